Background: an optimization exercise with open tools, aiming at small area, a short achievable clock period and few clock cycles per item. Do not read the settings as production practice.
Where RTL was checked, it was by simulation tests only, not by an equivalence proof against the original.
Order is by start time. A run may have started before the one above it ended, and the first run may already hold edits.
The series may have gaps, and a smaller design here may also do less where the tests do not look.
The RTL of runs 2 to 9, 15, 16, 21 to 25 and 29 was laid out without a check of its function.
No activity file was given, so power comes from the tool's default toggle rates.

$ cat design/flow/design.v
package sil_pkg;
	localparam int CAPACITY_DEF = 16;
	localparam int VALUE_W      = 32;
	localparam int POS_W        = 4;
endpackage
module sil_ctrl (
	input  logic       clk,
	input  logic       arst_n,
	input  logic       start,
	input  logic       lt,         
	output logic       take_ok,    
	output logic       sel_k,      
	output logic       inc,        
	output logic [4:0] n,          
	output logic       busy,
	output logic       strobe,
	output logic [3:0] position,
	output logic       last,
	output logic       rejected
);
	logic [4:0] n_q;
	logic [3:0] ph_q;       
	logic       act_q;      
	logic       grow_q;     
	logic       placed_q;   
	logic       busy_q;
	logic       strobe_q;
	logic [3:0] pos_q;
	logic       last_q;
	logic       rej_q;
	logic [3:0] lim;
	logic       at_lim;
	logic       take;
	logic [4:0] n_d;
	logic       act_d;
	logic [3:0] ph_d;
	assign lim     = (act_q && grow_q) ? n_q[3:0] : 4'(n_q - 5'd1);
	assign at_lim  = (ph_q == lim);
	assign take_ok = act_q ? at_lim : (at_lim || (n_q == 5'd0));
	assign take    = start && !busy_q;
	assign inc     = act_q && grow_q && at_lim;
	assign sel_k   = act_q && grow_q && (at_lim || placed_q || lt);
	assign n_d     = n_q + {4'd0, inc};
	assign act_d   = take || (act_q && !at_lim);
	assign ph_d    = take_ok ? 4'd0 : ph_q + 4'd1;
	logic [3:0] lim_d;
	logic       grow_d;
	assign grow_d = take ? (n_d != 5'd16) : grow_q;
	assign lim_d  = (act_d && grow_d) ? n_d[3:0] : 4'(n_d - 5'd1);
	always_ff @(posedge clk or negedge arst_n) begin
		if (!arst_n) begin
			n_q      <= '0;
			ph_q     <= '0;
			act_q    <= 1'b0;
			busy_q   <= 1'b0;
			strobe_q <= 1'b0;
		end else begin
			n_q      <= n_d;
			ph_q     <= ph_d;
			act_q    <= act_d;
			busy_q   <= !((ph_d == lim_d) || (!act_d && (n_d == 5'd0)));
			strobe_q <= act_q;
		end
	end
	always_ff @(posedge clk) begin
		grow_q   <= grow_d;
		placed_q <= !take_ok && (placed_q || sel_k);
		pos_q    <= ph_q;
		last_q   <= at_lim;
		rej_q    <= !grow_q;
	end
	assign n        = n_q;
	assign busy     = busy_q;
	assign strobe   = strobe_q;
	assign position = pos_q;
	assign last     = last_q;
	assign rejected = rej_q;
endmodule
module sil_datapath #(
	parameter int CAPACITY = sil_pkg::CAPACITY_DEF
) (
	input  logic                               clk,
	input  logic                               take_ok,
	input  logic                               sel_k,
	input  logic                               inc,
	input  logic [4:0]                         n,
	input  logic signed [sil_pkg::VALUE_W-1:0] value,
	output logic                               lt,
	output logic signed [sil_pkg::VALUE_W-1:0] element
);
	localparam int W = sil_pkg::VALUE_W;
	logic signed [W-1:0] cells_q [CAPACITY];
	logic signed [W-1:0] k_q;      
	logic signed [W-1:0] head_q;   
	logic signed [W-1:0] out;
	logic signed [W-1:0] nxt;      
	assign lt  = (k_q < head_q);
	assign out = sel_k ? k_q : head_q;
	always_comb begin
		nxt = '0;
		for (int p = 1; p < CAPACITY; p++) begin
			if ((n == 5'(17 - p)) || (p == CAPACITY - 1 && n == 5'd1)) nxt = nxt | cells_q[p];
		end
	end
	always_ff @(posedge clk) begin
		for (int i = 0; i < CAPACITY - 1; i++) cells_q[i] <= cells_q[i+1];
		cells_q[CAPACITY-1] <= out;
		if (take_ok)    k_q <= value;
		else if (sel_k) k_q <= head_q;
		if (!inc)             head_q <= nxt;
		else if (n == 5'd0)   head_q <= k_q;
		else if (n == 5'd1)   head_q <= cells_q[CAPACITY-1];
	end
	assign element = cells_q[CAPACITY-1];
endmodule
module sorted_insert_list #(
	parameter int CAPACITY = sil_pkg::CAPACITY_DEF
) (
	input  logic                              clk,
	input  logic                              arst_n,
	input  logic                              start,
	input  logic signed [sil_pkg::VALUE_W-1:0] value,
	output logic                              busy,
	output logic                              strobe,
	output logic signed [sil_pkg::VALUE_W-1:0] element,
	output logic [sil_pkg::POS_W-1:0]         position,
	output logic                              last,
	output logic                              rejected
);
	logic       lt;
	logic       take_ok;
	logic       sel_k;
	logic       inc;
	logic [4:0] n;
	sil_ctrl u_ctrl (
		.clk      (clk),
		.arst_n   (arst_n),
		.start    (start),
		.lt       (lt),
		.take_ok  (take_ok),
		.sel_k    (sel_k),
		.inc      (inc),
		.n        (n),
		.busy     (busy),
		.strobe   (strobe),
		.position (position),
		.last     (last),
		.rejected (rejected)
	);
	sil_datapath #(
		.CAPACITY (CAPACITY)
	) u_datapath (
		.clk     (clk),
		.take_ok (take_ok),
		.sel_k   (sel_k),
		.inc     (inc),
		.n       (n),
		.value   (value),
		.lt      (lt),
		.element (element)
	);
endmodule
$ cat design/flow/run.sh
#!/bin/bash
# synth_recipe.tcl (not shown) runs the flow's synth.tcl, then flattens the netlist and writes it again
# the make line also repeats each setting of config.mk as NAME=value (left out here)
make -C /OpenROAD-flow-scripts/flow DESIGN_CONFIG=/design/flow/config.mk WORK_HOME=/design/flow/orfs CLKGATE_MAP_FILE= SYNTH_SCRIPT=/design/flow/synth_recipe.tcl finish
$ cat design/flow/config.mk
export PLATFORM = sky130hd
export DESIGN_NAME = sorted_insert_list
export DESIGN_NICKNAME = sorted_insert_list
export VERILOG_FILES = /design/flow/design.v
export SDC_FILE = /design/flow/constraint.sdc
export NUM_CORES = 4
export LEC_CHECK = 0
export CAP_MARGIN = 20
export CORE_MARGIN = 2
export CORE_UTILIZATION = 40
export SLEW_MARGIN = 20
$ cat design/flow/constraint.sdc
create_clock -name core_clock -period 5.5 [get_ports {clk}]
set_input_delay 1.1000 -clock core_clock [delete_from_list [all_inputs] [get_ports {clk}]]
set_output_delay 1.1000 -clock core_clock [all_outputs]
set_load 0.01 [all_outputs]
==> results of run 1 <==
critical path, stage by stage, from the launching register on:
cell and delay (ns):
dfrtp_1 0.49, inv_1 0.14, ha_1 0.30, a21boi_0 0.22
or3_1 0.14, o2111a_1 0.41, nor2b_4 0.23, ha_1 0.20
ha_1 0.23, nand3_1 0.13, xnor2_1 0.20, and3_1 0.20
a31oi_1 0.33, nand4_1 0.19, o22ai_1 0.20, mux2i_1 0.09
o2bb2ai_1 0.12
flip-flops by register name, summed over array words and instances (netlist names):
name and cells:
u_ctrl.busy_q 1, u_ctrl.ph_q 4, u_ctrl.n_q 5, u_datapath.head_q 32, u_ctrl.pos_q 4, u_datapath.k_q 32, u_ctrl.placed_q 1, u_ctrl.grow_q 1
u_datapath.cells_q 480, u_ctrl.last_q 1, u_ctrl.rej_q 1, u_ctrl.strobe_q 1, u_ctrl.act_q 1
per-stage QoR:
step	util [%]	hold WS, ns	setup slack (ns)	std cells
2_1_floorplan	-	0.330	1.51	1391
3_3_place_gp	43.7	0.333	1.83	1988
3_5_place_dp	43.8	0.337	1.71	1989
4_1_cts	48.0	0.327	1.63	2087
5_1_grt	48.0	0.339	1.19	2087
6_report	48.0	0.334	1.55	2087
worst max path at each step:
stage	endpoint	from	depth (start not counted)	slack (ns)
2_1_floorplan	u_datapath.k_q[0]	u_datapath.k_q[25]	9	1.51
3_3_place_gp	u_ctrl.busy_q	u_ctrl.n_q[0]	16	1.83
3_5_place_dp	u_ctrl.busy_q	u_ctrl.n_q[1]	16	1.71
4_1_cts	u_ctrl.busy_q	u_ctrl.n_q[1]	16	1.63
5_1_grt	u_ctrl.busy_q	u_ctrl.n_q[0]	16	1.19
6_report	u_ctrl.busy_q	u_ctrl.n_q[1]	16	1.55
synth_stat cells, types with 12 or more instances:
cell      number
ha_1          41
nor2_1        17
a31oi_1       33
edfxtp_1      64
nand3_1       58
mux2_4        30
inv_1         41
clkbuf_1      67
a222oi_1      32
nor3_1        38
o21ai_1       34
a221oi_1      23
a22o_1        23
nand2_1      106
a22oi_1      148
nand4_1       16
dfrtp_1       12
dfxtp_1      488
a21o_1        16
power breakdown:
group | internal (mW) | total [mW] | switching (mW)
Combinational | 1.77 | 4.27 | 2.50
Sequential | 6.26 | 7.37 | 1.11
Clock | 2.18 | 3.74 | 1.56
per-layer routing:
| metal | global-route usage, % | share of wire (%) | vias up |
|---|---|---|---|
| li1 | - | - | 5281 |
| met1 | 29.5 | 46 | 5797 |
| met2 | 31.9 | 44 | 439 |
| met3 | 3.44 | 6.6 | 95 |
| met4 | 7.21 | 2.9 | 0 |
| met5 | 0 | 0 | - |
final cells by class:
type	instances	area share, %
Sequential cell	564	58.0
Multi-Input combinational cell	699	24.2
Clock buffer	74	7.38
Timing Repair Buffer	100	4.74
Tap cell	585	3.54
Clock inverter	24	1.36
Inverter	41	0.744
logic make-up after synthesis:
family,share of synthesized area [%]
flops,68.6
compound gates,14.7
buf+inv,2.98
fa+ha+maj,2.93
simple gates,7.23
mux,2.76
xor+xnor,0.808
==> results.yml, run 1 <==
cells_and_area:
  drive_above_1_share_pct: 10.1
  final_common_cell: "dfxtp_1"
  multi_input_area_um2: 5010
  area_delta_synth_final_pct: 18.2
  final_area_um2: 20700
  n_fill_cell: 3850
  diodes: 0
  register_area_um2: 12000
  final_cell_mix: "488 x dfxtp_1, 148 x a22oi_1, 106 x nand2_1"
  finish.net_count: 1534
pwr:
  leakage_nw: 8.25
  ir_worst_vdd_v: 0.000472
  p_total_mw: 15.4
  power_density_nw_per_um2: 744
global_route:
  first_global_vias: 11781
  grt_max_degree: 66
  grt_first_pass_wirelength_um: 70900
  grt_overflow_total: 0
  antenna_found_initial: 0
  grtUsageTotal_pct: 20.7
clocking:
  cts-root-buf: "clkbuf_16"
  cts_tree: "done"
  cts_buffers: 52
  clkTransAtPathRegs_ns: 0.07
  insertion_delay_ns: 0.59
  clock-sinks: 564
  cts_resized: 0
  cts_setup_buffers: 0
  ctsLongestPathBuffers: 3
  h-tree-depth: 2
  ctsHoldBuffers: 0
sta:
  setup_viol_count_final: 0
  timing.fmax_mhz: 253
  rsz0062_at_grt: "no"
  slew-limit-headroom_pct: 23.6
  final-max-slew-violation-count: 0
  hold_viol_final: 0
  final.setup.tns_ns: 0
  worstMarginPinSlew_ns: 1.15
  fin_worst_skew_ns: 0.0217
  fin_crit_ns: 3.95
  fin_crit_sh_pct: 71.9
yosys:
  synth_seq_area_share_pct: 68.6
  synth_top_area_share_pct: 55.8
  syn_inst: 1391
  syn-num-nets: 1467
  syn_area_um2: 17500
  ys_types: 57
  yosys-top-cells-area: "dfxtp_1 56%, edfxtp_1 11%, a22oi_1 6.4%, ha_1 2.9%, mux2_4 2.6%"
  synth_edf_count: 64
  synthArstFlopShare_pct: 2.13
  ys.flop_type: "dfxtp_1"
  yosysWarningCount: 3
  yosysTopAreaCell: "dfxtp_1"
  synth.ff_latch_count: 564
  syn_avg_cell_area_um2: 12.6
floorplan:
  ios: 75
  start_util_pct: 40.6
  core_area_um2: 43100
  fp.dieArea_um2: 45400
  std_cell_rows: 76
  die-height_um: 213
  die_w_um: 213
setup_path:
  r2r-end: "u_ctrl.busy_q"
  end_kind: "flip-flop"
  rrSetupSlack_ns: 1.55
  arrival_ns: 4.41
  r2r_start: "u_ctrl.n_q[1]"
  worst-endpoint-required_ns: 5.96
  start_kind: "flip-flop"
  critical_path_class: "reg -> reg"
  reg2reg_depth: 16
  cp_max_fo: 11
detailed_routing:
  drt_pre_antenna_iters: 6
  wl_per_cell_um: 22.5
  viasPerCell: 5.56
  ant_nets: 0
  vias: 11612
  drtIter0Drc: 1107
  drc: 0
  routed_wl_um: 47000
placed_design:
  dp_hpwl_um: 28000
  port_buffers: 74
  dpl_cell_area_um2: 18900
  place.gp.congestion: 0.839
min_path:
  holdPathEnd: "u_datapath.cells_q[11][15]"
  hp-class: "reg -> reg"
  min_path_cells: 0
  min-delay-start: "u_datapath.cells_q[12][15]"
run:
  max_cap_viol_count: 0
run_status:
  status: "complete, no violations"
Testbench counts, summed over its fixed seeds: cycles 24,607, items 2,755.
==> run 2, diff against run 1 <==
--- a/design/flow/design.v
+++ b/design/flow/design.v
@@ -21,51 +21,57 @@
 	logic [4:0] n_q;
 	logic [3:0] ph_q;       
+	logic [3:0] rem_q;      
+	logic       busy_q;     
 	logic       act_q;      
 	logic       grow_q;     
 	logic       placed_q;   
-	logic       busy_q;
 	logic       strobe_q;
 	logic [3:0] pos_q;
 	logic       last_q;
 	logic       rej_q;
-	logic [3:0] lim;
-	logic       at_lim;
+	logic       z;
 	logic       take;
 	logic [4:0] n_d;
-	logic       act_d;
-	logic [3:0] ph_d;
-	assign lim     = (act_q && grow_q) ? n_q[3:0] : 4'(n_q - 5'd1);
-	assign at_lim  = (ph_q == lim);
-	assign take_ok = act_q ? at_lim : (at_lim || (n_q == 5'd0));
-	assign take    = start && !busy_q;
-	assign inc     = act_q && grow_q && at_lim;
-	assign sel_k   = act_q && grow_q && (at_lim || placed_q || lt);
+	logic [3:0] rem_d;
+	logic       busy_d;
+	assign z       = !busy_q;
+	assign take_ok = z;
+	assign take    = start && z;
+	assign inc     = act_q && grow_q && z;
+	assign sel_k   = act_q && grow_q && (z || placed_q || lt);
 	assign n_d     = n_q + {4'd0, inc};
-	assign act_d   = take || (act_q && !at_lim);
-	assign ph_d    = take_ok ? 4'd0 : ph_q + 4'd1;
-	logic [3:0] lim_d;
-	logic       grow_d;
-	assign grow_d = take ? (n_d != 5'd16) : grow_q;
-	assign lim_d  = (act_d && grow_d) ? n_d[3:0] : 4'(n_d - 5'd1);
+	always_comb begin
+		if (!z) begin
+			rem_d  = rem_q - 4'd1;
+			busy_d = (rem_q != 4'd1);
+		end else if (take) begin
+			rem_d  = n_d[4] ? 4'd15 : n_d[3:0];
+			busy_d = (n_d != 5'd0);
+		end else begin
+			rem_d  = (n_d == 5'd0) ? 4'd0 : 4'(n_d - 5'd1);
+			busy_d = (n_d > 5'd1);
+		end
+	end
 	always_ff @(posedge clk or negedge arst_n) begin
 		if (!arst_n) begin
 			n_q      <= '0;
-			ph_q     <= '0;
+			rem_q    <= '0;
+			busy_q   <= 1'b0;
 			act_q    <= 1'b0;
-			busy_q   <= 1'b0;
 			strobe_q <= 1'b0;
 		end else begin
 			n_q      <= n_d;
-			ph_q     <= ph_d;
-			act_q    <= act_d;
-			busy_q   <= !((ph_d == lim_d) || (!act_d && (n_d == 5'd0)));
+			rem_q    <= rem_d;
+			busy_q   <= busy_d;
+			act_q    <= take || (act_q && !z);
 			strobe_q <= act_q;
 		end
 	end
 	always_ff @(posedge clk) begin
-		grow_q   <= grow_d;
-		placed_q <= !take_ok && (placed_q || sel_k);
+		ph_q     <= z ? 4'd0 : ph_q + 4'd1;
+		grow_q   <= take ? !n_d[4] : grow_q;
+		placed_q <= !z && (placed_q || sel_k);
 		pos_q    <= ph_q;
-		last_q   <= at_lim;
+		last_q   <= z;
 		rej_q    <= !grow_q;
 	end
@@ -95,5 +101,37 @@
 	logic signed [W-1:0] out;
 	logic signed [W-1:0] nxt;      
-	assign lt  = (k_q < head_q);
+	logic [W-1:0] l0, g0;
+	logic [15:0]  l1, g1;
+	logic [7:0]   l2, g2;
+	logic [3:0]   l3, g3;
+	logic [1:0]   l4, g4;
+	always_comb begin
+		for (int b = 0; b < W; b++) begin
+			if (b == W - 1) begin
+				l0[b] = k_q[b] & ~head_q[b];
+				g0[b] = ~k_q[b] & head_q[b];
+			end else begin
+				l0[b] = ~k_q[b] & head_q[b];
+				g0[b] = k_q[b] & ~head_q[b];
+			end
+		end
+		for (int b = 0; b < 16; b++) begin
+			l1[b] = l0[2*b+1] | (~g0[2*b+1] & l0[2*b]);
+			g1[b] = g0[2*b+1] | (~l0[2*b+1] & g0[2*b]);
+		end
+		for (int b = 0; b < 8; b++) begin
+			l2[b] = l1[2*b+1] | (~g1[2*b+1] & l1[2*b]);
+			g2[b] = g1[2*b+1] | (~l1[2*b+1] & g1[2*b]);
+		end
+		for (int b = 0; b < 4; b++) begin
+			l3[b] = l2[2*b+1] | (~g2[2*b+1] & l2[2*b]);
+			g3[b] = g2[2*b+1] | (~l2[2*b+1] & g2[2*b]);
+		end
+		for (int b = 0; b < 2; b++) begin
+			l4[b] = l3[2*b+1] | (~g3[2*b+1] & l3[2*b]);
+			g4[b] = g3[2*b+1] | (~l3[2*b+1] & g3[2*b]);
+		end
+	end
+	assign lt  = l4[1] | (~g4[1] & l4[0]);
 	assign out = sel_k ? k_q : head_q;
 	always_comb begin
--- a/design/flow/config.mk
+++ b/design/flow/config.mk
@@ -6,6 +6,8 @@
 export NUM_CORES = 4
 export LEC_CHECK = 0
+export ABC_CLOCK_PERIOD_IN_PS = 2000
 export CAP_MARGIN = 20
 export CORE_MARGIN = 2
-export CORE_UTILIZATION = 40
+export CORE_UTILIZATION = 60
+export SETUP_SLACK_MARGIN = 2.5
 export SLEW_MARGIN = 20
==> results.yml, run 2 <==
run_status:
  status: "complete, no violations"
yosys:
  syn_avg_cell_area_um2: 12.8
  yosysWarningCount: 3
  syn_inst: 1355
  yosys-top-cells-area: "dfxtp_1 57%, edfxtp_1 11%, a22oi_1 6.0%, a221oi_1 2.4%, mux2_2 2.3%"
  synth.ff_latch_count: 568
  ys_types: 51
  synth_top_area_share_pct: 56.6
  synth_seq_area_share_pct: 69.6
  yosysTopAreaCell: "dfxtp_1"
  yosysMostFrequentCell: "dfxtp_1"
  synth_edf_count: 65
  synthArstFlopShare_pct: 2.11
  ys.flop_type: "dfxtp_1"
  syn_area_um2: 17400
  syn-num-nets: 1397
  synthTopCellsByCount: "491 x dfxtp_1, 138 x a22oi_1, 76 x nand2_1, 65 x edfxtp_1, 63 x clkbuf_1"
sta:
  final.setup.tns_ns: 0
  fin_worst_skew_ns: 0.0218
  final-max-slew-violation-count: 0
  setup_viol_count_final: 0
  worstMarginPinSlew_ns: 0.877
  fin_crit_ns: 2.96
  timing.fmax_mhz: 338
  rsz0062_at_grt: "yes"
  fin_crit_sh_pct: 53.7
  hold_ws_ns: 0.335
  slew-limit-headroom_pct: 41.5
  hold_viol_final: 0
placed_design:
  dpl_cell_area_um2: 18500
  dp_hpwl_um: 25200
  port_buffers: 74
  dp_cells: 1763
  place.gp.congestion: 0.782
setup_path:
  cp_common_cell: "maj3_2"
  r2r-end: "u_datapath.cells_q[15][24]"
  cp_slowest_cell: "edfxtp_1"
  rrSetupSlack_ns: 2.54
  cp_max_fo: 16
  critPathTopFamily: "adder cells"
  start_kind: "flip-flop"
  reg2reg_depth: 10
  path_cells: "nor2b_1 -> maj3_2 -> maj3_2 -> maj3_2 -> a41oi_2 -> nand4_1 -> a21oi_4 -> buf_12 -> clkbuf_16 -> mux2_4"
  arrival_ns: 3.40
  path_buf_inv: 2
  critPathMaxStageDelay_ns: 0.42
  worst-endpoint-required_ns: 5.94
  r2r_start: "u_datapath.k_q[24]"
  end_kind: "flip-flop"
  critical_path_class: "reg -> reg"
clocking:
  ctsLongestPathBuffers: 3
  cts-root-buf: "clkbuf_16"
  cts_tree: "done"
  clkTransAtPathRegs_ns: 0.06
  h-tree-depth: 2
  clock-sinks: 568
  ctsHoldBuffers: 0
  insertion_delay_ns: 0.57
  cts_buffers: 53
floorplan:
  start_util_pct: 60.6
  ios: 75
  std_cell_rows: 62
  core_area_um2: 28600
  fp.dieArea_um2: 30300
  die_w_um: 174
  die-height_um: 174
pwr:
  leakage_nw: 7.96
  sw_frac_of_total_pct: 31.7
  power.net_switching_mw: 4.38
  power_density_nw_per_um2: 678
  ir_worst_vdd_v: 0.000464
  sequentialPowerShare_pct: 52.3
  power_frac_comb_pct: 22.3
  p_clk_share_pct: 25.4
  p_int_mw: 9.41
cells_and_area:
  final_cell_mix: "491 x dfxtp_1, 138 x a22oi_1, 76 x nand2_1"
  largest_register_ffs: 480
  top_register: "u_datapath.cells_q"
  top_regs: "u_datapath.cells_q x480, u_datapath.head_q x32, u_datapath.k_q x32"
  finish.net_count: 1482
  drive_above_1_share_pct: 12.9
  diodes: 0
  final_common_cell: "dfxtp_1"
  final_area_um2: 20300
  stdcell_count: 1860
  area_delta_synth_final_pct: 17.2
detailed_routing:
  routed_wl_um: 43400
  viasPerCell: 6.02
  drc: 0
  vias: 11188
  wl_per_cell_um: 23.4
  drtIter0Drc: 1004
  ant_nets: 0
  drt_pre_antenna_iters: 5
global_route:
  first_global_vias: 11034
  grt_first_pass_wirelength_um: 65800
  grt_overflow_total: 0
  grtUsageTotal_pct: 28.4
  grt_max_degree: 47
  antenna_found_initial: 3
min_path:
  hp-class: "reg -> reg"
  holdPathEnd: "u_datapath.cells_q[11][21]"
  min_path_cells: 0
  min-delay-start: "u_datapath.cells_q[12][21]"
run:
  max_cap_viol_count: 0
==> run 2: final cells by class <==
cell class,count,area [um^2]
inverters,33,124
fillers,1984,8280
flip-flops and latches,568,12100
multi-input cells,683,4960
well taps,384,480
repair buffers,101,1020
clock buffers,81,1560
clock inverters,10,115
==> run 2: power by group through the flow <==
stage | clock, mW | combinational, mW | sequential (mW)
2_1_floorplan | 0 | 1.93 | 6.83
3_3_place_gp | 0 | 2.89 | 7.18
3_5_place_dp | 0 | 2.92 | 7.23
4_1_cts | 3.53 | 2.95 | 7.18
5_1_grt | 3.71 | 3.32 | 7.39
6_report | 3.50 | 3.08 | 7.21
==> run 2: per-layer routing <==
metal	vias up	wire length, um	GRT usage, %
met1	5550	19800	41.7
li1	5156	-	-
met3	69	3330	5.16
met4	2	797	6.62
met2	411	19500	43.9
met5	-	10	0
==> run 2: cell families (layout without fill, tap and decap cells) <==
kind of cell | Yosys count | count (layout) | share of synthesized area (%)
adders and majority gates | 28 | 28 | 1.74
muxes | 64 | 64 | 4.64
AOI/OAI and AO/OA | 338 | 338 | 14.4
and+or+nand+nor | 242 | 243 | 6.58
xor gates and xnor gates | 10 | 10 | 0.505
buffers and inverters | 105 | 225 | 2.52
DFF | 568 | 568 | 69.6
==> run 2: stage by stage <==
stage / worst slack [ns] / util, % / power, mW
CTS: 2.48 / 70.7 / 13.7
global route: 2.46 / 71.1 / 14.4
finish: 2.54 / 71.1 / 13.8
floorplan: 2.51 / - / 8.76
detailed placement: 2.32 / 64.8 / 10.1
global placement: 2.37 / 64.8 / 10.1
==> run 2: repair_timing <==
item | in CTS | in global routing
pin swaps | 0 | 4
endpoints found under the setup margin | 31 | 39
gates cloned | 0 | 3
setup buffers | 0 | 3
gates resized for setup | 5 | 2
==> run 2: how the worst max path moves through the flow <==
stage / from / endpoint / slack, ns / cells past startpoint
global placement: u_datapath.k_q[8] / u_datapath.cells_q[15][2] / 2.37 / 9
floorplan: u_datapath.k_q[16] / u_datapath.k_q[0] / 2.51 / 9
finish: u_datapath.k_q[24] / u_datapath.cells_q[15][24] / 2.54 / 10
global route: u_datapath.k_q[24] / u_datapath.cells_q[15][28] / 2.46 / 10
CTS: u_datapath.k_q[24] / u_datapath.k_q[31] / 2.48 / 8
detailed placement: u_datapath.k_q[24] / u_datapath.cells_q[15][2] / 2.32 / 9
==> run 3, diff against run 2 <==
--- a/design/flow/design.v
+++ b/design/flow/design.v
@@ -23,4 +23,5 @@
 	logic [3:0] rem_q;      
 	logic       busy_q;     
+	logic       z_q;        
 	logic       act_q;      
 	logic       grow_q;     
@@ -35,5 +36,5 @@
 	logic [3:0] rem_d;
 	logic       busy_d;
-	assign z       = !busy_q;
+	assign z       = z_q;
 	assign take_ok = z;
 	assign take    = start && z;
@@ -58,4 +59,5 @@
 			rem_q    <= '0;
 			busy_q   <= 1'b0;
+			z_q      <= 1'b1;
 			act_q    <= 1'b0;
 			strobe_q <= 1'b0;
@@ -64,4 +66,5 @@
 			rem_q    <= rem_d;
 			busy_q   <= busy_d;
+			z_q      <= !busy_d;
 			act_q    <= take || (act_q && !z);
 			strobe_q <= act_q;
--- a/design/flow/config.mk
+++ b/design/flow/config.mk
@@ -10,4 +10,4 @@
 export CORE_MARGIN = 2
 export CORE_UTILIZATION = 60
-export SETUP_SLACK_MARGIN = 2.5
+export SETUP_SLACK_MARGIN = 3.5
 export SLEW_MARGIN = 20
==> results.yml, run 3 <==
run_status:
  status: "complete, no violations"
cells_and_area:
  finish.net_count: 1622
  largest_register_ffs: 480
  top_regs: "u_datapath.cells_q x480, u_datapath.head_q x32, u_datapath.k_q x32"
  multi_input_area_um2: 6170
  finish.utilization_pct: 81.9
  n_fill_cell: 1458
  final_cell_mix: "455 x dfxtp_1, 84 x nand2_1, 66 x buf_6"
  final_common_cell: "dfxtp_1"
  stdcell_count: 2006
  register_area_um2: 12200
  area_delta_synth_final_pct: 34.9
  top_register: "u_datapath.cells_q"
  final_area_um2: 23400
  drive_above_1_share_pct: 34.4
global_route:
  antenna_found_initial: 2
  grt_first_pass_wirelength_um: 74200
  grtUsageTotal_pct: 32.7
  grt_max_degree: 45
  grt_overflow_total: 0
  first_global_vias: 12282
placed_design:
  place.gp.congestion: 0.791
  dp_hpwl_um: 24500
  port_buffers: 74
  dp_cells: 1785
  dpl_cell_area_um2: 18700
  post-place-ws_ns: 2.04
sta:
  timing.fmax_mhz: 335
  fin_ws_ns: 2.52
  fin_crit_sh_pct: 54.2
  fin_crit_ns: 2.98
  hold_viol_final: 0
  final.setup.tns_ns: 0
  final-max-slew-violation-count: 0
  rsz0062_at_grt: "yes"
  fin_worst_skew_ns: 0.0237
  slew-limit-headroom_pct: 58.8
  setup_viol_count_final: 0
  worstMarginPinSlew_ns: 0.616
  hold_ws_ns: 0.333
detailed_routing:
  viasPerCell: 6.23
  drt_pre_antenna_iters: 5
  drtIter0Drc: 1361
  routed_wl_um: 53700
  drc: 0
  wl_per_cell_um: 26.8
  vias: 12495
  ant_nets: 0
floorplan:
  ios: 75
  start_util_pct: 60.7
  std_cell_rows: 62
  fp.dieArea_um2: 30300
  die-height_um: 174
  core_area_um2: 28600
  die_w_um: 174
yosys:
  synthSimpleGateAreaFrac_pct: 6.96
  synth_fa_ha_area_share_pct: 1.71
  synth_seq_area_share_pct: 69.7
  ys.flop_type: "dfxtp_1"
  synth_xor_area_share_pct: 0.403
  synthArstFlopShare_pct: 2.28
  synthTopCellsByCount: "491 x dfxtp_1, 98 x a22oi_1, 88 x nand2_1, 69 x nand3_1, 66 x a221oi_1"
  synth_edf_count: 65
  syn_avg_cell_area_um2: 12.6
  syn-num-nets: 1423
  syn_area_um2: 17400
  yosysMostFrequentCell: "dfxtp_1"
  yosysWarningCount: 3
  synthMuxAreaShare_pct: 3.63
  ys_types: 55
  synth.ff_latch_count: 569
  yosysTopAreaCell: "dfxtp_1"
  synth_comb_area_leader: "compound AO/OA/AOI/OAI gates"
  yosys-top-cells-area: "dfxtp_1 57%, edfxtp_1 11%, a22oi_1 4.2%, a221oi_1 3.3%, a22o_1 3.2%"
  synth_top_area_share_pct: 56.6
  synth_compound_area_share_pct: 15.2
  syn_inst: 1381
clocking:
  ctsHoldBuffers: 0
  h-tree-depth: 2
  cts_tree: "done"
  ctsLongestPathBuffers: 3
  cts-root-buf: "clkbuf_16"
  insertion_delay_ns: 0.59
  cts_buffers: 52
  clkTransAtPathRegs_ns: 0.07
  clock-sinks: 569
setup_path:
  end_kind: "flip-flop"
  cp_max_fo: 6
  start_kind: "flip-flop"
  critical_path_class: "reg -> reg"
  arrival_ns: 3.43
  worst-endpoint-required_ns: 5.95
run:
  max_cap_viol_count: 0
pwr:
  ir_worst_vdd_v: 0.000438
  leakage_nw: 9.45
  p_total_mw: 17.4
  power_density_nw_per_um2: 743
min_path:
  hp-class: "reg -> reg"
[run 3: area by class of cell]
cell class	count	area share (%)
antenna	1	0.0107
clock buffer	80	6.96
clock inverter	15	0.806
inverter	34	0.544
multi-input combinational	708	26.3
sequential	569	52.1
tap	384	2.05
timing repair buffer	215	11.2
[run 3: worst paths after layout]
path / from / to / slack [ns] / depth (start not counted)
max: u_datapath.k_q[24] / u_datapath.cells_q[15][29] / 2.52 / 10
min: u_datapath.cells_q[6][30] / u_datapath.cells_q[5][30] / 0.33 / 0
max reg2reg: u_datapath.k_q[24] / u_datapath.cells_q[15][29] / 2.52 / 10
min reg2reg: u_datapath.cells_q[6][30] / u_datapath.cells_q[5][30] / 0.33 / 0
max in group asynchronous: arst_n / u_ctrl.n_q[3] / 4.13 / 1
min in group asynchronous: arst_n / u_ctrl.busy_q / 0.91 / 1
[run 3: power breakdown]
| part | switching, mW | internal (mW) |
|---|---|---|
| logic | 3.13 | 2.77 |
| clock network | 1.57 | 2.19 |
| registers | 1.35 | 6.40 |
| total | 6.05 | 11.4 |
[run 3: layer usage]
layer | routed length (um) | vias to the layer above | share of wire, % | track usage [%]
met4 | 2000 | 0 | 3.7 | 11.5
met5 | 0 | - | 0 | 0
met1 | 22200 | 6238 | 41 | 44.2
met2 | 24500 | 633 | 46 | 51.6
met3 | 5030 | 124 | 9.4 | 8.11
li1 | - | 5500 | - | -
[run 3: what timing repair did]
item / 4_1_cts / 5_1_grt
setup buffers: 75 / 26
resized for setup: 426 / 122
pin swaps: 102 / 94
hold endpoints to repair: 0 / 0
setup endpoints to repair: 187 / 146
gates cloned: 15 / 9
[run 3: cells by family after synthesis]
logic type / Yosys count
flip-flops: 569
AO/OA/AOI/OAI: 358
AND/OR/NAND/NOR: 261
buffers and inverters: 108
multiplexers: 50
adder cells (fa/ha/maj): 27
XOR/XNOR: 8
[run 3: worst max-delay path, stage by stage, from the launching register on]
cell and delay [ns]:
edfxtp_1 0.42, nor2b_4 0.15, maj3_2 0.29, maj3_2 0.30, maj3_2 0.35, a211oi_4 0.31, a31oi_2 0.17, a21oi_4 0.21
buf_6 0.18, buf_12 0.14, mux2_1 0.33
==> run 4, diff against run 3 <==
--- a/design/flow/config.mk
+++ b/design/flow/config.mk
@@ -6,5 +6,5 @@
 export NUM_CORES = 4
 export LEC_CHECK = 0
-export ABC_CLOCK_PERIOD_IN_PS = 2000
+export ABC_CLOCK_PERIOD_IN_PS = 1000
 export CAP_MARGIN = 20
 export CORE_MARGIN = 2
==> results.yml, run 4 <==
clocking:
  cts_buffers: 52
  clock-sinks: 569
  clkTransAtPathRegs_ns: 0.07
  h-tree-depth: 2
  cts-root-buf: "clkbuf_16"
  cts_tree: "done"
  insertion_delay_ns: 0.59
  ctsLongestPathBuffers: 3
setup_path:
  cp_slowest_cell: "edfxtp_1"
  reg2reg_depth: 10
  end_kind: "flip-flop"
  cp_max_fo: 6
  rrSetupSlack_ns: 2.52
  critical_path_class: "reg -> reg"
  start_kind: "flip-flop"
  worst-endpoint-required_ns: 5.95
  arrival_ns: 3.43
  endpoint: "u_datapath.cells_q[15][29]"
  cp_common_cell: "maj3_2"
  critPathMaxStageDelay_ns: 0.42
  path_cells: "nor2b_4 -> maj3_2 -> maj3_2 -> maj3_2 -> a211oi_4 -> a31oi_2 -> a21oi_4 -> buf_6 -> buf_12 -> mux2_1"
  r2r_start: "u_datapath.k_q[24]"
  critPathLaunch: "u_datapath.k_q[24]"
  r2r-end: "u_datapath.cells_q[15][29]"
yosys:
  ys.flop_type: "dfxtp_1"
  yosys-top-cells-area: "dfxtp_1 57%, edfxtp_1 11%, a22oi_1 4.2%, a221oi_1 3.3%, a22o_1 3.2%"
  syn_area_um2: 17400
  synth_edf_count: 65
  yosysWarningCount: 3
  synthTopCellsByCount: "491 x dfxtp_1, 98 x a22oi_1, 88 x nand2_1, 69 x nand3_1, 66 x a221oi_1"
  synth.ff_latch_count: 569
  ys_types: 55
  synth_top_area_share_pct: 56.6
  syn_inst: 1381
  synth_seq_area_share_pct: 69.7
  syn_avg_cell_area_um2: 12.6
  yosysTopAreaCell: "dfxtp_1"
  synthArstFlopShare_pct: 2.28
  yosysMostFrequentCell: "dfxtp_1"
  syn-num-nets: 1423
global_route:
  grt_util_met2_pct: 51.6
  grt_max_degree: 45
  met1_usage_pct: 44.2
  grt_overflow_total: 0
  antenna_found_initial: 2
  grtUsageTotal_pct: 32.7
  grt_first_pass_wirelength_um: 74200
  gr-max-usage-layer: "met2"
  use_met3_pct: 8.11
  first_global_vias: 12282
placed_design:
  post-place-ws_ns: 2.04
  dp_hpwl_um: 24500
  port_buffers: 74
  place.gp.congestion: 0.791
sta:
  fin_ws_ns: 2.52
  rsz0062_at_grt: "yes"
  fin_crit_sh_pct: 54.2
  final.setup.tns_ns: 0
  slew-limit-headroom_pct: 58.8
  fin_crit_ns: 2.98
  timing.fmax_mhz: 335
  final-max-slew-violation-count: 0
  setup_viol_count_final: 0
  worstMarginPinSlew_ns: 0.616
  hold_viol_final: 0
  fin_worst_skew_ns: 0.0237
pwr:
  ir_worst_vdd_v: 0.000438
  p_int_mw: 11.4
  leakage_nw: 9.45
  power_frac_comb_pct: 33.9
  power.net_switching_mw: 6.05
  power_density_nw_per_um2: 743
  p_clk_share_pct: 21.6
  p_total_mw: 17.4
  sw_frac_of_total_pct: 34.7
  sequentialPowerShare_pct: 44.5
detailed_routing:
  drc: 0
  drtIter0Drc: 1361
  vias: 12495
  drt_pre_antenna_iters: 5
  routed_wl_um: 53700
  ant_nets: 0
  wl_per_cell_um: 26.8
  viasPerCell: 6.23
cells_and_area:
  area_delta_synth_final_pct: 34.9
  final_cell_mix: "455 x dfxtp_1, 84 x nand2_1, 66 x buf_6"
  top_register: "u_datapath.cells_q"
  top_regs: "u_datapath.cells_q x480, u_datapath.head_q x32, u_datapath.k_q x32"
  n_fill_cell: 1458
  final_common_cell: "dfxtp_1"
  finish.net_count: 1622
  drive_above_1_share_pct: 34.4
  finish.utilization_pct: 81.9
  largest_register_ffs: 480
floorplan:
  ios: 75
  start_util_pct: 60.7
  die-height_um: 174
  die_w_um: 174
  std_cell_rows: 62
  fp.dieArea_um2: 30300
  core_area_um2: 28600
run:
  max_cap_viol_count: 0
run_status:
  status: "complete, no violations"
min_path:
  hp-class: "reg -> reg"
==> run 4: cells by family (layout without fill, tap and decap cells) <==
| logic type | after synthesis | after routing | share of synthesized area (%) |
|---|---|---|---|
| muxes | 50 | 50 | 3.63 |
| xor gates and xnor gates | 8 | 8 | 0.403 |
| AOI/OAI and AO/OA | 358 | 358 | 15.2 |
| other | 0 | 1 | 0 |
| and+or+nand+nor | 261 | 265 | 6.96 |
| adders and majority gates | 27 | 27 | 1.71 |
| buffers and inverters | 108 | 344 | 2.46 |
| DFF | 569 | 569 | 69.7 |
==> run 4: layout make-up <==
cell class	instances	area (um^2)	share of cell area, %
clock buffer	80	1630	6.96
antenna	1	2.50	0.0107
timing repair buffer	215	2620	11.2
sequential	569	12200	52.1
clock inverter	15	189	0.806
tap	384	480	2.05
inverter	34	128	0.544
multi-input combinational	708	6170	26.3
==> run 4: worst min path at each step <==
stage | to | slack [ns] | from | depth (start not counted)
final | u_datapath.cells_q[5][30] | 0.33 | u_datapath.cells_q[6][30] | 0
after global routing | u_datapath.cells_q[6][20] | 0.35 | u_datapath.cells_q[7][20] | 0
after CTS | u_datapath.cells_q[4][12] | 0.33 | u_datapath.cells_q[5][12] | 0
after detailed placement | u_datapath.cells_q[11][9] | 0.34 | u_datapath.cells_q[12][9] | 0
after global placement | u_datapath.cells_q[4][26] | 0.33 | u_datapath.cells_q[5][26] | 0
after floorplan | u_datapath.cells_q[10][11] | 0.33 | u_datapath.cells_q[11][11] | 0
==> run 4: layer usage <==
layer	part of all wire (%)	routed length [um]
met1	41	22200
met2	46	24500
met3	9.4	5030
met4	3.7	2000
met5	0	0
==> run 4: what timing repair did <==
action | 4_1_cts | 5_1_grt
endpoints found under the setup margin | 187 | 146
setup buffers | 75 | 26
pin swaps | 102 | 94
cloned | 15 | 9
hold buffers | 0 | 0
resized for setup | 426 | 122
==> run 4: worst max-delay path: cells and delay by family (launching register included) <==
kind,cells,cell delay [ns]
AO/OA/AOI/OAI,3,0.69
adder cells (fa/ha/maj),3,0.94
buffers and inverters,2,0.32
flip-flops,1,0.42
multiplexers,1,0.33
AND/OR/NAND/NOR,1,0.15
==> run 4: metrics by stage <==
step	area, um^2	instances	hold WS (ns)
floorplan	17600	1381	0.331
global placement	18700	1785	0.332
detailed placement	18700	1785	0.335
CTS	22400	1970	0.328
global route	23400	2005	0.345
finish	23400	2006	0.333
==> run 4: power by group through the flow <==
stage               logic [mW]  clock network (mW)  registers (mW)
finish                    5.91                3.76            7.76
global route              6.18                3.94            7.92
CTS                       5.02                3.76            7.58
detailed placement        3.58                   0            7.61
global placement          3.54                   0            7.55
floorplan                 2.41                   0            7.18
==> run 5, diff against run 4 <==
--- a/design/flow/design.v
+++ b/design/flow/design.v
@@ -8,5 +8,5 @@
 	input  logic       arst_n,
 	input  logic       start,
-	input  logic       lt,         
+	input  logic       lt_d,       
 	output logic       take_ok,    
 	output logic       sel_k,      
@@ -27,4 +27,5 @@
 	logic       grow_q;     
 	logic       placed_q;   
+	logic       selk_q;     
 	logic       strobe_q;
 	logic [3:0] pos_q;
@@ -40,5 +41,5 @@
 	assign take    = start && z;
 	assign inc     = act_q && grow_q && z;
-	assign sel_k   = act_q && grow_q && (z || placed_q || lt);
+	assign sel_k   = selk_q;
 	assign n_d     = n_q + {4'd0, inc};
 	always_comb begin
@@ -54,4 +55,8 @@
 		end
 	end
+	logic act_d, grow_d, placed_d;
+	assign act_d    = take || (act_q && !z);
+	assign grow_d   = take ? !n_d[4] : grow_q;
+	assign placed_d = !z && (placed_q || sel_k);
 	always_ff @(posedge clk or negedge arst_n) begin
 		if (!arst_n) begin
@@ -61,4 +66,5 @@
 			z_q      <= 1'b1;
 			act_q    <= 1'b0;
+			selk_q   <= 1'b0;
 			strobe_q <= 1'b0;
 		end else begin
@@ -67,5 +73,6 @@
 			busy_q   <= busy_d;
 			z_q      <= !busy_d;
-			act_q    <= take || (act_q && !z);
+			act_q    <= act_d;
+			selk_q   <= act_d && grow_d && (!busy_d || placed_d || lt_d);
 			strobe_q <= act_q;
 		end
@@ -73,6 +80,6 @@
 	always_ff @(posedge clk) begin
 		ph_q     <= z ? 4'd0 : ph_q + 4'd1;
-		grow_q   <= take ? !n_d[4] : grow_q;
-		placed_q <= !z && (placed_q || sel_k);
+		grow_q   <= grow_d;
+		placed_q <= placed_d;
 		pos_q    <= ph_q;
 		last_q   <= z;
@@ -95,47 +102,36 @@
 	input  logic [4:0]                         n,
 	input  logic signed [sil_pkg::VALUE_W-1:0] value,
-	output logic                               lt,
+	output logic                               lt_d,
 	output logic signed [sil_pkg::VALUE_W-1:0] element
 );
 	localparam int W = sil_pkg::VALUE_W;
+	function automatic logic less(input logic [W-1:0] a, input logic [W-1:0] b);
+		logic [W-1:0] l, g;
+		for (int i = 0; i < W; i++) begin
+			if (i == W - 1) begin
+				l[i] = a[i] & ~b[i];
+				g[i] = ~a[i] & b[i];
+			end else begin
+				l[i] = ~a[i] & b[i];
+				g[i] = a[i] & ~b[i];
+			end
+		end
+		for (int s = 1; s < W; s = s * 2) begin
+			for (int i = 0; i + s < W; i = i + 2 * s) begin
+				l[i] = l[i+s] | (~g[i+s] & l[i]);
+				g[i] = g[i+s] | (~l[i+s] & g[i]);
+			end
+		end
+		less = l[0];
+	endfunction
 	logic signed [W-1:0] cells_q [CAPACITY];
 	logic signed [W-1:0] k_q;      
 	logic signed [W-1:0] head_q;   
+	logic signed [W-1:0] k_d;
+	logic signed [W-1:0] head_d;
 	logic signed [W-1:0] out;
 	logic signed [W-1:0] nxt;      
-	logic [W-1:0] l0, g0;
-	logic [15:0]  l1, g1;
-	logic [7:0]   l2, g2;
-	logic [3:0]   l3, g3;
-	logic [1:0]   l4, g4;
-	always_comb begin
-		for (int b = 0; b < W; b++) begin
-			if (b == W - 1) begin
-				l0[b] = k_q[b] & ~head_q[b];
-				g0[b] = ~k_q[b] & head_q[b];
-			end else begin
-				l0[b] = ~k_q[b] & head_q[b];
-				g0[b] = k_q[b] & ~head_q[b];
-			end
-		end
-		for (int b = 0; b < 16; b++) begin
-			l1[b] = l0[2*b+1] | (~g0[2*b+1] & l0[2*b]);
-			g1[b] = g0[2*b+1] | (~l0[2*b+1] & g0[2*b]);
-		end
-		for (int b = 0; b < 8; b++) begin
-			l2[b] = l1[2*b+1] | (~g1[2*b+1] & l1[2*b]);
-			g2[b] = g1[2*b+1] | (~l1[2*b+1] & g1[2*b]);
-		end
-		for (int b = 0; b < 4; b++) begin
-			l3[b] = l2[2*b+1] | (~g2[2*b+1] & l2[2*b]);
-			g3[b] = g2[2*b+1] | (~l2[2*b+1] & g2[2*b]);
-		end
-		for (int b = 0; b < 2; b++) begin
-			l4[b] = l3[2*b+1] | (~g3[2*b+1] & l3[2*b]);
-			g4[b] = g3[2*b+1] | (~l3[2*b+1] & g3[2*b]);
-		end
-	end
-	assign lt  = l4[1] | (~g4[1] & l4[0]);
 	assign out = sel_k ? k_q : head_q;
+	assign k_d = take_ok ? value : (sel_k ? head_q : k_q);
 	always_comb begin
 		nxt = '0;
@@ -144,12 +140,16 @@
 		end
 	end
+	always_comb begin
+		if (!inc)            head_d = nxt;
+		else if (n == 5'd0)  head_d = k_q;
+		else if (n == 5'd1)  head_d = cells_q[CAPACITY-1];
+		else                 head_d = head_q;
+	end
+	assign lt_d = less(k_d, head_d);
 	always_ff @(posedge clk) begin
 		for (int i = 0; i < CAPACITY - 1; i++) cells_q[i] <= cells_q[i+1];
 		cells_q[CAPACITY-1] <= out;
-		if (take_ok)    k_q <= value;
-		else if (sel_k) k_q <= head_q;
-		if (!inc)             head_q <= nxt;
-		else if (n == 5'd0)   head_q <= k_q;
-		else if (n == 5'd1)   head_q <= cells_q[CAPACITY-1];
+		k_q    <= k_d;
+		head_q <= head_d;
 	end
 	assign element = cells_q[CAPACITY-1];
@@ -169,5 +169,5 @@
 	output logic                              rejected
 );
-	logic       lt;
+	logic       lt_d;
 	logic       take_ok;
 	logic       sel_k;
@@ -178,5 +178,5 @@
 		.arst_n   (arst_n),
 		.start    (start),
-		.lt       (lt),
+		.lt_d     (lt_d),
 		.take_ok  (take_ok),
 		.sel_k    (sel_k),
@@ -198,5 +198,5 @@
 		.n       (n),
 		.value   (value),
-		.lt      (lt),
+		.lt_d    (lt_d),
 		.element (element)
 	);
--- a/design/flow/config.mk
+++ b/design/flow/config.mk
@@ -6,8 +6,7 @@
 export NUM_CORES = 4
 export LEC_CHECK = 0
-export ABC_CLOCK_PERIOD_IN_PS = 1000
 export CAP_MARGIN = 20
 export CORE_MARGIN = 2
 export CORE_UTILIZATION = 60
-export SETUP_SLACK_MARGIN = 3.5
+export SETUP_SLACK_MARGIN = 3.0
 export SLEW_MARGIN = 20
==> results.yml, run 5 <==
run_status:
  status: "complete, no violations"
yosys:
  syn-num-nets: 1604
  yosysMostFrequentCell: "dfxtp_1"
  synth_xor_area_share_pct: 0.440
  syn_inst: 1562
  synth_compound_area_share_pct: 15.4
  synthSimpleGateAreaFrac_pct: 10.3
  syn_area_um2: 17900
  synth_top_area_share_pct: 62.1
  synth_edf_count: 0
  synthTopCellsByCount: "556 x dfxtp_1, 179 x a22oi_1, 114 x nand2_1, 89 x nor2_1, 60 x a21oi_1"
  synth_fa_ha_area_share_pct: 1.49
  yosys-top-cells-area: "dfxtp_1 62%, a22oi_1 7.5%, nand2_1 2.4%, mux2i_1 2.3%, mux2_2 2.1%"
  ys_types: 79
  ys.flop_type: "dfxtp_1"
  synth.ff_latch_count: 570
  synth_comb_area_leader: "compound AO/OA/AOI/OAI gates"
  synthArstFlopShare_pct: 2.46
  yosysWarningCount: 3
  synthMuxAreaShare_pct: 4.48
  synth_seq_area_share_pct: 64.1
  syn_avg_cell_area_um2: 11.5
  yosysTopAreaCell: "dfxtp_1"
global_route:
  grt_overflow_total: 0
  antenna_found_initial: 0
  grt_first_pass_wirelength_um: 79600
  grtUsageTotal_pct: 34.1
  grt_max_degree: 42
  first_global_vias: 13076
floorplan:
  start_util_pct: 60.6
  std_cell_rows: 63
  core_area_um2: 29600
  die_w_um: 177
  die-height_um: 177
  ios: 75
  fp.dieArea_um2: 31300
cells_and_area:
  top_regs: "u_datapath.cells_q x480, u_datapath.head_q x32, u_datapath.k_q x32"
  final_cell_mix: "528 x dfxtp_1, 175 x a22oi_1, 112 x nand2_1"
  finish.utilization_pct: 74.4
  largest_register_ffs: 480
  n_fill_cell: 2021
  finish.net_count: 1758
  final_common_cell: "dfxtp_1"
  area_delta_synth_final_pct: 22.7
  diodes: 0
  drive_above_1_share_pct: 20.4
  top_register: "u_datapath.cells_q"
sta:
  worstMarginPinSlew_ns: 0.829
  setup_viol_count_final: 0
  timing.fmax_mhz: 286
  fin_crit_ns: 3.49
  final.setup.tns_ns: 0
  slew-limit-headroom_pct: 44.6
  hold_viol_final: 0
  rsz0062_at_grt: "yes"
  hold_ws_ns: 0.344
  final-max-slew-violation-count: 0
  fin_crit_sh_pct: 63.5
  fin_worst_skew_ns: 0.0174
detailed_routing:
  viasPerCell: 6.22
  drc: 0
  vias: 13357
  wl_per_cell_um: 25.3
  drt_pre_antenna_iters: 5
  ant_nets: 0
  drtIter0Drc: 1427
  routed_wl_um: 54300
placed_design:
  place.gp.congestion: 0.894
  port_buffers: 74
  dp_hpwl_um: 32000
pwr:
  sequentialPowerShare_pct: 46.6
  p_clk_share_pct: 28.1
  power_density_nw_per_um2: 602
  ir_worst_vdd_v: 0.000365
  p_int_mw: 8.94
  power_frac_comb_pct: 25.4
  leakage_nw: 9.08
  sw_frac_of_total_pct: 32.6
  power.net_switching_mw: 4.32
setup_path:
  worst-endpoint-required_ns: 5.98
  critical_path_class: "reg -> reg"
  arrival_ns: 3.97
  cp_max_fo: 7
  end_kind: "flip-flop"
  start_kind: "flip-flop"
clocking:
  cts_buffers: 53
  cts_tree: "done"
  ctsHoldBuffers: 0
  ctsLongestPathBuffers: 3
  clkTransAtPathRegs_ns: 0.06
  cts-root-buf: "clkbuf_16"
  clock-sinks: 570
  insertion_delay_ns: 0.57
  h-tree-depth: 2
run:
  max_cap_viol_count: 0
min_path:
  hp-class: "reg -> reg"
-- run 5: cell types whose count changed in the layout (fill, tap and decap cells not counted), moves of 29 or more --
cell / before / now
a221oi_2: 47 / 1
a22o_1: 62 / 6
a22oi_1: 65 / 175
a22oi_2: 33 / 4
buf_6: 66 / 22
dfxtp_1: 455 / 528
dlygate4sd2_1: 0 / 36
edfxtp_1: 65 / 0
mux2i_1: 6 / 42
nand3_1: 44 / 14
nand4_1: 0 / 37
nor2_1: 12 / 80
-- run 5: final timing paths --
kind / start / to / slack [ns] / depth (start not counted)
max: u_ctrl.n_q[4] / u_ctrl.selk_q / 2.01 / 13
min in group asynchronous: arst_n / u_ctrl.strobe_q / 1.01 / 1
max reg2reg: u_ctrl.n_q[4] / u_ctrl.selk_q / 2.01 / 13
min reg2reg: u_datapath.cells_q[5][31] / u_datapath.cells_q[4][31] / 0.34 / 0
min: u_datapath.cells_q[5][31] / u_datapath.cells_q[4][31] / 0.34 / 0
max in group asynchronous: arst_n / u_ctrl.selk_q / 3.88 / 1
-- run 5: through the flow --
step           power [mW]  instances  worst slack [ns]  area [um^2]
4_1_cts              13.1       2137              2.10        21700
3_5_place_dp         9.01       1963              1.15        18900
3_3_place_gp         8.96       1963              1.28        18900
2_1_floorplan        7.84       1562              2.47        18000
5_1_grt              13.7       2148              1.97        22000
6_report             13.3       2148              2.01        22000
-- run 5: cell type report --
cell class              count  area, um^2  share of cell area, %
clock buffers              78        1570                   7.14
clock inverters            19         211                  0.961
inverters                  41         166                  0.756
multi-input cells         864        6130                   27.9
flip-flops and latches    570       11500                   52.5
well taps                 390         488                   2.22
repair buffers            185        1880                   8.57
repair inverters            1        8.76                 0.0398
-- run 5: timing repair --
item	4_1_cts	5_1_grt
setup buffers	73	10
resized for setup	147	40
endpoints found under the setup margin	79	15
cloned	4	1
pin swaps	26	16
endpoints found under the hold margin	0	0
-- run 5: cell families (layout without fill, tap and decap cells) --
logic type,count (synthesis),count (layout)
simple gates,363,366
buf+inv,131,324
mux,76,76
xor+xnor,9,9
flops,570,570
compound gates,389,389
fa+ha+maj,24,24
-- run 5: power groups by stage --
stage                     combinational [mW]  sequential (mW)  clock [mW]
after floorplan                         1.96             5.88           0
after global placement                  2.73             6.23           0
after detailed placement                2.77             6.24           0
after CTS                               3.21             6.13        3.73
after global routing                    3.56             6.27        3.90
final                                   3.36             6.17        3.72
-- run 5: worst max-delay path, stage by stage (launching register included) --
cell and delay (ns):
dfrtp_4 0.48, buf_6 0.15, or3b_4 0.47, nor2_4 0.44, buf_6 0.18, a22o_1 0.12
a221oi_1 0.05, nand4_1 0.10, o22a_1 0.19, a31oi_1 0.11, maj3_1 0.41, maj3_1 0.38
a31o_2 0.26, o211ai_2 0.07
-- run 5: per-layer routing --
| layer | global-route usage, % | vias up | part of all wire (%) |
|---|---|---|---|
| met1 | 46.6 | 6518 | 41 |
| li1 | - | 5962 | - |
| met5 | 0 | - | 0.15 |
| met4 | 15.1 | 2 | 4.8 |
| met2 | 52.0 | 714 | 45 |
| met3 | 7.50 | 161 | 9.2 |
==> run 6, diff against run 5 <==
--- a/design/flow/config.mk
+++ b/design/flow/config.mk
@@ -9,4 +9,3 @@
 export CORE_MARGIN = 2
 export CORE_UTILIZATION = 60
-export SETUP_SLACK_MARGIN = 3.0
 export SLEW_MARGIN = 20
==> results.yml, run 6 <==
yosys:
  synth_top_area_share_pct: 62.1
  syn-num-nets: 1604
  yosys-top-cells-area: "dfxtp_1 62%, a22oi_1 7.5%, nand2_1 2.4%, mux2i_1 2.3%, mux2_2 2.1%"
  ys_types: 79
  syn_area_um2: 17900
  synth_edf_count: 0
  synth.ff_latch_count: 570
  yosysWarningCount: 3
  synthTopCellsByCount: "556 x dfxtp_1, 179 x a22oi_1, 114 x nand2_1, 89 x nor2_1, 60 x a21oi_1"
  yosysMostFrequentCell: "dfxtp_1"
  yosysTopAreaCell: "dfxtp_1"
  syn_inst: 1562
  synthArstFlopShare_pct: 2.46
  syn_avg_cell_area_um2: 11.5
  synth_seq_area_share_pct: 64.1
  ys.flop_type: "dfxtp_1"
setup_path:
  worst-endpoint-required_ns: 5.98
  cp_slowest_cell: "nor2_4"
  start_kind: "flip-flop"
  critical_path_class: "reg -> reg"
  r2r_start: "u_ctrl.n_q[4]"
  critPathMaxStageDelay_ns: 0.94
  end_kind: "flip-flop"
  cp_max_fo: 26
  arrival_ns: 4.85
  critPathTopFamily: "simple AND/OR/NAND/NOR gates"
  path_cells: "or3b_1 -> nor2_4 -> a22oi_1 -> nand4_1 -> o31a_1 -> nor3b_1 -> o21ai_0 -> a221oi_1 -> o211ai_1 -> a2111o_1 -> o211ai_2"
  r2r-end: "u_ctrl.selk_q"
  path_buf_inv: 0
  rrSetupSlack_ns: 1.13
  reg2reg_depth: 11
sta:
  final-max-slew-violation-count: 0
  fin_crit_sh_pct: 79.4
  fin_crit_ns: 4.37
  timing.fmax_mhz: 229
  slew-limit-headroom_pct: 22.1
  hold_viol_final: 0
  rsz0062_at_grt: "no"
  hold_ws_ns: 0.344
  fin_worst_skew_ns: 0.0148
  final.setup.tns_ns: 0
  setup_viol_count_final: 0
  worstMarginPinSlew_ns: 1.16
  fin_ws_ns: 1.13
clocking:
  ctsLongestPathBuffers: 3
  cts_buffers: 52
  cts_resized: 0
  cts_setup_buffers: 0
  cts-root-buf: "clkbuf_16"
  clock-sinks: 570
  cts_tree: "done"
  h-tree-depth: 2
  ctsHoldBuffers: 0
  insertion_delay_ns: 0.56
  clkTransAtPathRegs_ns: 0.06
floorplan:
  core_area_um2: 29600
  ios: 75
  fp.dieArea_um2: 31300
  die_w_um: 177
  die-height_um: 177
  start_util_pct: 60.6
  std_cell_rows: 63
pwr:
  leakage_nw: 8.31
  p_total_mw: 12.6
  ir_worst_vdd_v: 0.000373
  sequentialPowerShare_pct: 48.7
  p_clk_share_pct: 28.2
  power_density_nw_per_um2: 611
  sw_frac_of_total_pct: 32.1
  power_frac_comb_pct: 23.0
  power.net_switching_mw: 4.05
  p_int_mw: 8.58
min_path:
  hp-class: "reg -> reg"
  min-delay-start: "u_datapath.cells_q[3][14]"
  min_path_cells: 0
  holdPathEnd: "u_datapath.cells_q[2][14]"
run_status:
  status: "complete, no violations"
detailed_routing:
  drc: 0
  wl_per_cell_um: 24.0
  drtIter0Drc: 1159
  viasPerCell: 6.08
  routed_wl_um: 49600
  vias: 12572
  ant_nets: 0
  drt_pre_antenna_iters: 6
run:
  max_cap_viol_count: 0
placed_design:
  port_buffers: 74
  post-place-ws_ns: 1.28
  dp_hpwl_um: 32400
  place.gp.congestion: 0.892
cells_and_area:
  final_cell_mix: "556 x dfxtp_1, 179 x a22oi_1, 113 x nand2_1"
  area_delta_synth_final_pct: 15.2
  finish.net_count: 1677
  largest_register_ffs: 480
  top_register: "u_datapath.cells_q"
  top_regs: "u_datapath.cells_q x480, u_datapath.head_q x32, u_datapath.k_q x32"
  finish.utilization_pct: 69.9
  drive_above_1_share_pct: 11.8
  final_common_cell: "dfxtp_1"
global_route:
  grt_max_degree: 67
  antenna_found_initial: 2
  first_global_vias: 12291
  grt_first_pass_wirelength_um: 73800
  grtUsageTotal_pct: 31.4
  grt_overflow_total: 0
==> run 6: cells by family after synthesis <==
group	share of synthesized area (%)
muxes	4.48
xor gates and xnor gates	0.440
buffers and inverters	3.80
DFF	64.1
AOI/OAI and AO/OA	15.4
and+or+nand+nor	10.3
adders and majority gates	1.49
==> run 6: how the worst max path moves through the flow <==
stage                        from       endpoint  slack (ns)  cells past startpoint
finish              u_ctrl.n_q[4]  u_ctrl.selk_q        1.13                     11
global route        u_ctrl.n_q[4]  u_ctrl.selk_q        0.97                     11
CTS                 u_ctrl.n_q[4]  u_ctrl.selk_q        1.25                     11
detailed placement  u_ctrl.n_q[4]  u_ctrl.selk_q        1.28                     11
global placement    u_ctrl.n_q[4]  u_ctrl.selk_q        1.35                     11
floorplan              u_ctrl.z_q  u_ctrl.selk_q        1.69                     18
==> run 6: power groups by stage <==
stage               Clock, mW  Combinational [mW]  Sequential (mW)
floorplan                   0                1.94             5.87
global placement            0                2.81             6.17
detailed placement          0                2.85             6.19
CTS                      3.60                2.87             6.13
global route             3.76                3.14             6.26
finish                   3.57                2.91             6.15
==> run 6: cell type report <==
| cell class | instances | area [um^2] |
|---|---|---|
| Sequential cell | 570 | 11500 |
| Fill cell | 2186 | 8910 |
| Multi-Input combinational cell | 861 | 5780 |
| Clock buffer | 78 | 1570 |
| Timing Repair Buffer | 109 | 1020 |
| Tap cell | 390 | 488 |
| Inverter | 41 | 154 |
| Clock inverter | 16 | 143 |
| Antenna cell | 2 | 5.00 |
==> run 6: through the flow <==
stage | std cells | area, um^2
6_report | 2067 | 20600
2_1_floorplan | 1562 | 17900
5_1_grt | 2065 | 20600
3_5_place_dp | 1971 | 18900
3_3_place_gp | 1971 | 18900
4_1_cts | 2065 | 20600
==> run 6: metal layers <==
metal	track usage, %	part of all wire (%)	vias up
met1	43.5	44	6130
met2	48.5	44	530
met5	0	0	-
li1	-	-	5799
met4	12.1	3.7	0
met3	6.55	7.7	113
==> run 7, diff against run 6 <==
==> design/flow/design.v: back to that of run 3 <==
--- a/design/flow/config.mk
+++ b/design/flow/config.mk
@@ -9,3 +9,4 @@
 export CORE_MARGIN = 2
 export CORE_UTILIZATION = 60
+export SETUP_SLACK_MARGIN = 2.5
 export SLEW_MARGIN = 20
==> results.yml, run 7 <==
run_status:
  status: "complete, no violations"
cells_and_area:
  top_regs: "u_datapath.cells_q x480, u_datapath.head_q x32, u_datapath.k_q x32"
  top_register: "u_datapath.cells_q"
  finish.net_count: 1501
  diodes: 0
  drive_above_1_share_pct: 12.4
  area_delta_synth_final_pct: 17.8
  final_cell_mix: "491 x dfxtp_1, 98 x a22oi_1, 88 x nand2_1"
  largest_register_ffs: 480
  finish.utilization_pct: 71.5
  final_common_cell: "dfxtp_1"
floorplan:
  start_util_pct: 60.7
  die-height_um: 174
  std_cell_rows: 62
  ios: 75
  die_w_um: 174
  core_area_um2: 28600
  fp.dieArea_um2: 30300
pwr:
  ir_worst_vdd_v: 0.000390
  power_frac_comb_pct: 24.2
  sequentialPowerShare_pct: 50.4
  leakage_nw: 8.09
  power.net_switching_mw: 4.88
  p_clk_share_pct: 25.4
  p_int_mw: 10.1
  sw_frac_of_total_pct: 32.5
  power_density_nw_per_um2: 733
setup_path:
  critPathTopFamily: "adder cells"
  cp_common_cell: "maj3_2"
  arrival_ns: 3.20
  end_kind: "flip-flop"
  cp_max_fo: 16
  path_cells: "nor2b_1 -> maj3_2 -> maj3_2 -> maj3_2 -> a211oi_2 -> nand4bb_1 -> a21oi_4 -> or2_2"
  critPathMaxStageDelay_ns: 0.42
  path_buf_inv: 0
  cp_slowest_cell: "or2_2"
  worst-endpoint-required_ns: 5.72
  critical_path_class: "reg -> reg"
  start_kind: "flip-flop"
yosys:
  yosys-top-cells-area: "dfxtp_1 57%, edfxtp_1 11%, a22oi_1 4.2%, a221oi_1 3.3%, a22o_1 3.2%"
  synth_top_area_share_pct: 56.6
  synth.ff_latch_count: 569
  synthArstFlopShare_pct: 2.28
  syn_area_um2: 17400
  synth_seq_area_share_pct: 69.7
  yosysTopAreaCell: "dfxtp_1"
  yosysWarningCount: 3
  synth_edf_count: 65
  yosysMostFrequentCell: "dfxtp_1"
  ys_types: 55
  synthTopCellsByCount: "491 x dfxtp_1, 98 x a22oi_1, 88 x nand2_1, 69 x nand3_1, 66 x a221oi_1"
  syn_avg_cell_area_um2: 12.6
  ys.flop_type: "dfxtp_1"
  syn_inst: 1381
  syn-num-nets: 1423
global_route:
  grtUsageTotal_pct: 28.1
  first_global_vias: 11285
  grt_max_degree: 69
  grt_overflow_total: 0
  antenna_found_initial: 1
  grt_first_pass_wirelength_um: 65000
sta:
  hold_viol_final: 0
  slew-limit-headroom_pct: 38.8
  final.setup.tns_ns: 0
  hold_ws_ns: 0.333
  rsz0062_at_grt: "yes"
  final-max-slew-violation-count: 0
  timing.fmax_mhz: 336
  worstMarginPinSlew_ns: 0.919
  setup_viol_count_final: 0
  fin_ws_ns: 2.52
  fin_crit_sh_pct: 54.2
  fin_worst_skew_ns: 0.0170
  fin_crit_ns: 2.98
clocking:
  ctsHoldBuffers: 0
  h-tree-depth: 2
  clkTransAtPathRegs_ns: 0.07
  cts_setup_buffers: 0
  cts-root-buf: "clkbuf_16"
  cts_tree: "done"
  ctsLongestPathBuffers: 3
  cts_buffers: 53
  clock-sinks: 569
  insertion_delay_ns: 0.58
detailed_routing:
  ant_nets: 0
  drc: 0
  vias: 11218
  drtIter0Drc: 926
  wl_per_cell_um: 22.6
  drt_pre_antenna_iters: 5
  viasPerCell: 5.94
  routed_wl_um: 42700
placed_design:
  port_buffers: 74
  dp_hpwl_um: 24700
  post-place-ws_ns: 2.34
  place.gp.congestion: 0.863
min_path:
  hp-class: "reg -> reg"
run:
  max_cap_viol_count: 0
[run 7: cell count changes after synthesis, moves of 53 or more]
| cell | before | now |
|---|---|---|
| a221oi_1 | 10 | 66 |
| a22oi_1 | 179 | 98 |
| nand3_1 | 16 | 69 |
| dfxtp_1 | 556 | 491 |
| edfxtp_1 | 0 | 65 |
| a22o_1 | 6 | 63 |
[run 7: stage by stage]
stage	area, um^2	power, mW	instances
detailed placement	18600	11.1	1786
CTS	20400	15.0	1885
global placement	18600	11.0	1786
finish	20500	15.0	1887
floorplan	17400	9.47	1381
global route	20500	15.7	1887
[run 7: final timing paths]
| path | from | end | slack (ns) | cells after the start |
|---|---|---|---|---|
| max | u_datapath.k_q[24] | u_datapath.k_q[28] | 2.52 | 8 |
| min | u_datapath.cells_q[13][25] | u_datapath.cells_q[12][25] | 0.33 | 0 |
| max reg2reg | u_datapath.k_q[24] | u_datapath.k_q[28] | 2.52 | 8 |
| min reg2reg | u_datapath.cells_q[13][25] | u_datapath.cells_q[12][25] | 0.33 | 0 |
| max in group asynchronous | arst_n | u_ctrl.rem_q[3] | 4.19 | 1 |
| min in group asynchronous | arst_n | u_ctrl.strobe_q | 0.91 | 1 |
[run 7: logic make-up (layout without fill, tap and decap cells)]
kind of cell | after synthesis | count (layout) | share of synthesized area [%]
mux | 50 | 50 | 3.63
compound gates | 358 | 358 | 15.2
xor+xnor | 8 | 8 | 0.403
simple gates | 261 | 262 | 6.96
flops | 569 | 569 | 69.7
buf+inv | 108 | 229 | 2.46
fa+ha+maj | 27 | 27 | 1.71
[run 7: per-layer routing]
metal  vias to the layer above  part of all wire [%]  GRT usage (%)
li1                       5241                     -              -
met1                      5509                    47           40.9
met2                       377                    45           43.7
met3                        89                   5.7           4.31
met4                         2                   2.2           8.02
met5                         -                 0.016              0
[run 7: timing repair]
action,CTS,global route
pin swaps,0,1
gates resized for setup,4,2
setup endpoints to repair,30,61
gates cloned,0,2
[run 7: final cells by class]
| cell class | count | area [um^2] |
|---|---|---|
| Clock inverter | 23 | 282 |
| Sequential cell | 569 | 12100 |
| Fill cell | 1991 | 8150 |
| Inverter | 34 | 128 |
| Clock buffer | 76 | 1580 |
| Tap cell | 384 | 480 |
| Multi-Input combinational cell | 705 | 4950 |
| Timing Repair Buffer | 96 | 942 |
[run 7: power by group through the flow]
stage / sequential (mW) / clock [mW] / combinational [mW]
floorplan: 7.18 / 0 / 2.30
global placement: 7.53 / 0 / 3.48
detailed placement: 7.58 / 0 / 3.54
CTS: 7.54 / 3.85 / 3.57
global route: 7.76 / 4.02 / 3.93
finish: 7.56 / 3.81 / 3.63
==> run 8, diff against run 7 <==
--- a/design/flow/config.mk
+++ b/design/flow/config.mk
@@ -9,4 +9,6 @@
 export CORE_MARGIN = 2
 export CORE_UTILIZATION = 60
+export CTS_BUF_LIST = sky130_fd_sc_hd__clkbuf_4 sky130_fd_sc_hd__clkbuf_8
+export CTS_CLUSTER_SIZE = 30
 export SETUP_SLACK_MARGIN = 2.5
 export SLEW_MARGIN = 20
==> results.yml, run 8 <==
detailed_routing:
  drtIter0Drc: 1005
  routed_wl_um: 43200
  drc: 0
  route.met2.wl_um: 19300
  viasPerCell: 5.91
  route.met3.wl_um: 2660
  vias: 11515
  drt-met1-wl_um: 20200
  wl_per_cell_um: 22.2
  routed.top_layer: "met4"
  drt_pre_antenna_iters: 5
  ant_nets: 0
floorplan:
  ios: 75
  fp.dieArea_um2: 30300
  die-height_um: 174
  std_cell_rows: 62
  start_util_pct: 60.7
  core_area_um2: 28600
  die_w_um: 174
cells_and_area:
  top_register: "u_datapath.cells_q"
  stdcell_count: 1948
  final_cell_mix: "491 x dfxtp_1, 110 x clkbuf_8, 98 x a22oi_1"
  diodes: 0
  area_delta_synth_final_pct: 18.0
  top_regs: "u_datapath.cells_q x480, u_datapath.head_q x32, u_datapath.k_q x32"
  largest_register_ffs: 480
  finish.net_count: 1537
  finish.utilization_pct: 71.6
  final_common_cell: "dfxtp_1"
  final_area_um2: 20500
  n_fill_cell: 1989
  drive_above_1_share_pct: 16.5
clocking:
  h-tree-depth: 3
  ctsLongestPathBuffers: 3
  insertion_delay_ns: 0.62
  cts-root-buf: "clkbuf_8"
  clock-sinks: 569
  cts_buffers: 85
  ctsHoldBuffers: 0
  cts_tree: "done"
  clkTransAtPathRegs_ns: 0.07
sta:
  fin_crit_sh_pct: 54.1
  fin_ws_ns: 2.53
  fin_crit_ns: 2.97
  rsz0062_at_grt: "yes"
  final.setup.tns_ns: 0
  hold_ws_ns: 0.328
  fin_worst_skew_ns: 0.0378
  worstMarginPinSlew_ns: 0.949
  setup_viol_count_final: 0
  hold_viol_final: 0
  timing.fmax_mhz: 336
  slew-limit-headroom_pct: 36.7
  final-max-slew-violation-count: 0
global_route:
  grt_max_degree: 69
  grt_first_pass_wirelength_um: 65700
  grtUsageTotal_pct: 28.3
  antenna_found_initial: 0
  grt_overflow_total: 0
  first_global_vias: 11651
setup_path:
  arrival_ns: 3.45
  cp_max_fo: 17
  critical_path_class: "reg -> reg"
  worst-endpoint-required_ns: 5.98
  start_kind: "flip-flop"
  end_kind: "flip-flop"
pwr:
  power_density_nw_per_um2: 723
  p_clk_share_pct: 24.1
  leakage_nw: 8.19
  sequentialPowerShare_pct: 51.0
  p_total_mw: 14.8
  p_int_mw: 9.88
  ir_worst_vdd_v: 0.000338
  sw_frac_of_total_pct: 33.3
  power.net_switching_mw: 4.94
  power_frac_comb_pct: 24.8
placed_design:
  post-place-ws_ns: 2.34
  dp_cells: 1786
  port_buffers: 74
  place.gp.congestion: 0.863
  dpl_cell_area_um2: 18600
  dp_hpwl_um: 24700
yosys:
  syn-num-nets: 1423
  syn_area_um2: 17400
  yosys-top-cells-area: "dfxtp_1 57%, edfxtp_1 11%, a22oi_1 4.2%, a221oi_1 3.3%, a22o_1 3.2%"
  syn_avg_cell_area_um2: 12.6
  synth_top_area_share_pct: 56.6
  yosysTopAreaCell: "dfxtp_1"
  synth_edf_count: 65
  synthTopCellsByCount: "491 x dfxtp_1, 98 x a22oi_1, 88 x nand2_1, 69 x nand3_1, 66 x a221oi_1"
  yosysWarningCount: 3
  syn_inst: 1381
  synth.ff_latch_count: 569
  yosysMostFrequentCell: "dfxtp_1"
  ys_types: 55
  ys.flop_type: "dfxtp_1"
  synth_seq_area_share_pct: 69.7
  synthArstFlopShare_pct: 2.28
run:
  max_cap_viol_count: 0
min_path:
  hp-class: "reg -> reg"
run_status:
  status: "complete, no violations"
-- run 8: changes by cell type in the layout (fill, tap and decap cells not counted), sizes merged --
| cell | before | now |
|---|---|---|
| clkbuf | 78 | 134 |
| clkinvlp | 3 | 1 |
| clkinv | 11 | 18 |
| buf | 20 | 25 |
| bufinv | 5 | 0 |
-- run 8: path summary, 6_finish.rpt --
path	start	endpoint	slack [ns]	depth (start not counted)
max in group asynchronous	arst_n	u_ctrl.rem_q[0]	4.23	1
min in group asynchronous	arst_n	u_ctrl.rem_q[2]	0.87	1
min	u_datapath.cells_q[3][3]	u_datapath.cells_q[2][3]	0.33	0
max	u_datapath.k_q[24]	u_datapath.cells_q[15][30]	2.53	10
min reg2reg	u_datapath.cells_q[3][3]	u_datapath.cells_q[2][3]	0.33	0
max reg2reg	u_datapath.k_q[24]	u_datapath.cells_q[15][30]	2.53	10
-- run 8: what timing repair did --
| item | CTS | global route |
|---|---|---|
| resized for setup | 4 | 5 |
| cloned | 0 | 2 |
| setup buffers | 0 | 4 |
| endpoints found under the setup margin | 29 | 59 |
-- run 8: critical path: stages (launching register included) --
cell and delay, ns:
edfxtp_1 0.42, nor2b_1 0.16, maj3_2 0.31, maj3_2 0.31, maj3_2 0.33, a211oi_2 0.24
nand4bb_1 0.19, a21oi_4 0.23, buf_4 0.15, buf_12 0.17, mux2_1 0.33
-- run 8: layout make-up --
cell class                      instances  area (um^2)  area share [%]
Timing Repair Buffer                  100          978            4.77
Sequential cell                       569        12100            59.1
Multi-Input combinational cell        705         4960            24.2
Clock inverter                         23          164           0.799
Clock buffer                          133         1690            8.23
Inverter                               34          128           0.622
Tap cell                              384          480            2.34
-- run 8: power by group through the flow --
stage / clock network [mW] / logic [mW] / registers [mW]
4_1_cts: 3.64 / 3.57 / 7.53
5_1_grt: 3.82 / 3.97 / 7.77
6_report: 3.58 / 3.68 / 7.56
3_3_place_gp: 0 / 3.48 / 7.53
2_1_floorplan: 0 / 2.30 / 7.18
3_5_place_dp: 0 / 3.54 / 7.58
-- run 8: per-layer routing --
layer / vias up / global-route usage [%]
met4: 0 / 10.7
met3: 97 / 4.44
met5: - / 0
li1: 5330 / -
met1: 5673 / 40.8
met2: 415 / 43.4
-- run 8: cells by family after synthesis --
logic type / synth area share, %
XOR/XNOR: 0.403
AO/OA/AOI/OAI: 15.2
adder cells (fa/ha/maj): 1.71
multiplexers: 3.63
AND/OR/NAND/NOR: 6.96
flip-flops: 69.7
buffers and inverters: 2.46
==> run 9, diff against run 8 <==
==> design/flow/design.v (replaced) <==
package sil_pkg;
	localparam int CAPACITY_DEF = 16;
	localparam int VALUE_W      = 32;
	localparam int POS_W        = 4;
endpackage
module sil_ctrl (
	input  logic       clk,
	input  logic       arst_n,
	input  logic       start,
	input  logic       lt_d,       
	output logic       dtake,      
	output logic       pk_en,      
	output logic       xfer,       
	output logic       sel_k,      
	output logic       dload,      
	output logic [4:0] m,          
	output logic       busy,
	output logic       strobe,
	output logic [3:0] position,
	output logic       last,
	output logic       rejected
);
	logic [4:0] n_q;        
	logic [3:0] ph_q;       
	logic [3:0] rem_q;      
	logic       z_q;        
	logic       act_q;      
	logic       grow_q;     
	logic       placed_q;   
	logic       selk_q;     
	logic       pv_q;       
	logic       npv_q;      
	logic       xfer_q;     
	logic       dload_q;    
	logic [4:0] m_q;        
	logic       strobe_q;
	logic [3:0] pos_q;
	logic       last_q;
	logic       rej_q;
	logic       z;
	logic       take;
	logic       inc;
	logic       nstart;
	logic [4:0] n_d;
	logic [3:0] rem_d;
	logic       z_d;
	logic       act_d;
	logic       grow_d;
	logic       placed_d;
	assign z      = z_q;
	assign take   = start && npv_q;
	assign dload  = dload_q;
	assign dtake  = take && dload;
	logic ptake;
	assign ptake  = take && !dload;
	assign pk_en  = npv_q;
	assign xfer   = xfer_q;
	assign nstart = xfer || dtake;
	assign inc    = act_q && grow_q && z;
	assign n_d    = n_q + {4'd0, inc};
	assign m      = m_q;
	assign sel_k  = selk_q;
	always_comb begin
		if (!z) begin
			rem_d = rem_q - 4'd1;
			z_d   = (rem_q == 4'd1);
		end else if (nstart) begin
			rem_d = n_d[4] ? 4'd15 : n_d[3:0];
			z_d   = (n_d == 5'd0);
		end else begin
			rem_d = (n_d == 5'd0) ? 4'd0 : 4'(n_d - 5'd1);
			z_d   = (n_d <= 5'd1);
		end
	end
	assign act_d    = nstart || (act_q && !z);
	assign grow_d   = nstart ? !n_d[4] : grow_q;
	assign placed_d = !z && (placed_q || sel_k);
	logic       pv_d;
	logic       dload_d;
	logic       inc2;
	assign pv_d    = (!npv_q && !xfer) || ptake;
	assign dload_d = !act_d && (n_d == 5'd0);
	assign inc2    = (act_q && grow_q && !z && (rem_q == 4'd2)) || (xfer && (n_d == 5'd1));
	always_ff @(posedge clk or negedge arst_n) begin
		if (!arst_n) begin
			n_q      <= '0;
			rem_q    <= '0;
			z_q      <= 1'b1;
			act_q    <= 1'b0;
			selk_q   <= 1'b0;
			pv_q     <= 1'b0;
			npv_q    <= 1'b1;
			xfer_q   <= 1'b0;
			dload_q  <= 1'b1;
			m_q      <= 5'd1;
			strobe_q <= 1'b0;
		end else begin
			n_q      <= n_d;
			rem_q    <= rem_d;
			z_q      <= z_d;
			act_q    <= act_d;
			selk_q   <= act_d && grow_d && (z_d || placed_d || lt_d);
			pv_q     <= pv_d;
			npv_q    <= !pv_d;
			xfer_q   <= z_d && pv_d;
			dload_q  <= dload_d;
			m_q      <= dload_d ? 5'd1 : m_q + {4'd0, inc2};
			strobe_q <= act_q;
		end
	end
	always_ff @(posedge clk) begin
		ph_q     <= z ? 4'd0 : ph_q + 4'd1;
		grow_q   <= grow_d;
		placed_q <= placed_d;
		pos_q    <= ph_q;
		last_q   <= z;
		rej_q    <= !grow_q;
	end
	assign busy     = pv_q;
	assign strobe   = strobe_q;
	assign position = pos_q;
	assign last     = last_q;
	assign rejected = rej_q;
endmodule
module sil_datapath #(
	parameter int CAPACITY = sil_pkg::CAPACITY_DEF
) (
	input  logic                               clk,
	input  logic                               dtake,
	input  logic                               pk_en,
	input  logic                               xfer,
	input  logic                               sel_k,
	input  logic                               dload,
	input  logic [4:0]                         m,
	input  logic signed [sil_pkg::VALUE_W-1:0] value,
	output logic                               lt_d,
	output logic signed [sil_pkg::VALUE_W-1:0] element
);
	localparam int W = sil_pkg::VALUE_W;
	function automatic logic less(input logic [W-1:0] a, input logic [W-1:0] b);
		logic [W-1:0] l, g;
		for (int i = 0; i < W; i++) begin
			if (i == W - 1) begin
				l[i] = a[i] & ~b[i];
				g[i] = ~a[i] & b[i];
			end else begin
				l[i] = ~a[i] & b[i];
				g[i] = a[i] & ~b[i];
			end
		end
		for (int s = 1; s < W; s = s * 2) begin
			for (int i = 0; i + s < W; i = i + 2 * s) begin
				l[i] = l[i+s] | (~g[i+s] & l[i]);
				g[i] = g[i+s] | (~l[i+s] & g[i]);
			end
		end
		less = l[0];
	endfunction
	logic signed [W-1:0] cells_q [CAPACITY];
	logic signed [W-1:0] k_q;      
	logic signed [W-1:0] pk_q;     
	logic signed [W-1:0] head_q;   
	logic signed [W-1:0] hn_q;     
	logic signed [W-1:0] out;
	logic signed [W-1:0] hn_d;
	assign out = sel_k ? k_q : head_q;
	always_comb begin
		hn_d = '0;
		if (m == 5'd1) begin
			hn_d = dload ? value : hn_q;
		end else if (m == 5'd2) begin
			hn_d = out;
		end else begin
			for (int p = 2; p < CAPACITY; p++) begin
				if (m == 5'(18 - p)) hn_d = hn_d | cells_q[p];
			end
		end
	end
	assign lt_d = less(xfer ? pk_q : k_q, hn_q);
	always_ff @(posedge clk) begin
		for (int i = 0; i < CAPACITY - 1; i++) cells_q[i] <= cells_q[i+1];
		cells_q[CAPACITY-1] <= out;
		if (dload)      k_q <= value;
		else if (xfer)  k_q <= pk_q;
		else if (sel_k) k_q <= head_q;
		if (pk_en) pk_q <= value;
		head_q <= hn_q;
		hn_q   <= hn_d;
	end
	assign element = cells_q[CAPACITY-1];
endmodule
module sorted_insert_list #(
	parameter int CAPACITY = sil_pkg::CAPACITY_DEF
) (
	input  logic                              clk,
	input  logic                              arst_n,
	input  logic                              start,
	input  logic signed [sil_pkg::VALUE_W-1:0] value,
	output logic                              busy,
	output logic                              strobe,
	output logic signed [sil_pkg::VALUE_W-1:0] element,
	output logic [sil_pkg::POS_W-1:0]         position,
	output logic                              last,
	output logic                              rejected
);
	logic       lt_d;
	logic       dtake;
	logic       pk_en;
	logic       xfer;
	logic       sel_k;
	logic       dload;
	logic [4:0] m;
	sil_ctrl u_ctrl (
		.clk      (clk),
		.arst_n   (arst_n),
		.start    (start),
		.lt_d     (lt_d),
		.dtake    (dtake),
		.pk_en    (pk_en),
		.xfer     (xfer),
		.sel_k    (sel_k),
		.dload    (dload),
		.m        (m),
		.busy     (busy),
		.strobe   (strobe),
		.position (position),
		.last     (last),
		.rejected (rejected)
	);
	sil_datapath #(
		.CAPACITY (CAPACITY)
	) u_datapath (
		.clk     (clk),
		.dtake   (dtake),
		.pk_en   (pk_en),
		.xfer    (xfer),
		.sel_k   (sel_k),
		.dload   (dload),
		.m       (m),
		.value   (value),
		.lt_d    (lt_d),
		.element (element)
	);
endmodule
--- a/design/flow/config.mk
+++ b/design/flow/config.mk
@@ -9,6 +9,4 @@
 export CORE_MARGIN = 2
 export CORE_UTILIZATION = 60
-export CTS_BUF_LIST = sky130_fd_sc_hd__clkbuf_4 sky130_fd_sc_hd__clkbuf_8
-export CTS_CLUSTER_SIZE = 30
-export SETUP_SLACK_MARGIN = 2.5
+export SETUP_SLACK_MARGIN = 3.0
 export SLEW_MARGIN = 20
==> results.yml, run 9 <==
pwr:
  p_int_mw: 11.0
  leakage_nw: 8.70
  ir_worst_vdd_v: 0.000396
  power_density_nw_per_um2: 719
  p_clk_share_pct: 26.4
  power_frac_comb_pct: 20.7
  power.net_switching_mw: 5.09
  sequentialPowerShare_pct: 53.0
  sw_frac_of_total_pct: 31.6
yosys:
  syn-num-nets: 1500
  yosysMostFrequentCell: "dfxtp_1"
  syn_avg_cell_area_um2: 12.9
  synth_seq_area_share_pct: 70.8
  yosys-top-cells-area: "dfxtp_1 52%, edfxtp_1 15%, a22oi_1 6.6%, mux2i_1 3.1%, nand2_1 2.4%"
  synth_edf_count: 96
  yosysWarningCount: 3
  ys_types: 60
  yosysTopAreaCell: "dfxtp_1"
  synthTopCellsByCount: "492 x dfxtp_1, 166 x a22oi_1, 121 x nand2_1, 96 x edfxtp_1, 64 x clkbuf_1"
  synthArstFlopShare_pct: 3.61
  synth_top_area_share_pct: 52.5
  synth.ff_latch_count: 610
  syn_area_um2: 18800
  syn_inst: 1454
  ys.flop_type: "dfxtp_1"
floorplan:
  start_util_pct: 61.2
  std_cell_rows: 64
  core_area_um2: 30700
  fp.dieArea_um2: 32700
  die_w_um: 181
  ios: 75
  die-height_um: 181
run:
  max_cap_viol_count: 0
global_route:
  antenna_found_initial: 1
  first_global_vias: 12157
  grtUsageTotal_pct: 28.5
  grt_overflow_total: 0
  grt_first_pass_wirelength_um: 72000
  grt_max_degree: 51
setup_path:
  start_kind: "flip-flop"
  cp_common_cell: "ha_4"
  critPathMaxStageDelay_ns: 0.62
  cp_slowest_cell: "dfstp_4"
  arrival_ns: 3.04
  cp_max_fo: 4
  end_kind: "flip-flop"
  worst-endpoint-required_ns: 5.96
  path_cells: "and3_4 -> ha_4 -> ha_4 -> inv_4 -> ha_4 -> a211o_1 -> o2111ai_2 -> nand2_2 -> a2111oi_4 -> nand2_1 -> o2111a_1"
  critical_path_class: "reg -> reg"
detailed_routing:
  vias: 12339
  routed_wl_um: 47500
  drtIter0Drc: 1360
  ant_nets: 0
  drc: 0
  viasPerCell: 6.17
  drt_pre_antenna_iters: 6
  wl_per_cell_um: 23.8
sta:
  fin_crit_sh_pct: 47.0
  hold_viol_final: 0
  rsz0062_at_grt: "yes"
  worstMarginPinSlew_ns: 0.707
  final-max-slew-violation-count: 0
  slew-limit-headroom_pct: 52.8
  setup_viol_count_final: 0
  timing.fmax_mhz: 387
  final.setup.tns_ns: 0
  fin_crit_ns: 2.58
  fin_worst_skew_ns: 0.0211
clocking:
  ctsHoldBuffers: 0
  ctsLongestPathBuffers: 3
  clock-sinks: 610
  clkTransAtPathRegs_ns: 0.06
  insertion_delay_ns: 0.59
  h-tree-depth: 2
  cts_buffers: 57
  cts-root-buf: "clkbuf_16"
  cts_tree: "done"
cells_and_area:
  finish.net_count: 1599
  finish.utilization_pct: 73.1
  n_fill_cell: 2135
  drive_above_1_share_pct: 14.8
  top_register: "u_datapath.cells_q"
  largest_register_ffs: 448
  final_common_cell: "dfxtp_1"
  final_area_um2: 22400
  final_cell_mix: "489 x dfxtp_1, 166 x a22oi_1, 119 x nand2_1"
  stdcell_count: 1999
  area_delta_synth_final_pct: 19.5
min_path:
  hp-class: "reg -> reg"
placed_design:
  port_buffers: 74
  dpl_cell_area_um2: 19900
  dp_hpwl_um: 27700
  place.gp.congestion: 0.826
  dp_cells: 1870
run_status:
  status: "complete, no violations"
-- run 9: cell types whose count changed after synthesis, moves of 20 or more --
| cell | before | now |
|---|---|---|
| a22oi_1 | 98 | 166 |
| edfxtp_1 | 65 | 96 |
| a31oi_1 | 36 | 10 |
| nand4_1 | 0 | 36 |
| a221oi_1 | 66 | 1 |
| a22o_1 | 63 | 0 |
| o22ai_1 | 4 | 34 |
| mux2_4 | 20 | 0 |
| nand3_1 | 69 | 40 |
| mux2i_1 | 6 | 59 |
| nand2_1 | 88 | 121 |
| inv_1 | 34 | 13 |
| a222oi_1 | 0 | 33 |
-- run 9: cell type report --
type	count	area [um^2]	share of cell area, %
antenna	2	5.00	0.0223
clock buffer	74	1580	7.06
clock inverter	33	495	2.21
inverter	13	51.3	0.229
multi-input combinational	757	5420	24.2
sequential	610	13300	59.3
tap	396	495	2.21
timing repair buffer	114	1070	4.79
-- run 9: what timing repair did --
action                     in CTS  in global routing
gates resized for setup        61                 32
cloned                          1                  0
setup endpoints to repair     110                 62
setup buffers                   8                 11
pin swaps                       9                 16
hold endpoints to repair        0                  0
-- run 9: routing by layer --
layer	track usage [%]	part of all wire [%]
met1	42.5	45
met2	42.0	43
met3	6.05	8.8
met4	8.55	2.2
met5	0	0
-- run 9: final timing paths --
path | from | endpoint | slack [ns] | depth (start not counted)
min | u_datapath.cells_q[8][16] | u_datapath.cells_q[7][16] | 0.34 | 0
min reg2reg | u_datapath.cells_q[8][16] | u_datapath.cells_q[7][16] | 0.34 | 0
min in group asynchronous | arst_n | u_ctrl.n_q[2] | 0.50 | 1
max in group asynchronous | arst_n | u_ctrl.xfer_q | 4.60 | 1
max | u_ctrl.z_q | u_ctrl.selk_q | 2.92 | 11
max reg2reg | u_ctrl.z_q | u_ctrl.selk_q | 2.92 | 11
-- run 9: power groups by stage --
| stage | registers, mW | clock network, mW | logic, mW |
|---|---|---|---|
| 3_3_place_gp | 8.53 | 0 | 3.02 |
| 5_1_grt | 8.77 | 4.48 | 3.61 |
| 2_1_floorplan | 8.09 | 0 | 1.96 |
| 6_report | 8.54 | 4.25 | 3.33 |
| 4_1_cts | 8.51 | 4.30 | 3.13 |
| 3_5_place_dp | 8.58 | 0 | 3.09 |
-- run 9: critical path: cells and delay by family, from the launching register on --
kind,cells,cell delay (ns)
flops,1,0.62
fa+ha+maj,3,0.46
simple gates,3,0.40
compound gates,4,0.93
buf+inv,1,0.05
-- run 9: kinds of logic (layout without fill, tap and decap cells) --
logic type	after synthesis	count (layout)	share of synthesized area [%]
buffers and inverters	88	234	1.95
AO/OA/AOI/OAI	357	357	13.5
flip-flops	610	610	70.8
AND/OR/NAND/NOR	270	271	6.54
adder cells (fa/ha/maj)	21	21	1.29
multiplexers	96	96	5.39
other	0	2	0
XOR/XNOR	12	12	0.560
-- run 9: metrics by stage --
| stage | power [mW] | worst slack [ns] | hold WS (ns) |
|---|---|---|---|
| floorplan | 10.0 | 3.01 | 0.330 |
| global placement | 11.5 | 2.32 | 0.333 |
| detailed placement | 11.7 | 2.28 | 0.336 |
| CTS | 15.9 | 2.76 | 0.336 |
| global route | 16.9 | 2.84 | 0.351 |
| finish | 16.1 | 2.92 | 0.343 |
==> run 10, diff against run 9 <==
--- a/design/flow/design.v
+++ b/design/flow/design.v
@@ -5,41 +5,53 @@
 endpackage
 module sil_ctrl (
-	input  logic       clk,
-	input  logic       arst_n,
-	input  logic       start,
-	input  logic       lt_d,       
-	output logic       dtake,      
-	output logic       pk_en,      
-	output logic       xfer,       
-	output logic       sel_k,      
-	output logic       dload,      
-	output logic [4:0] m,          
-	output logic       busy,
-	output logic       strobe,
-	output logic [3:0] position,
-	output logic       last,
-	output logic       rejected
+	input  logic        clk,
+	input  logic        arst_n,
+	input  logic        start,
+	input  logic        lt_d,       
+	output logic        pk_en,      
+	output logic        xfer,       
+	output logic        sel_k,      
+	output logic        dload,      
+	output logic [16:1] msel,       
+	output logic        busy,
+	output logic        strobe,
+	output logic [3:0]  position,
+	output logic        last,
+	output logic        rejected
 );
-	logic [4:0] n_q;        
-	logic [3:0] ph_q;       
-	logic [3:0] rem_q;      
-	logic       z_q;        
-	logic       act_q;      
-	logic       grow_q;     
-	logic       placed_q;   
-	logic       selk_q;     
-	logic       pv_q;       
-	logic       npv_q;      
-	logic       xfer_q;     
-	logic       dload_q;    
-	logic [4:0] m_q;        
-	logic       strobe_q;
-	logic [3:0] pos_q;
-	logic       last_q;
-	logic       rej_q;
-	logic       z;
-	logic       take;
-	logic       inc;
-	logic       nstart;
+	logic [4:0]  n_q;        
+	logic [3:0]  ph_q;       
+	logic [3:0]  rem_q;      
+	logic        z_q;        
+	logic        act_q;      
+	logic        grow_q;     
+	logic        placed_q;   
+	logic        selk_q;     
+	logic        pv_q;       
+	logic        npv_q;      
+	logic        xfer_q;     
+	logic        dload_q;    
+	logic [16:1] msel_q;     
+	logic        strobe_q;
+	logic [3:0]  pos_q;
+	logic        last_q;
+	logic        rej_q;
+	logic z;
+	logic take;
+	logic dtake;
+	logic ptake;
+	logic nstart;
+	logic inc;
+	logic n0, n1, n15, n16;
+	assign z      = z_q;
+	assign n0     = (n_q == 5'd0);
+	assign n1     = (n_q == 5'd1);
+	assign n15    = (n_q == 5'd15);
+	assign n16    = n_q[4];
+	assign take   = start && npv_q;
+	assign dtake  = take && dload_q;
+	assign ptake  = take && !dload_q;
+	assign nstart = xfer_q || dtake;
+	assign inc    = act_q && grow_q && z;
 	logic [4:0] n_d;
 	logic [3:0] rem_d;
@@ -48,17 +60,8 @@
 	logic       grow_d;
 	logic       placed_d;
-	assign z      = z_q;
-	assign take   = start && npv_q;
-	assign dload  = dload_q;
-	assign dtake  = take && dload;
-	logic ptake;
-	assign ptake  = take && !dload;
-	assign pk_en  = npv_q;
-	assign xfer   = xfer_q;
-	assign nstart = xfer || dtake;
-	assign inc    = act_q && grow_q && z;
-	assign n_d    = n_q + {4'd0, inc};
-	assign m      = m_q;
-	assign sel_k  = selk_q;
+	logic       pv_d;
+	logic       dload_d;
+	logic       inc2;
+	assign n_d = n_q + {4'd0, inc};
 	always_comb begin
 		if (!z) begin
@@ -66,20 +69,18 @@
 			z_d   = (rem_q == 4'd1);
 		end else if (nstart) begin
-			rem_d = n_d[4] ? 4'd15 : n_d[3:0];
-			z_d   = (n_d == 5'd0);
+			rem_d = (n16 || (n15 && inc)) ? 4'd15 : 4'(n_d);
+			z_d   = dload_q;
 		end else begin
-			rem_d = (n_d == 5'd0) ? 4'd0 : 4'(n_d - 5'd1);
-			z_d   = (n_d <= 5'd1);
+			rem_d = (n0 || inc) ? n_q[3:0] : n_q[3:0] - 4'd1;
+			z_d   = n0 || (n1 && !inc);
 		end
 	end
 	assign act_d    = nstart || (act_q && !z);
-	assign grow_d   = nstart ? !n_d[4] : grow_q;
-	assign placed_d = !z && (placed_q || sel_k);
-	logic       pv_d;
-	logic       dload_d;
-	logic       inc2;
-	assign pv_d    = (!npv_q && !xfer) || ptake;
-	assign dload_d = !act_d && (n_d == 5'd0);
-	assign inc2    = (act_q && grow_q && !z && (rem_q == 4'd2)) || (xfer && (n_d == 5'd1));
+	assign grow_d   = nstart ? !(n16 || (n15 && inc)) : grow_q;
+	assign placed_d = !z && (placed_q || selk_q);
+	assign pv_d     = (!npv_q && !xfer_q) || ptake;
+	assign dload_d  = n0 && !inc && !act_d;
+	assign inc2     = (act_q && grow_q && !z && (rem_q == 4'd2)) ||
+	                  (xfer_q && ((n1 && !inc) || (n0 && inc)));
 	always_ff @(posedge clk or negedge arst_n) begin
 		if (!arst_n) begin
@@ -93,5 +94,5 @@
 			xfer_q   <= 1'b0;
 			dload_q  <= 1'b1;
-			m_q      <= 5'd1;
+			msel_q   <= 16'd1;
 			strobe_q <= 1'b0;
 		end else begin
@@ -105,5 +106,6 @@
 			xfer_q   <= z_d && pv_d;
 			dload_q  <= dload_d;
-			m_q      <= dload_d ? 5'd1 : m_q + {4'd0, inc2};
+			if (dload_d)   msel_q <= 16'd1;
+			else if (inc2) msel_q <= {msel_q[15:1], 1'b0};
 			strobe_q <= act_q;
 		end
@@ -117,4 +119,9 @@
 		rej_q    <= !grow_q;
 	end
+	assign pk_en    = npv_q;
+	assign xfer     = xfer_q;
+	assign sel_k    = selk_q;
+	assign dload    = dload_q;
+	assign msel     = msel_q;
 	assign busy     = pv_q;
 	assign strobe   = strobe_q;
@@ -127,10 +134,9 @@
 ) (
 	input  logic                               clk,
-	input  logic                               dtake,
 	input  logic                               pk_en,
 	input  logic                               xfer,
 	input  logic                               sel_k,
 	input  logic                               dload,
-	input  logic [4:0]                         m,
+	input  logic [16:1]                        msel,
 	input  logic signed [sil_pkg::VALUE_W-1:0] value,
 	output logic                               lt_d,
@@ -167,11 +173,10 @@
 	always_comb begin
 		hn_d = '0;
-		if (m == 5'd1) begin
+		if (msel[1]) begin
 			hn_d = dload ? value : hn_q;
-		end else if (m == 5'd2) begin
-			hn_d = out;
 		end else begin
+			if (msel[2]) hn_d = out;
 			for (int p = 2; p < CAPACITY; p++) begin
-				if (m == 5'(18 - p)) hn_d = hn_d | cells_q[p];
+				if (msel[18-p]) hn_d = hn_d | cells_q[p];
 			end
 		end
@@ -205,10 +210,9 @@
 );
 	logic       lt_d;
-	logic       dtake;
 	logic       pk_en;
 	logic       xfer;
 	logic       sel_k;
 	logic       dload;
-	logic [4:0] m;
+	logic [16:1] msel;
 	sil_ctrl u_ctrl (
 		.clk      (clk),
@@ -216,10 +220,9 @@
 		.start    (start),
 		.lt_d     (lt_d),
-		.dtake    (dtake),
 		.pk_en    (pk_en),
 		.xfer     (xfer),
 		.sel_k    (sel_k),
 		.dload    (dload),
-		.m        (m),
+		.msel     (msel),
 		.busy     (busy),
 		.strobe   (strobe),
@@ -232,10 +235,9 @@
 	) u_datapath (
 		.clk     (clk),
-		.dtake   (dtake),
 		.pk_en   (pk_en),
 		.xfer    (xfer),
 		.sel_k   (sel_k),
 		.dload   (dload),
-		.m       (m),
+		.msel    (msel),
 		.value   (value),
 		.lt_d    (lt_d),
==> results.yml, run 10 <==
detailed_routing:
  routed_wl_um: 47600
  ant_nets: 0
  wl_per_cell_um: 24.4
  vias: 12012
  drtIter0Drc: 1096
  drt_pre_antenna_iters: 5
  drc: 0
  viasPerCell: 6.15
yosys:
  syn_avg_cell_area_um2: 13.3
  synthArstFlopShare_pct: 5.31
  yosysWarningCount: 3
  synthMuxAreaShare_pct: 6.23
  synth_compound_area_share_pct: 13.8
  syn_inst: 1436
  synth_fa_ha_area_share_pct: 0.937
  syn_area_um2: 19100
  yosysMostFrequentCell: "dfxtp_1"
  synthTopCellsByCount: "492 x dfxtp_1, 165 x a22oi_1, 96 x edfxtp_1, 83 x nand2_1, 80 x clkbuf_1"
  ys_types: 57
  synth_edf_count: 96
  synthSimpleGateAreaFrac_pct: 5.07
  synth_seq_area_share_pct: 71.0
  synth_comb_area_leader: "compound AO/OA/AOI/OAI gates"
  yosysTopAreaCell: "dfxtp_1"
  synth.ff_latch_count: 621
  synth_top_area_share_pct: 51.6
  synth_xor_area_share_pct: 0.459
  ys.flop_type: "dfxtp_1"
  yosys-top-cells-area: "dfxtp_1 52%, edfxtp_1 15%, a22oi_1 6.5%, mux2i_1 4.0%, dfrtp_1 3.8%"
  syn-num-nets: 1481
sta:
  worstMarginPinSlew_ns: 1.15
  final.setup.tns_ns: 0
  setup_viol_count_final: 0
  timing.fmax_mhz: 408
  rsz0062_at_grt: "yes"
  fin_ws_ns: 3.05
  slew-limit-headroom_pct: 23.4
  fin_crit_sh_pct: 44.6
  fin_crit_ns: 2.45
  final-max-slew-violation-count: 0
  hold_viol_final: 0
  fin_worst_skew_ns: 0.0176
min_path:
  hp-class: "reg -> reg"
clocking:
  cts_tree: "done"
  clock-sinks: 621
  clkTransAtPathRegs_ns: 0.07
  ctsLongestPathBuffers: 3
  cts_buffers: 57
  insertion_delay_ns: 0.61
  h-tree-depth: 2
  ctsHoldBuffers: 0
  cts-root-buf: "clkbuf_16"
cells_and_area:
  final_cell_mix: "487 x dfxtp_1, 165 x a22oi_1, 96 x edfxtp_1"
  final_area_um2: 22200
  finish.utilization_pct: 70.5
  area_delta_synth_final_pct: 16.3
  n_fill_cell: 2256
  drive_above_1_share_pct: 11.6
  top_register: "u_datapath.cells_q"
  register_area_um2: 13600
  diodes: 0
  multi_input_area_um2: 5140
  largest_register_ffs: 448
  final_common_cell: "dfxtp_1"
  finish.net_count: 1548
global_route:
  grt_first_pass_wirelength_um: 72300
  use_met3_pct: 4.99
  grt_max_degree: 46
  grtUsageTotal_pct: 29.0
  antenna_found_initial: 0
  grt_util_met2_pct: 46.1
  grt_overflow_total: 0
  first_global_vias: 12203
  gr-max-usage-layer: "met2"
  met1_usage_pct: 40.5
placed_design:
  place.gp.congestion: 0.798
  port_buffers: 74
  dp_hpwl_um: 26700
  post-place-ws_ns: 1.64
  dpl_cell_area_um2: 20100
setup_path:
  start_kind: "flip-flop"
  worst-endpoint-required_ns: 5.97
  end_kind: "flip-flop"
  critPathTopFamily: "compound AO/OA/AOI/OAI gates"
  path_buf_inv: 1
  path_cells: "buf_12 -> mux2i_2 -> a22oi_1 -> nor2_1 -> maj3_2 -> maj3_2 -> o32ai_2 -> a21oi_1"
  arrival_ns: 2.92
  critPathMaxStageDelay_ns: 0.55
  cp_slowest_cell: "dfrtp_4"
  cp_common_cell: "maj3_2"
  cp_max_fo: 11
  critical_path_class: "reg -> reg"
floorplan:
  start_util_pct: 60.7
  die_w_um: 182
  die-height_um: 182
  core_area_um2: 31500
  ios: 75
  fp.dieArea_um2: 33300
  std_cell_rows: 65
pwr:
  ir_worst_vdd_v: 0.000446
  leakage_nw: 8.43
  power_density_nw_per_um2: 697
  p_total_mw: 15.5
run_status:
  status: "complete, no violations"
run:
  max_cap_viol_count: 0
==> run 10: changes by cell type after synthesis, sizes merged, moves of 6 or more <==
cell    previous run  this run
clkbuf            64        80
mux2i             61        79
a31oi             11         4
nand3             40         8
nand2            121        83
o22ai             34         7
dfrtp             18        29
nor2              46        40
o22a               0        33
nand4             36        64
==> run 10: repair_timing <==
item                       CTS  global route
pin swaps                    0             1
setup endpoints to repair  126            50
gates resized for setup     56            10
setup buffers                3             3
==> run 10: final timing paths <==
| path | from | endpoint | slack, ns | cells past startpoint |
|---|---|---|---|---|
| worst min register to register | u_datapath.cells_q[3][11] | u_datapath.cells_q[2][11] | 0.33 | 0 |
| worst max-delay path | u_ctrl.xfer_q | u_ctrl.selk_q | 3.05 | 8 |
| min in group asynchronous | arst_n | u_ctrl.rem_q[2] | 0.91 | 2 |
| worst max register to register | u_ctrl.xfer_q | u_ctrl.selk_q | 3.05 | 8 |
| max in group asynchronous | arst_n | u_ctrl.dload_q | 4.25 | 2 |
| worst min-delay path | u_datapath.cells_q[3][11] | u_datapath.cells_q[2][11] | 0.33 | 0 |
==> run 10: worst register-to-register path: cells and delay by family, from the launching register on <==
kind,cells,cell delay (ns)
compound gates,3,0.66
fa+ha+maj,2,0.65
flops,1,0.55
buf+inv,1,0.19
mux,1,0.19
simple gates,1,0.07
==> run 10: where the power goes <==
group          switching, mW  internal, mW  total [mW]
Sequential              1.42          7.09        8.51
Clock                   1.66          2.38        4.04
Combinational           1.65          1.26        2.91
Total                   4.74          10.7        15.5
==> run 10: area by class of cell <==
type | count | share of cell area (%)
clock buffers | 91 | 8.08
clock inverters | 17 | 0.755
inverters | 18 | 0.304
multi-input cells | 705 | 23.2
flip-flops and latches | 621 | 61.2
well taps | 402 | 2.27
repair buffers | 100 | 4.27
==> run 10: through the flow <==
stage | hold WS [ns] | instances
6_report | 0.334 | 1954
5_1_grt | 0.348 | 1954
4_1_cts | 0.344 | 1951
3_5_place_dp | 0.336 | 1840
3_3_place_gp | 0.332 | 1840
2_1_floorplan | 0.330 | 1436
==> run 10: kinds of logic (layout without fill, tap and decap cells) <==
family                     Yosys count  in the layout
AOI/OAI and AO/OA                  361            361
xor gates and xnor gates            10             10
adders and majority gates           15             15
buffers and inverters              110            226
DFF                                621            621
muxes                              113            113
and+or+nand+nor                    206            206
==> run 10: routing by layer <==
metal / vias to the layer above / wire (um)
met5: - / 37
met4: 2 / 1120
met3: 75 / 3080
met2: 410 / 22000
met1: 6009 / 21400
li1: 5516 / -
Testbench counts for the RTL of run 10, summed over its fixed seeds: cycles 24,799, items 2,755.
==> run 11, diff against run 10 <==
--- a/design/flow/config.mk
+++ b/design/flow/config.mk
@@ -9,4 +9,6 @@
 export CORE_MARGIN = 2
 export CORE_UTILIZATION = 60
-export SETUP_SLACK_MARGIN = 3.0
+export CTS_CLUSTER_DIAMETER = 100
+export CTS_CLUSTER_SIZE = 25
+export SETUP_SLACK_MARGIN = 3.2
 export SLEW_MARGIN = 20
==> results.yml, run 11 <==
run_status:
  status: "complete, no violations"
sta:
  final.setup.tns_ns: 0
  worstMarginPinSlew_ns: 1.15
  setup_viol_count_final: 0
  fin_ws_ns: 3.16
  slew-limit-headroom_pct: 23.4
  fin_crit_sh_pct: 42.6
  final-max-slew-violation-count: 0
  timing.fmax_mhz: 427
  fin_crit_ns: 2.34
  fin_worst_skew_ns: 0.0252
  hold_viol_final: 0
  rsz0062_at_grt: "yes"
  hold_ws_ns: 0.342
clocking:
  clkTransAtPathRegs_ns: 0.10
  insertion_delay_ns: 0.60
  cts_tree: "done"
  ctsLongestPathBuffers: 3
  clock-sinks: 621
  cts-root-buf: "clkbuf_16"
  cts_buffers: 28
  h-tree-depth: 1
  ctsHoldBuffers: 0
placed_design:
  port_buffers: 74
  post-place-ws_ns: 1.64
  dp_hpwl_um: 26700
  place.gp.congestion: 0.798
global_route:
  grt_overflow_total: 0
  grtUsageTotal_pct: 28.5
  grt_first_pass_wirelength_um: 71600
  antenna_found_initial: 0
  first_global_vias: 11951
  grt_max_degree: 46
detailed_routing:
  drc: 0
  viasPerCell: 6.20
  routed_wl_um: 47400
  route.met2.wl_um: 21900
  routed.top_layer: "met4"
  drt_pre_antenna_iters: 7
  route.met3.wl_um: 2880
  vias: 11883
  drt-met1-wl_um: 21400
  ant_nets: 0
  wl_per_cell_um: 24.7
  drtIter0Drc: 1159
cells_and_area:
  top_register: "u_datapath.cells_q"
  area_delta_synth_final_pct: 12.1
  final_common_cell: "dfxtp_1"
  finish.net_count: 1539
  final_cell_mix: "460 x dfxtp_1, 165 x a22oi_1, 96 x edfxtp_1"
  drive_above_1_share_pct: 14.4
  n_fill_cell: 2323
  diodes: 0
  largest_register_ffs: 448
yosys:
  syn_avg_cell_area_um2: 13.3
  synthArstFlopShare_pct: 5.31
  syn_inst: 1436
  yosysWarningCount: 3
  synthTopCellsByCount: "492 x dfxtp_1, 165 x a22oi_1, 96 x edfxtp_1, 83 x nand2_1, 80 x clkbuf_1"
  syn_area_um2: 19100
  ys.flop_type: "dfxtp_1"
  synth.ff_latch_count: 621
  synth_edf_count: 96
  yosysTopAreaCell: "dfxtp_1"
  synth_top_area_share_pct: 51.6
  syn-num-nets: 1481
  synth_seq_area_share_pct: 71.0
  yosysMostFrequentCell: "dfxtp_1"
  ys_types: 57
  yosys-top-cells-area: "dfxtp_1 52%, edfxtp_1 15%, a22oi_1 6.5%, mux2i_1 4.0%, dfrtp_1 3.8%"
pwr:
  power.net_switching_mw: 4.56
  sw_frac_of_total_pct: 32.2
  power_density_nw_per_um2: 661
  ir_worst_vdd_v: 0.000413
  p_clk_share_pct: 16.8
  power_frac_comb_pct: 23.1
  sequentialPowerShare_pct: 60.2
  p_int_mw: 9.58
  leakage_nw: 7.96
min_path:
  hp-class: "reg -> reg"
  min-delay-start: "u_datapath.cells_q[8][14]"
setup_path:
  start_kind: "flip-flop"
  cp_common_cell: "a21oi_2"
  cp_max_fo: 5
  path_buf_inv: 3
  critPathMaxStageDelay_ns: 0.51
  cp_slowest_cell: "dfrtp_4"
  path_cells: "buf_12 -> buf_8 -> mux2i_4 -> or2_4 -> o2111a_2 -> a311oi_4 -> buf_4 -> a21oi_2 -> o211ai_1 -> a21oi_2"
  critPathTopFamily: "compound AO/OA/AOI/OAI gates"
  end_kind: "flip-flop"
  worst-endpoint-required_ns: 5.97
  r2r_start: "u_ctrl.xfer_q"
  critPathLaunch: "u_ctrl.xfer_q"
  rrSetupSlack_ns: 3.16
  arrival_ns: 2.81
  critical_path_class: "reg -> reg"
floorplan:
  core_area_um2: 31500
  die_w_um: 182
  die-height_um: 182
  std_cell_rows: 65
  start_util_pct: 60.7
  ios: 75
  fp.dieArea_um2: 33300
run:
  max_cap_viol_count: 0
## run 11: cell types whose count changed in the layout (fill, tap and decap cells not counted), sizes merged
cell	previous run	this run
clkinv	11	1
clkdlybuf4s15	0	14
clkinvlp	1	0
buf	26	62
bufinv	3	1
inv	20	18
clkbuf	91	55
dlygate4sd2	40	2
bufbuf	0	1
## run 11: final timing paths
kind,to,cells after the start
min,u_datapath.cells_q[7][14],0
min reg2reg,u_datapath.cells_q[7][14],0
max in group asynchronous,u_ctrl.xfer_q,2
max reg2reg,u_ctrl.selk_q,10
max,u_ctrl.selk_q,10
min in group asynchronous,u_ctrl.msel_q[4],2
## run 11: cell type report
cell class	count	area (um^2)	share of cell area (%)
Sequential cell	621	13600	63.7
Multi-Input combinational cell	705	5270	24.6
Timing Repair Buffer	120	1110	5.17
Clock buffer	48	776	3.62
Tap cell	402	503	2.35
Inverter	18	67.6	0.316
Clock inverter	2	46.3	0.216
## run 11: metrics by stage
stage	instances	total power [mW]	utilization [%]	cell area [um^2]
floorplan	1436	9.95	-	19100
global placement	1840	11.3	63.8	20100
detailed placement	1840	11.4	63.8	20100
CTS	1909	14.0	67.8	21300
global route	1916	14.9	68.0	21400
finish	1916	14.1	68.0	21400
## run 11: power by group through the flow
| stage | clock network (mW) | logic (mW) | registers [mW] |
|---|---|---|---|
| after CTS | 2.40 | 3.15 | 8.47 |
| after floorplan | 0 | 1.93 | 8.02 |
| after global routing | 2.57 | 3.52 | 8.76 |
| final | 2.37 | 3.26 | 8.51 |
| after detailed placement | 0 | 2.80 | 8.56 |
| after global placement | 0 | 2.78 | 8.52 |
## run 11: cell families after synthesis
kind of cell               synth area share, %
AOI/OAI and AO/OA                         13.8
xor gates and xnor gates                 0.459
adders and majority gates                0.937
buffers and inverters                     2.46
DFF                                       71.0
muxes                                     6.23
and+or+nand+nor                           5.07
## run 11: routing by layer
metal / global-route usage, % / vias to the layer above
met4: 7.39 / 0
li1: - / 5459
met2: 46.4 / 393
met3: 4.53 / 75
met1: 40.1 / 5956
met5: 0 / -
## run 11: repair_timing
action                                  CTS  global route
cloned                                    1             1
pin swaps                                 7            11
endpoints found under the setup margin  130            76
gates resized for setup                 175            45
setup buffers                            18             6
==> run 12, diff against run 11 <==
--- a/design/flow/config.mk
+++ b/design/flow/config.mk
@@ -10,5 +10,5 @@
 export CORE_UTILIZATION = 60
 export CTS_CLUSTER_DIAMETER = 100
-export CTS_CLUSTER_SIZE = 25
-export SETUP_SLACK_MARGIN = 3.2
+export CTS_CLUSTER_SIZE = 30
+export SETUP_SLACK_MARGIN = 3.4
 export SLEW_MARGIN = 20
==> results.yml, run 12 <==
floorplan:
  die_w_um: 182
  fp.dieArea_um2: 33300
  die-height_um: 182
  std_cell_rows: 65
  ios: 75
  start_util_pct: 60.7
  core_area_um2: 31500
sta:
  final.setup.tns_ns: 0
  hold_viol_final: 0
  hold_ws_ns: 0.346
  rsz0062_at_grt: "yes"
  fin_crit_sh_pct: 41.9
  fin_ws_ns: 3.20
  setup_viol_count_final: 0
  worstMarginPinSlew_ns: 0.835
  final-max-slew-violation-count: 0
  fin_worst_skew_ns: 0.0201
  timing.fmax_mhz: 434
  fin_crit_ns: 2.30
  slew-limit-headroom_pct: 44.3
global_route:
  grt_first_pass_wirelength_um: 72700
  first_global_vias: 12046
  grt_overflow_total: 0
  antenna_found_initial: 0
  grt_max_degree: 49
  grtUsageTotal_pct: 28.6
pwr:
  sw_frac_of_total_pct: 32.5
  power_frac_comb_pct: 24.5
  p_int_mw: 9.67
  power_density_nw_per_um2: 661
  p_clk_share_pct: 15.4
  sequentialPowerShare_pct: 60.1
  ir_worst_vdd_v: 0.000374
  power.net_switching_mw: 4.66
  leakage_nw: 8.09
run_status:
  status: "complete, no violations"
placed_design:
  port_buffers: 74
  place.gp.congestion: 0.835
  dp_hpwl_um: 27700
  post-place-ws_ns: 2.15
  dp_cells: 1839
yosys:
  synthArstFlopShare_pct: 5.31
  synth_top_area_share_pct: 51.6
  synth.ff_latch_count: 621
  syn_area_um2: 19100
  synthTopCellsByCount: "492 x dfxtp_1, 165 x a22oi_1, 96 x edfxtp_1, 83 x nand2_1, 80 x clkbuf_1"
  syn-num-nets: 1481
  yosysWarningCount: 3
  yosysMostFrequentCell: "dfxtp_1"
  synth_edf_count: 96
  ys_types: 57
  syn_avg_cell_area_um2: 13.3
  synth_seq_area_share_pct: 71.0
  syn_inst: 1436
  yosys-top-cells-area: "dfxtp_1 52%, edfxtp_1 15%, a22oi_1 6.5%, mux2i_1 4.0%, dfrtp_1 3.8%"
  yosysTopAreaCell: "dfxtp_1"
  ys.flop_type: "dfxtp_1"
cells_and_area:
  top_register: "u_datapath.cells_q"
  finish.net_count: 1557
  final_common_cell: "dfxtp_1"
  final_cell_mix: "459 x dfxtp_1, 165 x a22oi_1, 96 x edfxtp_1"
  diodes: 0
  drive_above_1_share_pct: 16.2
  finish.utilization_pct: 68.8
  area_delta_synth_final_pct: 13.5
  stdcell_count: 1932
  largest_register_ffs: 448
clocking:
  cts_buffers: 24
  clkTransAtPathRegs_ns: 0.12
  ctsHoldBuffers: 0
  cts_tree: "done"
  cts-root-buf: "clkbuf_16"
  clock-sinks: 621
  ctsLongestPathBuffers: 3
  insertion_delay_ns: 0.58
  h-tree-depth: 1
setup_path:
  critPathLaunch: "u_ctrl.xfer_q"
  start_kind: "flip-flop"
  reg2reg_depth: 8
  rrSetupSlack_ns: 3.20
  cp_max_fo: 6
  r2r_start: "u_ctrl.xfer_q"
  arrival_ns: 2.78
  critical_path_class: "reg -> reg"
  worst-endpoint-required_ns: 5.97
  end_kind: "flip-flop"
detailed_routing:
  wl_per_cell_um: 25.0
  routed_wl_um: 48300
  drc: 0
  ant_nets: 0
  drt_pre_antenna_iters: 5
  vias: 12022
  drtIter0Drc: 1291
  viasPerCell: 6.22
run:
  max_cap_viol_count: 0
min_path:
  min_path_cells: 0
  min-delay-start: "u_datapath.cells_q[3][10]"
  hp-class: "reg -> reg"
-- run 12: worst max-delay path, cell delays in order, from the launching register on --
cell and delay [ns]:
dfrtp_4 0.59, buf_8 0.18, mux2i_4 0.19, a22oi_1 0.17
nor2_1 0.07, maj3_2 0.30, maj3_2 0.33, o32ai_4 0.27
a21oi_2 0.08
-- run 12: final cells by class --
class / instances / area [um^2]
flip-flops and latches: 621 / 13600
fillers: 2287 / 9810
multi-input cells: 706 / 5310
repair buffers: 141 / 1440
clock buffers: 43 / 693
well taps: 402 / 503
inverters: 18 / 67.6
clock inverters: 1 / 11.3
-- run 12: metal layers --
| metal | share of wire, % | track usage, % |
|---|---|---|
| met4 | 2.1 | 6.45 |
| met3 | 5.6 | 3.09 |
| met5 | 0 | 0 |
| met1 | 46 | 42.4 |
| met2 | 46 | 45.8 |
-- run 12: power by group through the flow --
stage / sequential [mW] / clock [mW] / combinational [mW]
finish: 8.60 / 2.21 / 3.51
global route: 8.84 / 2.39 / 3.77
CTS: 8.57 / 2.24 / 3.15
detailed placement: 8.64 / 0 / 2.75
global placement: 8.59 / 0 / 2.70
floorplan: 8.03 / 0 / 1.94
-- run 12: logic make-up after synthesis --
family	count (synthesis)	synth area share, %
compound gates	361	13.8
simple gates	206	5.07
xor+xnor	10	0.459
flops	621	71.0
mux	113	6.23
buf+inv	110	2.46
fa+ha+maj	15	0.937
-- run 12: path summary, 6_finish.rpt --
path,to
setup / recovery,u_ctrl.selk_q
hold / removal,u_datapath.cells_q[2][10]
setup reg to reg,u_ctrl.selk_q
hold reg to reg,u_datapath.cells_q[2][10]
max in group asynchronous,u_ctrl.msel_q[15]
min in group asynchronous,u_ctrl.n_q[0]
-- run 12: repair_timing --
action,4_1_cts,5_1_grt
gates cloned,1,3
pin swaps,4,15
setup buffers,31,14
resized for setup,253,43
endpoints found under the setup margin,171,113
-- run 12: per-stage QoR --
| step | total power, mW | area, um^2 |
|---|---|---|
| after detailed placement | 11.4 | 20100 |
| after global placement | 11.3 | 20100 |
| after global routing | 15.0 | 21700 |
| after CTS | 14.0 | 21300 |
| after floorplan | 9.96 | 19100 |
| final | 14.3 | 21700 |
==> run 13, diff against run 12 <==
--- a/design/flow/design.v
+++ b/design/flow/design.v
@@ -173,8 +173,8 @@
 	always_comb begin
 		hn_d = '0;
-		if (msel[1]) begin
-			hn_d = dload ? value : hn_q;
+		if (msel[1] && dload) begin
+			hn_d = value;
 		end else begin
-			if (msel[2]) hn_d = out;
+			if (msel[1] || msel[2]) hn_d = out;
 			for (int p = 2; p < CAPACITY; p++) begin
 				if (msel[18-p]) hn_d = hn_d | cells_q[p];
--- a/design/flow/config.mk
+++ b/design/flow/config.mk
@@ -8,7 +8,7 @@
 export CAP_MARGIN = 20
 export CORE_MARGIN = 2
-export CORE_UTILIZATION = 60
+export CORE_UTILIZATION = 72
 export CTS_CLUSTER_DIAMETER = 100
-export CTS_CLUSTER_SIZE = 30
-export SETUP_SLACK_MARGIN = 3.4
+export CTS_CLUSTER_SIZE = 25
+export SETUP_SLACK_MARGIN = 3.3
 export SLEW_MARGIN = 20
==> results.yml, run 13 <==
placed_design:
  place.gp.congestion: 0.840
  dp_hpwl_um: 27800
  post-place-ws_ns: 2.21
  port_buffers: 74
  dpl_cell_area_um2: 20000
sta:
  hold_viol_final: 0
  setup_viol_count_final: 0
  fin_ws_ns: 3.15
  final.setup.tns_ns: 0
  fin_crit_ns: 2.35
  slew-limit-headroom_pct: 57.9
  fin_worst_skew_ns: 0.0204
  final-max-slew-violation-count: 0
  rsz0062_at_grt: "yes"
  fin_crit_sh_pct: 42.8
  timing.fmax_mhz: 425
  worstMarginPinSlew_ns: 0.632
global_route:
  grt_first_pass_wirelength_um: 71100
  met1_usage_pct: 46.0
  grt_util_met2_pct: 52.6
  grtUsageTotal_pct: 32.7
  antenna_found_initial: 0
  grt_max_degree: 69
  grt_overflow_total: 0
  use_met3_pct: 5.37
  first_global_vias: 12575
  gr-max-usage-layer: "met2"
cells_and_area:
  multi_input_area_um2: 5470
  top_register: "u_datapath.cells_q"
  final_cell_mix: "492 x dfxtp_1, 105 x nor2_1, 98 x a22oi_1"
  final_area_um2: 21200
  largest_register_ffs: 448
  finish.net_count: 1629
  final_common_cell: "dfxtp_1"
  drive_above_1_share_pct: 14.5
  finish.utilization_pct: 81.3
  area_delta_synth_final_pct: 10.9
  n_fill_cell: 1498
  diodes: 0
  register_area_um2: 13300
setup_path:
  worst-endpoint-required_ns: 5.96
  arrival_ns: 2.82
  r2r_start: "u_ctrl.xfer_q"
  cp_slowest_cell: "dfrtp_4"
  path_buf_inv: 1
  start_kind: "flip-flop"
  path_cells: "buf_12 -> mux2i_4 -> o211ai_1 -> nand2_1 -> maj3_2 -> a221o_1 -> a21oi_2 -> nor4_2"
  critPathTopFamily: "compound AO/OA/AOI/OAI gates"
  end_kind: "flip-flop"
  critical_path_class: "reg -> reg"
  cp_max_fo: 7
  critPathLaunch: "u_ctrl.xfer_q"
  critPathMaxStageDelay_ns: 0.58
yosys:
  synth.ff_latch_count: 621
  syn-num-nets: 1563
  yosysTopAreaCell: "dfxtp_1"
  yosys-top-cells-area: "dfxtp_1 55%, edfxtp_1 10%, mux2i_1 4.0%, a22oi_1 3.9%, dfrtp_1 3.8%"
  synthMuxAreaShare_pct: 6.06
  synth_edf_count: 64
  synth_fa_ha_area_share_pct: 0.872
  synthArstFlopShare_pct: 5.31
  ys.flop_type: "dfxtp_1"
  syn_inst: 1518
  syn_avg_cell_area_um2: 12.6
  ys_types: 62
  synth_comb_area_leader: "compound AO/OA/AOI/OAI gates"
  synth_xor_area_share_pct: 0.459
  yosysMostFrequentCell: "dfxtp_1"
  synth_seq_area_share_pct: 69.4
  synth_top_area_share_pct: 55.0
  synthTopCellsByCount: "524 x dfxtp_1, 106 x nor2_1, 99 x a22oi_1, 85 x nand2_1, 83 x clkbuf_1"
  yosysWarningCount: 3
  syn_area_um2: 19100
  synth_compound_area_share_pct: 13.9
  synthSimpleGateAreaFrac_pct: 6.82
run_status:
  status: "complete, no violations"
floorplan:
  die_w_um: 167
  ios: 75
  std_cell_rows: 59
  die-height_um: 167
  core_area_um2: 26100
  fp.dieArea_um2: 27800
  start_util_pct: 73.3
detailed_routing:
  drtIter0Drc: 1777
  wl_per_cell_um: 24.3
  viasPerCell: 6.55
  ant_nets: 0
  drc: 0
  drt_pre_antenna_iters: 6
  vias: 12665
  routed_wl_um: 46900
clocking:
  ctsLongestPathBuffers: 3
  ctsHoldBuffers: 0
  insertion_delay_ns: 0.59
  clkTransAtPathRegs_ns: 0.10
  cts-root-buf: "clkbuf_16"
  clock-sinks: 621
  h-tree-depth: 1
  cts_buffers: 28
  cts_tree: "done"
pwr:
  p_total_mw: 14.2
  power_density_nw_per_um2: 668
  leakage_nw: 8.19
  ir_worst_vdd_v: 0.000563
run:
  max_cap_viol_count: 0
min_path:
  min-delay-start: "u_datapath.cells_q[6][21]"
  hp-class: "reg -> reg"
[run 13: stage by stage]
stage	hold slack (ns)	cells
6_report	0.352	1933
5_1_grt	0.353	1933
4_1_cts	0.348	1924
3_5_place_dp	0.336	1855
3_3_place_gp	0.333	1855
2_1_floorplan	0.330	1518
[run 13: cell families after synthesis]
kind of cell	after synthesis
compound gates	363
xor+xnor	10
fa+ha+maj	14
buf+inv	109
flops	621
mux	110
simple gates	291
[run 13: worst reg2reg max path: cells and delay by family, from the launching register on]
| family | cells | cell delay (ns) |
|---|---|---|
| fa+ha+maj | 1 | 0.31 |
| mux | 1 | 0.19 |
| compound gates | 3 | 0.80 |
| buf+inv | 1 | 0.18 |
| simple gates | 2 | 0.17 |
| flops | 1 | 0.58 |
[run 13: layout make-up]
class | count | share of cell area, %
timing repair buffer | 130 | 5.19
clock buffer | 43 | 3.68
sequential | 621 | 62.9
clock inverter | 1 | 0.142
multi-input combinational | 788 | 25.8
tap | 335 | 1.98
inverter | 15 | 0.266
[run 13: worst paths after layout]
path,cells after the start,to,slack (ns)
worst max-delay path,8,u_ctrl.selk_q,3.15
worst min register to register,0,u_datapath.cells_q[5][21],0.35
max in group asynchronous,2,u_ctrl.dload_q,4.26
min in group asynchronous,2,u_ctrl.rem_q[0],0.90
worst min-delay path,0,u_datapath.cells_q[5][21],0.35
worst max register to register,8,u_ctrl.selk_q,3.15
[run 13: routing by layer]
metal  up-vias  share of wire, %  wire length (um)
li1       5650                 -                 -
met1      6282                42             19600
met2       642                47             22100
met3        91               8.7              4100
met4         0               2.4              1150
met5         -                 0                 0
[run 13: report_power, final]
group	internal, mW	total [mW]	switching (mW)
logic	1.42	3.16	1.74
registers	7.10	8.64	1.53
clock network	1.03	2.35	1.33
[run 13: repair_timing]
item | CTS | global route
pin swaps | 1 | 14
setup buffers | 25 | 9
resized for setup | 214 | 34
endpoints found under the setup margin | 127 | 42
Testbench counts for the RTL of run 13, summed over its fixed seeds: cycles 24,799, items 2,755.
==> run 14, diff against run 13 <==
--- a/design/flow/config.mk
+++ b/design/flow/config.mk
@@ -8,7 +8,7 @@
 export CAP_MARGIN = 20
 export CORE_MARGIN = 2
-export CORE_UTILIZATION = 72
-export CTS_CLUSTER_DIAMETER = 100
-export CTS_CLUSTER_SIZE = 25
+export CORE_UTILIZATION = 60
+export CTS_CLUSTER_DIAMETER = 60
+export CTS_CLUSTER_SIZE = 40
 export SETUP_SLACK_MARGIN = 3.3
 export SLEW_MARGIN = 20
==> results.yml, run 14 <==
setup_path:
  arrival_ns: 2.67
  worst-endpoint-required_ns: 5.91
  critical_path_class: "reg -> reg"
  end_kind: "flip-flop"
  cp_max_fo: 6
  start_kind: "flip-flop"
cells_and_area:
  final_common_cell: "dfxtp_1"
  finish.net_count: 1647
  diodes: 0
  n_fill_cell: 2308
  final_cell_mix: "491 x dfxtp_1, 103 x nor2_1, 97 x a22oi_1"
  largest_register_ffs: 448
  area_delta_synth_final_pct: 14.4
  top_register: "u_datapath.cells_q"
  drive_above_1_share_pct: 17.5
yosys:
  ys_types: 62
  syn_avg_cell_area_um2: 12.6
  yosysWarningCount: 3
  synth_comb_area_leader: "compound AO/OA/AOI/OAI gates"
  syn_inst: 1518
  synth_fa_ha_area_share_pct: 0.872
  synth.ff_latch_count: 621
  synth_edf_count: 64
  synthArstFlopShare_pct: 5.31
  ys.flop_type: "dfxtp_1"
  synth_compound_area_share_pct: 13.9
  synthMuxAreaShare_pct: 6.06
  synthTopCellsByCount: "524 x dfxtp_1, 106 x nor2_1, 99 x a22oi_1, 85 x nand2_1, 83 x clkbuf_1"
  yosys-top-cells-area: "dfxtp_1 55%, edfxtp_1 10%, mux2i_1 4.0%, a22oi_1 3.9%, dfrtp_1 3.8%"
  synth_xor_area_share_pct: 0.459
  yosysTopAreaCell: "dfxtp_1"
  syn_area_um2: 19100
  syn-num-nets: 1563
  yosysMostFrequentCell: "dfxtp_1"
  synth_seq_area_share_pct: 69.4
  synthSimpleGateAreaFrac_pct: 6.82
  synth_top_area_share_pct: 55.0
clocking:
  cts_buffers: 37
  clock-sinks: 621
  ctsLongestPathBuffers: 3
  h-tree-depth: 2
  clkTransAtPathRegs_ns: 0.10
  insertion_delay_ns: 0.55
  cts_tree: "done"
  cts-root-buf: "clkbuf_16"
detailed_routing:
  viasPerCell: 6.12
  drtIter0Drc: 1103
  wl_per_cell_um: 23.6
  drt_pre_antenna_iters: 6
  ant_nets: 0
  vias: 12416
  drc: 0
  routed_wl_um: 47800
sta:
  slew-limit-headroom_pct: 39.4
  fin_worst_skew_ns: 0.0261
  hold_viol_final: 0
  rsz0062_at_grt: "yes"
  timing.fmax_mhz: 441
  setup_viol_count_final: 0
  final-max-slew-violation-count: 0
  fin_crit_sh_pct: 41.2
  worstMarginPinSlew_ns: 0.909
  final.setup.tns_ns: 0
  fin_crit_ns: 2.27
placed_design:
  place.gp.congestion: 0.815
  dp_hpwl_um: 27900
  port_buffers: 74
pwr:
  p_total_mw: 14.8
  power.net_switching_mw: 4.81
  ir_worst_vdd_v: 0.000368
  leakage_nw: 8.47
  power_frac_comb_pct: 22.1
  sw_frac_of_total_pct: 32.5
  p_int_mw: 10.0
  power_density_nw_per_um2: 679
  p_clk_share_pct: 20.4
  sequentialPowerShare_pct: 57.5
run_status:
  status: "complete, no violations"
floorplan:
  die-height_um: 182
  core_area_um2: 31500
  die_w_um: 182
  ios: 75
  fp.dieArea_um2: 33300
  std_cell_rows: 65
  start_util_pct: 60.6
global_route:
  grt_overflow_total: 0
  grt_max_degree: 69
  grt_first_pass_wirelength_um: 72600
  antenna_found_initial: 0
  first_global_vias: 12420
  grtUsageTotal_pct: 28.7
run:
  max_cap_viol_count: 0
min_path:
  hp-class: "reg -> reg"
==> run 14: worst paths after layout <==
| check | start | endpoint | slack, ns | depth (start not counted) |
|---|---|---|---|---|
| worst max register to register | u_ctrl.xfer_q | u_ctrl.selk_q | 3.23 | 9 |
| worst min register to register | u_datapath.cells_q[7][14] | u_datapath.cells_q[6][14] | 0.34 | 0 |
| min in group asynchronous | arst_n | u_ctrl.xfer_q | 0.96 | 2 |
| worst max-delay path | u_ctrl.xfer_q | u_ctrl.selk_q | 3.23 | 9 |
| worst min-delay path | u_datapath.cells_q[7][14] | u_datapath.cells_q[6][14] | 0.34 | 0 |
| max in group asynchronous | arst_n | u_ctrl.dload_q | 4.19 | 2 |
==> run 14: per-layer routing <==
metal / GRT usage, % / wire [um] / vias to the layer above
met3: 3.43 / 2880 / 71
met5: 0 / 30 / -
met2: 46.5 / 22300 / 426
li1: - / - / 5749
met4: 8.23 / 1230 / 2
met1: 41.0 / 21400 / 6168
==> run 14: cell type report <==
cell class,count,area (um^2),share of cell area [%]
flip-flops and latches,621,13300,61.0
inverters,15,56.3,0.258
repair buffers,139,1180,5.39
clock buffers,41,992,4.54
clock inverters,24,287,1.31
well taps,402,503,2.30
multi-input cells,788,5500,25.2
==> run 14: timing repair <==
action,in CTS,in global routing
endpoints found under the hold margin,0,0
endpoints found under the setup margin,102,12
hold buffers,0,0
gates cloned,1,1
gates resized for setup,204,33
pin swaps,7,15
setup buffers,33,9
==> run 14: logic make-up after synthesis <==
group / Yosys count
flip-flops: 621
AND/OR/NAND/NOR: 291
multiplexers: 110
AO/OA/AOI/OAI: 363
adder cells (fa/ha/maj): 14
XOR/XNOR: 10
buffers and inverters: 109
==> run 14: stage by stage <==
stage	utilization, %	instances	hold WS [ns]	setup slack [ns]	instance area (um^2)
CTS	68.8	2020	0.346	3.24	21600
global route	69.4	2030	0.341	3.15	21800
floorplan	-	1518	0.330	3.34	19100
global placement	63.8	1921	0.333	2.21	20100
detailed placement	63.8	1921	0.337	2.15	20100
finish	69.4	2030	0.344	3.23	21800
==> run 14: critical path, stage by stage, from the launching register on <==
cell and delay [ns]:
dfrtp_4 0.51, buf_12 0.16, buf_12 0.14, mux2i_2 0.18
o22a_1 0.25, a21boi_1 0.15, nor4_2 0.31, o221ai_2 0.15
a211oi_2 0.23, nor4_2 0.07
==> run 14: power by group through the flow <==
stage	clock network, mW	logic (mW)	registers, mW
floorplan	0	1.96	8.06
global placement	0	2.81	8.55
detailed placement	0	2.85	8.59
CTS	3.07	3.09	8.47
global route	3.24	3.57	8.77
finish	3.03	3.28	8.52
==> run 15, diff against run 14 <==
--- a/design/flow/design.v
+++ b/design/flow/design.v
@@ -86,28 +86,27 @@
 		if (!arst_n) begin
 			n_q      <= '0;
-			rem_q    <= '0;
 			z_q      <= 1'b1;
 			act_q    <= 1'b0;
-			selk_q   <= 1'b0;
 			pv_q     <= 1'b0;
 			npv_q    <= 1'b1;
 			xfer_q   <= 1'b0;
 			dload_q  <= 1'b1;
-			msel_q   <= 16'd1;
 			strobe_q <= 1'b0;
 		end else begin
 			n_q      <= n_d;
-			rem_q    <= rem_d;
 			z_q      <= z_d;
 			act_q    <= act_d;
-			selk_q   <= act_d && grow_d && (z_d || placed_d || lt_d);
 			pv_q     <= pv_d;
 			npv_q    <= !pv_d;
 			xfer_q   <= z_d && pv_d;
 			dload_q  <= dload_d;
-			if (dload_d)   msel_q <= 16'd1;
-			else if (inc2) msel_q <= {msel_q[15:1], 1'b0};
 			strobe_q <= act_q;
 		end
+	end
+	always_ff @(posedge clk) begin
+		rem_q    <= rem_d;
+		selk_q   <= act_d && grow_d && (z_d || placed_d || lt_d);
+		if (dload_d)   msel_q <= 16'd1;
+		else if (inc2) msel_q <= {msel_q[15:1], 1'b0};
 	end
 	always_ff @(posedge clk) begin
--- a/design/flow/config.mk
+++ b/design/flow/config.mk
@@ -9,6 +9,6 @@
 export CORE_MARGIN = 2
 export CORE_UTILIZATION = 60
-export CTS_CLUSTER_DIAMETER = 60
-export CTS_CLUSTER_SIZE = 40
+export CTS_CLUSTER_DIAMETER = 100
+export CTS_CLUSTER_SIZE = 25
 export SETUP_SLACK_MARGIN = 3.3
 export SLEW_MARGIN = 20
==> results.yml, run 15 <==
run_status:
  status: "complete, no violations"
pwr:
  p_clk_share_pct: 15.7
  sw_frac_of_total_pct: 33.4
  power.net_switching_mw: 4.88
  sequentialPowerShare_pct: 58.6
  power_frac_comb_pct: 25.6
  ir_worst_vdd_v: 0.000493
  p_total_mw: 14.6
  leakage_nw: 8.19
  power_density_nw_per_um2: 686
  p_int_mw: 9.71
detailed_routing:
  wl_per_cell_um: 23.3
  drt_pre_antenna_iters: 5
  drc: 0
  routed_wl_um: 46900
  viasPerCell: 6.17
  ant_nets: 0
  vias: 12398
  drtIter0Drc: 1154
placed_design:
  dp_hpwl_um: 28600
  place.gp.congestion: 0.814
  port_buffers: 74
sta:
  worstMarginPinSlew_ns: 0.952
  rsz0062_at_grt: "yes"
  hold_viol_final: 0
  final-max-slew-violation-count: 0
  slew-limit-headroom_pct: 36.4
  hold_ws_ns: 0.351
  final.setup.tns_ns: 0
  timing.fmax_mhz: 415
  setup_viol_count_final: 0
  fin_crit_sh_pct: 43.8
  fin_worst_skew_ns: 0.0135
  fin_crit_ns: 2.41
setup_path:
  end_kind: "flip-flop"
  worst-endpoint-required_ns: 5.98
  arrival_ns: 2.88
  cp_max_fo: 27
  start_kind: "flip-flop"
  critical_path_class: "reg -> reg"
clocking:
  cts-root-buf: "clkbuf_16"
  insertion_delay_ns: 0.59
  clkTransAtPathRegs_ns: 0.10
  cts_buffers: 28
  ctsHoldBuffers: 0
  h-tree-depth: 1
  clock-sinks: 621
  cts_tree: "done"
  ctsLongestPathBuffers: 3
yosys:
  syn_inst: 1523
  syn_area_um2: 18900
  yosysWarningCount: 3
  synth.ff_latch_count: 621
  syn-num-nets: 1568
  synthTopCellsByCount: "545 x dfxtp_1, 105 x nor2_1, 100 x a22oi_1, 83 x clkbuf_1, 83 x nand2_1"
  yosys-top-cells-area: "dfxtp_1 58%, edfxtp_1 10%, a22oi_1 4.0%, mux2i_1 3.9%, mux2_2 2.2%"
  synth_top_area_share_pct: 57.6
  synthArstFlopShare_pct: 1.93
  ys_types: 54
  syn_avg_cell_area_um2: 12.4
  ys.flop_type: "dfxtp_1"
  yosysMostFrequentCell: "dfxtp_1"
  synth_seq_area_share_pct: 69.4
  synth_edf_count: 64
  yosysTopAreaCell: "dfxtp_1"
cells_and_area:
  drive_above_1_share_pct: 14.3
  finish.utilization_pct: 67.9
  diodes: 0
  largest_register_ffs: 448
  top_register: "u_datapath.cells_q"
  finish.net_count: 1645
  n_fill_cell: 2351
  final_common_cell: "dfxtp_1"
  area_delta_synth_final_pct: 12.4
  final_cell_mix: "511 x dfxtp_1, 104 x nor2_1, 100 x a22oi_1"
global_route:
  grt_overflow_total: 0
  grt_util_met2_pct: 45.3
  gr-max-usage-layer: "met2"
  use_met3_pct: 3.19
  first_global_vias: 12082
  antenna_found_initial: 0
  grt_max_degree: 68
  grtUsageTotal_pct: 27.8
  grt_first_pass_wirelength_um: 70600
  met1_usage_pct: 40.3
floorplan:
  die-height_um: 182
  die_w_um: 182
  core_area_um2: 31300
  fp.dieArea_um2: 33000
  std_cell_rows: 65
  start_util_pct: 60.5
  ios: 75
run:
  max_cap_viol_count: 0
min_path:
  hp-class: "reg -> reg"
## run 15: changes by cell type after synthesis, sizes merged, moves of 5 or more
cell / before / now
dfxtp: 524 / 545
dfrtp: 29 / 9
or2: 5 / 0
a211oi: 9 / 4
mux2: 32 / 37
o21ai: 71 / 78
nor3: 4 / 9
## run 15: cells by family after synthesis
group / Yosys count / synth area share (%)
DFF: 621 / 69.4
muxes: 111 / 6.11
buffers and inverters: 114 / 2.58
adders and majority gates: 12 / 0.767
AOI/OAI and AO/OA: 367 / 13.9
xor gates and xnor gates: 10 / 0.463
and+or+nand+nor: 288 / 6.75
## run 15: final timing paths
path	endpoint	cells past startpoint	from	slack, ns
setup / recovery	u_ctrl.selk_q	8	u_ctrl.xfer_q	3.09
hold / removal	u_datapath.cells_q[13][26]	0	u_datapath.cells_q[14][26]	0.35
setup reg to reg	u_ctrl.selk_q	8	u_ctrl.xfer_q	3.09
hold reg to reg	u_datapath.cells_q[13][26]	0	u_datapath.cells_q[14][26]	0.35
max in group asynchronous	u_ctrl.xfer_q	1	arst_n	4.21
min in group asynchronous	u_ctrl.n_q[1]	1	arst_n	0.87
## run 15: stage by stage
stage / cell area, um^2 / instances / setup slack (ns)
2_1_floorplan: 18900 / 1523 / 3.32
3_3_place_gp: 19900 / 1926 / 2.40
3_5_place_dp: 20000 / 1926 / 2.34
4_1_cts: 21000 / 1999 / 3.05
5_1_grt: 21300 / 2010 / 2.94
6_report: 21300 / 2010 / 3.09
## run 15: final cells by class
type                    instances  area, um^2  share of cell area [%]
clock inverters                 1        16.3                  0.0765
repair buffers                142        1270                    5.97
multi-input cells             788        5420                    25.5
inverters                      19        71.3                   0.335
clock buffers                  37         756                    3.55
well taps                     402         503                    2.36
flip-flops and latches        621       13200                    62.2
## run 15: metal layers
metal,vias to the layer above,routed length [um]
li1,5703,-
met2,472,21600
met1,6164,21200
met5,-,0
met3,59,3190
met4,0,850
## run 15: what timing repair did
| action | 4_1_cts | 5_1_grt |
|---|---|---|
| pin swaps | 1 | 10 |
| cloned | 0 | 1 |
| resized for setup | 234 | 32 |
| setup buffers | 35 | 10 |
| endpoints found under the setup margin | 113 | 47 |
## run 15: critical path: stages, from the launching register on
cell	delay (ns)
dfrtp_4	0.55
buf_12	0.20
mux2_2	0.28
o2bb2ai_1	0.13
or3_1	0.41
a211oi_2	0.22
nor2_1	0.09
nor4_2	0.29
o22ai_1	0.11
## run 15: power groups by stage
stage	Clock, mW	Sequential, mW	Combinational [mW]
6_report	2.29	8.56	3.74
5_1_grt	2.48	8.78	4.05
4_1_cts	2.34	8.50	3.51
3_5_place_dp	0	8.62	3.24
3_3_place_gp	0	8.57	3.18
2_1_floorplan	0	8.04	2.16
==> run 16, diff against run 15 <==
--- a/design/flow/config.mk
+++ b/design/flow/config.mk
@@ -11,4 +11,4 @@
 export CTS_CLUSTER_DIAMETER = 100
 export CTS_CLUSTER_SIZE = 25
-export SETUP_SLACK_MARGIN = 3.3
+export SETUP_SLACK_MARGIN = 3.5
 export SLEW_MARGIN = 20
==> results.yml, run 16 <==
global_route:
  antenna_found_initial: 2
  grt_overflow_total: 0
  grt_first_pass_wirelength_um: 71000
  first_global_vias: 12074
  grt_max_degree: 69
  grtUsageTotal_pct: 28.0
yosys:
  ys_types: 54
  syn-num-nets: 1568
  syn_inst: 1523
  ys.flop_type: "dfxtp_1"
  yosysMostFrequentCell: "dfxtp_1"
  yosysWarningCount: 3
  synthTopCellsByCount: "545 x dfxtp_1, 105 x nor2_1, 100 x a22oi_1, 83 x clkbuf_1, 83 x nand2_1"
  synth_seq_area_share_pct: 69.4
  syn_area_um2: 18900
  synth_edf_count: 64
  synth.ff_latch_count: 621
  synthArstFlopShare_pct: 1.93
  synth_top_area_share_pct: 57.6
  yosys-top-cells-area: "dfxtp_1 58%, edfxtp_1 10%, a22oi_1 4.0%, mux2i_1 3.9%, mux2_2 2.2%"
  syn_avg_cell_area_um2: 12.4
  yosysTopAreaCell: "dfxtp_1"
cells_and_area:
  n_fill_cell: 2326
  final_cell_mix: "503 x dfxtp_1, 100 x a22oi_1, 96 x nor2_1"
  finish.utilization_pct: 69.0
  top_register: "u_datapath.cells_q"
  stdcell_count: 2022
  area_delta_synth_final_pct: 14.2
  final_area_um2: 21600
  largest_register_ffs: 448
  finish.net_count: 1656
  diodes: 0
  drive_above_1_share_pct: 16.4
  final_common_cell: "dfxtp_1"
run_status:
  status: "complete, no violations"
floorplan:
  die_w_um: 182
  core_area_um2: 31300
  start_util_pct: 60.5
  ios: 75
  std_cell_rows: 65
  fp.dieArea_um2: 33000
  die-height_um: 182
sta:
  worstMarginPinSlew_ns: 0.919
  final.setup.tns_ns: 0
  rsz0062_at_grt: "yes"
  fin_crit_ns: 2.42
  hold_viol_final: 0
  final-max-slew-violation-count: 0
  slew-limit-headroom_pct: 38.6
  setup_viol_count_final: 0
  fin_crit_sh_pct: 44.0
  fin_worst_skew_ns: 0.0184
  timing.fmax_mhz: 413
setup_path:
  critical_path_cell_count: 9
  critical_path_class: "reg -> reg"
  path_cells: "buf_6 -> buf_6 -> mux2i_2 -> a22oi_1 -> nor2_1 -> maj3_2 -> maj3_2 -> nor4_4 -> o22ai_1"
  reg2reg_depth: 9
  critPathTopFamily: "adder cells"
  critPathMaxStageDelay_ns: 0.55
  end_kind: "flip-flop"
  worst-endpoint-required_ns: 5.98
  arrival_ns: 2.90
  cp_slowest_cell: "dfrtp_4"
  path_buf_inv: 2
  start_kind: "flip-flop"
  cp_max_fo: 7
clocking:
  insertion_delay_ns: 0.59
  h-tree-depth: 1
  ctsHoldBuffers: 0
  cts_tree: "done"
  cts-root-buf: "clkbuf_16"
  ctsLongestPathBuffers: 3
  cts_buffers: 28
  clkTransAtPathRegs_ns: 0.10
  clock-sinks: 621
pwr:
  ir_worst_vdd_v: 0.000447
  power_density_nw_per_um2: 689
  leakage_nw: 8.33
placed_design:
  place.gp.congestion: 0.845
  dp_cells: 1924
  port_buffers: 74
  dpl_cell_area_um2: 19900
  dp_hpwl_um: 28900
detailed_routing:
  drc: 0
  viasPerCell: 6.17
  vias: 12469
  wl_per_cell_um: 23.3
  routed_wl_um: 47000
  drt_pre_antenna_iters: 6
  drtIter0Drc: 1215
  ant_nets: 0
min_path:
  hp-class: "reg -> reg"
  min_path_cells: 0
run:
  max_cap_viol_count: 0
run 16: cell counts after synthesis:
Identical to the previous run, type by type.
run 16: logic make-up (layout without fill, tap and decap cells):
family | Yosys count | after routing | share of synthesized area (%)
adders and majority gates | 12 | 12 | 0.767
muxes | 111 | 111 | 6.11
AOI/OAI and AO/OA | 367 | 367 | 13.9
and+or+nand+nor | 288 | 289 | 6.75
DFF | 621 | 621 | 69.4
xor gates and xnor gates | 10 | 10 | 0.463
buffers and inverters | 114 | 210 | 2.58
run 16: what timing repair did:
item | CTS | global route
setup endpoints to repair | 141 | 80
gates resized for setup | 273 | 38
pin swaps | 10 | 13
setup buffers | 45 | 11
cloned | 1 | 2
run 16: path summary, 6_finish.rpt:
path	slack (ns)	from	end
max in group asynchronous	4.23	arst_n	u_ctrl.xfer_q
min in group asynchronous	0.86	arst_n	u_ctrl.n_q[2]
worst max register to register	3.08	u_ctrl.xfer_q	u_ctrl.selk_q
worst min register to register	0.35	u_datapath.cells_q[6][0]	u_datapath.cells_q[5][0]
worst min-delay path	0.35	u_datapath.cells_q[6][0]	u_datapath.cells_q[5][0]
worst max-delay path	3.08	u_ctrl.xfer_q	u_ctrl.selk_q
run 16: cell type report:
type / instances / area [um^2] / share of cell area, %
clock buffer: 38 / 759 / 3.51
clock inverter: 1 / 16.3 / 0.0752
inverter: 19 / 71.3 / 0.330
multi-input combinational: 789 / 5510 / 25.5
sequential: 621 / 13200 / 61.3
tap: 402 / 503 / 2.33
timing repair buffer: 152 / 1520 / 7.03
run 16: where the power goes:
part	internal, mW	switching [mW]
Clock	0.970	1.34
Sequential	7.11	1.45
Combinational	1.83	2.19
run 16: stage by stage:
stage / hold WS [ns] / worst slack, ns / power (mW)
after global routing: 0.358 / 3.00 / 15.6
after detailed placement: 0.336 / 2.24 / 11.8
after floorplan: 0.330 / 3.37 / 10.2
after global placement: 0.333 / 2.25 / 11.7
final: 0.346 / 3.08 / 14.9
after CTS: 0.352 / 3.20 / 14.6
run 16: layer usage:
layer | track usage (%) | wire (um)
met1 | 40.7 | 21700
met2 | 45.0 | 21600
met3 | 3.75 | 2870
met4 | 6.02 | 869
met5 | 0 | 0
run 16: worst register-to-register path, delay by kind of cell (launching register included):
family,cells,cell delay [ns]
multiplexers,1,0.15
flip-flops,1,0.55
adder cells (fa/ha/maj),2,0.64
buffers and inverters,2,0.29
AO/OA/AOI/OAI,2,0.31
AND/OR/NAND/NOR,2,0.40
==> run 17, diff against run 16 <==
--- a/design/flow/design.v
+++ b/design/flow/design.v
@@ -86,27 +86,28 @@
 		if (!arst_n) begin
 			n_q      <= '0;
+			rem_q    <= '0;
 			z_q      <= 1'b1;
 			act_q    <= 1'b0;
+			selk_q   <= 1'b0;
 			pv_q     <= 1'b0;
 			npv_q    <= 1'b1;
 			xfer_q   <= 1'b0;
 			dload_q  <= 1'b1;
+			msel_q   <= 16'd1;
 			strobe_q <= 1'b0;
 		end else begin
 			n_q      <= n_d;
+			rem_q    <= rem_d;
 			z_q      <= z_d;
 			act_q    <= act_d;
+			selk_q   <= act_d && grow_d && (z_d || placed_d || lt_d);
 			pv_q     <= pv_d;
 			npv_q    <= !pv_d;
 			xfer_q   <= z_d && pv_d;
 			dload_q  <= dload_d;
+			if (dload_d)   msel_q <= 16'd1;
+			else if (inc2) msel_q <= {msel_q[15:1], 1'b0};
 			strobe_q <= act_q;
 		end
-	end
-	always_ff @(posedge clk) begin
-		rem_q    <= rem_d;
-		selk_q   <= act_d && grow_d && (z_d || placed_d || lt_d);
-		if (dload_d)   msel_q <= 16'd1;
-		else if (inc2) msel_q <= {msel_q[15:1], 1'b0};
 	end
 	always_ff @(posedge clk) begin
--- a/design/flow/config.mk
+++ b/design/flow/config.mk
@@ -11,4 +11,4 @@
 export CTS_CLUSTER_DIAMETER = 100
 export CTS_CLUSTER_SIZE = 25
-export SETUP_SLACK_MARGIN = 3.5
+export SETUP_SLACK_MARGIN = 3.3
 export SLEW_MARGIN = 20
==> results.yml, run 17 <==
run_status:
  status: "complete, no violations"
yosys:
  synthArstFlopShare_pct: 5.31
  yosysWarningCount: 3
  yosys-top-cells-area: "dfxtp_1 55%, edfxtp_1 10%, mux2i_1 4.0%, a22oi_1 3.9%, dfrtp_1 3.8%"
  synth_edf_count: 64
  synth.ff_latch_count: 621
  ys.flop_type: "dfxtp_1"
  synth_top_area_share_pct: 55.0
  ys_types: 62
  syn_inst: 1518
  syn_area_um2: 19100
  yosysMostFrequentCell: "dfxtp_1"
  synthTopCellsByCount: "524 x dfxtp_1, 106 x nor2_1, 99 x a22oi_1, 85 x nand2_1, 83 x clkbuf_1"
  synth_seq_area_share_pct: 69.4
  syn_avg_cell_area_um2: 12.6
  syn-num-nets: 1563
  yosysTopAreaCell: "dfxtp_1"
placed_design:
  place.gp.congestion: 0.815
  post-place-ws_ns: 2.15
  port_buffers: 74
  dp_hpwl_um: 27900
  dp_cells: 1921
setup_path:
  critical_path_class: "reg -> reg"
  r2r-end: "u_ctrl.selk_q"
  cp_slowest_cell: "dfrtp_4"
  r2r_start: "u_ctrl.xfer_q"
  end_kind: "flip-flop"
  cp_max_fo: 6
  path_cells: "buf_8 -> mux2i_2 -> or2_4 -> o2111a_1 -> a311oi_2 -> o2111ai_2 -> a211oi_2 -> nor4_2"
  start_kind: "flip-flop"
  rrSetupSlack_ns: 3.26
  reg2reg_depth: 8
  worst-endpoint-required_ns: 5.99
  critPathMaxStageDelay_ns: 0.56
  arrival_ns: 2.73
detailed_routing:
  routed_wl_um: 47700
  drc: 0
  drtIter0Drc: 1167
  wl_per_cell_um: 23.8
  viasPerCell: 6.13
  vias: 12269
  ant_nets: 0
  drt_pre_antenna_iters: 6
cells_and_area:
  stdcell_count: 2003
  n_fill_cell: 2396
  multi_input_area_um2: 5430
  diodes: 0
  top_register: "u_datapath.cells_q"
  largest_register_ffs: 448
  drive_above_1_share_pct: 14.8
  final_cell_mix: "490 x dfxtp_1, 104 x nor2_1, 98 x a22oi_1"
  finish.utilization_pct: 67.9
  finish.net_count: 1635
  register_area_um2: 13300
  final_common_cell: "dfxtp_1"
  area_delta_synth_final_pct: 11.9
min_path:
  min-delay-start: "u_datapath.cells_q[9][27]"
  hp-class: "reg -> reg"
  min_path_cells: 0
  holdPathEnd: "u_datapath.cells_q[8][27]"
global_route:
  first_global_vias: 12368
  antenna_found_initial: 0
  grt_first_pass_wirelength_um: 72400
  grtUsageTotal_pct: 28.5
  grt_overflow_total: 0
  grt_max_degree: 69
clocking:
  clock-sinks: 621
  cts-root-buf: "clkbuf_16"
  cts_tree: "done"
  insertion_delay_ns: 0.60
  h-tree-depth: 1
  clkTransAtPathRegs_ns: 0.11
  cts_buffers: 28
  ctsHoldBuffers: 0
  ctsLongestPathBuffers: 3
floorplan:
  ios: 75
  core_area_um2: 31500
  die-height_um: 182
  fp.dieArea_um2: 33300
  std_cell_rows: 65
  start_util_pct: 60.6
  die_w_um: 182
pwr:
  sequentialPowerShare_pct: 60.2
  p_clk_share_pct: 16.6
  sw_frac_of_total_pct: 32.1
  leakage_nw: 8.24
  power_density_nw_per_um2: 662
  power_frac_comb_pct: 23.2
  power.net_switching_mw: 4.54
  ir_worst_vdd_v: 0.000490
  p_int_mw: 9.59
sta:
  final.setup.tns_ns: 0
  hold_viol_final: 0
  slew-limit-headroom_pct: 38.6
  fin_crit_ns: 2.24
  final-max-slew-violation-count: 0
  setup_viol_count_final: 0
  timing.fmax_mhz: 446
  fin_ws_ns: 3.26
  worstMarginPinSlew_ns: 0.921
  fin_crit_sh_pct: 40.7
  hold_ws_ns: 0.344
  fin_worst_skew_ns: 0.0147
  rsz0062_at_grt: "yes"
run:
  max_cap_viol_count: 0
[run 17: cell count changes after synthesis, sizes merged, moves of 4 or more]
cell	change
a211oi	+5
a221o	+4
dfrtp	+20
dfxtp	-21
inv	-4
mux2	-5
mux2i	+4
nor3	-5
o21ai	-7
or2	+5
[run 17: power by group through the flow]
| stage | clock network [mW] | logic (mW) | registers [mW] |
|---|---|---|---|
| 5_1_grt | 2.53 | 3.59 | 8.75 |
| 3_5_place_dp | 0 | 2.85 | 8.59 |
| 2_1_floorplan | 0 | 1.96 | 8.06 |
| 4_1_cts | 2.37 | 3.11 | 8.48 |
| 6_report | 2.34 | 3.28 | 8.51 |
| 3_3_place_gp | 0 | 2.81 | 8.55 |
[run 17: kinds of logic (layout without fill, tap and decap cells)]
kind of cell    after synthesis  after routing  synth area share, %
flops                       621            621                 69.4
compound gates              363            363                 13.9
simple gates                291            291                 6.82
mux                         110            110                 6.06
buf+inv                     109            192                 2.48
fa+ha+maj                    14             14                0.872
xor+xnor                     10             10                0.459
[run 17: critical path: cells and delay by family, from the launching register on]
kind | cells | cell delay (ns)
AND/OR/NAND/NOR | 2 | 0.28
flip-flops | 1 | 0.56
buffers and inverters | 1 | 0.17
multiplexers | 1 | 0.16
AO/OA/AOI/OAI | 4 | 0.97
[run 17: how the worst max path moves through the flow]
stage / startpoint / endpoint
after floorplan: start / u_ctrl.selk_q
after global placement: start / u_ctrl.msel_q[8]
after detailed placement: start / u_ctrl.msel_q[10]
after CTS: start / u_ctrl.selk_q
after global routing: u_ctrl.xfer_q / u_ctrl.selk_q
final: u_ctrl.xfer_q / u_ctrl.selk_q
[run 17: routing by layer]
layer | vias to the layer above | GRT usage, % | routed length [um]
met5 | - | 0 | 0
met4 | 0 | 7.87 | 1190
met3 | 66 | 3.23 | 3090
met2 | 441 | 46.5 | 22100
met1 | 6068 | 40.8 | 21300
li1 | 5694 | - | -
[run 17: area by class of cell]
cell class	instances	area share, %
inverter	15	0.264
multi-input combinational	788	25.4
tap	402	2.35
clock buffer	39	3.47
clock inverter	2	0.217
timing repair buffer	136	5.86
sequential	621	62.4
[run 17: timing repair]
item	in CTS	in global routing
endpoints found under the setup margin	102	31
cloned	0	1
pin swaps	5	8
setup buffers	32	8
gates resized for setup	231	26
[run 17: through the flow]
| step | power, mW | area [um^2] |
|---|---|---|
| after floorplan | 10.0 | 19100 |
| after global placement | 11.4 | 20100 |
| after detailed placement | 11.4 | 20100 |
| after CTS | 14.0 | 21200 |
| after global routing | 14.9 | 21400 |
| final | 14.1 | 21400 |
Testbench counts for the RTL of run 17, summed over its fixed seeds: cycles 24,799, items 2,755.
==> run 18, diff against run 17 <==
--- a/design/flow/design.v
+++ b/design/flow/design.v
@@ -86,28 +86,27 @@
 		if (!arst_n) begin
 			n_q      <= '0;
-			rem_q    <= '0;
 			z_q      <= 1'b1;
 			act_q    <= 1'b0;
-			selk_q   <= 1'b0;
 			pv_q     <= 1'b0;
 			npv_q    <= 1'b1;
 			xfer_q   <= 1'b0;
 			dload_q  <= 1'b1;
-			msel_q   <= 16'd1;
 			strobe_q <= 1'b0;
 		end else begin
 			n_q      <= n_d;
-			rem_q    <= rem_d;
 			z_q      <= z_d;
 			act_q    <= act_d;
-			selk_q   <= act_d && grow_d && (z_d || placed_d || lt_d);
 			pv_q     <= pv_d;
 			npv_q    <= !pv_d;
 			xfer_q   <= z_d && pv_d;
 			dload_q  <= dload_d;
-			if (dload_d)   msel_q <= 16'd1;
-			else if (inc2) msel_q <= {msel_q[15:1], 1'b0};
 			strobe_q <= act_q;
 		end
+	end
+	always_ff @(posedge clk) begin
+		rem_q    <= rem_d;
+		selk_q   <= act_d && grow_d && (z_d || placed_d || lt_d);
+		if (dload_d)   msel_q <= 16'd1;
+		else if (inc2) msel_q <= {msel_q[15:1], 1'b0};
 	end
 	always_ff @(posedge clk) begin
@@ -182,5 +181,8 @@
 		end
 	end
-	assign lt_d = less(xfer ? pk_q : k_q, hn_q);
+	logic lt_pk, lt_k;
+	assign lt_pk = less(pk_q, hn_q);
+	assign lt_k  = less(k_q, hn_q);
+	assign lt_d  = xfer ? lt_pk : lt_k;
 	always_ff @(posedge clk) begin
 		for (int i = 0; i < CAPACITY - 1; i++) cells_q[i] <= cells_q[i+1];
--- a/design/flow/config.mk
+++ b/design/flow/config.mk
@@ -11,4 +11,4 @@
 export CTS_CLUSTER_DIAMETER = 100
 export CTS_CLUSTER_SIZE = 25
-export SETUP_SLACK_MARGIN = 3.3
+export SETUP_SLACK_MARGIN = 3.5
 export SLEW_MARGIN = 20
==> results.yml, run 18 <==
global_route:
  grt_max_degree: 70
  grt_overflow_total: 0
  grtUsageTotal_pct: 28.1
  first_global_vias: 12459
  antenna_found_initial: 0
  grt_first_pass_wirelength_um: 72600
pwr:
  p_total_mw: 14.3
  p_clk_share_pct: 16.4
  power_density_nw_per_um2: 656
  power_frac_comb_pct: 24.7
  power.net_switching_mw: 4.69
  ir_worst_vdd_v: 0.000439
  p_int_mw: 9.61
  leakage_nw: 8.42
  sequentialPowerShare_pct: 58.9
  sw_frac_of_total_pct: 32.8
yosys:
  yosys-top-cells-area: "dfxtp_1 56%, edfxtp_1 9.9%, a22oi_1 3.8%, mux2i_1 2.5%, o21ai_0 2.1%"
  synth_seq_area_share_pct: 67.9
  syn-num-nets: 1644
  yosysWarningCount: 3
  synthArstFlopShare_pct: 1.93
  synthTopCellsByCount: "545 x dfxtp_1, 98 x nor2_1, 97 x a22oi_1, 83 x o21ai_0, 79 x nand2_1"
  yosysMostFrequentCell: "dfxtp_1"
  yosysTopAreaCell: "dfxtp_1"
  syn_inst: 1599
  ys.flop_type: "dfxtp_1"
  ys_types: 60
  synth_top_area_share_pct: 56.4
  syn_avg_cell_area_um2: 12.1
  syn_area_um2: 19400
  synth_edf_count: 64
  synth.ff_latch_count: 621
setup_path:
  path_cells: "buf_2"
  start_kind: "flip-flop"
  worst-endpoint-required_ns: 4.40
  end_kind: "output port"
  cp_max_fo: 1
  arrival_ns: 1.09
  critPathTopFamily: "flip-flops"
  cp_slowest_cell: "dfrtp_1"
  critical_path_class: "reg -> out"
  path_buf_inv: 1
  critPathMaxStageDelay_ns: 0.38
sta:
  fin_crit_sh_pct: 39.8
  worstMarginPinSlew_ns: 0.569
  setup_viol_count_final: 0
  fin_crit_ns: 2.19
  final-max-slew-violation-count: 0
  hold_viol_final: 0
  rsz0062_at_grt: "yes"
  hold_ws_ns: 0.348
  fin_worst_skew_ns: 0.0210
  slew-limit-headroom_pct: 61.9
  final.setup.tns_ns: 0
  timing.fmax_mhz: 457
placed_design:
  port_buffers: 74
  place.gp.congestion: 0.843
  dp_hpwl_um: 29200
cells_and_area:
  largest_register_ffs: 448
  finish.net_count: 1715
  final_common_cell: "dfxtp_1"
  area_delta_synth_final_pct: 12.6
  register_area_um2: 13200
  n_fill_cell: 2384
  drive_above_1_share_pct: 14.2
  final_cell_mix: "503 x dfxtp_1, 97 x a22oi_1, 93 x nor2_1"
  multi_input_area_um2: 5830
  top_register: "u_datapath.cells_q"
  diodes: 0
floorplan:
  ios: 75
  fp.dieArea_um2: 33700
  die_w_um: 184
  std_cell_rows: 65
  start_util_pct: 61.2
  die-height_um: 184
  core_area_um2: 31600
detailed_routing:
  vias: 12642
  route.met3.wl_um: 2810
  route.met2.wl_um: 22800
  wl_per_cell_um: 23.1
  drc: 0
  routed.top_layer: "met4"
  ant_nets: 0
  drt_pre_antenna_iters: 7
  viasPerCell: 6.07
  drt-met1-wl_um: 20800
  routed_wl_um: 48100
  drtIter0Drc: 1197
clocking:
  ctsLongestPathBuffers: 3
  clkTransAtPathRegs_ns: 0.10
  cts-root-buf: "clkbuf_16"
  insertion_delay_ns: 0.59
  cts_tree: "done"
  cts_buffers: 28
  clock-sinks: 621
  h-tree-depth: 1
run:
  max_cap_viol_count: 0
min_path:
  hp-class: "reg -> reg"
run_status:
  status: "complete, no violations"
## run 18: layout make-up
cell class                      count  area share [%]
Clock buffer                       38            3.49
Clock inverter                      1           0.138
Inverter                           47           0.810
Multi-Input combinational cell    841            26.8
Sequential cell                   621            60.8
Tap cell                          402            2.31
Timing Repair Buffer              131            5.75
## run 18: power groups by stage
stage / registers [mW] / logic (mW) / clock network, mW
floorplan: 7.96 / 2.03 / 0
global placement: 8.42 / 3.08 / 0
detailed placement: 8.47 / 3.12 / 0
CTS: 8.39 / 3.45 / 2.38
global route: 8.66 / 3.82 / 2.52
finish: 8.42 / 3.53 / 2.34
## run 18: worst register-to-register path: stages (launching register included)
cell	delay, ns
edfxtp_1	0.42
nand2b_1	0.17
maj3_1	0.39
a21bo_2	0.23
o2bb2ai_1	0.16
a211oi_2	0.35
o21ai_1	0.11
a211oi_2	0.22
## run 18: kinds of logic after synthesis
group	count (synthesis)	synth area share [%]
AOI/OAI and AO/OA	372	13.7
xor gates and xnor gates	10	0.453
adders and majority gates	52	2.84
buffers and inverters	137	2.68
DFF	621	67.9
muxes	80	4.34
and+or+nand+nor	327	8.08
## run 18: path summary, 6_finish.rpt
kind	from	endpoint	slack, ns	depth (start not counted)
max	u_ctrl.strobe_q	strobe	3.31	1
min	u_datapath.cells_q[11][4]	u_datapath.cells_q[10][4]	0.35	0
max reg2reg	u_datapath.pk_q[4]	u_ctrl.selk_q	3.36	7
min reg2reg	u_datapath.cells_q[11][4]	u_datapath.cells_q[10][4]	0.35	0
max in group asynchronous	arst_n	u_ctrl.xfer_q	4.20	1
min in group asynchronous	arst_n	u_ctrl.strobe_q	0.87	1
## run 18: repair_timing
| item | CTS | global route |
|---|---|---|
| setup buffers | 33 | 3 |
| gates cloned | 0 | 1 |
| gates resized for setup | 270 | 14 |
| pin swaps | 11 | 1 |
| setup endpoints to repair | 127 | 75 |
| hold buffers | 0 | 0 |
## run 18: metrics by stage
step | util, % | cell area (um^2) | cells | worst slack, ns
CTS | 68.6 | 21700 | 2077 | 3.28
finish | 68.9 | 21800 | 2081 | 3.31
global placement | 64.7 | 20500 | 2005 | 2.62
global route | 68.9 | 21800 | 2081 | 3.27
detailed placement | 64.7 | 20500 | 2005 | 2.60
floorplan | - | 19400 | 1599 | 3.15
## run 18: routing by layer
| metal | up-vias | GRT usage (%) |
|---|---|---|
| li1 | 5916 | - |
| met1 | 6245 | 38.1 |
| met2 | 405 | 47.3 |
| met3 | 76 | 2.91 |
| met4 | 0 | 9.82 |
| met5 | - | 0 |
Testbench counts for the RTL of run 18, summed over its fixed seeds: cycles 24,799, items 2,755.
==> run 19, diff against run 18 <==
--- a/design/flow/config.mk
+++ b/design/flow/config.mk
@@ -6,4 +6,5 @@
 export NUM_CORES = 4
 export LEC_CHECK = 0
+export ABC_AREA = 1
 export CAP_MARGIN = 20
 export CORE_MARGIN = 2
@@ -11,4 +12,4 @@
 export CTS_CLUSTER_DIAMETER = 100
 export CTS_CLUSTER_SIZE = 25
-export SETUP_SLACK_MARGIN = 3.5
+export SETUP_SLACK_MARGIN = 3.3
 export SLEW_MARGIN = 20
==> results.yml, run 19 <==
cells_and_area:
  final_cell_mix: "507 x dfxtp_1, 469 x nand2_1, 134 x a21oi_1"
  diodes: 0
  final_common_cell: "dfxtp_1"
  area_delta_synth_final_pct: 10.4
  finish.net_count: 2074
  final_area_um2: 21800
  drive_above_1_share_pct: 9.97
  stdcell_count: 2478
  n_fill_cell: 2593
  largest_register_ffs: 448
  top_register: "u_datapath.cells_q"
setup_path:
  worst-endpoint-required_ns: 5.94
  critical_path_class: "reg -> reg"
  cp_max_fo: 22
  r2r_start: "u_ctrl.msel_q[16]"
  start_kind: "flip-flop"
  critPathLaunch: "u_ctrl.msel_q[16]"
  end_kind: "flip-flop"
  endpoint: "u_datapath.hn_q[13]"
  rrSetupSlack_ns: 3.30
  r2r-end: "u_datapath.hn_q[13]"
  reg2reg_depth: 6
  arrival_ns: 2.64
detailed_routing:
  drtIter0Drc: 1343
  ant_nets: 0
  drc: 0
  routed.top_layer: "met4"
  drt_pre_antenna_iters: 5
  viasPerCell: 5.63
  wl_per_cell_um: 19.8
  vias: 13954
  route.met3.wl_um: 3870
  route.met2.wl_um: 21500
  routed_wl_um: 49100
  drt-met1-wl_um: 23000
yosys:
  yosysWarningCount: 3
  yosysTopAreaCell: "dfxtp_1"
  ys_types: 49
  synthTopCellsByCount: "545 x dfxtp_1, 470 x nand2_1, 134 x a21oi_1, 128 x inv_1, 93 x o21ai_0"
  syn_area_um2: 19700
  yosysMostFrequentCell: "dfxtp_1"
  synth.ff_latch_count: 621
  synth_edf_count: 64
  ys.flop_type: "dfxtp_1"
  yosys-top-cells-area: "dfxtp_1 55%, edfxtp_1 9.7%, nand2_1 8.9%, a21oi_1 3.4%, a22o_1 3.0%"
  syn_avg_cell_area_um2: 10.0
  synth_top_area_share_pct: 55.3
  syn_inst: 1971
  synth_seq_area_share_pct: 66.6
  syn-num-nets: 2016
  synthArstFlopShare_pct: 1.93
sta:
  final-max-slew-violation-count: 0
  final.setup.tns_ns: 0
  hold_viol_final: 0
  worstMarginPinSlew_ns: 0.793
  fin_worst_skew_ns: 0.0148
  fin_crit_ns: 2.20
  timing.fmax_mhz: 454
  fin_crit_sh_pct: 40.0
  setup_viol_count_final: 0
  rsz0062_at_grt: "yes"
  slew-limit-headroom_pct: 47.0
placed_design:
  port_buffers: 74
  dpl_cell_area_um2: 20700
  dp_cells: 2415
  dp_hpwl_um: 32900
  place.gp.congestion: 0.878
min_path:
  hp-class: "reg -> reg"
pwr:
  power_density_nw_per_um2: 686
  leakage_nw: 9.69
  ir_worst_vdd_v: 0.000375
  p_total_mw: 14.9
clocking:
  cts_tree: "done"
  insertion_delay_ns: 0.58
  clock-sinks: 621
  cts-root-buf: "clkbuf_16"
  cts_buffers: 28
  ctsLongestPathBuffers: 3
  clkTransAtPathRegs_ns: 0.10
  h-tree-depth: 1
run_status:
  status: "complete, no violations"
global_route:
  grt_overflow_total: 0
  grt_first_pass_wirelength_um: 75300
  grtUsageTotal_pct: 28.7
  antenna_found_initial: 0
  first_global_vias: 13148
  grt_max_degree: 58
floorplan:
  start_util_pct: 60.7
  std_cell_rows: 66
  die_w_um: 185
  core_area_um2: 32500
  die-height_um: 185
  fp.dieArea_um2: 34300
  ios: 75
run:
  max_cap_viol_count: 0
[run 19: how the worst min path moves through the flow]
stage | slack [ns] | from | cells after the start | endpoint
floorplan | 0.33 | u_datapath.hn_q[0] | 0 | u_datapath.head_q[0]
global placement | 0.33 | u_datapath.cells_q[10][2] | 0 | u_datapath.cells_q[9][2]
detailed placement | 0.34 | u_datapath.cells_q[4][22] | 0 | u_datapath.cells_q[3][22]
CTS | 0.35 | u_datapath.cells_q[13][25] | 0 | u_datapath.cells_q[12][25]
global route | 0.35 | u_datapath.cells_q[9][24] | 0 | u_datapath.cells_q[8][24]
finish | 0.35 | u_datapath.cells_q[9][24] | 0 | u_datapath.cells_q[8][24]
[run 19: cell type report]
cell class | count | area [um^2] | area share (%)
repair buffers | 116 | 962 | 4.42
repair inverters | 1 | 7.51 | 0.0345
flip-flops and latches | 621 | 13200 | 60.7
multi-input cells | 1114 | 5690 | 26.1
inverters | 147 | 563 | 2.59
clock buffers | 37 | 777 | 3.57
well taps | 442 | 553 | 2.54
[run 19: cells by family after synthesis]
| kind of cell | after synthesis | share of synthesized area, % |
|---|---|---|
| AO/OA/AOI/OAI | 401 | 12.8 |
| XOR/XNOR | 7 | 0.311 |
| adder cells (fa/ha/maj) | 10 | 0.635 |
| buffers and inverters | 237 | 4.86 |
| flip-flops | 621 | 66.6 |
| AND/OR/NAND/NOR | 695 | 14.8 |
[run 19: metrics by stage]
step,hold WS [ns],util [%],setup WS [ns]
CTS,0.348,66.8,3.14
global placement,0.332,63.9,2.66
finish,0.351,67.1,3.30
detailed placement,0.335,63.9,2.76
global route,0.354,67.1,3.29
floorplan,0.331,-,3.47
[run 19: critical path, cell delays in order (launching register included)]
cell and delay, ns:
dfxtp_1 0.54, buf_4 0.35, a22o_1 0.25, a21oi_1 0.16
nand3_1 0.09, o21ai_0 0.49, o21ai_0 0.16
[run 19: power by group]
part / switching, mW / internal (mW) / total, mW / leakage (nW)
clock: 1.33 / 0.989 / 2.32 / 0.378
sequential: 1.34 / 6.78 / 8.12 / 5.29
combinational: 2.83 / 1.68 / 4.50 / 4.02
[run 19: per-layer routing]
layer  global-route usage [%]  vias up
met5                        0        -
met1                     43.2     6723
li1                         -     6692
met3                     4.31       46
met2                     44.6      493
met4                     4.83        0
[run 19: repair_timing]
item                                    in CTS  in global routing
hold endpoints to repair                     0                  0
setup buffers                               24                  0
endpoints found under the setup margin      96                 85
hold buffers                                 0                  0
cloned                                       2                  0
resized for setup                          217                 28
pin swaps                                    1                  0
==> run 20, diff against run 19 <==
--- a/design/flow/config.mk
+++ b/design/flow/config.mk
@@ -6,5 +6,4 @@
 export NUM_CORES = 4
 export LEC_CHECK = 0
-export ABC_AREA = 1
 export CAP_MARGIN = 20
 export CORE_MARGIN = 2
==> results.yml, run 20 <==
sta:
  hold_ws_ns: 0.332
  fin_worst_skew_ns: 0.0271
  final.setup.tns_ns: 0
  hold_viol_final: 0
  slew-limit-headroom_pct: 24.8
  rsz0062_at_grt: "yes"
  setup_viol_count_final: 0
  final-max-slew-violation-count: 0
  worstMarginPinSlew_ns: 1.13
  fin_ws_ns: 3.29
  timing.fmax_mhz: 453
  fin_crit_ns: 2.21
  fin_crit_sh_pct: 40.1
setup_path:
  critPathLaunch: "u_datapath.cells_q[15][10]"
  r2r_start: "u_datapath.pk_q[12]"
  arrival_ns: 1.11
  path_buf_inv: 1
  critical_path_class: "reg -> out"
  critPathTopFamily: "flip-flops"
  rrSetupSlack_ns: 3.33
  reg2reg_depth: 7
  cp_slowest_cell: "dfxtp_4"
  start_kind: "flip-flop"
  cp_max_fo: 2
  r2r-end: "u_ctrl.selk_q"
  worst-endpoint-required_ns: 4.40
  path_cells: "clkbuf_2"
  end_kind: "output port"
  critPathMaxStageDelay_ns: 0.37
pwr:
  ir_worst_vdd_v: 0.000382
  leakage_nw: 8.38
  power_density_nw_per_um2: 658
cells_and_area:
  finish.net_count: 1715
  diodes: 0
  area_delta_synth_final_pct: 12.0
  final_common_cell: "dfxtp_1"
  n_fill_cell: 2351
  finish.utilization_pct: 68.5
  largest_register_ffs: 448
  drive_above_1_share_pct: 13.5
  final_cell_mix: "511 x dfxtp_1, 97 x a22oi_1, 97 x nor2_1"
  top_register: "u_datapath.cells_q"
  final_area_um2: 21700
clocking:
  h-tree-depth: 1
  ctsHoldBuffers: 0
  clkTransAtPathRegs_ns: 0.10
  clock-sinks: 621
  ctsLongestPathBuffers: 3
  insertion_delay_ns: 0.60
  cts_tree: "done"
  cts-root-buf: "clkbuf_16"
  cts_buffers: 28
detailed_routing:
  vias: 12812
  routed_wl_um: 49800
  drc: 0
  wl_per_cell_um: 23.9
  drtIter0Drc: 1305
  ant_nets: 0
  viasPerCell: 6.16
  drt_pre_antenna_iters: 6
global_route:
  antenna_found_initial: 0
  first_global_vias: 12708
  grt_overflow_total: 0
  grt_first_pass_wirelength_um: 75100
  grt_max_degree: 62
  grtUsageTotal_pct: 29.2
yosys:
  ys.flop_type: "dfxtp_1"
  syn_avg_cell_area_um2: 12.1
  yosysWarningCount: 3
  syn-num-nets: 1644
  ys_types: 60
  synthArstFlopShare_pct: 1.93
  yosysMostFrequentCell: "dfxtp_1"
  syn_area_um2: 19400
  yosysTopAreaCell: "dfxtp_1"
  yosys-top-cells-area: "dfxtp_1 56%, edfxtp_1 9.9%, a22oi_1 3.8%, mux2i_1 2.5%, o21ai_0 2.1%"
  synth_edf_count: 64
  syn_inst: 1599
  synth_top_area_share_pct: 56.4
  synth.ff_latch_count: 621
  synthTopCellsByCount: "545 x dfxtp_1, 98 x nor2_1, 97 x a22oi_1, 83 x o21ai_0, 79 x nand2_1"
  synth_seq_area_share_pct: 67.9
placed_design:
  dp_hpwl_um: 29900
  port_buffers: 74
  place.gp.congestion: 0.861
  dpl_cell_area_um2: 20500
  post-place-ws_ns: 2.61
floorplan:
  ios: 75
  fp.dieArea_um2: 33700
  core_area_um2: 31600
  die_w_um: 184
  start_util_pct: 61.2
  die-height_um: 184
  std_cell_rows: 65
min_path:
  holdPathEnd: "u_datapath.cells_q[6][19]"
  hp-class: "reg -> reg"
  min-delay-start: "u_datapath.cells_q[7][19]"
  min_path_cells: 0
run_status:
  status: "complete, no violations"
run:
  max_cap_viol_count: 0
run 20: cell count changes in the layout (fill, tap and decap cells not counted), sizes merged, moves of 28 or more:
cell	change
a21oi	-86
a222oi	+32
a22o	-34
a22oi	+89
inv	-98
maj3	+42
mux2	+32
mux2i	+48
nand2	-399
nand2b	+30
nand3	-28
o21ai	-38
run 20: timing repair:
item	CTS	global route
setup buffers	27	10
endpoints found under the setup margin	115	46
pin swaps	4	9
gates resized for setup	237	23
run 20: kinds of logic after synthesis:
group                      share of synthesized area [%]
AOI/OAI and AO/OA                                   13.7
xor gates and xnor gates                           0.453
buffers and inverters                               2.68
muxes                                               4.34
DFF                                                 67.9
adders and majority gates                           2.84
and+or+nand+nor                                     8.08
run 20: how the worst max path moves through the flow:
stage,to,slack (ns),depth (start not counted)
CTS,element[10],3.11,1
floorplan,u_ctrl.selk_q,3.15,8
detailed placement,u_ctrl.msel_q[7],2.61,5
finish,element[10],3.29,1
global placement,u_ctrl.msel_q[13],2.65,5
global route,u_ctrl.selk_q,3.26,7
run 20: cell type report:
class,instances,area [um^2],area share [%]
Clock inverter,2,46.3,0.214
Clock buffer,37,734,3.39
Tap cell,402,503,2.32
Multi-Input combinational cell,841,5790,26.7
Timing Repair Buffer,131,1180,5.44
Inverter,47,176,0.814
Sequential cell,621,13200,61.1
run 20: report_power, final:
group | internal, mW | switching (mW)
logic | 1.52 | 1.91
clock network | 0.988 | 1.34
registers | 7.02 | 1.48
run 20: per-stage QoR:
| step | power [mW] | instances |
|---|---|---|
| floorplan | 9.99 | 1599 |
| global placement | 11.5 | 2005 |
| detailed placement | 11.6 | 2005 |
| CTS | 14.1 | 2071 |
| global route | 15.0 | 2081 |
| finish | 14.3 | 2081 |
run 20: metal layers:
metal / vias to the layer above / track usage [%] / wire [um]
li1: 5904 / - / -
met1: 6330 / 38.6 / 21100
met2: 495 / 50.0 / 23800
met3: 83 / 3.37 / 3100
met4: 0 / 10.4 / 1770
met5: - / 0 / 0
==> run 21, diff against run 20 <==
--- a/design/flow/design.v
+++ b/design/flow/design.v
@@ -39,5 +39,4 @@
 	logic z;
 	logic take;
-	logic dtake;
 	logic ptake;
 	logic nstart;
@@ -50,7 +49,6 @@
 	assign n16    = n_q[4];
 	assign take   = start && npv_q;
-	assign dtake  = take && dload_q;
-	assign ptake  = take && !dload_q;
-	assign nstart = xfer_q || dtake;
+	assign ptake  = take;
+	assign nstart = xfer_q;
 	assign inc    = act_q && grow_q && z;
 	logic [4:0] n_d;
@@ -173,5 +171,5 @@
 		hn_d = '0;
 		if (msel[1] && dload) begin
-			hn_d = value;
+			hn_d = pk_q;
 		end else begin
 			if (msel[1] || msel[2]) hn_d = out;
@@ -188,6 +186,5 @@
 		for (int i = 0; i < CAPACITY - 1; i++) cells_q[i] <= cells_q[i+1];
 		cells_q[CAPACITY-1] <= out;
-		if (dload)      k_q <= value;
-		else if (xfer)  k_q <= pk_q;
+		if (xfer)       k_q <= pk_q;
 		else if (sel_k) k_q <= head_q;
 		if (pk_en) pk_q <= value;
==> results.yml, run 21 <==
run_status:
  status: "complete, no violations"
pwr:
  ir_worst_vdd_v: 0.000467
  power_density_nw_per_um2: 659
  leakage_nw: 8.26
  p_total_mw: 13.9
cells_and_area:
  final_cell_mix: "510 x dfxtp_1, 96 x a22oi_1, 94 x nor2_1"
  finish.net_count: 1614
  final_common_cell: "dfxtp_1"
  top_register: "u_datapath.cells_q"
  largest_register_ffs: 448
  diodes: 0
  drive_above_1_share_pct: 15.9
  n_fill_cell: 2272
  multi_input_area_um2: 5340
  area_delta_synth_final_pct: 12.0
  register_area_um2: 13200
  stdcell_count: 1973
setup_path:
  critical_path_class: "reg -> out"
  cp_max_fo: 3
  path_buf_inv: 1
  reg2reg_depth: 7
  critPathMaxStageDelay_ns: 0.39
  path_cells: "dlygate4sd2_1"
  end_kind: "output port"
  rrSetupSlack_ns: 3.16
  arrival_ns: 1.25
  cp_slowest_cell: "dfxtp_2"
  critPathTopFamily: "flip-flops"
  r2r-end: "u_ctrl.selk_q"
  r2r_start: "u_datapath.pk_q[4]"
  start_kind: "flip-flop"
  critical_path_cell_count: 1
  worst-endpoint-required_ns: 4.40
sta:
  fin_crit_sh_pct: 42.7
  rsz0062_at_grt: "yes"
  final-max-slew-violation-count: 0
  fin_crit_ns: 2.35
  worstMarginPinSlew_ns: 0.887
  final.setup.tns_ns: 0
  hold_viol_final: 0
  timing.fmax_mhz: 426
  setup_viol_count_final: 0
  slew-limit-headroom_pct: 40.8
  fin_worst_skew_ns: 0.0350
  fin_ws_ns: 3.15
detailed_routing:
  wl_per_cell_um: 22.3
  ant_nets: 0
  viasPerCell: 6.04
  drc: 0
  drt_pre_antenna_iters: 5
  vias: 11909
  routed_wl_um: 43900
  drtIter0Drc: 1039
floorplan:
  fp.dieArea_um2: 32900
  die-height_um: 181
  std_cell_rows: 64
  start_util_pct: 61.4
  core_area_um2: 30700
  die_w_um: 181
  ios: 75
placed_design:
  place.gp.congestion: 0.815
  post-place-ws_ns: 2.86
  port_buffers: 74
  dp_hpwl_um: 28100
  dp_cells: 1904
global_route:
  grt_overflow_total: 0
  grt_first_pass_wirelength_um: 67600
  antenna_found_initial: 0
  grtUsageTotal_pct: 26.4
  first_global_vias: 11552
  grt_max_degree: 43
clocking:
  h-tree-depth: 1
  insertion_delay_ns: 0.61
  ctsLongestPathBuffers: 3
  cts_tree: "done"
  clock-sinks: 621
  clkTransAtPathRegs_ns: 0.10
  cts-root-buf: "clkbuf_16"
  cts_buffers: 28
min_path:
  min_path_cells: 0
  min-delay-start: "u_datapath.cells_q[5][18]"
  hp-class: "reg -> reg"
  holdPathEnd: "u_datapath.cells_q[4][18]"
yosys:
  syn-num-nets: 1537
  yosys-top-cells-area: "dfxtp_1 58%, edfxtp_1 10%, a22oi_1 3.8%, mux2_2 3.8%, maj3_1 2.3%"
  synth_seq_area_share_pct: 69.6
  synthArstFlopShare_pct: 1.93
  yosysTopAreaCell: "dfxtp_1"
  synth.ff_latch_count: 621
  syn_area_um2: 18900
  synthTopCellsByCount: "545 x dfxtp_1, 96 x a22oi_1, 94 x nor2_1, 76 x clkbuf_1"
  ys_types: 52
  ys.flop_type: "dfxtp_1"
  yosysWarningCount: 3
  yosysMostFrequentCell: "dfxtp_1"
  synth_edf_count: 64
  syn_avg_cell_area_um2: 12.7
  syn_inst: 1492
  synth_top_area_share_pct: 57.8
run:
  max_cap_viol_count: 0
[run 21: cell count changes after synthesis, sizes merged, moves of 6 or more]
cell	previous run	this run
mux2i	48	17
nand2	79	46
nand2b	30	22
o21ai	84	50
buf	12	6
a211oi	12	4
mux2	32	64
maj3	42	48
inv	47	40
[run 21: kinds of logic after synthesis]
kind of cell    after synthesis  synth area share, %
compound gates              328                 12.6
xor+xnor                     10                0.464
fa+ha+maj                    58                 3.24
buf+inv                     124                 2.55
flops                       621                 69.6
mux                          81                 4.72
simple gates                270                 6.80
[run 21: report_power, final]
part           internal [mW]  total (mW)  switching [mW]
Combinational           1.46        3.16            1.69
Clock                  0.970        2.31            1.34
Sequential              7.08        8.47            1.39
[run 21: area by class of cell]
cell class,count,share of cell area [%]
sequential,621,62.5
multi-input combinational,747,25.3
timing repair buffer,129,5.35
clock buffer,37,3.58
tap,396,2.34
inverter,42,0.811
clock inverter,1,0.142
[run 21: what timing repair did]
| item | 4_1_cts | 5_1_grt |
|---|---|---|
| cloned | 0 | 0 |
| hold buffers | 0 | 0 |
| setup endpoints to repair | 77 | 37 |
| pin swaps | 3 | 7 |
| setup buffers | 27 | 4 |
| resized for setup | 225 | 30 |
[run 21: worst max path at each step]
stage	from	end	slack, ns
2_1_floorplan	u_datapath.pk_q[4]	u_ctrl.selk_q	3.24
3_3_place_gp	u_ctrl.z_q	u_ctrl.selk_q	2.82
3_5_place_dp	u_datapath.pk_q[28]	u_ctrl.selk_q	2.86
4_1_cts	u_datapath.pk_q[4]	u_ctrl.selk_q	3.12
5_1_grt	u_datapath.pk_q[28]	u_ctrl.selk_q	3.06
6_report	u_datapath.cells_q[15][12]	element[12]	3.15
[run 21: metrics by stage]
| step | instance area, um^2 | util (%) | hold WS [ns] |
|---|---|---|---|
| CTS | 21000 | 68.3 | 0.336 |
| detailed placement | 20000 | 65.1 | 0.335 |
| floorplan | 18900 | - | 0.330 |
| global route | 21100 | 68.7 | 0.343 |
| global placement | 20000 | 65.0 | 0.333 |
| finish | 21100 | 68.7 | 0.326 |
[run 21: metal layers]
layer	vias up	routed length [um]	GRT usage [%]
met5	-	0	0
met4	0	845	5.27
met3	58	2720	3.35
met2	386	19600	41.4
met1	5922	20700	39.9
li1	5543	-	-
==> run 22, diff against run 21 <==
--- a/design/flow/config.mk
+++ b/design/flow/config.mk
@@ -8,5 +8,5 @@
 export CAP_MARGIN = 20
 export CORE_MARGIN = 2
-export CORE_UTILIZATION = 60
+export CORE_UTILIZATION = 70
 export CTS_CLUSTER_DIAMETER = 100
 export CTS_CLUSTER_SIZE = 25
==> results.yml, run 22 <==
placed_design:
  place.gp.congestion: 0.849
  dpl_cell_area_um2: 19900
  dp_cells: 1844
  dp_hpwl_um: 27700
  port_buffers: 74
cells_and_area:
  final_cell_mix: "511 x dfxtp_1, 96 x a22oi_1, 91 x nor2_1"
  final_area_um2: 21100
  top_register: "u_datapath.cells_q"
  largest_register_ffs: 448
  finish.net_count: 1612
  drive_above_1_share_pct: 15.4
  diodes: 0
  final_common_cell: "dfxtp_1"
  stdcell_count: 1916
  area_delta_synth_final_pct: 11.5
setup_path:
  cp_slowest_cell: "edfxtp_1"
  critPathTopFamily: "adder cells"
  critical_path_cell_count: 7
  critPathMaxStageDelay_ns: 0.42
  worst-endpoint-required_ns: 6.00
  cp_max_fo: 2
  arrival_ns: 2.95
  critical_path_class: "reg -> reg"
  start_kind: "flip-flop"
  reg2reg_depth: 7
  path_buf_inv: 0
  rrSetupSlack_ns: 3.05
  path_cells: "nand2b_4 -> maj3_2 -> maj3_2 -> maj3_2 -> a221o_1 -> a311o_1 -> a311oi_1"
  end_kind: "flip-flop"
  cp_common_cell: "maj3_2"
sta:
  fin_crit_sh_pct: 44.5
  final-max-slew-violation-count: 0
  setup_viol_count_final: 0
  fin_crit_ns: 2.45
  final.setup.tns_ns: 0
  fin_worst_skew_ns: 0.0220
  slew-limit-headroom_pct: 33.8
  timing.fmax_mhz: 409
  worstMarginPinSlew_ns: 0.991
  rsz0062_at_grt: "yes"
  hold_viol_final: 0
floorplan:
  ios: 75
  die-height_um: 168
  std_cell_rows: 60
  core_area_um2: 26700
  die_w_um: 168
  start_util_pct: 70.6
  fp.dieArea_um2: 28300
detailed_routing:
  drt_pre_antenna_iters: 6
  routed_wl_um: 44100
  drtIter0Drc: 1534
  viasPerCell: 6.30
  wl_per_cell_um: 23.0
  ant_nets: 0
  vias: 12063
  drc: 0
global_route:
  antenna_found_initial: 1
  met1_usage_pct: 45.3
  grt_util_met2_pct: 49.4
  first_global_vias: 12014
  grt_max_degree: 36
  use_met3_pct: 3.95
  gr-max-usage-layer: "met2"
  grt_first_pass_wirelength_um: 67500
  grtUsageTotal_pct: 30.7
  grt_overflow_total: 0
yosys:
  synthArstFlopShare_pct: 1.93
  synth_top_area_share_pct: 57.8
  syn_avg_cell_area_um2: 12.7
  synth_edf_count: 64
  syn-num-nets: 1537
  synth.ff_latch_count: 621
  yosys-top-cells-area: "dfxtp_1 58%, edfxtp_1 10%, a22oi_1 3.8%, mux2_2 3.8%, maj3_1 2.3%"
  ys_types: 52
  syn_area_um2: 18900
  synth_seq_area_share_pct: 69.6
  syn_inst: 1492
  yosysMostFrequentCell: "dfxtp_1"
  yosysTopAreaCell: "dfxtp_1"
  yosysWarningCount: 3
  synthTopCellsByCount: "545 x dfxtp_1, 96 x a22oi_1, 94 x nor2_1, 76 x clkbuf_1"
  ys.flop_type: "dfxtp_1"
clocking:
  h-tree-depth: 1
  clock-sinks: 621
  ctsHoldBuffers: 0
  insertion_delay_ns: 0.60
  cts_tree: "done"
  cts-root-buf: "clkbuf_16"
  cts_buffers: 28
  ctsLongestPathBuffers: 3
  clkTransAtPathRegs_ns: 0.10
pwr:
  ir_worst_vdd_v: 0.000419
  power_density_nw_per_um2: 665
  leakage_nw: 8.24
min_path:
  hp-class: "reg -> reg"
  min_path_cells: 0
run_status:
  status: "complete, no violations"
run:
  max_cap_viol_count: 0
-- run 22: cell types whose count changed in the layout (fill, tap and decap cells not counted), moves of 2 or more --
cell     change
buf_6        -7
nor2_2       +3
dfxtp_4      +5
dfxtp_2      -6
maj3_1       +5
nor2_1       -3
buf_4        -2
buf_12       +3
buf_2        +4
maj3_2       -5
-- run 22: where the power goes --
| part | switching [mW] | internal, mW |
|---|---|---|
| Clock | 1.33 | 0.971 |
| Combinational | 1.61 | 1.46 |
| Sequential | 1.52 | 7.10 |
| Total | 4.46 | 9.53 |
-- run 22: area by class of cell --
| class | count | area [um^2] |
|---|---|---|
| repair buffers | 127 | 1110 |
| inverters | 42 | 171 |
| clock buffers | 37 | 756 |
| fillers | 1665 | 5670 |
| multi-input cells | 747 | 5320 |
| flip-flops and latches | 621 | 13200 |
| well taps | 341 | 427 |
| clock inverters | 1 | 30.0 |
-- run 22: stage by stage --
step                      worst slack (ns)  hold slack, ns  util (%)  power [mW]
after floorplan                       3.24           0.330         -        9.89
after global placement                2.87           0.332      74.5        11.2
after detailed placement              2.81           0.335      74.5        11.4
after CTS                             3.08           0.342      78.4        13.8
after global routing                  2.96           0.348      78.8        14.7
final                                 3.05           0.339      78.8        14.0
-- run 22: kinds of logic (layout without fill, tap and decap cells) --
kind of cell    Yosys count  in the layout  synth area share, %
simple gates            270            270                 6.80
xor+xnor                 10             10                0.464
mux                      81             81                 4.72
flops                   621            621                 69.6
compound gates          328            328                 12.6
fa+ha+maj                58             58                 3.24
buf+inv                 124            207                 2.55
-- run 22: metal layers --
metal / wire (um) / vias up
li1: - / 5548
met2: 20400 / 483
met5: 0 / -
met3: 3190 / 49
met1: 19800 / 5983
met4: 709 / 0
-- run 22: worst register-to-register path, stage by stage, from the launching register on --
cell and delay (ns):
edfxtp_1 0.42, nand2b_4 0.16, maj3_2 0.31, maj3_2 0.30
maj3_2 0.30, a221o_1 0.32, a311o_1 0.30, a311oi_1 0.25
-- run 22: worst paths after layout --
path | from | to
min in group asynchronous | arst_n | u_ctrl.xfer_q
min reg2reg | u_datapath.hn_q[11] | u_datapath.head_q[11]
max in group asynchronous | arst_n | u_ctrl.xfer_q
max reg2reg | u_datapath.pk_q[4] | u_ctrl.selk_q
min | u_datapath.hn_q[11] | u_datapath.head_q[11]
max | u_datapath.pk_q[4] | u_ctrl.selk_q
-- run 22: timing repair --
item / 4_1_cts / 5_1_grt
gates resized for setup: 224 / 23
setup buffers: 32 / 2
setup endpoints to repair: 96 / 45
pin swaps: 1 / 1
==> run 23, diff against run 22 <==
--- a/design/flow/config.mk
+++ b/design/flow/config.mk
@@ -8,7 +8,7 @@
 export CAP_MARGIN = 20
 export CORE_MARGIN = 2
-export CORE_UTILIZATION = 70
+export CORE_UTILIZATION = 60
 export CTS_CLUSTER_DIAMETER = 100
 export CTS_CLUSTER_SIZE = 25
-export SETUP_SLACK_MARGIN = 3.3
+export SETUP_SLACK_MARGIN = 3.5
 export SLEW_MARGIN = 20
==> results.yml, run 23 <==
run_status:
  status: "complete, no violations"
floorplan:
  fp.dieArea_um2: 32900
  core_area_um2: 30700
  std_cell_rows: 64
  die_w_um: 181
  ios: 75
  start_util_pct: 61.4
  die-height_um: 181
setup_path:
  critical_path_class: "reg -> reg"
  start_kind: "flip-flop"
  cp_max_fo: 3
  r2r-end: "u_ctrl.selk_q"
  worst-endpoint-required_ns: 6.00
  reg2reg_depth: 7
  rrSetupSlack_ns: 3.16
  end_kind: "flip-flop"
  r2r_start: "u_datapath.k_q[4]"
  arrival_ns: 2.84
sta:
  slew-limit-headroom_pct: 45.3
  setup_viol_count_final: 0
  worstMarginPinSlew_ns: 0.820
  rsz0062_at_grt: "yes"
  final-max-slew-violation-count: 0
  fin_crit_sh_pct: 42.5
  fin_crit_ns: 2.34
  fin_worst_skew_ns: 0.0153
  final.setup.tns_ns: 0
  hold_viol_final: 0
  timing.fmax_mhz: 428
detailed_routing:
  routed_wl_um: 46500
  drt_pre_antenna_iters: 7
  wl_per_cell_um: 23.5
  ant_nets: 0
  drc: 0
  vias: 11985
  viasPerCell: 6.07
  drtIter0Drc: 1332
cells_and_area:
  drive_above_1_share_pct: 16.8
  n_fill_cell: 2326
  finish.net_count: 1615
  largest_register_ffs: 448
  register_area_um2: 13200
  final_cell_mix: "496 x dfxtp_1, 96 x a22oi_1, 93 x nor2_1"
  diodes: 0
  top_register: "u_datapath.cells_q"
  area_delta_synth_final_pct: 12.6
  stdcell_count: 1973
  final_common_cell: "dfxtp_1"
  multi_input_area_um2: 5360
clocking:
  cts-root-buf: "clkbuf_16"
  clock-sinks: 621
  h-tree-depth: 1
  ctsLongestPathBuffers: 3
  cts_buffers: 28
  cts_tree: "done"
  insertion_delay_ns: 0.59
  ctsHoldBuffers: 0
  clkTransAtPathRegs_ns: 0.10
pwr:
  leakage_nw: 8.29
  power_density_nw_per_um2: 663
  ir_worst_vdd_v: 0.000372
yosys:
  syn_inst: 1492
  synthTopCellsByCount: "545 x dfxtp_1, 96 x a22oi_1, 94 x nor2_1, 76 x clkbuf_1"
  synth_seq_area_share_pct: 69.6
  syn_avg_cell_area_um2: 12.7
  ys_types: 52
  syn-num-nets: 1537
  synth_top_area_share_pct: 57.8
  synth.ff_latch_count: 621
  yosysWarningCount: 3
  yosys-top-cells-area: "dfxtp_1 58%, edfxtp_1 10%, a22oi_1 3.8%, mux2_2 3.8%, maj3_1 2.3%"
  synth_edf_count: 64
  ys.flop_type: "dfxtp_1"
  syn_area_um2: 18900
  synthArstFlopShare_pct: 1.93
  yosysTopAreaCell: "dfxtp_1"
  yosysMostFrequentCell: "dfxtp_1"
placed_design:
  dp_cells: 1899
  port_buffers: 74
  place.gp.congestion: 0.810
  dp_hpwl_um: 29600
min_path:
  min-delay-start: "u_datapath.cells_q[6][6]"
  holdPathEnd: "u_datapath.cells_q[5][6]"
  min_path_cells: 0
  hp-class: "reg -> reg"
global_route:
  grtUsageTotal_pct: 28.0
  antenna_found_initial: 1
  first_global_vias: 11817
  grt_max_degree: 39
  grt_overflow_total: 0
  grt_first_pass_wirelength_um: 70600
run:
  max_cap_viol_count: 0
==> run 23: through the flow <==
stage                     hold WS, ns  utilization (%)  worst slack, ns  total power [mW]  cell area, um^2
after floorplan                 0.330                -             3.24              9.90            18900
after global placement          0.331             64.9             2.90              11.3            20000
after detailed placement        0.335             65.0             2.84              11.4            20000
after CTS                       0.350             68.8             3.13              14.0            21100
after global routing            0.355             69.1             3.07              14.8            21300
final                           0.351             69.1             3.16              14.1            21300
==> run 23: kinds of logic after synthesis <==
logic type,Yosys count,synth area share [%]
flops,621,69.6
simple gates,270,6.80
fa+ha+maj,58,3.24
xor+xnor,10,0.464
mux,81,4.72
buf+inv,124,2.55
compound gates,328,12.6
==> run 23: worst max-delay path by stage <==
stage | endpoint | startpoint | slack [ns] | cells past startpoint
after CTS | u_ctrl.selk_q | u_datapath.pk_q[4] | 3.13 | 7
after floorplan | u_ctrl.selk_q | u_datapath.pk_q[4] | 3.24 | 7
after global placement | u_ctrl.selk_q | u_ctrl.z_q | 2.90 | 7
after global routing | u_ctrl.selk_q | u_datapath.hn_q[5] | 3.07 | 7
final | u_ctrl.selk_q | u_datapath.k_q[4] | 3.16 | 7
after detailed placement | u_ctrl.selk_q | u_ctrl.z_q | 2.84 | 7
==> run 23: where the power goes <==
part / internal [mW] / switching, mW
clock: 0.988 / 1.33
sequential: 7.09 / 1.56
combinational: 1.51 / 1.59
==> run 23: timing repair <==
action,in CTS,in global routing
endpoints found under the setup margin,121,93
setup buffers,33,3
resized for setup,256,28
gates cloned,1,0
pin swaps,4,2
==> run 23: layer usage <==
metal,GRT usage [%],share of wire [%],up-vias
met4,4.16,1.2,0
met2,42.4,43,474
met5,0,0,-
met1,43.3,48,5922
li1,-,-,5543
met3,4.55,8.0,46
==> run 23: worst max-delay path, cell delays in order (launching register included) <==
cell and delay, ns:
edfxtp_1 0.43, nor2b_1 0.16, maj3_1 0.38, maj3_1 0.37, maj3_1 0.38, o211ai_1 0.18
a31oi_1 0.12, a311oi_1 0.24
==> run 23: cell type report <==
cell class	instances	share of cell area [%]
clock buffer	37	3.66
inverter	42	0.807
multi-input combinational	748	25.2
sequential	621	62.3
tap	396	2.33
timing repair buffer	129	5.63
==> run 24, diff against run 23 <==
--- a/design/flow/config.mk
+++ b/design/flow/config.mk
@@ -11,4 +11,4 @@
 export CTS_CLUSTER_DIAMETER = 100
 export CTS_CLUSTER_SIZE = 25
-export SETUP_SLACK_MARGIN = 3.5
+export SETUP_SLACK_MARGIN = 3.4
 export SLEW_MARGIN = 20
==> results.yml, run 24 <==
run_status:
  status: "complete, no violations"
setup_path:
  r2r-end: "u_ctrl.selk_q"
  path_buf_inv: 1
  critPathMaxStageDelay_ns: 0.40
  critPathTopFamily: "adder cells"
  cp_common_cell: "maj3_1"
  path_cells: "nor2b_1 -> maj3_1 -> maj3_1 -> maj3_2 -> o221ai_4 -> buf_6 -> a211oi_2 -> a311oi_1"
  r2r_start: "u_datapath.pk_q[28]"
  critPathLaunch: "u_datapath.pk_q[28]"
  endpoint: "u_ctrl.selk_q"
  start_kind: "flip-flop"
  reg2reg_depth: 8
  cp_slowest_cell: "edfxtp_1"
  end_kind: "flip-flop"
  critical_path_cell_count: 8
  cp_max_fo: 2
  critical_path_class: "reg -> reg"
  worst-endpoint-required_ns: 6.00
  arrival_ns: 2.84
  rrSetupSlack_ns: 3.16
detailed_routing:
  routed_wl_um: 46400
  route.met2.wl_um: 20000
  drt-met1-wl_um: 21900
  route.met3.wl_um: 3830
  routed.top_layer: "met4"
  drt_pre_antenna_iters: 6
  vias: 12003
  drc: 0
  ant_nets: 0
  viasPerCell: 6.08
  drtIter0Drc: 1430
  wl_per_cell_um: 23.5
clocking:
  h-tree-depth: 1
  ctsLongestPathBuffers: 3
  cts_tree: "done"
  clkTransAtPathRegs_ns: 0.09
  cts_buffers: 28
  cts-root-buf: "clkbuf_16"
  insertion_delay_ns: 0.59
  clock-sinks: 621
pwr:
  power.net_switching_mw: 4.48
  ir_worst_vdd_v: 0.000371
  power_density_nw_per_um2: 663
  leakage_nw: 8.28
  sw_frac_of_total_pct: 31.8
  p_int_mw: 9.60
  p_clk_share_pct: 16.5
  power_frac_comb_pct: 22.1
  sequentialPowerShare_pct: 61.5
cells_and_area:
  largest_register_ffs: 448
  final_common_cell: "dfxtp_1"
  finish.utilization_pct: 69.0
  final_area_um2: 21200
  final_cell_mix: "502 x dfxtp_1, 96 x a22oi_1, 94 x nor2_1"
  stdcell_count: 1973
  top_register: "u_datapath.cells_q"
  diodes: 0
  area_delta_synth_final_pct: 12.5
  drive_above_1_share_pct: 16.3
  finish.net_count: 1615
placed_design:
  dp_cells: 1899
  dp_hpwl_um: 29600
  post-place-ws_ns: 2.84
  dpl_cell_area_um2: 20000
  place.gp.congestion: 0.810
  port_buffers: 74
yosys:
  synthTopCellsByCount: "545 x dfxtp_1, 96 x a22oi_1, 94 x nor2_1, 76 x clkbuf_1"
  synthSimpleGateAreaFrac_pct: 6.80
  synth_compound_area_share_pct: 12.6
  syn_avg_cell_area_um2: 12.7
  ys_types: 52
  syn_area_um2: 18900
  synth_comb_area_leader: "compound AO/OA/AOI/OAI gates"
  synth_edf_count: 64
  yosysMostFrequentCell: "dfxtp_1"
  syn_inst: 1492
  yosysWarningCount: 3
  synth_xor_area_share_pct: 0.464
  synth_fa_ha_area_share_pct: 3.24
  yosysTopAreaCell: "dfxtp_1"
  synthArstFlopShare_pct: 1.93
  synthMuxAreaShare_pct: 4.72
  yosys-top-cells-area: "dfxtp_1 58%, edfxtp_1 10%, a22oi_1 3.8%, mux2_2 3.8%, maj3_1 2.3%"
  synth_top_area_share_pct: 57.8
  synth_seq_area_share_pct: 69.6
  synth.ff_latch_count: 621
  ys.flop_type: "dfxtp_1"
  syn-num-nets: 1537
global_route:
  antenna_found_initial: 1
  first_global_vias: 11801
  grtUsageTotal_pct: 28.0
  grt_overflow_total: 0
  grt_max_degree: 39
  grt_first_pass_wirelength_um: 70600
sta:
  timing.fmax_mhz: 428
  slew-limit-headroom_pct: 34.0
  fin_worst_skew_ns: 0.0132
  fin_crit_ns: 2.34
  hold_viol_final: 0
  final.setup.tns_ns: 0
  rsz0062_at_grt: "yes"
  fin_crit_sh_pct: 42.5
  setup_viol_count_final: 0
  fin_ws_ns: 3.16
  final-max-slew-violation-count: 0
  worstMarginPinSlew_ns: 0.990
floorplan:
  fp.dieArea_um2: 32900
  core_area_um2: 30700
  std_cell_rows: 64
  ios: 75
  die-height_um: 181
  start_util_pct: 61.4
  die_w_um: 181
run:
  max_cap_viol_count: 0
min_path:
  hp-class: "reg -> reg"
-- run 24: what timing repair did --
action | in CTS | in global routing
pin swaps | 4 | 2
cloned | 1 | 0
hold endpoints to repair | 0 | 0
setup endpoints to repair | 114 | 68
hold buffers | 0 | 0
gates resized for setup | 253 | 20
setup buffers | 31 | 5
-- run 24: how the worst min path moves through the flow --
| stage | end | cells after the start | from |
|---|---|---|---|
| 5_1_grt | u_datapath.cells_q[11][31] | 0 | u_datapath.cells_q[12][31] |
| 3_5_place_dp | u_datapath.cells_q[2][17] | 0 | u_datapath.cells_q[3][17] |
| 2_1_floorplan | u_datapath.cells_q[10][20] | 0 | u_datapath.cells_q[11][20] |
| 6_report | u_datapath.cells_q[5][6] | 0 | u_datapath.cells_q[6][6] |
| 4_1_cts | u_datapath.cells_q[3][24] | 0 | u_datapath.cells_q[4][24] |
| 3_3_place_gp | u_datapath.cells_q[11][3] | 0 | u_datapath.cells_q[12][3] |
-- run 24: layer usage --
metal | track usage [%] | up-vias
li1 | - | 5540
met1 | 43.3 | 5909
met2 | 42.4 | 505
met3 | 4.55 | 49
met4 | 4.16 | 0
met5 | 0 | -
-- run 24: final cells by class --
cell class	count	area, um^2
Fill cell	2324	9520
Sequential cell	621	13200
Inverter	42	171
Tap cell	396	495
Timing Repair Buffer	129	1190
Multi-Input combinational cell	748	5360
Clock buffer	37	777
-- run 24: metrics by stage --
step | power (mW) | hold WS, ns
floorplan | 9.90 | 0.330
detailed placement | 11.4 | 0.335
finish | 14.1 | 0.349
global placement | 11.3 | 0.331
CTS | 14.0 | 0.350
global route | 14.8 | 0.355
-- run 24: cells by family after synthesis --
| group | after synthesis |
|---|---|
| adder cells (fa/ha/maj) | 58 |
| XOR/XNOR | 10 |
| AO/OA/AOI/OAI | 328 |
| AND/OR/NAND/NOR | 270 |
| flip-flops | 621 |
| multiplexers | 81 |
| buffers and inverters | 124 |
-- run 24: power groups by stage --
stage | logic (mW) | clock network [mW] | registers [mW]
3_5_place_dp | 2.75 | 0 | 8.66
4_1_cts | 3.01 | 2.34 | 8.62
3_3_place_gp | 2.70 | 0 | 8.61
6_report | 3.11 | 2.32 | 8.66
2_1_floorplan | 1.84 | 0 | 8.05
5_1_grt | 3.36 | 2.51 | 8.91
==> run 25, diff against run 24 <==
--- a/design/flow/config.mk
+++ b/design/flow/config.mk
@@ -8,7 +8,7 @@
 export CAP_MARGIN = 20
 export CORE_MARGIN = 2
-export CORE_UTILIZATION = 60
+export CORE_UTILIZATION = 55
 export CTS_CLUSTER_DIAMETER = 100
 export CTS_CLUSTER_SIZE = 25
-export SETUP_SLACK_MARGIN = 3.4
+export SETUP_SLACK_MARGIN = 3.6
 export SLEW_MARGIN = 20
==> results.yml, run 25 <==
run_status:
  status: "complete, no violations"
floorplan:
  die-height_um: 189
  std_cell_rows: 67
  die_w_um: 189
  fp.dieArea_um2: 35800
  start_util_pct: 56.0
  ios: 75
  core_area_um2: 33700
yosys:
  synth_seq_area_share_pct: 69.6
  yosysTopAreaCell: "dfxtp_1"
  synth.ff_latch_count: 621
  syn_area_um2: 18900
  ys.flop_type: "dfxtp_1"
  yosysWarningCount: 3
  yosys-top-cells-area: "dfxtp_1 58%, edfxtp_1 10%, a22oi_1 3.8%, mux2_2 3.8%, maj3_1 2.3%"
  synthArstFlopShare_pct: 1.93
  syn_inst: 1492
  synth_edf_count: 64
  synthTopCellsByCount: "545 x dfxtp_1, 96 x a22oi_1, 94 x nor2_1, 76 x clkbuf_1"
  yosysMostFrequentCell: "dfxtp_1"
  syn-num-nets: 1537
  syn_avg_cell_area_um2: 12.7
  ys_types: 52
  synth_top_area_share_pct: 57.8
setup_path:
  end_kind: "flip-flop"
  r2r-end: "u_ctrl.selk_q"
  rrSetupSlack_ns: 3.14
  critical_path_class: "reg -> reg"
  worst-endpoint-required_ns: 5.99
  r2r_start: "u_datapath.pk_q[4]"
  arrival_ns: 2.85
  critPathLaunch: "u_datapath.pk_q[4]"
  cp_max_fo: 2
  reg2reg_depth: 7
  start_kind: "flip-flop"
sta:
  final-max-slew-violation-count: 0
  hold_ws_ns: 0.346
  slew-limit-headroom_pct: 47.3
  hold_viol_final: 0
  fin_worst_skew_ns: 0.0116
  setup_viol_count_final: 0
  rsz0062_at_grt: "yes"
  fin_crit_sh_pct: 42.9
  fin_crit_ns: 2.36
  final.setup.tns_ns: 0
  worstMarginPinSlew_ns: 0.790
  timing.fmax_mhz: 424
cells_and_area:
  top_register: "u_datapath.cells_q"
  drive_above_1_share_pct: 18.0
  final_cell_mix: "498 x dfxtp_1, 96 x a22oi_1, 75 x nor2_1"
  area_delta_synth_final_pct: 13.6
  n_fill_cell: 2703
  largest_register_ffs: 448
  finish.net_count: 1616
  final_common_cell: "dfxtp_1"
  finish.utilization_pct: 63.6
pwr:
  ir_worst_vdd_v: 0.000354
  leakage_nw: 8.32
  power_density_nw_per_um2: 659
  p_total_mw: 14.1
global_route:
  grt_max_degree: 35
  grtUsageTotal_pct: 25.6
  grt_overflow_total: 0
  first_global_vias: 11827
  grt_first_pass_wirelength_um: 70200
  antenna_found_initial: 0
min_path:
  min-delay-start: "u_datapath.cells_q[8][3]"
  min_path_cells: 0
  hp-class: "reg -> reg"
  holdPathEnd: "u_datapath.cells_q[7][3]"
placed_design:
  port_buffers: 74
  place.gp.congestion: 0.827
  dp_hpwl_um: 29300
detailed_routing:
  drc: 0
  ant_nets: 0
  drtIter0Drc: 893
  vias: 11822
  wl_per_cell_um: 22.7
  viasPerCell: 5.83
  drt_pre_antenna_iters: 5
  routed_wl_um: 46100
clocking:
  cts_buffers: 28
  cts_tree: "done"
  clock-sinks: 621
  h-tree-depth: 1
  clkTransAtPathRegs_ns: 0.10
  ctsLongestPathBuffers: 3
  insertion_delay_ns: 0.58
  cts-root-buf: "clkbuf_16"
run:
  max_cap_viol_count: 0
==> run 25: cell counts after synthesis <==
Identical to the previous run, type by type.
==> run 25: how the worst max path moves through the flow <==
stage | end | depth (start not counted) | slack (ns)
finish | u_ctrl.selk_q | 7 | 3.14
detailed placement | u_ctrl.selk_q | 7 | 2.80
global placement | u_ctrl.selk_q | 7 | 2.89
CTS | u_ctrl.selk_q | 7 | 3.15
global route | u_ctrl.selk_q | 7 | 3.04
floorplan | u_ctrl.selk_q | 7 | 3.24
==> run 25: critical path, stage by stage (launching register included) <==
cell,delay [ns]
edfxtp_1,0.39
nand2b_4,0.15
maj3_2,0.31
maj3_2,0.30
maj3_2,0.31
a221o_1,0.30
a311o_1,0.27
a311oi_1,0.24
==> run 25: routing by layer <==
layer	vias up	wire (um)	part of all wire, %	GRT usage (%)
met5	-	0	0	0
met3	41	2980	6.5	4.97
met2	347	20600	45	40.8
li1	5547	-	-	-
met1	5887	21900	48	37.1
met4	0	580	1.3	4.53
==> run 25: kinds of logic after synthesis <==
group / synth area share [%]
flops: 69.6
compound gates: 12.6
simple gates: 6.80
buf+inv: 2.55
mux: 4.72
fa+ha+maj: 3.24
xor+xnor: 0.464
==> run 25: stage by stage <==
stage,instances,instance area [um^2],setup slack (ns)
final,2028,21400,3.14
after global routing,2027,21400,3.04
after floorplan,1492,18900,3.24
after global placement,1952,20000,2.89
after detailed placement,1952,20100,2.80
after CTS,2025,21300,3.15
==> run 25: area by class of cell <==
class	instances	area, um^2	share of cell area [%]
Antenna cell	1	2.50	0.0117
Clock buffer	37	756	3.52
Clock inverter	1	16.3	0.0759
Inverter	42	171	0.799
Multi-Input combinational cell	748	5430	25.3
Sequential cell	621	13300	61.9
Tap cell	448	561	2.61
Timing Repair Buffer	130	1240	5.79
==> run 25: where the power goes <==
part / leakage (nW) / internal [mW] / switching, mW / total (mW)
registers: 5.36 / 7.10 / 1.48 / 8.59
logic: 2.58 / 1.55 / 1.70 / 3.25
clock network: 0.374 / 0.967 / 1.33 / 2.30
total: 8.32 / 9.62 / 4.51 / 14.1
==> run 25: timing repair <==
action / CTS / global route
endpoints found under the setup margin: 125 / 103
gates resized for setup: 282 / 36
pin swaps: 5 / 2
gates cloned: 1 / 0
setup buffers: 34 / 2
hold buffers: 0 / 0
==> run 26, diff against run 25 <==
--- a/design/flow/design.v
+++ b/design/flow/design.v
@@ -8,5 +8,6 @@
 	input  logic        arst_n,
 	input  logic        start,
-	input  logic        lt_d,       
+	input  logic        lt_pk,      
+	input  logic        lt_k,       
 	output logic        pk_en,      
 	output logic        xfer,       
@@ -27,5 +28,9 @@
 	logic        grow_q;     
 	logic        placed_q;   
-	logic        selk_q;     
+	logic        sg_q;       
+	logic        sp_q;       
+	logic        sx_q;       
+	logic        sltp_q;     
+	logic        sltk_q;     
 	logic        pv_q;       
 	logic        npv_q;      
@@ -76,5 +81,5 @@
 	assign act_d    = nstart || (act_q && !z);
 	assign grow_d   = nstart ? !(n16 || (n15 && inc)) : grow_q;
-	assign placed_d = !z && (placed_q || selk_q);
+	assign placed_d = !z && (placed_q || sel_k);
 	assign pv_d     = (!npv_q && !xfer_q) || ptake;
 	assign dload_d  = n0 && !inc && !act_d;
@@ -104,5 +109,9 @@
 	always_ff @(posedge clk) begin
 		rem_q    <= rem_d;
-		selk_q   <= act_d && grow_d && (z_d || placed_d || lt_d);
+		sg_q     <= act_d && grow_d;
+		sp_q     <= z_d || placed_d;
+		sx_q     <= xfer_q;
+		sltp_q   <= lt_pk;
+		sltk_q   <= lt_k;
 		if (dload_d)   msel_q <= 16'd1;
 		else if (inc2) msel_q <= {msel_q[15:1], 1'b0};
@@ -118,5 +127,5 @@
 	assign pk_en    = npv_q;
 	assign xfer     = xfer_q;
-	assign sel_k    = selk_q;
+	assign sel_k    = sg_q && (sp_q || (sx_q ? sltp_q : sltk_q));
 	assign dload    = dload_q;
 	assign msel     = msel_q;
@@ -137,5 +146,6 @@
 	input  logic [16:1]                        msel,
 	input  logic signed [sil_pkg::VALUE_W-1:0] value,
-	output logic                               lt_d,
+	output logic                               lt_pk,
+	output logic                               lt_k,
 	output logic signed [sil_pkg::VALUE_W-1:0] element
 );
@@ -179,8 +189,6 @@
 		end
 	end
-	logic lt_pk, lt_k;
 	assign lt_pk = less(pk_q, hn_q);
 	assign lt_k  = less(k_q, hn_q);
-	assign lt_d  = xfer ? lt_pk : lt_k;
 	always_ff @(posedge clk) begin
 		for (int i = 0; i < CAPACITY - 1; i++) cells_q[i] <= cells_q[i+1];
@@ -208,5 +216,6 @@
 	output logic                              rejected
 );
-	logic       lt_d;
+	logic       lt_pk;
+	logic       lt_k;
 	logic       pk_en;
 	logic       xfer;
@@ -218,5 +227,6 @@
 		.arst_n   (arst_n),
 		.start    (start),
-		.lt_d     (lt_d),
+		.lt_pk    (lt_pk),
+		.lt_k     (lt_k),
 		.pk_en    (pk_en),
 		.xfer     (xfer),
@@ -240,5 +250,6 @@
 		.msel    (msel),
 		.value   (value),
-		.lt_d    (lt_d),
+		.lt_pk   (lt_pk),
+		.lt_k    (lt_k),
 		.element (element)
 	);
--- a/design/flow/config.mk
+++ b/design/flow/config.mk
@@ -8,7 +8,7 @@
 export CAP_MARGIN = 20
 export CORE_MARGIN = 2
-export CORE_UTILIZATION = 55
+export CORE_UTILIZATION = 60
 export CTS_CLUSTER_DIAMETER = 100
 export CTS_CLUSTER_SIZE = 25
-export SETUP_SLACK_MARGIN = 3.6
+export SETUP_SLACK_MARGIN = 3.5
 export SLEW_MARGIN = 20
==> results.yml, run 26 <==
sta:
  final.setup.tns_ns: 0
  final-max-slew-violation-count: 0
  hold_ws_ns: 0.348
  fin_crit_sh_pct: 39.9
  worstMarginPinSlew_ns: 0.831
  fin_crit_ns: 2.19
  rsz0062_at_grt: "yes"
  hold_viol_final: 0
  fin_worst_skew_ns: 0.0154
  setup_viol_count_final: 0
  slew-limit-headroom_pct: 44.6
  timing.fmax_mhz: 456
clocking:
  cts_tree: "done"
  clkTransAtPathRegs_ns: 0.10
  insertion_delay_ns: 0.59
  clock-sinks: 625
  ctsHoldBuffers: 0
  h-tree-depth: 1
  cts-root-buf: "clkbuf_16"
  cts_buffers: 28
  ctsLongestPathBuffers: 3
pwr:
  power_density_nw_per_um2: 661
  ir_worst_vdd_v: 0.000393
  leakage_nw: 8.40
setup_path:
  start_kind: "flip-flop"
  worst-endpoint-required_ns: 4.40
  end_kind: "output port"
  cp_slowest_cell: "dfrtp_1"
  path_buf_inv: 1
  critPathTopFamily: "flip-flops"
  critical_path_class: "reg -> out"
  arrival_ns: 1.09
  path_cells: "buf_2"
  cp_max_fo: 1
  critPathMaxStageDelay_ns: 0.38
yosys:
  syn_avg_cell_area_um2: 12.7
  synth_fa_ha_area_share_pct: 2.73
  synth_xor_area_share_pct: 0.464
  synthArstFlopShare_pct: 1.92
  synth_seq_area_share_pct: 70.1
  yosys-top-cells-area: "dfxtp_1 58%, edfxtp_1 10%, a22oi_1 3.9%, mux2_2 2.9%, a222oi_1 1.8%"
  synthSimpleGateAreaFrac_pct: 7.02
  syn-num-nets: 1532
  synth_comb_area_leader: "compound AO/OA/AOI/OAI gates"
  syn_area_um2: 18900
  synth_compound_area_share_pct: 13.4
  syn_inst: 1487
  synth_edf_count: 64
  ys.flop_type: "dfxtp_1"
  synth.ff_latch_count: 625
  yosysTopAreaCell: "dfxtp_1"
  yosysMostFrequentCell: "dfxtp_1"
  yosysWarningCount: 3
  synth_top_area_share_pct: 58.3
  synthMuxAreaShare_pct: 3.66
  synthTopCellsByCount: "549 x dfxtp_1, 97 x a22oi_1, 78 x nor2_1, 73 x clkbuf_1, 69 x nand2_1"
  ys_types: 54
floorplan:
  fp.dieArea_um2: 32900
  die-height_um: 181
  die_w_um: 181
  std_cell_rows: 64
  core_area_um2: 30700
  start_util_pct: 61.4
  ios: 75
detailed_routing:
  drt_pre_antenna_iters: 5
  drc: 0
  drtIter0Drc: 1288
  wl_per_cell_um: 23.8
  routed_wl_um: 47000
  vias: 12097
  ant_nets: 0
  viasPerCell: 6.12
cells_and_area:
  diodes: 0
  finish.utilization_pct: 69.6
  finish.net_count: 1612
  final_common_cell: "dfxtp_1"
  stdcell_count: 1977
  final_cell_mix: "506 x dfxtp_1, 97 x a22oi_1, 77 x nor2_1"
  largest_register_ffs: 448
  drive_above_1_share_pct: 17.1
  area_delta_synth_final_pct: 13.4
  top_register: "u_datapath.cells_q"
  final_area_um2: 21400
placed_design:
  dpl_cell_area_um2: 19900
  dp_hpwl_um: 28600
  port_buffers: 74
  dp_cells: 1892
  place.gp.congestion: 0.829
global_route:
  grtUsageTotal_pct: 28.3
  grt_first_pass_wirelength_um: 71100
  antenna_found_initial: 0
  grt_overflow_total: 0
  first_global_vias: 11967
  grt_max_degree: 54
min_path:
  hp-class: "reg -> reg"
run_status:
  status: "complete, no violations"
run:
  max_cap_viol_count: 0
run 26: cell types whose count changed after synthesis, moves of 10 or more:
| cell | before | now |
|---|---|---|
| mux2_2 | 64 | 48 |
| inv_1 | 39 | 50 |
| maj3_1 | 43 | 30 |
| a31oi_1 | 4 | 14 |
| a21oi_1 | 51 | 21 |
| nor2_1 | 94 | 78 |
| a211oi_1 | 4 | 38 |
| o21ai_0 | 48 | 35 |
| nand2_1 | 46 | 69 |
run 26: what timing repair did:
item,CTS,global route
pin swaps,18,6
gates cloned,1,1
setup endpoints to repair,135,87
setup buffers,31,8
resized for setup,278,33
run 26: metrics by stage:
stage | power [mW] | setup slack, ns
3_3_place_gp | 11.2 | 2.94
6_report | 14.1 | 3.31
2_1_floorplan | 9.90 | 3.55
5_1_grt | 14.9 | 3.26
4_1_cts | 14.0 | 3.28
3_5_place_dp | 11.3 | 2.91
run 26: cell type report:
| type | count | area [um^2] |
|---|---|---|
| clock buffers | 44 | 782 |
| fillers | 2317 | 9350 |
| inverters | 50 | 188 |
| multi-input cells | 731 | 5360 |
| flip-flops and latches | 625 | 13300 |
| well taps | 396 | 495 |
| repair buffers | 131 | 1260 |
run 26: final timing paths:
| path | from | depth (start not counted) | slack [ns] | end |
|---|---|---|---|---|
| setup / recovery | u_ctrl.strobe_q | 1 | 3.31 | strobe |
| hold / removal | u_datapath.cells_q[12][15] | 0 | 0.35 | u_datapath.cells_q[11][15] |
| setup reg to reg | u_datapath.pk_q[20] | 7 | 3.42 | u_ctrl.sltp_q |
| hold reg to reg | u_datapath.cells_q[12][15] | 0 | 0.35 | u_datapath.cells_q[11][15] |
| max in group asynchronous | arst_n | 1 | 4.22 | u_ctrl.xfer_q |
| min in group asynchronous | arst_n | 1 | 0.86 | u_ctrl.n_q[2] |
run 26: kinds of logic (layout without fill, tap and decap cells):
family                   after synthesis  count (layout)
flip-flops                           625             625
AO/OA/AOI/OAI                        332             333
AND/OR/NAND/NOR                      277             277
buffers and inverters                132             225
multiplexers                          63              63
adder cells (fa/ha/maj)               48              48
XOR/XNOR                              10              10
run 26: worst reg2reg max path, cell delays in order (launching register included):
cell and delay [ns]:
edfxtp_1 0.43, nor2b_1 0.16, o21ai_0 0.18, a31oi_1 0.12
maj3_2 0.37, nor4_4 0.30, o211ai_1 0.18, a41oi_2 0.23
run 26: layer usage:
layer | GRT usage [%] | wire [um] | up-vias
met5 | 0 | 0 | -
met4 | 6.31 | 935 | 0
met3 | 3.35 | 3070 | 65
met2 | 45.2 | 21300 | 423
met1 | 41.8 | 21700 | 6048
li1 | - | - | 5561
run 26: power by group:
group          switching, mW  internal [mW]
Clock                   1.32          0.980
Combinational           1.63           1.55
Sequential              1.52           7.13
Testbench counts for the RTL of run 26, summed over its fixed seeds: cycles 24,991, items 2,755.
==> run 27, diff against run 26 <==
--- a/design/flow/config.mk
+++ b/design/flow/config.mk
@@ -11,4 +11,4 @@
 export CTS_CLUSTER_DIAMETER = 100
 export CTS_CLUSTER_SIZE = 25
-export SETUP_SLACK_MARGIN = 3.5
+export SETUP_SLACK_MARGIN = 3.3
 export SLEW_MARGIN = 20
==> results.yml, run 27 <==
cells_and_area:
  final_cell_mix: "512 x dfxtp_1, 97 x a22oi_1, 78 x nor2_1"
  n_fill_cell: 2357
  diodes: 0
  area_delta_synth_final_pct: 11.3
  largest_register_ffs: 448
  top_register: "u_datapath.cells_q"
  finish.net_count: 1599
  final_common_cell: "dfxtp_1"
  drive_above_1_share_pct: 14.4
yosys:
  synthArstFlopShare_pct: 1.92
  yosysMostFrequentCell: "dfxtp_1"
  synth_edf_count: 64
  syn_inst: 1487
  synth_top_area_share_pct: 58.3
  syn_area_um2: 18900
  synth_seq_area_share_pct: 70.1
  synth.ff_latch_count: 625
  yosys-top-cells-area: "dfxtp_1 58%, edfxtp_1 10%, a22oi_1 3.9%, mux2_2 2.9%, a222oi_1 1.8%"
  yosysWarningCount: 3
  syn_avg_cell_area_um2: 12.7
  syn-num-nets: 1532
  yosysTopAreaCell: "dfxtp_1"
  synthTopCellsByCount: "549 x dfxtp_1, 97 x a22oi_1, 78 x nor2_1, 73 x clkbuf_1, 69 x nand2_1"
  ys.flop_type: "dfxtp_1"
  ys_types: 54
global_route:
  first_global_vias: 11855
  grt_first_pass_wirelength_um: 70600
  grt_overflow_total: 0
  antenna_found_initial: 0
  grt_max_degree: 54
  grtUsageTotal_pct: 28.1
detailed_routing:
  wl_per_cell_um: 23.5
  viasPerCell: 6.07
  drtIter0Drc: 1216
  routed_wl_um: 46200
  drc: 0
  drt_pre_antenna_iters: 7
  ant_nets: 0
  vias: 11925
setup_path:
  start_kind: "flip-flop"
  end_kind: "output port"
  critPathTopFamily: "flip-flops"
  cp_slowest_cell: "dfrtp_1"
  r2r_start: "u_datapath.hn_q[7]"
  worst-endpoint-required_ns: 4.40
  cp_max_fo: 1
  reg2reg_depth: 6
  critPathLaunch: "u_ctrl.strobe_q"
  rrSetupSlack_ns: 3.36
  critPathMaxStageDelay_ns: 0.38
  r2r-end: "u_ctrl.sltp_q"
  path_buf_inv: 1
  arrival_ns: 1.10
  path_cells: "buf_2"
  critical_path_class: "reg -> out"
floorplan:
  die_w_um: 181
  ios: 75
  core_area_um2: 30700
  die-height_um: 181
  std_cell_rows: 64
  fp.dieArea_um2: 32900
  start_util_pct: 61.4
pwr:
  power_density_nw_per_um2: 659
  ir_worst_vdd_v: 0.000397
  p_total_mw: 13.8
  leakage_nw: 8.24
sta:
  timing.fmax_mhz: 455
  final.setup.tns_ns: 0
  setup_viol_count_final: 0
  hold_viol_final: 0
  fin_ws_ns: 3.30
  fin_crit_sh_pct: 39.9
  slew-limit-headroom_pct: 44.1
  rsz0062_at_grt: "yes"
  fin_worst_skew_ns: 0.0182
  hold_ws_ns: 0.347
  fin_crit_ns: 2.20
  worstMarginPinSlew_ns: 0.839
  final-max-slew-violation-count: 0
min_path:
  min_path_cells: 0
  hp-class: "reg -> reg"
  min-delay-start: "u_datapath.cells_q[8][2]"
  holdPathEnd: "u_datapath.cells_q[7][2]"
run_status:
  status: "complete, no violations"
clocking:
  h-tree-depth: 1
  ctsHoldBuffers: 0
  clkTransAtPathRegs_ns: 0.09
  ctsLongestPathBuffers: 3
  cts-root-buf: "clkbuf_16"
  insertion_delay_ns: 0.58
  clock-sinks: 625
  cts_buffers: 28
  cts_tree: "done"
placed_design:
  port_buffers: 74
  dp_hpwl_um: 28600
  post-place-ws_ns: 2.91
  place.gp.congestion: 0.829
run:
  max_cap_viol_count: 0
==> run 27: cell counts after synthesis <==
No cell type changed its count.
==> run 27: stage by stage <==
step	utilization [%]	instances	instance area [um^2]
3_3_place_gp	64.8	1891	19900
5_1_grt	68.3	1964	21000
6_report	68.3	1964	21000
3_5_place_dp	64.8	1892	19900
4_1_cts	68.0	1962	20900
2_1_floorplan	-	1487	18900
==> run 27: worst max path at each step <==
stage / endpoint / depth (start not counted)
after CTS: element[20] / 1
after global placement: u_datapath.k_q[16] / 2
after detailed placement: u_datapath.k_q[12] / 2
after floorplan: u_datapath.k_q[0] / 4
final: strobe / 1
after global routing: strobe / 1
==> run 27: layout make-up <==
cell class / instances / area [um^2] / share of cell area (%)
clock buffers: 44 / 782 / 3.72
inverters: 50 / 188 / 0.894
repair buffers: 118 / 1000 / 4.78
flip-flops and latches: 625 / 13300 / 63.3
multi-input cells: 731 / 5240 / 24.9
well taps: 396 / 495 / 2.36
==> run 27: metal layers <==
layer  vias up  GRT usage, %  wire length, um
met2       382          44.8            20900
li1       5538             -                -
met5         -             0                0
met4         0          5.79              815
met3        59          3.12             3070
met1      5946          41.7            21500
==> run 27: timing repair <==
item / 4_1_cts / 5_1_grt
gates resized for setup: 221 / 24
setup buffers: 25 / 2
endpoints found under the hold margin: 0 / 0
pin swaps: 7 / 4
setup endpoints to repair: 114 / 28
cloned: 1 / 0
==> run 27: cell families after synthesis <==
kind of cell / count (synthesis) / synth area share, %
simple gates: 277 / 7.02
xor+xnor: 10 / 0.464
flops: 625 / 70.1
mux: 63 / 3.66
fa+ha+maj: 48 / 2.73
compound gates: 332 / 13.4
buf+inv: 132 / 2.67
==> run 27: power by group <==
part	internal, mW	switching [mW]	total [mW]
clock	0.980	1.33	2.31
sequential	7.13	1.51	8.64
combinational	1.36	1.53	2.89
total	9.47	4.37	13.8
==> run 27: worst register-to-register path: stages, from the launching register on <==
cell	delay, ns
dfxtp_1	0.36
nand2b_1	0.16
maj3_1	0.38
maj3_2	0.32
maj3_2	0.33
o211ai_1	0.26
a41oi_2	0.19
==> run 28, diff against run 27 <==
--- a/design/flow/design.v
+++ b/design/flow/design.v
@@ -22,5 +22,4 @@
 );
 	logic [4:0]  n_q;        
-	logic [3:0]  ph_q;       
 	logic [3:0]  rem_q;      
 	logic        z_q;        
@@ -118,8 +117,7 @@
 	end
 	always_ff @(posedge clk) begin
-		ph_q     <= z ? 4'd0 : ph_q + 4'd1;
 		grow_q   <= grow_d;
 		placed_q <= placed_d;
-		pos_q    <= ph_q;
+		pos_q    <= last_q ? 4'd0 : pos_q + 4'd1;
 		last_q   <= z;
 		rej_q    <= !grow_q;
==> results.yml, run 28 <==
global_route:
  grtUsageTotal_pct: 27.6
  gr-max-usage-layer: "met1"
  use_met3_pct: 2.96
  antenna_found_initial: 0
  grt_overflow_total: 0
  grt_util_met2_pct: 41.7
  grt_first_pass_wirelength_um: 69500
  grt_max_degree: 47
  met1_usage_pct: 43.1
  first_global_vias: 11684
setup_path:
  critPathMaxStageDelay_ns: 0.38
  critPathTopFamily: "flip-flops"
  path_cells: "buf_6"
  arrival_ns: 1.08
  worst-endpoint-required_ns: 4.40
  cp_max_fo: 2
  critical_path_class: "reg -> out"
  path_buf_inv: 1
  cp_slowest_cell: "dfxtp_4"
  start_kind: "flip-flop"
  end_kind: "output port"
cells_and_area:
  drive_above_1_share_pct: 14.6
  area_delta_synth_final_pct: 11.3
  diodes: 0
  n_fill_cell: 2283
  final_common_cell: "dfxtp_1"
  finish.net_count: 1600
  largest_register_ffs: 448
  final_cell_mix: "508 x dfxtp_1, 97 x a22oi_1, 78 x nor2_1"
  top_register: "u_datapath.cells_q"
  stdcell_count: 1965
detailed_routing:
  drtIter0Drc: 1312
  viasPerCell: 6.06
  ant_nets: 0
  routed_wl_um: 45800
  drt_pre_antenna_iters: 8
  vias: 11912
  drc: 0
  wl_per_cell_um: 23.3
yosys:
  synth_comb_area_leader: "compound AO/OA/AOI/OAI gates"
  syn-num-nets: 1528
  synth_compound_area_share_pct: 13.4
  synth_xor_area_share_pct: 0.466
  synthMuxAreaShare_pct: 3.67
  yosysTopAreaCell: "dfxtp_1"
  synth.ff_latch_count: 621
  ys_types: 55
  syn_area_um2: 18800
  synth_fa_ha_area_share_pct: 2.74
  synthSimpleGateAreaFrac_pct: 7.07
  synth_seq_area_share_pct: 69.9
  synthTopCellsByCount: "545 x dfxtp_1, 97 x a22oi_1, 78 x nor2_1, 71 x clkbuf_1, 69 x nand2_1"
  synthArstFlopShare_pct: 1.93
  yosysMostFrequentCell: "dfxtp_1"
  synth_top_area_share_pct: 58.0
  syn_avg_cell_area_um2: 12.7
  yosysWarningCount: 3
  ys.flop_type: "dfxtp_1"
  synth_edf_count: 64
  syn_inst: 1483
  yosys-top-cells-area: "dfxtp_1 58%, edfxtp_1 10%, a22oi_1 3.9%, mux2_2 2.9%, a222oi_1 1.8%"
min_path:
  hp-class: "reg -> reg"
floorplan:
  ios: 75
  core_area_um2: 30700
  fp.dieArea_um2: 32800
  die_w_um: 181
  std_cell_rows: 64
  start_util_pct: 61.1
  die-height_um: 181
clocking:
  h-tree-depth: 1
  cts_buffers: 28
  insertion_delay_ns: 0.59
  clkTransAtPathRegs_ns: 0.10
  cts-root-buf: "clkbuf_16"
  cts_tree: "done"
  clock-sinks: 621
  ctsLongestPathBuffers: 3
  ctsHoldBuffers: 0
pwr:
  power_frac_comb_pct: 20.5
  p_clk_share_pct: 17.0
  power.net_switching_mw: 4.31
  ir_worst_vdd_v: 0.000481
  power_density_nw_per_um2: 657
  leakage_nw: 8.23
  sw_frac_of_total_pct: 31.4
  sequentialPowerShare_pct: 62.5
  p_int_mw: 9.42
run:
  max_cap_viol_count: 0
placed_design:
  dp_hpwl_um: 28600
  place.gp.congestion: 0.882
  port_buffers: 74
  dp_cells: 1891
sta:
  setup_viol_count_final: 0
  worstMarginPinSlew_ns: 0.950
  fin_worst_skew_ns: 0.0152
  rsz0062_at_grt: "yes"
  hold_viol_final: 0
  hold_ws_ns: 0.350
  final.setup.tns_ns: 0
  timing.fmax_mhz: 458
  fin_crit_ns: 2.18
  fin_crit_sh_pct: 39.7
  slew-limit-headroom_pct: 36.7
  final-max-slew-violation-count: 0
run_status:
  status: "complete, no violations"
[run 28: per-stage QoR]
stage                     worst slack, ns  util (%)  area (um^2)  total power, mW
after global placement               3.01      64.6        19900             11.1
after CTS                            3.18      67.8        20800             13.7
after detailed placement             2.98      64.6        19900             11.3
after global routing                 3.27      68.0        20900             14.5
after floorplan                      3.55         -        18800             9.86
final                                3.32      68.0        20900             13.7
[run 28: layout make-up]
type / instances / area [um^2] / share of cell area, %
flip-flops and latches: 621 / 13200 / 63.2
multi-input cells: 730 / 5200 / 24.9
repair buffers: 124 / 1020 / 4.86
clock buffers: 44 / 803 / 3.84
well taps: 396 / 495 / 2.37
inverters: 50 / 188 / 0.897
[run 28: worst paths after layout]
kind	from	endpoint	slack, ns	depth (start not counted)
setup reg to reg	u_ctrl.sx_q	u_datapath.hn_q[21]	3.36	6
min in group asynchronous	arst_n	u_ctrl.strobe_q	0.91	1
max in group asynchronous	arst_n	u_ctrl.xfer_q	4.10	1
hold / removal	u_datapath.cells_q[6][31]	u_datapath.cells_q[5][31]	0.35	0
hold reg to reg	u_datapath.cells_q[6][31]	u_datapath.cells_q[5][31]	0.35	0
setup / recovery	u_datapath.cells_q[15][31]	element[31]	3.32	1
[run 28: power by group through the flow]
stage / Clock, mW / Combinational, mW / Sequential [mW]
5_1_grt: 2.54 / 3.09 / 8.83
4_1_cts: 2.37 / 2.76 / 8.54
6_report: 2.33 / 2.82 / 8.58
2_1_floorplan: 0 / 1.81 / 8.05
3_3_place_gp: 0 / 2.61 / 8.54
3_5_place_dp: 0 / 2.65 / 8.61
[run 28: kinds of logic after synthesis]
| group | Yosys count |
|---|---|
| adder cells (fa/ha/maj) | 48 |
| XOR/XNOR | 10 |
| flip-flops | 621 |
| buffers and inverters | 132 |
| AO/OA/AOI/OAI | 332 |
| AND/OR/NAND/NOR | 277 |
| multiplexers | 63 |
[run 28: routing by layer]
layer	part of all wire, %	vias up
li1	-	5527
met3	6.3	63
met5	0	-
met1	48	5900
met4	2.1	0
met2	43	422
[run 28: what timing repair did]
action | in CTS | in global routing
cloned | 0 | 0
setup endpoints to repair | 113 | 20
pin swaps | 4 | 0
setup buffers | 28 | 2
resized for setup | 217 | 13
Testbench counts for the RTL of run 28, summed over its fixed seeds: cycles 24,991, items 2,755.
==> run 29, diff against run 28 <==
--- a/design/flow/design.v
+++ b/design/flow/design.v
@@ -36,5 +36,5 @@
 	logic        xfer_q;     
 	logic        dload_q;    
-	logic [16:1] msel_q;     
+	logic [3:0]  mi_q;       
 	logic        strobe_q;
 	logic [3:0]  pos_q;
@@ -113,6 +113,6 @@
 		sltp_q   <= lt_pk;
 		sltk_q   <= lt_k;
-		if (dload_d)   msel_q <= 16'd1;
-		else if (inc2) msel_q <= {msel_q[15:1], 1'b0};
+		if (dload_d)   mi_q <= 4'd0;
+		else if (inc2) mi_q <= mi_q + 4'd1;
 	end
 	always_ff @(posedge clk) begin
@@ -127,5 +127,7 @@
 	assign sel_k    = sg_q && (sp_q || (sx_q ? sltp_q : sltk_q));
 	assign dload    = dload_q;
-	assign msel     = msel_q;
+	always_comb begin
+		for (int i = 1; i <= 16; i++) msel[i] = (mi_q == 4'(i - 1));
+	end
 	assign busy     = pv_q;
 	assign strobe   = strobe_q;
==> results.yml, run 29 <==
run_status:
  status: "complete, no violations"
sta:
  fin_crit_sh_pct: 40.8
  final-max-slew-violation-count: 0
  worstMarginPinSlew_ns: 0.909
  slew-limit-headroom_pct: 39.4
  timing.fmax_mhz: 445
  final.setup.tns_ns: 0
  fin_worst_skew_ns: 0.0273
  rsz0062_at_grt: "yes"
  hold_ws_ns: 0.341
  hold_viol_final: 0
  setup_viol_count_final: 0
  fin_crit_ns: 2.25
yosys:
  synth.ff_latch_count: 609
  synthArstFlopShare_pct: 1.97
  ys_types: 59
  syn_avg_cell_area_um2: 12.8
  synth_edf_count: 64
  syn-num-nets: 1515
  yosysTopAreaCell: "dfxtp_1"
  synthTopCellsByCount: "533 x dfxtp_1, 160 x a22oi_1, 70 x a21oi_1, 66 x clkbuf_1"
  syn_area_um2: 18700
  yosys-top-cells-area: "dfxtp_1 57%, edfxtp_1 10%, a22oi_1 6.4%, mux2_2 3.9%, a21oi_1 1.9%"
  yosysWarningCount: 3
  yosysMostFrequentCell: "dfxtp_1"
  ys.flop_type: "dfxtp_1"
  synth_top_area_share_pct: 57.1
  syn_inst: 1466
  synth_seq_area_share_pct: 69.0
pwr:
  power_density_nw_per_um2: 667
  ir_worst_vdd_v: 0.000401
  p_total_mw: 14.2
  leakage_nw: 8.29
global_route:
  grt_overflow_total: 0
  gr-max-usage-layer: "met2"
  use_met3_pct: 6.33
  first_global_vias: 12104
  grt_first_pass_wirelength_um: 73100
  grtUsageTotal_pct: 29.3
  grt_max_degree: 45
  grt_util_met2_pct: 45.5
  antenna_found_initial: 2
  met1_usage_pct: 42.3
placed_design:
  dp_hpwl_um: 30400
  port_buffers: 74
  place.gp.congestion: 0.905
setup_path:
  r2r_start: "u_datapath.hn_q[24]"
  cp_slowest_cell: "dfxtp_4"
  path_buf_inv: 0
  cp_common_cell: "maj3_2"
  arrival_ns: 2.73
  rrSetupSlack_ns: 3.25
  critical_path_class: "reg -> reg"
  start_kind: "flip-flop"
  r2r-end: "u_ctrl.sltk_q"
  path_cells: "nor2b_4 -> maj3_2 -> maj3_2 -> maj3_2 -> a221oi_2 -> maj3_2 -> a21bo_1"
  critPathTopFamily: "adder cells"
  critPathMaxStageDelay_ns: 0.39
  worst-endpoint-required_ns: 5.98
  reg2reg_depth: 7
  cp_max_fo: 2
  end_kind: "flip-flop"
detailed_routing:
  vias: 12203
  viasPerCell: 6.18
  drc: 0
  drtIter0Drc: 1352
  wl_per_cell_um: 24.8
  routed_wl_um: 48900
  drt_pre_antenna_iters: 6
  ant_nets: 0
clocking:
  ctsHoldBuffers: 0
  cts-root-buf: "clkbuf_16"
  clkTransAtPathRegs_ns: 0.10
  insertion_delay_ns: 0.59
  clock-sinks: 609
  h-tree-depth: 1
  cts_buffers: 28
  cts_tree: "done"
  ctsLongestPathBuffers: 3
cells_and_area:
  final_common_cell: "dfxtp_1"
  finish.net_count: 1612
  drive_above_1_share_pct: 18.7
  final_cell_mix: "488 x dfxtp_1, 160 x a22oi_1, 69 x a21oi_1"
  top_register: "u_datapath.cells_q"
  area_delta_synth_final_pct: 13.5
  largest_register_ffs: 448
min_path:
  min-delay-start: "u_datapath.cells_q[3][21]"
  hp-class: "reg -> reg"
  min_path_cells: 0
  holdPathEnd: "u_datapath.cells_q[2][21]"
floorplan:
  core_area_um2: 30700
  ios: 75
  die_w_um: 181
  fp.dieArea_um2: 32600
  std_cell_rows: 64
  die-height_um: 181
  start_util_pct: 61.0
run:
  max_cap_viol_count: 0
-- run 29: cell types whose count changed in the layout (fill, tap and decap cells not counted), moves of 12 or more --
cell	previous run	this run
a31oi_1	14	2
a211oi_1	36	5
nor2b_1	22	44
o32a_1	0	21
mux2i_1	15	2
a22o_1	33	6
mux2_2	48	64
a21oi_1	21	69
nand2_1	67	37
nor2_1	78	26
a221oi_1	33	1
dfxtp_1	508	488
o21ai_0	35	16
a22oi_1	97	160
-- run 29: what timing repair did --
item,in CTS,in global routing
pin swaps,11,17
setup buffers,40,5
cloned,1,1
resized for setup,275,36
endpoints found under the setup margin,106,82
-- run 29: area by class of cell --
cell class / instances / area, um^2
Clock buffer: 41 / 749
Antenna cell: 1 / 2.50
Fill cell: 2237 / 9450
Clock inverter: 2 / 32.5
Timing Repair Buffer: 139 / 1210
Sequential cell: 609 / 13000
Tap cell: 396 / 495
Inverter: 47 / 176
Multi-Input combinational cell: 738 / 5570
-- run 29: cell families after synthesis --
logic type                 Yosys count  share of synthesized area, %
AOI/OAI and AO/OA                  363                          14.2
and+or+nand+nor                    248                          7.17
xor gates and xnor gates            13                         0.609
muxes                               66                          3.96
adders and majority gates           47                          2.72
DFF                                609                          69.0
buffers and inverters              120                          2.43
-- run 29: per-layer routing --
layer | share of wire, % | up-vias
met5 | 0.025 | -
met4 | 2.1 | 2
met3 | 9.0 | 69
met2 | 45 | 496
met1 | 44 | 6061
li1 | - | 5575
-- run 29: worst max-delay path by stage --
stage                        startpoint  slack, ns  cells after the start                   to
floorplan           u_datapath.hn_q[24]       3.43                      7        u_ctrl.sltk_q
CTS                 u_datapath.hn_q[24]       3.26                      7        u_ctrl.sltk_q
global route        u_datapath.hn_q[24]       3.16                      7        u_ctrl.sltk_q
finish              u_datapath.hn_q[24]       3.25                      7        u_ctrl.sltk_q
global placement         u_ctrl.mi_q[2]       2.71                      7  u_datapath.hn_q[18]
detailed placement       u_ctrl.mi_q[2]       2.60                      7  u_datapath.hn_q[12]
-- run 29: worst register-to-register path: cells and delay by family (launching register included) --
kind	cells	cell delay, ns
adder cells (fa/ha/maj)	4	1.17
AO/OA/AOI/OAI	2	0.46
flip-flops	1	0.39
AND/OR/NAND/NOR	1	0.13
-- run 29: stage by stage --
step	util, %	setup WS [ns]	cell area (um^2)	std cells
global route	69.2	3.16	21200	1972
detailed placement	64.6	2.60	19800	1882
global placement	64.6	2.71	19800	1882
floorplan	-	3.43	18700	1466
CTS	68.5	3.26	21000	1966
finish	69.2	3.25	21200	1973
-- run 29: report_power, final --
part	internal [mW]	leakage, nW	switching, mW	total [mW]
clock	0.959	0.375	1.34	2.30
combinational	1.63	2.66	1.71	3.35
sequential	6.99	5.25	1.52	8.52
==> run 30, diff against run 29 <==
--- a/design/flow/design.v
+++ b/design/flow/design.v
@@ -36,5 +36,5 @@
 	logic        xfer_q;     
 	logic        dload_q;    
-	logic [3:0]  mi_q;       
+	logic [16:1] msel_q;     
 	logic        strobe_q;
 	logic [3:0]  pos_q;
@@ -113,6 +113,6 @@
 		sltp_q   <= lt_pk;
 		sltk_q   <= lt_k;
-		if (dload_d)   mi_q <= 4'd0;
-		else if (inc2) mi_q <= mi_q + 4'd1;
+		if (dload_d)   msel_q <= 16'd1;
+		else if (inc2) msel_q <= {msel_q[15:1], 1'b0};
 	end
 	always_ff @(posedge clk) begin
@@ -127,7 +127,5 @@
 	assign sel_k    = sg_q && (sp_q || (sx_q ? sltp_q : sltk_q));
 	assign dload    = dload_q;
-	always_comb begin
-		for (int i = 1; i <= 16; i++) msel[i] = (mi_q == 4'(i - 1));
-	end
+	assign msel     = msel_q;
 	assign busy     = pv_q;
 	assign strobe   = strobe_q;
--- a/design/flow/config.mk
+++ b/design/flow/config.mk
@@ -11,4 +11,4 @@
 export CTS_CLUSTER_DIAMETER = 100
 export CTS_CLUSTER_SIZE = 25
-export SETUP_SLACK_MARGIN = 3.3
+export SETUP_SLACK_MARGIN = 3.4
 export SLEW_MARGIN = 20
==> results.yml, run 30 <==
detailed_routing:
  vias: 11985
  viasPerCell: 6.08
  drt_pre_antenna_iters: 6
  ant_nets: 0
  drtIter0Drc: 1327
  wl_per_cell_um: 23.4
  drc: 0
  routed_wl_um: 46200
yosys:
  synth_top_area_share_pct: 58.0
  ys.flop_type: "dfxtp_1"
  yosysTopAreaCell: "dfxtp_1"
  syn-num-nets: 1528
  yosysWarningCount: 3
  ys_types: 55
  syn_area_um2: 18800
  synth_seq_area_share_pct: 69.9
  synthTopCellsByCount: "545 x dfxtp_1, 97 x a22oi_1, 78 x nor2_1, 71 x clkbuf_1, 69 x nand2_1"
  synth_edf_count: 64
  yosys-top-cells-area: "dfxtp_1 58%, edfxtp_1 10%, a22oi_1 3.9%, mux2_2 2.9%, a222oi_1 1.8%"
  syn_inst: 1483
  synth.ff_latch_count: 621
  synthArstFlopShare_pct: 1.93
  yosysMostFrequentCell: "dfxtp_1"
  syn_avg_cell_area_um2: 12.7
sta:
  final.setup.tns_ns: 0
  timing.fmax_mhz: 457
  fin_worst_skew_ns: 0.0157
  fin_crit_ns: 2.19
  fin_crit_sh_pct: 39.8
  final-max-slew-violation-count: 0
  rsz0062_at_grt: "yes"
  worstMarginPinSlew_ns: 0.974
  hold_viol_final: 0
  slew-limit-headroom_pct: 35.1
  setup_viol_count_final: 0
clocking:
  ctsLongestPathBuffers: 3
  h-tree-depth: 1
  clkTransAtPathRegs_ns: 0.10
  insertion_delay_ns: 0.59
  clock-sinks: 621
  ctsHoldBuffers: 0
  cts-root-buf: "clkbuf_16"
  cts_tree: "done"
  cts_buffers: 28
setup_path:
  r2r_start: "u_datapath.pk_q[17]"
  cp_slowest_cell: "dfxtp_4"
  critPathMaxStageDelay_ns: 0.38
  worst-endpoint-required_ns: 4.40
  start_kind: "flip-flop"
  r2r-end: "u_ctrl.sltp_q"
  rrSetupSlack_ns: 3.40
  path_buf_inv: 1
  arrival_ns: 1.09
  cp_max_fo: 2
  path_cells: "buf_6"
  reg2reg_depth: 6
  critical_path_class: "reg -> out"
  end_kind: "output port"
  critPathTopFamily: "flip-flops"
cells_and_area:
  final_common_cell: "dfxtp_1"
  drive_above_1_share_pct: 15.7
  finish.net_count: 1607
  largest_register_ffs: 448
  multi_input_area_um2: 5230
  final_cell_mix: "504 x dfxtp_1, 97 x a22oi_1, 78 x nor2_1"
  n_fill_cell: 2256
  area_delta_synth_final_pct: 12.7
  final_area_um2: 21200
  register_area_um2: 13200
  top_register: "u_datapath.cells_q"
  diodes: 0
  finish.utilization_pct: 68.9
floorplan:
  fp.dieArea_um2: 32800
  die-height_um: 181
  ios: 75
  std_cell_rows: 64
  start_util_pct: 61.1
  die_w_um: 181
  core_area_um2: 30700
global_route:
  grt_max_degree: 47
  grt_first_pass_wirelength_um: 69700
  grt_overflow_total: 0
  antenna_found_initial: 0
  first_global_vias: 11721
  grtUsageTotal_pct: 27.7
min_path:
  hp-class: "reg -> reg"
  min-delay-start: "u_datapath.cells_q[6][31]"
  min_path_cells: 0
  holdPathEnd: "u_datapath.cells_q[5][31]"
pwr:
  leakage_nw: 8.34
  p_total_mw: 14.0
  power_density_nw_per_um2: 659
  ir_worst_vdd_v: 0.000481
placed_design:
  place.gp.congestion: 0.882
  dp_hpwl_um: 28600
  port_buffers: 74
  dpl_cell_area_um2: 19900
run:
  max_cap_viol_count: 0
run_status:
  status: "complete, no violations"
[run 30: cell count changes in the layout (fill, tap and decap cells not counted), moves of 15 or more]
cell / before / now
a22o_1: 6 / 33
a22oi_1: 160 / 97
o21ai_0: 16 / 35
a221oi_1: 1 / 33
dfxtp_1: 488 / 504
a211oi_1: 5 / 34
nand2_1: 37 / 67
a21oi_1: 69 / 21
o32a_1: 21 / 0
buf_2: 27 / 4
mux2_2: 64 / 48
nor2_1: 26 / 78
buf_6: 21 / 36
nor2b_1: 44 / 21
[run 30: cell families (layout without fill, tap and decap cells)]
kind of cell               Yosys count  in the layout  synth area share, %
buffers and inverters              132            225                 2.71
xor gates and xnor gates            10             10                0.466
adders and majority gates           48             48                 2.74
muxes                               63             63                 3.67
DFF                                621            621                 69.9
and+or+nand+nor                    277            277                 7.07
AOI/OAI and AO/OA                  332            332                 13.4
[run 30: worst max-delay path by stage]
stage                     slack, ns                  to  cells past startpoint                       start
after floorplan                3.55   u_datapath.k_q[0]                      4                 u_ctrl.sx_q
after global placement         3.01   u_datapath.k_q[5]                      2               u_ctrl.xfer_q
after detailed placement       2.98  u_datapath.k_q[10]                      2               u_ctrl.xfer_q
after CTS                      3.18                last                      1               u_ctrl.last_q
after global routing           3.27                busy                      1                 u_ctrl.pv_q
final                          3.31         element[31]                      1  u_datapath.cells_q[15][31]
[run 30: cell type report]
type                    instances  share of cell area, %
flip-flops and latches        621                   62.4
multi-input cells             730                   24.7
clock buffers                  44                   3.79
inverters                      50                  0.886
well taps                     396                   2.34
repair buffers                131                   5.89
[run 30: what timing repair did]
action,CTS,global route
setup buffers,30,6
pin swaps,6,6
gates cloned,0,1
gates resized for setup,256,12
hold endpoints to repair,0,0
setup endpoints to repair,125,72
[run 30: report_power, final]
part	internal, mW	switching, mW	leakage [nW]
clock network	1.01	1.33	0.386
logic	1.49	1.52	2.61
registers	7.09	1.52	5.34
[run 30: stage by stage]
step	setup slack (ns)	hold slack, ns	cells
after global routing	3.27	0.352	1972
after floorplan	3.55	0.330	1483
after CTS	3.18	0.348	1965
final	3.31	0.345	1972
after global placement	3.01	0.332	1891
after detailed placement	2.98	0.336	1891
[run 30: layer usage]
layer,vias up,part of all wire (%),wire length (um),GRT usage (%)
li1,5534,-,-,-
met1,5972,48,22300,43.1
met2,411,43,20100,41.9
met3,68,6.1,2840,2.94
met4,0,2.2,1040,6.28
met5,-,0,0,0
Testbench counts for the RTL of run 30, summed over its fixed seeds: cycles 24,991, items 2,755.
==> run 31, diff against run 30 <==
--- a/design/flow/config.mk
+++ b/design/flow/config.mk
@@ -8,7 +8,7 @@
 export CAP_MARGIN = 20
 export CORE_MARGIN = 2
-export CORE_UTILIZATION = 60
+export CORE_UTILIZATION = 65
 export CTS_CLUSTER_DIAMETER = 100
 export CTS_CLUSTER_SIZE = 25
-export SETUP_SLACK_MARGIN = 3.4
+export SETUP_SLACK_MARGIN = 3.3
 export SLEW_MARGIN = 20
==> results.yml, run 31 <==
clocking:
  clock-sinks: 621
  insertion_delay_ns: 0.58
  cts_buffers: 28
  cts-root-buf: "clkbuf_16"
  h-tree-depth: 1
  clkTransAtPathRegs_ns: 0.10
  ctsLongestPathBuffers: 3
  cts_tree: "done"
floorplan:
  core_area_um2: 28600
  die_w_um: 174
  fp.dieArea_um2: 30300
  ios: 75
  start_util_pct: 65.7
  std_cell_rows: 62
  die-height_um: 174
min_path:
  min-delay-start: "u_datapath.cells_q[3][1]"
  hp-class: "reg -> reg"
sta:
  final-max-slew-violation-count: 0
  worstMarginPinSlew_ns: 0.986
  fin_crit_sh_pct: 42.0
  fin_worst_skew_ns: 0.0160
  timing.fmax_mhz: 432
  setup_viol_count_final: 0
  hold_viol_final: 0
  final.setup.tns_ns: 0
  rsz0062_at_grt: "yes"
  fin_crit_ns: 2.31
  slew-limit-headroom_pct: 34.2
setup_path:
  r2r_start: "u_datapath.pk_q[16]"
  worst-endpoint-required_ns: 4.40
  end_kind: "output port"
  cp_slowest_cell: "dfxtp_4"
  critPathMaxStageDelay_ns: 0.39
  arrival_ns: 1.21
  critical_path_class: "reg -> out"
  critPathTopFamily: "flip-flops"
  path_cells: "clkdlybuf4s15_1"
  path_buf_inv: 1
  cp_max_fo: 3
  start_kind: "flip-flop"
  critPathLaunch: "u_datapath.cells_q[15][30]"
global_route:
  grt_overflow_total: 0
  grtUsageTotal_pct: 29.7
  antenna_found_initial: 1
  grt_first_pass_wirelength_um: 68900
  grt_max_degree: 50
  first_global_vias: 11775
yosys:
  yosysMostFrequentCell: "dfxtp_1"
  syn_area_um2: 18800
  synthTopCellsByCount: "545 x dfxtp_1, 97 x a22oi_1, 78 x nor2_1, 71 x clkbuf_1, 69 x nand2_1"
  syn_inst: 1483
  syn-num-nets: 1528
  yosys-top-cells-area: "dfxtp_1 58%, edfxtp_1 10%, a22oi_1 3.9%, mux2_2 2.9%, a222oi_1 1.8%"
  yosysWarningCount: 3
  yosysTopAreaCell: "dfxtp_1"
  ys_types: 55
  syn_avg_cell_area_um2: 12.7
  synth.ff_latch_count: 621
  synth_seq_area_share_pct: 69.9
  synth_edf_count: 64
  ys.flop_type: "dfxtp_1"
  synthArstFlopShare_pct: 1.93
  synth_top_area_share_pct: 58.0
placed_design:
  port_buffers: 74
  place.gp.congestion: 0.851
  dp_cells: 1875
  dp_hpwl_um: 27900
detailed_routing:
  routed_wl_um: 45400
  drt_pre_antenna_iters: 5
  wl_per_cell_um: 23.3
  viasPerCell: 6.18
  vias: 12074
  ant_nets: 0
  drtIter0Drc: 1220
  drc: 0
cells_and_area:
  final_common_cell: "dfxtp_1"
  diodes: 0
  finish.utilization_pct: 73.1
  stdcell_count: 1954
  largest_register_ffs: 448
  top_register: "u_datapath.cells_q"
  finish.net_count: 1601
  final_cell_mix: "505 x dfxtp_1, 97 x a22oi_1, 78 x nor2_1"
  drive_above_1_share_pct: 15.0
  area_delta_synth_final_pct: 11.3
pwr:
  sw_frac_of_total_pct: 31.7
  p_clk_share_pct: 16.9
  power_frac_comb_pct: 21.1
  p_total_mw: 13.8
  ir_worst_vdd_v: 0.000422
  p_int_mw: 9.45
  power_density_nw_per_um2: 661
  power.net_switching_mw: 4.38
  leakage_nw: 8.24
  sequentialPowerShare_pct: 62.1
run_status:
  status: "complete, no violations"
run:
  max_cap_viol_count: 0
-- run 31: stage by stage --
step	cell area [um^2]	setup WS (ns)	hold WS, ns
after CTS	20800	3.12	0.345
after detailed placement	19800	3.00	0.336
after global routing	20900	3.15	0.353
after global placement	19800	3.02	0.332
after floorplan	18800	3.55	0.330
final	20900	3.19	0.344
-- run 31: cells by family (layout without fill, tap and decap cells) --
logic type               after synthesis  in the layout  share of synthesized area (%)
XOR/XNOR                              10             10                          0.466
multiplexers                          63             63                           3.67
AO/OA/AOI/OAI                        332            332                           13.4
flip-flops                           621            621                           69.9
buffers and inverters                132            219                           2.71
adder cells (fa/ha/maj)               48             48                           2.74
AND/OR/NAND/NOR                      277            277                           7.07
-- run 31: repair_timing --
item                                   CTS  global route
setup endpoints to repair              114            58
setup buffers                           32             2
hold buffers                             0             0
cloned                                   0             1
gates resized for setup                215            16
endpoints found under the hold margin    0             0
pin swaps                                4             2
-- run 31: final cells by class --
type | count | area (um^2)
clock buffer | 44 | 803
tap | 384 | 480
multi-input combinational | 730 | 5220
timing repair buffer | 125 | 1020
fill | 1987 | 7700
sequential | 621 | 13200
inverter | 50 | 188
-- run 31: power groups by stage --
stage          Clock [mW]  Sequential, mW  Combinational, mW
6_report             2.33            8.58               2.91
5_1_grt              2.52            8.83               3.17
4_1_cts              2.36            8.53               2.82
3_5_place_dp            0            8.60               2.68
3_3_place_gp            0            8.51               2.65
2_1_floorplan           0            8.05               1.81
-- run 31: worst paths after layout --
check	slack [ns]	cells after the start	end
min reg2reg	0.34	0	u_datapath.cells_q[2][1]
min in group asynchronous	0.89	1	u_ctrl.n_q[4]
max in group asynchronous	4.15	1	u_ctrl.xfer_q
min	0.34	0	u_datapath.cells_q[2][1]
max	3.19	1	element[30]
max reg2reg	3.29	7	u_ctrl.sltp_q
-- run 31: per-layer routing --
metal / track usage, % / vias to the layer above / share of wire [%]
met5: 0 / - / 0
met1: 44.4 / 6001 / 46
met3: 4.29 / 73 / 7.2
li1: - / 5528 / -
met2: 46.0 / 472 / 45
met4: 7.18 / 0 / 2.3

==> re-timing with driven ports <==
Ports are ideal in the flow. The routed layouts listed here were re-timed in OpenROAD. Step 1 assumes that a clkbuf_16 drives the clock port and a buf_2 every other input. Step 2 times the ports against the registers' clock, not the clock port: input delays grow and output delays shrink by t, the midpoint of the rising clock arrivals with the driver on. Slacks: no drivers / after step 1 / after step 2; pairs: no drivers / after step 1.
run | t, ns | setup WS [ns] | worst setup path after step 2 | slew at the worst register clock pin (ns)
run 1 | 0.631 | 1.548 / 1.548 / 1.548 | register to register | 0.07 / 0.07
run 2 | 0.614 | 2.544 / 2.544 / 2.544 | register to register | 0.06 / 0.06
run 3 | 0.631 | 2.519 / 2.519 / 2.519 | register to register | 0.07 / 0.07
run 4 | 0.631 | 2.519 / 2.519 / 2.519 | register to register | 0.07 / 0.07
run 5 | 0.618 | 2.008 / 2.008 / 1.830 | input to register | 0.07 / 0.07
run 6 | 0.609 | 1.131 / 1.131 / 1.131 | register to register | 0.07 / 0.07
run 7 | 0.619 | 2.521 / 2.521 / 2.521 | register to register | 0.07 / 0.07
run 8 | 0.653 | 2.527 / 2.527 / 2.527 | register to register | 0.07 / 0.07
run 9 | 0.627 | 2.916 / 2.916 / 2.392 | input to register | 0.07 / 0.07
run 10 | 0.653 | 3.048 / 3.048 / 2.448 | input to register | 0.07 / 0.07
run 11 | 0.637 | 3.156 / 3.156 / 2.586 | input to register | 0.10 / 0.10
run 12 | 0.621 | 3.196 / 3.196 / 2.953 | input to register | 0.12 / 0.12
run 13 | 0.627 | 3.147 / 3.147 / 2.950 | input to register | 0.10 / 0.10
run 14 | 0.588 | 3.234 / 3.234 / 3.054 | input to register | 0.10 / 0.10
run 15 | 0.634 | 3.092 / 3.092 / 2.801 | input to register | 0.10 / 0.10
run 16 | 0.639 | 3.078 / 3.078 / 2.794 | input to register | 0.10 / 0.10
run 17 | 0.647 | 3.260 / 3.225 / 2.912 | input to register | 0.11 / 0.11
run 18 | 0.629 | 3.310 / 3.257 / 2.897 | input to register | 0.11 / 0.11
run 19 | 0.625 | 3.298 / 3.266 / 2.888 | input to register | 0.10 / 0.10
run 20 | 0.639 | 3.295 / 3.241 / 2.786 | input to register | 0.11 / 0.11
run 21 | 0.645 | 3.153 / 3.100 / 3.163 | register to register | 0.10 / 0.10
run 22 | 0.639 | 3.054 / 3.054 / 3.054 | register to register | 0.10 / 0.10
run 23 | 0.633 | 3.164 / 3.164 / 3.164 | register to register | 0.10 / 0.10
run 24 | 0.632 | 3.162 / 3.162 / 3.162 | register to register | 0.10 / 0.10
run 25 | 0.632 | 3.140 / 3.140 / 3.140 | register to register | 0.10 / 0.10
run 26 | 0.628 | 3.307 / 3.255 / 3.422 | register to register | 0.10 / 0.10
run 27 | 0.627 | 3.305 / 3.253 / 3.358 | register to register | 0.10 / 0.10
run 28 | 0.631 | 3.315 / 3.260 / 3.363 | register to register | 0.10 / 0.10
run 29 | 0.634 | 3.255 / 3.255 / 3.255 | register to register | 0.10 / 0.10
run 30 | 0.633 | 3.312 / 3.258 / 3.405 | register to register | 0.10 / 0.10
run 31 | 0.623 | 3.188 / 3.138 / 3.294 | register to register | 0.11 / 0.11
After both steps every run listed still meets setup and hold. The setup slack of run 10, which loses most, moves by 0.000 ns with the drivers and by -0.600 ns with both steps.
